Context: an optimization exercise on an open-source flow, tuned for small area and a short achievable clock period. The choices shown serve that exercise and are no tape-out recipe. In this exercise RTL edits were held to simulation tests only and were not proved equivalent to the original. The runs stand in the order in which they began. Some may have run side by side, so a run need not build on the results above it, and the first need not be the original design. The series may have gaps, and a smaller design here may also do less where the tests do not look. Power is estimated from default activity; no workload was simulated.

==> flow/design.v <==
package pq_pkg;
    localparam int PQ_KEY_W = 32;
    localparam int PQ_VAL_W = 32;
    localparam int PQ_DEPTH = 16;
    typedef struct packed {
        logic                valid;
        logic [PQ_KEY_W-1:0] key;
        logic [PQ_VAL_W-1:0] val;
    } pq_elem_t;
    typedef enum logic [1:0] {
        SHIFT_HOLD = 2'd0,
        SHIFT_UP   = 2'd1,
        SHIFT_DOWN = 2'd2,
        SHIFT_LOAD = 2'd3
    } pq_shift_e;
endpackage
module pq_slot
#(
    parameter int KEY_W    = pq_pkg::PQ_KEY_W,
    parameter int VAL_W    = pq_pkg::PQ_VAL_W,
    parameter bit IS_FIRST = 1'b0
) (
    input  logic                   clk,
    input  logic                   rst,
    input  logic                   push_fire,
    input  logic                   pop_fire,
    input  logic [KEY_W-1:0]       push_key,
    input  logic [VAL_W-1:0]       push_val,
    input  logic [KEY_W+VAL_W:0]   below_elem,
    input  logic [KEY_W+VAL_W:0]   above_elem,
    input  logic                   gt_below,
    input  logic                   gt_above,
    output logic [KEY_W+VAL_W:0]   elem,
    output logic                   gt
);
    typedef struct packed {
        logic             valid;
        logic [KEY_W-1:0] key;
        logic [VAL_W-1:0] val;
    } slot_elem_t;
    slot_elem_t cur_r;
    slot_elem_t nxt_s;
    slot_elem_t below_s;
    slot_elem_t above_s;
    slot_elem_t push_s;
    pq_pkg::pq_shift_e  shift_s;
    assign below_s = below_elem;
    assign above_s = above_elem;
    assign push_s  = {1'b1, push_key, push_val};
    assign elem    = cur_r;
    assign gt = ~cur_r.valid | (cur_r.key > push_key);
    always_comb begin
        shift_s = pq_pkg::SHIFT_HOLD;
        if (push_fire && pop_fire) begin
            if (!gt_above) begin
                shift_s = pq_pkg::SHIFT_DOWN;
            end else if (IS_FIRST || !gt) begin
                shift_s = pq_pkg::SHIFT_LOAD;
            end else begin
                shift_s = pq_pkg::SHIFT_HOLD;
            end
        end else if (push_fire) begin
            if (gt && gt_below) begin
                shift_s = pq_pkg::SHIFT_UP;
            end else if (gt) begin
                shift_s = pq_pkg::SHIFT_LOAD;
            end else begin
                shift_s = pq_pkg::SHIFT_HOLD;
            end
        end else if (pop_fire) begin
            shift_s = pq_pkg::SHIFT_DOWN;
        end else begin
            shift_s = pq_pkg::SHIFT_HOLD;
        end
    end
    always_comb begin
        nxt_s = cur_r;
        case (shift_s)
            pq_pkg::SHIFT_HOLD: nxt_s = cur_r;
            pq_pkg::SHIFT_UP:   nxt_s = below_s;
            pq_pkg::SHIFT_DOWN: nxt_s = above_s;
            pq_pkg::SHIFT_LOAD: nxt_s = push_s;
            default:    nxt_s = cur_r;
        endcase
    end
    always_ff @(posedge clk) begin
        if (rst) begin
            cur_r <= '0;
        end else begin
            cur_r <= nxt_s;
        end
    end
endmodule
module pq_sorted_path
#(
    parameter int KEY_W = pq_pkg::PQ_KEY_W,
    parameter int VAL_W = pq_pkg::PQ_VAL_W,
    parameter int DEPTH = pq_pkg::PQ_DEPTH
) (
    input  logic                         system1000,
    input  logic                         system1000_rst,
    input  logic                         push_valid,
    output logic                         push_ready,
    input  logic [KEY_W-1:0]             push_key,
    input  logic [VAL_W-1:0]             push_val,
    input  logic                         pop_valid,
    output logic                         pop_ready,
    output logic                         out_valid,
    output logic [KEY_W-1:0]             out_key,
    output logic [VAL_W-1:0]             out_val,
    output logic [$clog2(DEPTH+1)-1:0]   count,
    output logic                         empty,
    output logic                         full
);
    localparam int EW    = 1 + KEY_W + VAL_W;
    localparam int CNT_W = $clog2(DEPTH + 1);
    logic [EW-1:0]    elem_s [DEPTH];
    logic             gt_s   [DEPTH];
    logic             push_fire_s;
    logic             pop_fire_s;
    logic [CNT_W-1:0] cnt_nxt_s;
    assign pop_ready = ~empty;
    assign push_ready = ~full | pop_valid;
    assign push_fire_s = push_valid & push_ready;
    assign pop_fire_s  = pop_valid & pop_ready;
    for (genvar i = 0; i < DEPTH; i++) begin : g_slot
        logic [EW-1:0] below_s;
        logic [EW-1:0] above_s;
        logic          gt_below_s;
        logic          gt_above_s;
        if (i == 0) begin : g_lo
            assign below_s    = '0;
            assign gt_below_s = 1'b0;
        end else begin : g_lo
            assign below_s    = elem_s[i-1];
            assign gt_below_s = gt_s[i-1];
        end
        if (i == DEPTH - 1) begin : g_hi
            assign above_s    = '0;
            assign gt_above_s = 1'b1;
        end else begin : g_hi
            assign above_s    = elem_s[i+1];
            assign gt_above_s = gt_s[i+1];
        end
        pq_slot #(
            .KEY_W    (KEY_W),
            .VAL_W    (VAL_W),
            .IS_FIRST (i == 0)
        ) u_slot (
            .clk        (system1000),
            .rst        (system1000_rst),
            .push_fire  (push_fire_s),
            .pop_fire   (pop_fire_s),
            .push_key   (push_key),
            .push_val   (push_val),
            .below_elem (below_s),
            .above_elem (above_s),
            .gt_below   (gt_below_s),
            .gt_above   (gt_above_s),
            .elem       (elem_s[i]),
            .gt         (gt_s[i])
        );
    end
    always_comb begin
        cnt_nxt_s = count;
        if (push_fire_s && !pop_fire_s) begin
            cnt_nxt_s = count + CNT_W'(1'b1);
        end else if (pop_fire_s && !push_fire_s) begin
            cnt_nxt_s = count - CNT_W'(1'b1);
        end else begin
            cnt_nxt_s = count;
        end
    end
    always_ff @(posedge system1000) begin
        if (system1000_rst) begin
            count     <= '0;
            empty     <= 1'b1;
            full      <= 1'b0;
            out_valid <= 1'b0;
            out_key   <= '0;
            out_val   <= '0;
        end else begin
            count     <= cnt_nxt_s;
            empty     <= (cnt_nxt_s == CNT_W'(0));
            full      <= (cnt_nxt_s == CNT_W'(DEPTH));
            out_valid <= pop_fire_s;
            if (pop_fire_s) begin
                out_key <= elem_s[0][KEY_W+VAL_W-1:VAL_W];
                out_val <= elem_s[0][VAL_W-1:0];
            end else begin
                out_key <= out_key;
                out_val <= out_val;
            end
        end
    end
endmodule
==> flow/run.sh <==
#!/bin/bash
# synth_recipe.tcl (not shown) runs the flow's synth.tcl, then flattens the netlist and writes it again
# the make line also repeats each setting of config.mk as NAME=value (left out here)
make -C /OpenROAD-flow-scripts/flow DESIGN_CONFIG=/design/flow/config.mk WORK_HOME=/design/flow/orfs CLKGATE_MAP_FILE= SYNTH_SCRIPT=/design/flow/synth_recipe.tcl finish
==> flow/config.mk <==
export PLATFORM = sky130hd
export DESIGN_NAME = pq_sorted_path
export DESIGN_NICKNAME = pq_sorted_path
export VERILOG_FILES = /design/flow/design.v
export SDC_FILE = /design/flow/constraint.sdc
export NUM_CORES = 4
export LEC_CHECK = 0
export CAP_MARGIN = 20
export CORE_MARGIN = 2
export CORE_UTILIZATION = 45
export PLACE_DENSITY = 0.6
export SLEW_MARGIN = 20
==> flow/constraint.sdc <==
create_clock -name core_clock -period 5.5 [get_ports {system1000}]
set_input_delay 1.1000 -clock core_clock [delete_from_list [all_inputs] [get_ports {system1000}]]
set_output_delay 1.1000 -clock core_clock [all_outputs]
set_load 0.01 [all_outputs]
==> impl_metrics.csv, run 1 <==
group,metric,value,unit
worst_setup_path,worst-setup-path-type,"in2reg",
finish,final_cell_area,0.07559,mm^2
clock_tree,cts_max_level,4,
clock_tree,cts_sinks,1112,
job,drv_cap,0,
detailed_routing,dr.first_iter.drc_count,5062,
synthesis,syn_nets,7251,
finish,fillers,12820,
outcome,status,"no timing/DRC/antenna violations",
detailed_routing,viasPerCell,6.469,
clock_tree,cts_made_buffers,131,
clock_tree,hold_buffers,0,
synthesis,synth.avg_cell_area,9.583,um^2
power_and_ir_drop,p_leak,30.86,nW
timing,skew,28.26,ps
finish,final_cell_mix,"dfxtp_1, mux2i_1, o22ai_1, ha_1, a21oi_1",
global_route,grt_pass1_vias,55870,
floorplan,coreArea,0.1412,mm^2
timing,slew_viol_final,0,
floorplan,rows,138,
synthesis,synth_edf_count,0,
worst_hold_path,hold_path_class,"reg2reg",
worst_setup_path,worstPathArrival,5990,ps
synthesis,synthCells,6669,
finish,layout_commonest_cell,"dfxtp_1",
floorplan,die_width,380.9,um
clock_tree,path_clk_slew,60,ps
floorplan,die_y,380.9,um
clock_tree,cts_root_buf,"clkbuf_16",
placed_design,dpl.hpwl,169100,um
detailed_routing,wl_per_cell,26.86,um
floorplan,dieArea,0.1450,mm^2
power_and_ir_drop,vdd_drop_max,335.3,uV
floorplan,io_pins,142,
detailed_routing,first_pass_iters,5,
finish,drive_gt1_frac,0.1346,
synthesis,ys_seq_area_frac,0.3483,
detailed_routing,ant_nets,0,
synthesis,synth_cell_types,88,
finish,nets,7421,
clock_tree,cts_setup_buffers,0,
synthesis,yosys.area.top_type,"dfxtp_1",
detailed_routing,drcViolationCount,0,
global_route,grt.total_usage,0.3170,
placed_design,gp_congestion,0.9919,
timing,setup_viol,0,
timing,rsz0062_at_grt,"false",
clock_tree,cts_buffer_depth,3,
finish,final_util,0.5352,
power_and_ir_drop,p_total,36.87,mW
synthesis,synth.cell_area,0.06391,mm^2
global_route,antenna_found_initial,2,
clock_tree,clk_latency,790,ps
timing,fmax,188.1,MHz
worst_setup_path,end_kind,"register",
worst_setup_path,path_cells,"clkdlybuf4s50_1, inv_1, buf_4, ha_1, nand4_1, nor3_1, a21boi_1, or4b_1, a31oi_1, or2b_2, o21ai_4, buf_12, mux2_2, o221a_1",
power_and_ir_drop,power_density,487.9,mW/mm^2
clock_tree,cts_tree,"built",
worst_setup_path,slowest_stage,"nor3_1",
synthesis,synth-warning-count,5,
timing,worstMarginPinSlew,1051,ps
detailed_routing,drt_wl_total,237200,um
synthesis,ys_ff_latch,1112,
worst_setup_path,crit_fanout,31,
timing,post-route-period-util,0.9668,
worst_setup_path,start_kind,"input port",
timing,max_slew_margin,0.2941,
finish,syn2layout_area_growth,18.27,%
detailed_routing,vias,57110,
timing,hold_violations,0,
placed_design,io_buffers,141,
global_route,grt_max_degree,110,
synthesis,netlist_top_cells_area,"dfxtp_1, mux2i_1, ha_1",
worst_setup_path,cp_data_required_time,6170,ps
clock_tree,post_cts_resized,0,
synthesis,synth-main-ff-cell,"dfxtp_1",
timing,period_minus_slack,5318,ps
synthesis,synth_top_cell_area_share,0.3483,
global_route,grt_pass1_wl,356400,um
placed_design,place_area,0.07129,mm^2
worst_setup_path,critPathMaxStageDelay,850,ps
synthesis,async_reset_ff_frac,0,
floorplan,start_util,0.4525,
global_route,overflow,0,
-- registers in the layout, summed over array words and instances (netlist names) --
register             count
count                    5
empty                    1
full                     1
g_slot.u_slot.cur_r   1040
out_key                 32
out_val                 32
out_valid                1
-- worst paths after layout --
path | slack, ps | start | end | cells after the start
worst max-delay path | 180 | push_key[14] | g_slot[5].u_slot.cur_r[41] | 14
worst min-delay path | 450 | out_key[9] | out_key[9] | 2
worst max register to register | 1250 | g_slot[6].u_slot.cur_r[46] | g_slot[5].u_slot.cur_r[41] | 11
worst min register to register | 450 | out_key[9] | out_key[9] | 2
-- kinds of logic after synthesis --
| logic type | Yosys count | synth area share |
|---|---|---|
| multiplexers | 1224 | 0.2055 |
| adder cells (fa/ha/maj) | 514 | 0.1006 |
| flip-flops | 1112 | 0.3483 |
| AND/OR/NAND/NOR | 1169 | 0.08440 |
| AO/OA/AOI/OAI | 1903 | 0.2109 |
| XOR/XNOR | 4 | 0.0005483 |
| buffers and inverters | 743 | 0.04969 |
-- cell usage after synthesis (12+ instances only) --
cell type  count
dfxtp_1     1112
mux2i_1     1094
o22ai_1      519
ha_1         514
a21oi_1      476
nand2_1      394
clkbuf_1     359
nor2_1       324
o221ai_1     257
inv_1        165
buf_2        135
nand4_1      117
nor3_1        94
a2111oi_0     87
a211oi_1      83
a31oi_1       78
and2_1        69
mux2_2        66
o2bb2ai_1     65
mux4_2        64
o21ai_0       63
nand3_1       60
o221a_1       60
a2111oi_2     47
a21o_1        41
buf_1         36
buf_4         35
nor4_1        25
nor2b_1       23
nand2b_1      19
o211ai_1      18
and4_1        12
-- cell type report --
class	instances	area, um^2	share of cell area
Clock inverter	36	440.4	0.005827
Clock buffer	195	3850	0.05094
Multi-Input combinational cell	4814	38990	0.5159
Sequential cell	1112	22260	0.2945
Timing Repair Buffer	614	7044	0.09320
Inverter	166	630.6	0.008343
Tap cell	1890	2365	0.03129
Antenna cell	1	2.502	0.00003311
-- report_power, final --
group	total, mW	leakage (nW)	switching (mW)	internal, mW
clock	8.90	2.12	3.72	5.18
sequential	12.4	9.11	2.23	10.1
combinational	15.6	19.6	8.66	6.94
total	36.9	30.9	14.6	22.3
-- routing by layer --
metal	up-vias	part of all wire	global-route usage	wire [um]
met2	2207	0.45	0.5000	106000
met4	4	0.047	0.1472	11250
li1	26110	-	-	-
met3	578	0.073	0.05695	17290
met5	-	0.000097	0	23
met1	28210	0.43	0.4198	102500
-- worst max-delay path, delay by kind of cell --
kind | cells | cell delay (ps)
adder cells (fa/ha/maj) | 1 | 340
AO/OA/AOI/OAI | 4 | 1030
AND/OR/NAND/NOR | 4 | 1750
multiplexers | 1 | 380
buffers and inverters | 4 | 1320
-- through the flow --
stage / setup slack, ps / hold WS, ps / TNS, ps / instances
after global placement: -500.0 / 440.9 / -67630 / 8596
after CTS: 351.2 / 452.9 / 0 / 8827
final: 182.3 / 451.0 / 0 / 8828
after global routing: 221.9 / 468.5 / 0 / 8827
after floorplan: 1259 / 445.3 / 0 / 6669
after detailed placement: -436.7 / 445.6 / -41210 / 8596
==> run 2, diff against run 1 <==
==> flow/design.v (replaced) <==
package pq_pkg;
    localparam int PQ_KEY_W = 32;
    localparam int PQ_VAL_W = 32;
    localparam int PQ_DEPTH = 16;
    typedef struct packed {
        logic                valid;
        logic [PQ_KEY_W-1:0] key;
        logic [PQ_VAL_W-1:0] val;
    } pq_elem_t;
    typedef enum logic [1:0] {
        SHIFT_HOLD = 2'd0,
        SHIFT_UP   = 2'd1,
        SHIFT_DOWN = 2'd2,
        SHIFT_LOAD = 2'd3
    } pq_shift_e;
endpackage
module pq_sorted_path
#(
    parameter int KEY_W = pq_pkg::PQ_KEY_W,
    parameter int VAL_W = pq_pkg::PQ_VAL_W,
    parameter int DEPTH = pq_pkg::PQ_DEPTH
) (
    input  logic                         system1000,
    input  logic                         system1000_rst,
    input  logic                         push_valid,
    output logic                         push_ready,
    input  logic [KEY_W-1:0]             push_key,
    input  logic [VAL_W-1:0]             push_val,
    input  logic                         pop_valid,
    output logic                         pop_ready,
    output logic                         out_valid,
    output logic [KEY_W-1:0]             out_key,
    output logic [VAL_W-1:0]             out_val,
    output logic [$clog2(DEPTH+1)-1:0]   count,
    output logic                         empty,
    output logic                         full
);
    localparam int CNT_W = $clog2(DEPTH + 1);
    localparam int RW    = $clog2(DEPTH);
    logic [KEY_W-1:0] key_r  [DEPTH];
    logic [VAL_W-1:0] val_r  [DEPTH];
    logic [RW-1:0]    rank_r [DEPTH];
    logic [DEPTH-1:0] vld_r;
    logic             push_fire_s;
    logic             pop_fire_s;
    logic [DEPTH-1:0] head_s;      
    logic [DEPTH-1:0] free_s;      
    logic [DEPTH-1:0] wsel_s;      
    logic [DEPTH-1:0] gt_s;        
    logic [DEPTH-1:0] le_s;        
    logic [RW-1:0]    new_rank_s;
    logic [CNT_W-1:0] cnt_nxt_s;
    logic [KEY_W-1:0] head_key_s;
    logic [VAL_W-1:0] head_val_s;
    assign pop_ready = ~empty;
    assign push_ready = ~full | pop_valid;
    assign push_fire_s = push_valid & push_ready;
    assign pop_fire_s  = pop_valid & pop_ready;
    always_comb begin
        for (int i = 0; i < DEPTH; i++) begin
            head_s[i] = vld_r[i] & (rank_r[i] == RW'(0));
            gt_s[i]   = key_r[i] > push_key;
            le_s[i]   = vld_r[i] & ~gt_s[i] & ~(pop_fire_s & head_s[i]);
        end
    end
    always_comb begin
        logic seen;
        seen = 1'b0;
        for (int i = 0; i < DEPTH; i++) begin
            free_s[i] = ~vld_r[i] & ~seen;
            seen      = seen | ~vld_r[i];
        end
    end
    assign wsel_s = full ? head_s : free_s;
    always_comb begin
        new_rank_s = '0;
        for (int i = 0; i < DEPTH; i++) begin
            new_rank_s = new_rank_s + RW'(le_s[i]);
        end
    end
    always_comb begin
        head_key_s = '0;
        head_val_s = '0;
        for (int i = 0; i < DEPTH; i++) begin
            head_key_s = head_key_s | ({KEY_W{head_s[i]}} & key_r[i]);
            head_val_s = head_val_s | ({VAL_W{head_s[i]}} & val_r[i]);
        end
    end
    always_ff @(posedge system1000) begin
        for (int i = 0; i < DEPTH; i++) begin
            if (free_s[i] | (full & head_s[i] & push_valid & pop_valid)) begin
                key_r[i] <= push_key;
                val_r[i] <= push_val;
            end
        end
    end
    always_ff @(posedge system1000) begin
        for (int i = 0; i < DEPTH; i++) begin
            if (push_fire_s & wsel_s[i]) begin
                rank_r[i] <= new_rank_s;
            end else if (push_fire_s & gt_s[i] & ~pop_fire_s) begin
                rank_r[i] <= rank_r[i] + RW'(1);
            end else if (pop_fire_s & ~(push_fire_s & gt_s[i])) begin
                rank_r[i] <= rank_r[i] - RW'(1);
            end
        end
    end
    always_ff @(posedge system1000) begin
        if (system1000_rst) begin
            vld_r <= '0;
        end else begin
            vld_r <= ({DEPTH{push_fire_s}} & wsel_s) | (vld_r & ~({DEPTH{pop_fire_s}} & head_s));
        end
    end
    always_comb begin
        cnt_nxt_s = count;
        if (push_fire_s && !pop_fire_s) begin
            cnt_nxt_s = count + CNT_W'(1'b1);
        end else if (pop_fire_s && !push_fire_s) begin
            cnt_nxt_s = count - CNT_W'(1'b1);
        end
    end
    always_ff @(posedge system1000) begin
        if (system1000_rst) begin
            count     <= '0;
            empty     <= 1'b1;
            full      <= 1'b0;
            out_valid <= 1'b0;
        end else begin
            count     <= cnt_nxt_s;
            empty     <= (cnt_nxt_s == CNT_W'(0));
            full      <= (cnt_nxt_s == CNT_W'(DEPTH));
            out_valid <= pop_fire_s;
        end
    end
    always_ff @(posedge system1000) begin
        out_key <= head_key_s;
        out_val <= head_val_s;
    end
endmodule
==> run 2 against run 1 <==
The layout now fails its checks (setup timing). Total power decreased by 43%. Wire length shrank 15%. Die area is 14% lower. Sequential power decreased by 17%. Count of clock-buffer cells in the layout decreased by 19. First-iteration DRC count barely moved. Synthesized cell count shrank 42%. Cell count down 28%. Sequential cell count increased by 64. Global-route usage fell by 0.33 points. Critical path type unchanged. Largest cell class is now flip-flops and latches.
==> impl_metrics.csv, run 2 <==
group,metric,value,unit
detailed_routing,drcViolationCount,0,
synthesis,netlist_top_cells_area,"edfxtp_1, ha_1, a221oi_1",
worst_setup_path,crit_fanout,8,
power_and_ir_drop,vdd_drop_max,320.6,uV
synthesis,synth-main-ff-cell,"edfxtp_1",
outcome,check.faults,"setup timing",
power_and_ir_drop,power_density,307.6,mW/mm^2
detailed_routing,dr.first_iter.drc_count,5064,
power_and_ir_drop,pwr-share-comb,0.111,
power_and_ir_drop,p_sw_frac,0.2427,
power_and_ir_drop,power_frac_seq,0.485,
worst_setup_path,start_kind,"input port",
detailed_routing,drt_wl_total,200700,um
floorplan,coreArea,0.1217,mm^2
synthesis,synth_top_cell_area_share,0.5925,
clock_tree,cts_made_buffers,121,
global_route,grt_max_degree,65,
finish,fillers,9875,
worst_setup_path,worstPathArrival,6480,ps
clock_tree,cts_tree,"built",
detailed_routing,viasPerCell,6.404,
job,drv_cap,0,
power_and_ir_drop,p_int,16.03,mW
synthesis,ys_ff_latch,1176,
synthesis,syn_nets,4540,
detailed_routing,first_pass_iters,6,
synthesis,synthCells,3895,
finish,layout_commonest_cell,"edfxtp_1",
clock_tree,cts_root_buf,"clkbuf_16",
placed_design,gp_congestion,1.003,
clock_tree,clk_latency,780,ps
timing,rsz0062_at_grt,"true",
timing,fmax,168.7,MHz
finish,drive_gt1_frac,0.2184,
timing,worstMarginPinSlew,1209,ps
clock_tree,cts_max_level,3,
power_and_ir_drop,p_clk_frac,0.404,
timing,skew,45.15,ps
finish,final_cell_mix,"edfxtp_1, buf_4, ha_1",
worst_setup_path,worstReg2RegStart,"key_r[5][28]",
timing,worst_slack,-427.8,ps
clock_tree,hold_buffers,0,
detailed_routing,highest_layer,"met5",
synthesis,async_reset_ff_frac,0,
synthesis,synth.top_cells.by_count,"edfxtp_1, ha_1, a221oi_1",
timing,period_minus_slack,5928,ps
placed_design,dpl.hpwl,129700,um
timing,post-route-period-util,1.078,
global_route,antenna_found_initial,7,
global_route,grt_pass1_wl,283100,um
finish,final_cell_area,0.06881,mm^2
worst_setup_path,cp_data_required_time,6050,ps
synthesis,yosysMostFrequentCell,"edfxtp_1",
floorplan,rows,128,
floorplan,die_y,354.1,um
global_route,grt_pass1_vias,38890,
placed_design,io_buffers,141,
timing,slew_viol_final,0,
detailed_routing,routedLengthMet1,83620,um
power_and_ir_drop,power_switching,5.138,mW
worst_setup_path,end_kind,"register",
finish,top_regs,"key_r: 512 flops, val_r: 512 flops, rank_r: 64 flops",
finish,nets,5274,
detailed_routing,dr_wl_met2,89710,um
synthesis,synth_edf_count,1088,
synthesis,synth_cell_types,67,
synthesis,ys_seq_area_frac,0.6244,
clock_tree,cts_sinks,1176,
clock_tree,path_clk_slew,60,ps
detailed_routing,vias,40730,
global_route,overflow,0,
worst_setup_path,startpoint,"push_key[3]",
floorplan,start_util,0.4531,
power_and_ir_drop,p_total,21.17,mW
clock_tree,cts_buffer_depth,3,
timing,hold_violations,0,
timing,setup_viol,48,
synthesis,synth.cell_area,0.05515,mm^2
floorplan,io_pins,142,
placed_design,place_area,0.06312,mm^2
worst_hold_path,hp-start,"val_r[2][30]",
global_route,grt.total_usage,0.3137,
floorplan,dieArea,0.1254,mm^2
detailed_routing,ant_nets,0,
synthesis,synth-warning-count,4,
power_and_ir_drop,p_leak,24.89,nW
finish,syn2layout_area_growth,24.78,%
worst_hold_path,hold_path_class,"reg2reg",
floorplan,die_width,354.1,um
timing,max_slew_margin,0.1919,
detailed_routing,wl_met3,18540,um
outcome,status,"complete, but fails checks",
synthesis,synth.avg_cell_area,14.16,um^2
detailed_routing,wl_per_cell,31.56,um
synthesis,yosys.area.top_type,"edfxtp_1",
worst_setup_path,worst-setup-path-type,"in2reg",
run 2: logic make-up after synthesis:
family | after synthesis | synth area share
flip-flops | 1176 | 0.6244
adder cells (fa/ha/maj) | 577 | 0.1345
buffers and inverters | 225 | 0.01532
AND/OR/NAND/NOR | 722 | 0.06682
AO/OA/AOI/OAI | 1143 | 0.1505
multiplexers | 7 | 0.001316
XOR/XNOR | 45 | 0.007147
run 2: routing by layer:
metal | vias up | global-route usage
li1 | 17550 | -
met1 | 20500 | 0.4462
met2 | 2260 | 0.4814
met3 | 409 | 0.04990
met4 | 10 | 0.1269
met5 | - | 0
run 2: worst paths after layout:
| kind | to | slack, ps | cells after the start |
|---|---|---|---|
| max reg2reg | rank_r[2][3] | -180 | 20 |
| max | rank_r[2][3] | -430 | 23 |
| min reg2reg | out_val[30] | 470 | 2 |
| min | out_val[30] | 470 | 2 |
run 2: area by class of cell:
class	count	area, um^2	share of cell area
antenna	1	2.502	0.00003637
clock buffer	176	3455	0.05020
clock inverter	52	680.7	0.009892
inverter	84	370.4	0.005382
multi-input combinational	2494	21240	0.3087
sequential	1176	34430	0.5004
tap	1625	2033	0.02955
timing repair buffer	752	6598	0.09588
run 2: repair_timing:
item / CTS / global route
endpoints found under the setup margin: 64 / 64
setup buffers: 38 / 23
gates cloned: 1 / 1
gates resized for setup: 231 / 79
pin swaps: 86 / 35
run 2: power by group through the flow:
| stage | Sequential, mW | Combinational (mW) | Clock (mW) |
|---|---|---|---|
| 6_report | 10.3 | 2.35 | 8.55 |
| 5_1_grt | 10.3 | 2.56 | 8.98 |
| 4_1_cts | 10.3 | 2.28 | 8.65 |
| 3_5_place_dp | 10.5 | 2.19 | 0 |
| 3_3_place_gp | 10.4 | 2.15 | 0 |
| 2_1_floorplan | 10.4 | 1.15 | 0 |
run 2: through the flow:
| stage | util | setup WS, ps | std cells | setup TNS [ps] | hold slack [ps] |
|---|---|---|---|---|---|
| final | 0.5653 | -427.8 | 6360 | -17720 | 473.2 |
| after global routing | 0.5653 | -536.9 | 6359 | -22680 | 513.3 |
| after CTS | 0.5609 | -364.5 | 6335 | -15180 | 486.5 |
| after detailed placement | 0.5185 | -1874 | 6068 | -105840 | 470.7 |
| after global placement | 0.5185 | -1782 | 6068 | -100730 | 469.1 |
| after floorplan | - | -1540 | 3895 | -243260 | 447.1 |
run 2: worst max-delay path: stages:
cell             delay [ps]
clkdlybuf4s15_2         260
inv_2                   100
buf_4                   200
ha_1                    340
a21oi_1                 310
a2111oi_1               150
o41a_1                  390
nor2_1                  130
o21bai_1                 90
fa_1                    500
inv_2                    50
fa_1                    550
inv_2                    40
fa_2                    560
inv_2                    40
fa_2                    530
ha_4                    140
a21o_1                  150
a21oi_4                  70
xor2_2                  180
buf_12                  160
buf_4                   130
a221oi_2                280
==> run 3, diff against run 2 <==
--- a/flow/design.v
+++ b/flow/design.v
@@ -16,2 +16,29 @@
 endpackage
+module pq_key_gt
+#(
+    parameter int W = 32
+) (
+    input  logic [W-1:0] a,
+    input  logic [W-1:0] b,
+    output logic         gt
+);
+    localparam int LV = $clog2(W);
+    logic [W-1:0] g [LV+1];
+    logic [W-1:0] p [LV+1];
+    always_comb begin
+        for (int l = 0; l <= LV; l++) begin
+            g[l] = '0;
+            p[l] = '0;
+        end
+        g[0] = a & ~b;
+        p[0] = a | ~b;
+        for (int l = 1; l <= LV; l++) begin
+            for (int n = 0; n < (W >> l); n++) begin
+                g[l][n] = g[l-1][2*n+1] | (p[l-1][2*n+1] & g[l-1][2*n]);
+                p[l][n] = p[l-1][2*n+1] & p[l-1][2*n];
+            end
+        end
+        gt = g[LV][0];
+    end
+endmodule
 module pq_sorted_path
@@ -43,13 +70,23 @@
     logic [DEPTH-1:0] vld_r;
+    logic [DEPTH-1:0] pend_r;      
+    logic [KEY_W-1:0] pend_key_r;  
     logic             push_fire_s;
     logic             pop_fire_s;
+    logic [DEPTH-1:0] rkd_s;       
     logic [DEPTH-1:0] head_s;      
     logic [DEPTH-1:0] free_s;      
+    logic [DEPTH-1:0] gt_s;        
+    logic             has_pend_s;
+    logic             pend_min_s;  
+    logic [DEPTH-1:0] min_s;       
+    logic             pop_head_s;
+    logic             ins_s;       
     logic [DEPTH-1:0] wsel_s;      
-    logic [DEPTH-1:0] gt_s;        
-    logic [DEPTH-1:0] le_s;        
-    logic [RW-1:0]    new_rank_s;
+    logic [DEPTH-1:0] gpos_s;      
+    logic [DEPTH-1:0] first_s;
+    logic [RW-1:0]    rkd_cnt_s;   
+    logic [RW-1:0]    ins_rank_s;  
     logic [CNT_W-1:0] cnt_nxt_s;
-    logic [KEY_W-1:0] head_key_s;
-    logic [VAL_W-1:0] head_val_s;
+    logic [KEY_W-1:0] min_key_s;
+    logic [VAL_W-1:0] min_val_s;
     assign pop_ready = ~empty;
@@ -58,9 +95,16 @@
     assign pop_fire_s  = pop_valid & pop_ready;
+    for (genvar i = 0; i < DEPTH; i++) begin : g_cmp
+        pq_key_gt #(.W(KEY_W)) u_gt (.a(key_r[i]), .b(pend_key_r), .gt(gt_s[i]));
+    end
     always_comb begin
         for (int i = 0; i < DEPTH; i++) begin
-            head_s[i] = vld_r[i] & (rank_r[i] == RW'(0));
-            gt_s[i]   = key_r[i] > push_key;
-            le_s[i]   = vld_r[i] & ~gt_s[i] & ~(pop_fire_s & head_s[i]);
+            rkd_s[i]  = vld_r[i] & ~pend_r[i];
+            head_s[i] = rkd_s[i] & (rank_r[i] == RW'(0));
         end
     end
+    assign has_pend_s = |(vld_r & pend_r);
+    assign pend_min_s = has_pend_s & (~|head_s | |(head_s & gt_s));
+    assign min_s      = pend_min_s ? pend_r : head_s;
+    assign pop_head_s = pop_fire_s & ~pend_min_s;
+    assign ins_s      = has_pend_s & ~(pop_fire_s & pend_min_s);
     always_comb begin
@@ -73,7 +117,18 @@
     end
-    assign wsel_s = full ? head_s : free_s;
+    assign wsel_s = full ? min_s : free_s;
+    assign rkd_cnt_s = RW'(count - CNT_W'(has_pend_s));
     always_comb begin
-        new_rank_s = '0;
-        for (int i = 0; i < DEPTH; i++) begin
-            new_rank_s = new_rank_s + RW'(le_s[i]);
+        for (int p = 0; p < DEPTH; p++) begin
+            gpos_s[p] = 1'b0;
+            for (int i = 0; i < DEPTH; i++) begin
+                gpos_s[p] = gpos_s[p] | (gt_s[i] & rkd_s[i] & (rank_r[i] == RW'(p)));
+            end
+        end
+        first_s[0] = gpos_s[0];
+        for (int p = 1; p < DEPTH; p++) begin
+            first_s[p] = gpos_s[p] & ~gpos_s[p-1];
+        end
+        ins_rank_s = (|gpos_s) ? RW'(0) : rkd_cnt_s;
+        for (int p = 1; p < DEPTH; p++) begin
+            ins_rank_s = ins_rank_s | ({RW{first_s[p]}} & RW'(p));
         end
@@ -81,7 +136,7 @@
     always_comb begin
-        head_key_s = '0;
-        head_val_s = '0;
+        min_key_s = '0;
+        min_val_s = '0;
         for (int i = 0; i < DEPTH; i++) begin
-            head_key_s = head_key_s | ({KEY_W{head_s[i]}} & key_r[i]);
-            head_val_s = head_val_s | ({VAL_W{head_s[i]}} & val_r[i]);
+            min_key_s = min_key_s | ({KEY_W{min_s[i]}} & key_r[i]);
+            min_val_s = min_val_s | ({VAL_W{min_s[i]}} & val_r[i]);
         end
@@ -90,3 +145,3 @@
         for (int i = 0; i < DEPTH; i++) begin
-            if (free_s[i] | (full & head_s[i] & push_valid & pop_valid)) begin
+            if (free_s[i] | (full & min_s[i] & push_valid & pop_valid)) begin
                 key_r[i] <= push_key;
@@ -97,8 +152,12 @@
     always_ff @(posedge system1000) begin
+        pend_key_r <= push_key;
+        pend_r     <= {DEPTH{push_fire_s}} & wsel_s;
+    end
+    always_ff @(posedge system1000) begin
         for (int i = 0; i < DEPTH; i++) begin
-            if (push_fire_s & wsel_s[i]) begin
-                rank_r[i] <= new_rank_s;
-            end else if (push_fire_s & gt_s[i] & ~pop_fire_s) begin
+            if (pend_r[i]) begin
+                rank_r[i] <= ins_rank_s - RW'(pop_head_s);
+            end else if (ins_s & gt_s[i] & ~pop_head_s) begin
                 rank_r[i] <= rank_r[i] + RW'(1);
-            end else if (pop_fire_s & ~(push_fire_s & gt_s[i])) begin
+            end else if (pop_head_s & ~(ins_s & gt_s[i])) begin
                 rank_r[i] <= rank_r[i] - RW'(1);
@@ -111,3 +170,3 @@
         end else begin
-            vld_r <= ({DEPTH{push_fire_s}} & wsel_s) | (vld_r & ~({DEPTH{pop_fire_s}} & head_s));
+            vld_r <= ({DEPTH{push_fire_s}} & wsel_s) | (vld_r & ~({DEPTH{pop_fire_s}} & min_s));
         end
@@ -136,4 +195,4 @@
     always_ff @(posedge system1000) begin
-        out_key <= head_key_s;
-        out_val <= head_val_s;
+        out_key <= min_key_s;
+        out_val <= min_val_s;
     end
==> run 3 against run 2 <==
Still fails the layout checks on setup timing. Count of clock-buffer cells in the layout is 10 higher. Sequential share of layout area is 5.1 points lower. First-iteration DRC count is 55% higher. Critical path depth is 2 lower. Die area is 6.4% higher. Clock power is 8.9% higher.
==> impl_metrics.csv, run 3 <==
group,metric,value,unit
synthesis,synth_cell_types,114,
worst_hold_path,hold_path_class,"reg2reg",
detailed_routing,viasPerCell,6.536,
clock_tree,cts_buffer_depth,3,
timing,holdWs,485.3,ps
global_route,grt_max_degree,36,
power_and_ir_drop,vdd_drop_max,329.7,uV
timing,rsz0062_at_grt,"true",
floorplan,die_width,365.3,um
clock_tree,hold_buffers,0,
clock_tree,cts_tree,"built",
power_and_ir_drop,p_int,17.54,mW
timing,worstMarginPinSlew,1050,ps
floorplan,rows,132,
synthesis,synth.cell_area,0.05874,mm^2
detailed_routing,first_pass_iters,8,
power_and_ir_drop,p_sw_frac,0.2744,
detailed_routing,drt_wl_total,267400,um
placed_design,gp_congestion,1.085,
synthesis,yosys.area.top_type,"edfxtp_1",
power_and_ir_drop,p_clk_frac,0.385,
synthesis,ys_seq_area_frac,0.6026,
worst_hold_path,whs_path_depth,2,
synthesis,ys_ff_latch,1224,
timing,setup_viol,32,
global_route,grt_pass1_wl,361500,um
worst_setup_path,start_kind,"register",
clock_tree,clk_latency,800,ps
job,drv_cap,0,
detailed_routing,wl_per_cell,34.41,um
synthesis,syn_nets,4843,
placed_design,io_buffers,141,
synthesis,yosysMostFrequentCell,"edfxtp_1",
global_route,top_usage_layer,"met2",
timing,slew_viol_final,0,
finish,syn2layout_area_growth,34.10,%
timing,skew,35.14,ps
global_route,antenna_found_initial,13,
global_route,grt.total_usage,0.3833,
synthesis,synth-main-ff-cell,"edfxtp_1",
clock_tree,cts_max_level,4,
timing,hold_violations,0,
worst_setup_path,worst-setup-path-type,"reg2reg",
global_route,overflow,0,
synthesis,synth-warning-count,10,
timing,max_slew_margin,0.2978,
placed_design,dpl.hpwl,190300,um
power_and_ir_drop,p_total,24.17,mW
power_and_ir_drop,power_density,306.9,mW/mm^2
synthesis,synth.top_cells.by_count,"edfxtp_1, a22o_1, a221oi_1",
global_route,grt_pass1_vias,47650,
synthesis,synthCells,4689,
detailed_routing,dr.first_iter.drc_count,7841,
outcome,check.faults,"setup timing",
power_and_ir_drop,p_leak,28.63,nW
finish,final_cell_area,0.07876,mm^2
floorplan,start_util,0.4536,
timing,worst_slack,-197.5,ps
floorplan,coreArea,0.1295,mm^2
clock_tree,cts_sinks,1224,
global_route,use_met3,0.08313,
synthesis,synth_edf_count,1088,
finish,final_cells,7772,
detailed_routing,drcViolationCount,0,
clock_tree,path_clk_slew,60,ps
global_route,met1_usage,0.5268,
clock_tree,cts_root_buf,"clkbuf_16",
power_and_ir_drop,power_switching,6.633,mW
finish,drive_gt1_frac,0.2983,
synthesis,async_reset_ff_frac,0,
finish,layout_commonest_cell,"edfxtp_1",
synthesis,netlist_top_cells_area,"edfxtp_1, dfxtp_1, a22o_1",
worst_setup_path,crit_fanout,12,
placed_design,place_area,0.07121,mm^2
global_route,grtUsageMet2,0.5752,
worst_setup_path,worstPathArrival,6230,ps
finish,nets,6065,
placed_design,placed_cells,7423,
power_and_ir_drop,power_frac_seq,0.452,
worst_setup_path,cp_data_required_time,6040,ps
power_and_ir_drop,pwr-share-comb,0.163,
synthesis,synth.avg_cell_area,12.53,um^2
finish,top_regs,"key_r: 512 flops, val_r: 512 flops, rank_r: 64 flops",
synthesis,synth_top_cell_area_share,0.5562,
timing,period_minus_slack,5697,ps
timing,setup_tns,-5116,ps
outcome,status,"complete, but fails checks",
floorplan,io_pins,142,
timing,fmax,175.5,MHz
timing,post-route-period-util,1.036,
detailed_routing,ant_nets,0,
detailed_routing,vias,50800,
floorplan,die_y,365.3,um
floorplan,dieArea,0.1334,mm^2
worst_setup_path,r2r_cells,21,
finish,final_cell_mix,"edfxtp_1, buf_4, a22o_1",
clock_tree,cts_made_buffers,135,
worst_setup_path,end_kind,"register",
[run 3: metrics by stage]
step             util  worst slack, ps
6_report       0.6083           -197.5
5_1_grt        0.6082           -291.9
2_1_floorplan       -            28.10
3_5_place_dp   0.5499           -642.1
3_3_place_gp   0.5499           -909.6
4_1_cts        0.5925           -86.98
[run 3: timing repair]
action / CTS / global route
endpoints found under the setup margin: 892 / 567
pin swaps: 47 / 66
setup buffers: 25 / 46
hold endpoints to repair: 0 / 0
gates resized for setup: 171 / 192
cloned: 2 / 23
[run 3: power by group through the flow]
stage / clock (mW) / combinational [mW] / sequential [mW]
3_3_place_gp: 0 / 3.54 / 11.1
3_5_place_dp: 0 / 3.56 / 11.1
4_1_cts: 9.36 / 3.77 / 10.9
6_report: 9.31 / 3.94 / 10.9
2_1_floorplan: 0 / 1.76 / 10.9
5_1_grt: 9.75 / 4.12 / 10.9
[run 3: cells by family (layout without fill, tap and decap cells)]
kind of cell	count (synthesis)	count (layout)	share of synthesized area
other	0	5	0
DFF	1224	1224	0.6026
buffers and inverters	469	1805	0.03477
AOI/OAI and AO/OA	1409	1409	0.1904
and+or+nand+nor	1307	1307	0.1211
adders and majority gates	161	161	0.03123
muxes	66	66	0.01193
xor gates and xnor gates	53	53	0.007903
[run 3: metal layers]
layer,wire (um),vias to the layer above,share of wire
li1,-,21330,-
met1,106000,25370,0.40
met2,116300,3413,0.43
met3,28500,679,0.11
met4,16560,12,0.062
met5,88,-,0.00033
[run 3: final cells by class]
cell class | count | area (um^2)
Antenna cell | 5 | 12.51
Clock buffer | 186 | 3815
Clock inverter | 65 | 716.9
Fill cell | 10370 | 50720
Inverter | 197 | 754.5
Multi-Input combinational cell | 2996 | 23010
Sequential cell | 1224 | 35420
Tap cell | 1742 | 2180
Timing Repair Buffer | 1357 | 12850
[run 3: critical path, cell delays in order, from the launching register on]
cell       delay (ps)
edfxtp_1          460
and4b_1           250
a2111oi_4         350
nand4_1           340
a221o_1           500
nand2_1           120
buf_4             120
nand3_2           100
buf_4             170
buf_4             180
nand3_1            90
nand2_1            50
or4_4             560
o2bb2ai_4         140
nand2b_4          150
nor4b_4           280
ha_2              220
nand2_1            50
or4_4             430
or3_4             450
buf_8             170
a31o_4            230
[run 3: worst paths after layout]
kind / startpoint / slack [ps] / endpoint
min: val_r[13][21] / 490 / out_val[21]
min reg2reg: val_r[13][21] / 490 / out_val[21]
max: key_r[6][18] / -200 / rank_r[2][3]
max reg2reg: key_r[6][18] / -200 / rank_r[2][3]
==> run 4, diff against run 3 <==
--- a/flow/config.mk
+++ b/flow/config.mk
@@ -9,4 +9,4 @@
 export CORE_MARGIN = 2
-export CORE_UTILIZATION = 45
-export PLACE_DENSITY = 0.6
+export CORE_UTILIZATION = 65
+export PLACE_DENSITY = 0.75
 export SLEW_MARGIN = 20
==> run 4 against run 3 <==
The run now fails in global routing. Synthesized cell count did not move. Synthesized area did not move.
==> impl_metrics.csv, run 4 <==
group,metric,value,unit
placed_design,placed_cells,6720,
floorplan,io_pins,142,
synthesis,async_reset_ff_frac,0,
synthesis,ys_ff_latch,1224,
synthesis,syn_nets,4843,
synthesis,synth_cell_types,114,
clock_tree,cts_sinks,1224,
synthesis,synth_top_cell_area_share,0.5562,
clock_tree,cts_max_level,3,
clock_tree,cts_buffer_depth,3,
outcome,firstError,"[ERROR GRT-0232] Routing congestion too high. Check the congestion heatmap in the GUI.",
synthesis,synth.cell_area,0.05874,mm^2
synthesis,synthXorXnorAreaFrac,0.007903,
outcome,lastStage,"global routing",
global_route,grt_max_degree,36,
timing,worst_endpoint_kind,"sequential cell input",
synthesis,synth.top_cells.by_count,"edfxtp_1, a22o_1, a221oi_1",
synthesis,yosysMostFrequentCell,"edfxtp_1",
synthesis,synth.area.mux_share,0.01193,
placed_design,gp_congestion,1.143,
synthesis,synth.avg_cell_area,12.53,um^2
global_route,antenna_found_initial,49,
global_route,grt.total_usage,0.8068,
clock_tree,cts_made_buffers,115,
global_route,overflow,9,
synthesis,ys_seq_area_frac,0.6026,
synthesis,synth-main-ff-cell,"edfxtp_1",
synthesis,netlist_top_cells_area,"edfxtp_1, dfxtp_1, a22o_1",
outcome,status,"aborted with a tool error",
floorplan,rows,110,
synthesis,synth_compound_area_frac,0.1904,
synthesis,synthCells,4689,
synthesis,synth_fa_ha_area_frac,0.03123,
placed_design,dpl.hpwl,182200,um
clock_tree,cts_root_buf,"clkbuf_16",
placed_design,io_buffers,141,
floorplan,die_width,304.6,um
synthesis,synth_comb_area_leader,"compound AO/OA/AOI/OAI gates",
floorplan,start_util,0.6545,
synthesis,synth_edf_count,1088,
synthesis,yosys.area_share.simple,0.1211,
synthesis,yosys.area.top_type,"edfxtp_1",
timing,worst_endpoint,"rank_r[13][3]$_DFFE_PP_/D",
synthesis,synth-warning-count,10,
floorplan,die_y,304.6,um
clock_tree,hold_buffers,0,
[run 4: cell counts after synthesis]
No cell type changed its count.
[run 4: timing repair]
item / 4_1_cts
gates resized for setup: 123
setup buffers: 28
setup endpoints to repair: 556
pin swaps: 27
[run 4: power groups by stage]
stage               sequential [mW]  clock (mW)  combinational (mW)
detailed placement             11.1           0                3.37
global placement               11.1           0                3.26
CTS                            10.9        8.84                3.56
floorplan                      10.9           0                1.76
[run 4: logic make-up after synthesis]
| logic type | after synthesis |
|---|---|
| xor+xnor | 53 |
| compound gates | 1409 |
| fa+ha+maj | 161 |
| mux | 66 |
| flops | 1224 |
| simple gates | 1307 |
| buf+inv | 469 |
[run 4: how the worst min path moves through the flow]
stage,from,end,slack (ps),depth (start not counted)
2_1_floorplan,val_r[14][0],out_val[0],450,2
3_5_place_dp,val_r[7][21],out_val[21],480,2
3_3_place_gp,val_r[7][21],out_val[21],460,2
4_1_cts,val_r[7][14],out_val[14],500,2
[run 4: stage by stage]
| stage | worst slack [ps] | instance area, um^2 | util |
|---|---|---|---|
| after floorplan | 28.10 | 58930 | - |
| after global placement | -438.9 | 69580 | 0.7753 |
| after detailed placement | -575.5 | 69580 | 0.7753 |
| after CTS | -97.85 | 74470 | 0.8298 |
[run 4: routing by layer]
metal  track usage  GRT overflow
met4        0.7491             5
met5        0.4470             0
met1        0.8268             0
met2        0.9246             4
met3        0.7072             0
==> run 5, diff against run 4 <==
--- a/flow/design.v
+++ b/flow/design.v
@@ -71,3 +71,3 @@
     logic [DEPTH-1:0] pend_r;      
-    logic [KEY_W-1:0] pend_key_r;  
+    logic [DEPTH-1:0] gt_r;        
     logic             push_fire_s;
@@ -84,5 +84,3 @@
     logic [DEPTH-1:0] wsel_s;      
-    logic [DEPTH-1:0] gpos_s;      
-    logic [DEPTH-1:0] first_s;
-    logic [RW-1:0]    rkd_cnt_s;   
+    logic [RW-1:0]    le_cnt_s;    
     logic [RW-1:0]    ins_rank_s;  
@@ -96,3 +94,3 @@
     for (genvar i = 0; i < DEPTH; i++) begin : g_cmp
-        pq_key_gt #(.W(KEY_W)) u_gt (.a(key_r[i]), .b(pend_key_r), .gt(gt_s[i]));
+        pq_key_gt #(.W(KEY_W)) u_gt (.a(key_r[i]), .b(push_key), .gt(gt_s[i]));
     end
@@ -105,3 +103,3 @@
     assign has_pend_s = |(vld_r & pend_r);
-    assign pend_min_s = has_pend_s & (~|head_s | |(head_s & gt_s));
+    assign pend_min_s = has_pend_s & (~|head_s | |(head_s & gt_r));
     assign min_s      = pend_min_s ? pend_r : head_s;
@@ -118,17 +116,6 @@
     assign wsel_s = full ? min_s : free_s;
-    assign rkd_cnt_s = RW'(count - CNT_W'(has_pend_s));
     always_comb begin
-        for (int p = 0; p < DEPTH; p++) begin
-            gpos_s[p] = 1'b0;
-            for (int i = 0; i < DEPTH; i++) begin
-                gpos_s[p] = gpos_s[p] | (gt_s[i] & rkd_s[i] & (rank_r[i] == RW'(p)));
-            end
-        end
-        first_s[0] = gpos_s[0];
-        for (int p = 1; p < DEPTH; p++) begin
-            first_s[p] = gpos_s[p] & ~gpos_s[p-1];
-        end
-        ins_rank_s = (|gpos_s) ? RW'(0) : rkd_cnt_s;
-        for (int p = 1; p < DEPTH; p++) begin
-            ins_rank_s = ins_rank_s | ({RW{first_s[p]}} & RW'(p));
+        le_cnt_s = '0;
+        for (int i = 0; i < DEPTH; i++) begin
+            le_cnt_s = le_cnt_s + RW'(rkd_s[i] & ~head_s[i] & ~gt_r[i]);
         end
@@ -151,4 +138,5 @@
     end
+    assign ins_rank_s = le_cnt_s + RW'(|head_s & ~pend_min_s & ~pop_head_s);
     always_ff @(posedge system1000) begin
-        pend_key_r <= push_key;
+        gt_r       <= gt_s;
         pend_r     <= {DEPTH{push_fire_s}} & wsel_s;
@@ -158,6 +146,6 @@
             if (pend_r[i]) begin
-                rank_r[i] <= ins_rank_s - RW'(pop_head_s);
-            end else if (ins_s & gt_s[i] & ~pop_head_s) begin
+                rank_r[i] <= ins_rank_s;
+            end else if (ins_s & gt_r[i] & ~pop_head_s) begin
                 rank_r[i] <= rank_r[i] + RW'(1);
-            end else if (pop_head_s & ~(ins_s & gt_s[i])) begin
+            end else if (pop_head_s & ~(ins_s & gt_r[i])) begin
                 rank_r[i] <= rank_r[i] - RW'(1);
--- a/flow/config.mk
+++ b/flow/config.mk
@@ -9,4 +9,4 @@
 export CORE_MARGIN = 2
-export CORE_UTILIZATION = 65
-export PLACE_DENSITY = 0.75
+export CORE_UTILIZATION = 45
+export PLACE_DENSITY = 0.6
 export SLEW_MARGIN = 20
==> run 5 against run 4 <==
Now clean on timing, DRC and antenna. Synthesized cell count down 17%. Synthesized area decreased by 9.6%.
==> impl_metrics.csv, run 5 <==
group,metric,value,unit
worst_setup_path,path_cells,"or4_1, o22ai_1, nor4_1, nand3_2, a31oi_4, or2_2, fa_1, fa_1, inv_1, fa_1, fa_1, fa_1, xnor2_1, buf_6, a21oi_1",
clock_tree,hold_buffers,0,
global_route,met1_usage,0.4293,
finish,layout_commonest_cell,"edfxtp_1",
detailed_routing,vias,38790,
power_and_ir_drop,p_clk_frac,0.413,
finish,nets,4221,
worst_setup_path,cp_data_required_time,5960,ps
floorplan,dieArea,0.1208,mm^2
synthesis,synth.avg_cell_area,13.69,um^2
detailed_routing,drt_wl_total,189600,um
worst_setup_path,end_kind,"register",
placed_design,io_buffers,141,
synthesis,synth_cell_types,79,
power_and_ir_drop,power_frac_seq,0.499,
power_and_ir_drop,vdd_drop_max,264.3,uV
placed_design,gp_congestion,0.9619,
power_and_ir_drop,pwr-share-comb,0.088,
global_route,grtUsageMet2,0.4642,
clock_tree,cts_made_buffers,132,
worst_setup_path,path_delay_family,"adder cells",
job,drv_cap,0,
clock_tree,path_clk_slew,60,ps
floorplan,io_pins,142,
global_route,grt_pass1_wl,269500,um
synthesis,synth_top_cell_area_share,0.6153,
worst_setup_path,path_buf_inv,2,
global_route,overflow,0,
outcome,status,"no timing/DRC/antenna violations",
synthesis,syn_nets,4012,
floorplan,coreArea,0.1176,mm^2
detailed_routing,viasPerCell,6.757,
synthesis,yosysMostFrequentCell,"edfxtp_1",
worst_setup_path,critPathMaxStageDelay,630,ps
timing,rsz0062_at_grt,"false",
global_route,grt_max_degree,65,
synthesis,synth.top_cells.by_count,"edfxtp_1, a21oi_1, a221oi_1",
worst_setup_path,crit_fanout,14,
global_route,top_usage_layer,"met2",
global_route,antenna_found_initial,13,
finish,top_regs,"key_r: 512 flops, val_r: 512 flops, rank_r: 64 flops",
global_route,grt.total_usage,0.3081,
worst_setup_path,start_kind,"register",
clock_tree,cts_tree,"built",
timing,hold_violations,0,
worst_setup_path,slowest_stage,"or4_1",
floorplan,die_y,347.5,um
synthesis,synth.cell_area,0.05310,mm^2
worst_setup_path,cpMostUsedCell,"fa_1",
power_and_ir_drop,p_sw_frac,0.2422,
synthesis,synth_compound_area_frac,0.1947,
detailed_routing,first_pass_iters,7,
synthesis,ys_ff_latch,1208,
synthesis,ys_seq_area_frac,0.6605,
power_and_ir_drop,power_switching,5.126,mW
synthesis,synth-warning-count,10,
finish,syn2layout_area_growth,15.24,%
global_route,use_met3,0.06562,
clock_tree,cts_sinks,1208,
worst_setup_path,worst-setup-path-type,"reg2reg",
timing,setup_viol,0,
finish,drive_gt1_frac,0.1062,
synthesis,synth_comb_area_leader,"compound AO/OA/AOI/OAI gates",
floorplan,die_width,347.5,um
synthesis,netlist_top_cells_area,"edfxtp_1, dfxtp_1, a221oi_1",
clock_tree,clk_latency,760,ps
synthesis,synth_edf_count,1088,
power_and_ir_drop,power_density,345.8,mW/mm^2
timing,period_minus_slack,5263,ps
power_and_ir_drop,p_int,16.03,mW
clock_tree,cts_buffer_depth,3,
synthesis,synth_fa_ha_area_frac,0.03723,
synthesis,async_reset_ff_frac,0,
timing,post-route-period-util,0.9569,
synthesis,synth-main-ff-cell,"edfxtp_1",
clock_tree,cts_max_level,4,
finish,fillers,9894,
synthesis,synth.area.mux_share,0.009896,
power_and_ir_drop,p_leak,20.13,nW
finish,final_cell_mix,"edfxtp_1, a21oi_1, a221oi_1",
floorplan,rows,126,
placed_design,placed_cells,5490,
synthesis,yosys.area.top_type,"edfxtp_1",
timing,worstMarginPinSlew,1255,ps
timing,skew,35.36,ps
detailed_routing,drcViolationCount,0,
placed_design,place_area,0.05695,mm^2
timing,max_slew_margin,0.1633,
detailed_routing,wl_per_cell,33.02,um
global_route,grt_pass1_vias,36960,
worst_setup_path,worstPathArrival,5730,ps
worst_hold_path,hold_path_class,"reg2reg",
floorplan,start_util,0.4515,
detailed_routing,ant_nets,0,
synthesis,synthCells,3879,
synthesis,synthXorXnorAreaFrac,0.008906,
timing,slew_viol_final,0,
finish,final_cell_area,0.06119,mm^2
synthesis,yosys.area_share.simple,0.05443,
finish,final_cells,5740,
clock_tree,cts_root_buf,"clkbuf_16",
placed_design,dpl.hpwl,115900,um
detailed_routing,dr.first_iter.drc_count,6624,
timing,fmax,190.0,MHz
==> run 5: cell types whose count changed after synthesis, moves of 40 or more <==
cell      previous run  this run
o21ai_0            110       157
nand2b_1           194        41
a21oi_1            158       276
nand3_1            121        19
ha_1                86        38
nor3_1              71        31
o22ai_1             58       144
nor2b_1            169        10
nand2_1            225       177
nand4_1            126        71
==> run 5: path summary, 6_finish.rpt <==
path                 from      endpoint  slack, ps  cells after the start
min          val_r[1][12]   out_val[12]        490                      2
max          rank_r[4][0]  rank_r[8][2]        240                     15
max reg2reg  rank_r[4][0]  rank_r[8][2]        240                     15
min reg2reg  val_r[1][12]   out_val[12]        490                      2
==> run 5: routing by layer <==
metal | up-vias | wire length, um
met5 | - | 101
met3 | 469 | 20000
met2 | 2594 | 84040
met1 | 19490 | 76360
li1 | 16220 | -
met4 | 16 | 9055
==> run 5: tightest hold or removal path, stage by stage (launching register included) <==
cell and delay (ps):
edfxtp_1 320, a221oi_1 80, nand4_1 60
==> run 5: power groups by stage <==
| stage | Sequential [mW] | Clock (mW) | Combinational, mW |
|---|---|---|---|
| 2_1_floorplan | 10.7 | 0 | 1.05 |
| 3_3_place_gp | 10.7 | 0 | 1.81 |
| 3_5_place_dp | 10.7 | 0 | 1.83 |
| 4_1_cts | 10.6 | 8.81 | 1.84 |
| 5_1_grt | 10.6 | 9.15 | 2.03 |
| 6_report | 10.6 | 8.73 | 1.87 |
==> run 5: area by class of cell <==
cell class                 instances  area [um^2]  share of cell area
inverter                         145        544.3            0.008894
antenna                            5        12.51           0.0002045
sequential                      1208        35070              0.5731
multi-input combinational       2282        16430              0.2685
timing repair buffer             319         2989             0.04885
clock inverter                    50        539.3            0.008812
tap                             1536         1922             0.03141
clock buffer                     195         3681             0.06015
==> run 5: stage by stage <==
step | TNS [ps] | worst slack, ps | power (mW) | hold slack, ps | util
4_1_cts | 0 | 192.1 | 21.20 | 492.9 | 0.5201
6_report | 0 | 237.1 | 21.16 | 489.9 | 0.5203
5_1_grt | 0 | 15.37 | 21.76 | 516.0 | 0.5202
2_1_floorplan | -409480 | -1714 | 11.76 | 447.0 | -
3_5_place_dp | 0 | 158.0 | 12.57 | 477.8 | 0.4842
3_3_place_gp | 0 | 230.3 | 12.55 | 477.1 | 0.4842
==> run 5: timing repair <==
action | CTS | global route
setup buffers | 0 | 0
endpoints found under the setup margin | 0 | 9
resized for setup | 0 | 2
==> run 5: kinds of logic after synthesis <==
family                     count (synthesis)
AOI/OAI and AO/OA                       1420
DFF                                     1208
and+or+nand+nor                          603
adders and majority gates                161
muxes                                     44
xor gates and xnor gates                  54
buffers and inverters                    389
==> run 6, diff against run 5 <==
--- a/flow/config.mk
+++ b/flow/config.mk
@@ -9,4 +9,4 @@
 export CORE_MARGIN = 2
-export CORE_UTILIZATION = 45
-export PLACE_DENSITY = 0.6
+export CORE_UTILIZATION = 55
+export PLACE_DENSITY = 0.65
 export SLEW_MARGIN = 20
==> run 6 against run 5 <==
Largest cell class unchanged. Largest power group unchanged. Critical path depth unchanged. Count of clock-buffer cells in the layout down 13. Via count is essentially flat. Highest routed layer unchanged. Synthesized cell count stayed put. Non-clock buffer count up 2. Clock power shrank 0.5%.
==> impl_metrics.csv, run 6 <==
group,metric,value,unit
timing,post-route-period-util,0.9533,
clock_tree,path_clk_slew,60,ps
finish,nets,4221,
placed_design,placed_cells,5221,
timing,skew,46.25,ps
worst_setup_path,slowest_stage,"or4_1",
clock_tree,hold_buffers,0,
synthesis,yosys.area.top_type,"edfxtp_1",
placed_design,gp_congestion,0.9970,
power_and_ir_drop,p_total,21.10,mW
floorplan,die_y,314.7,um
clock_tree,post_cts_resized,0,
clock_tree,cts_tree,"built",
worst_setup_path,r2r-end,"rank_r[3][2]",
floorplan,dieArea,0.09905,mm^2
clock_tree,cts_root_buf,"clkbuf_16",
worst_setup_path,path_buf_inv,2,
timing,setup_tns,0,ps
worst_setup_path,worstPathArrival,5710,ps
worst_setup_path,worst-setup-path-type,"reg2reg",
global_route,grt_max_degree,65,
clock_tree,cts_buffer_depth,3,
finish,final_cells,5464,
synthesis,synthCells,3879,
synthesis,synth-main-ff-cell,"edfxtp_1",
placed_design,dpl.hpwl,112200,um
finish,layout_commonest_cell,"edfxtp_1",
global_route,antenna_found_initial,4,
worst_setup_path,worstReg2RegStart,"rank_r[9][0]",
global_route,grt.total_usage,0.3641,
synthesis,syn_nets,4012,
worst_setup_path,reg2reg_slack,260,ps
detailed_routing,vias,38760,
timing,worstMarginPinSlew,1174,ps
detailed_routing,drcViolationCount,0,
floorplan,die_width,314.7,um
clock_tree,cts_sinks,1208,
detailed_routing,drt_wl_total,182500,um
clock_tree,cts_setup_buffers,0,
detailed_routing,viasPerCell,7.093,
synthesis,synth.avg_cell_area,13.69,um^2
timing,max_slew_margin,0.2021,
worst_setup_path,r2r_cells,15,
synthesis,ys_seq_area_frac,0.6605,
power_and_ir_drop,vdd_drop_max,344.4,uV
finish,final_cell_mix,"edfxtp_1, a21oi_1, a221oi_1",
synthesis,synth_top_cell_area_share,0.6153,
floorplan,coreArea,0.09529,mm^2
synthesis,synth_edf_count,1088,
worst_setup_path,end_kind,"register",
synthesis,synth.cell_area,0.05310,mm^2
finish,drive_gt1_frac,0.1082,
worst_setup_path,crit_fanout,13,
worst_hold_path,hold_end,"out_val[16]",
placed_design,io_buffers,141,
floorplan,io_pins,142,
finish,top_regs,"key_r: 512 flops, val_r: 512 flops, rank_r: 64 flops",
worst_hold_path,hold_path_class,"reg2reg",
timing,worst_slack,257.0,ps
detailed_routing,first_pass_iters,9,
worst_hold_path,hp-start,"val_r[0][16]",
worst_setup_path,critPathMaxStageDelay,620,ps
timing,rsz0062_at_grt,"false",
detailed_routing,ant_nets,0,
power_and_ir_drop,p_leak,20.15,nW
floorplan,rows,113,
worst_setup_path,cpMostUsedCell,"fa_1",
finish,seq_area,0.03507,mm^2
timing,setup_viol,0,
detailed_routing,dr.first_iter.drc_count,6683,
synthesis,ys_ff_latch,1208,
global_route,grt_pass1_wl,258300,um
clock_tree,cts_made_buffers,130,
worst_setup_path,path_delay_family,"adder cells",
timing,period_minus_slack,5243,ps
power_and_ir_drop,power_density,347.1,mW/mm^2
worst_setup_path,path_cells,"or4_1, o22ai_1, nor4_1, nand3_2, a31oi_4, or2_2, fa_1, fa_1, inv_1, fa_1, fa_1, fa_1, xnor2_1, buf_4, a21oi_1",
placed_design,place_ws,144.0,ps
worst_setup_path,start_kind,"register",
finish,syn2layout_area_growth,14.48,%
synthesis,synth.top_cells.by_count,"edfxtp_1, a21oi_1, a221oi_1",
finish,multi_input_area,0.01642,mm^2
outcome,status,"no timing/DRC/antenna violations",
synthesis,synth-warning-count,10,
clock_tree,cts_max_level,4,
synthesis,yosysMostFrequentCell,"edfxtp_1",
synthesis,synth_cell_types,79,
global_route,overflow,0,
synthesis,netlist_top_cells_area,"edfxtp_1, dfxtp_1, a221oi_1",
timing,slew_viol_final,0,
synthesis,async_reset_ff_frac,0,
timing,hold_violations,0,
worst_hold_path,whs_path_depth,2,
finish,fillers,7153,
floorplan,start_util,0.5572,
job,drv_cap,0,
timing,fmax,190.7,MHz
worst_setup_path,cp_data_required_time,5960,ps
global_route,grt_pass1_vias,36570,
detailed_routing,wl_per_cell,33.40,um
clock_tree,clk_latency,760,ps
run 6: metrics by stage:
stage	hold WS [ps]	instance area, um^2	utilization
4_1_cts	491.9	60790	0.6379
5_1_grt	506.4	60790	0.6379
3_3_place_gp	473.8	56580	0.5937
3_5_place_dp	471.6	56580	0.5937
2_1_floorplan	447.0	53110	-
6_report	491.6	60790	0.6380
run 6: final cells by class:
| cell class | instances | share of cell area |
|---|---|---|
| antenna | 2 | 0.00008232 |
| clock buffer | 182 | 0.05977 |
| clock inverter | 59 | 0.009467 |
| inverter | 145 | 0.008953 |
| multi-input combinational | 2282 | 0.2700 |
| sequential | 1208 | 0.5769 |
| tap | 1265 | 0.02604 |
| timing repair buffer | 321 | 0.04874 |
run 6: layer usage:
| metal | track usage | routed length, um |
|---|---|---|
| met1 | 0.5171 | 70360 |
| met2 | 0.5324 | 78940 |
| met3 | 0.08308 | 23010 |
| met4 | 0.1775 | 10150 |
| met5 | 0 | 37 |
run 6: worst register-to-register path, delay by kind of cell, from the launching register on:
kind	cells	cell delay [ps]
fa+ha+maj	5	2320
simple gates	4	1180
compound gates	3	470
flops	1	450
buf+inv	2	330
xor+xnor	1	220
run 6: how the worst max path moves through the flow:
| stage | to | depth (start not counted) | startpoint |
|---|---|---|---|
| 2_1_floorplan | key_r[5][0] | 5 | push_valid |
| 6_report | rank_r[3][2] | 15 | rank_r[9][0] |
| 3_3_place_gp | rank_r[14][2] | 13 | pop_valid |
| 4_1_cts | rank_r[3][2] | 15 | rank_r[5][0] |
| 5_1_grt | rank_r[15][2] | 15 | rank_r[15][0] |
| 3_5_place_dp | rank_r[13][2] | 13 | pop_valid |
run 6: kinds of logic (layout without fill, tap and decap cells):
logic type	after synthesis	count (layout)	synth area share
other	0	2	0
XOR/XNOR	54	54	0.008906
AO/OA/AOI/OAI	1420	1420	0.1947
flip-flops	1208	1208	0.6605
multiplexers	44	44	0.009896
adder cells (fa/ha/maj)	161	161	0.03723
AND/OR/NAND/NOR	603	603	0.05443
buffers and inverters	389	707	0.03431
run 6: power by group:
part	total [mW]	internal, mW	switching (mW)
sequential	10.5	10.4	0.195
combinational	1.86	0.737	1.13
clock	8.69	4.92	3.77
==> run 7, diff against run 6 <==
--- a/flow/design.v
+++ b/flow/design.v
@@ -84,3 +84,6 @@
     logic [DEPTH-1:0] wsel_s;      
-    logic [RW-1:0]    le_cnt_s;    
+    logic [DEPTH-1:0] gpos_s;      
+    logic [DEPTH-1:0] first_s;
+    logic [RW-1:0]    rkd_cnt_s;   
+    logic [RW-1:0]    ins_rank0_s; 
     logic [RW-1:0]    ins_rank_s;  
@@ -116,8 +119,20 @@
     assign wsel_s = full ? min_s : free_s;
-    always_comb begin
-        le_cnt_s = '0;
-        for (int i = 0; i < DEPTH; i++) begin
-            le_cnt_s = le_cnt_s + RW'(rkd_s[i] & ~head_s[i] & ~gt_r[i]);
-        end
-    end
+    assign rkd_cnt_s = RW'(count - CNT_W'(has_pend_s));
+    always_comb begin
+        for (int p = 0; p < DEPTH; p++) begin
+            gpos_s[p] = 1'b0;
+            for (int i = 0; i < DEPTH; i++) begin
+                gpos_s[p] = gpos_s[p] | (gt_r[i] & rkd_s[i] & (rank_r[i] == RW'(p)));
+            end
+        end
+        first_s[0] = gpos_s[0];
+        for (int p = 1; p < DEPTH; p++) begin
+            first_s[p] = gpos_s[p] & ~gpos_s[p-1];
+        end
+        ins_rank0_s = (|gpos_s) ? RW'(0) : rkd_cnt_s;
+        for (int p = 1; p < DEPTH; p++) begin
+            ins_rank0_s = ins_rank0_s | ({RW{first_s[p]}} & RW'(p));
+        end
+    end
+    assign ins_rank_s = pop_head_s ? (ins_rank0_s - RW'(1)) : ins_rank0_s;
     always_comb begin
@@ -138,3 +153,2 @@
     end
-    assign ins_rank_s = le_cnt_s + RW'(|head_s & ~pend_min_s & ~pop_head_s);
     always_ff @(posedge system1000) begin
--- a/flow/config.mk
+++ b/flow/config.mk
@@ -11,2 +11,3 @@
 export PLACE_DENSITY = 0.65
+export SETUP_SLACK_MARGIN = 1.5
 export SLEW_MARGIN = 20
==> run 7 against run 6 <==
Still clean on timing, DRC and antenna. Critical path depth increased by 1. Cell count increased by 14%. Final area increased by 11%. Sequential share of layout area decreased by 5.5 points. Synthesized area increased by 5.0%. Maximum frequency increased by 28%. Synthesized cell count increased by 12%. Clock skew increased by 30 ps. Setup slack improved by 1100 ps. Global-route usage increased by 3.7 points. Count of clock-buffer cells in the layout decreased by 18. Critical endpoint is now rank_r[8][1].
==> impl_metrics.csv, run 7 <==
group,metric,value,unit
power_and_ir_drop,power_switching,5.374,mW
synthesis,yosysMostFrequentCell,"edfxtp_1",
synthesis,synth_top_cell_area_share,0.5862,
timing,setup_tns,0,ps
detailed_routing,vias,44350,
synthesis,yosys.area.top_type,"edfxtp_1",
worst_hold_path,hold_path_class,"reg2reg",
detailed_routing,wl_per_cell,34.72,um
worst_setup_path,r2r-end,"rank_r[8][1]",
worst_setup_path,reg2reg_slack,1400,ps
synthesis,ys_ff_latch,1208,
synthesis,async_reset_ff_frac,0,
floorplan,coreArea,0.1003,mm^2
finish,fillers,7311,
clock_tree,cts_sinks,1208,
detailed_routing,drcViolationCount,0,
clock_tree,cts_tree,"built",
finish,top_regs,"key_r: 512 flops, val_r: 512 flops, rank_r: 64 flops",
placed_design,io_buffers,141,
global_route,overflow,0,
outcome,status,"no timing/DRC/antenna violations",
synthesis,synthCells,4363,
global_route,antenna_found_initial,15,
clock_tree,hold_buffers,0,
detailed_routing,dr_wl_met2,92590,um
finish,final_cells,6212,
job,drv_cap,0,
timing,period_minus_slack,4101,ps
timing,post-route-period-util,0.7457,
placed_design,dpl.hpwl,134700,um
detailed_routing,dr.first_iter.drc_count,8126,
synthesis,synth-warning-count,10,
timing,skew,76.70,ps
detailed_routing,ant_nets,0,
worst_setup_path,startpoint,"rank_r[5][1]",
clock_tree,cts_made_buffers,120,
synthesis,synth_cell_types,92,
floorplan,die_width,322.3,um
worst_setup_path,worst-setup-path-type,"reg2reg",
timing,hold_violations,0,
global_route,grt.total_usage,0.4013,
worst_setup_path,worstReg2RegStart,"rank_r[5][1]",
finish,nets,4894,
worst_setup_path,worstPathArrival,4530,ps
detailed_routing,highest_layer,"met5",
global_route,grt_pass1_vias,41260,
timing,setup_viol,0,
synthesis,synth-main-ff-cell,"edfxtp_1",
finish,final_cell_mix,"edfxtp_1, buf_4, a22oi_1",
power_and_ir_drop,power_density,321.3,mW/mm^2
timing,fmax,243.8,MHz
synthesis,synth.top_cells.by_count,"edfxtp_1, inv_1, a22oi_1",
synthesis,syn_nets,4516,
placed_design,gp_congestion,1.042,
detailed_routing,routedLengthMet1,80610,um
synthesis,netlist_top_cells_area,"edfxtp_1, dfxtp_1, a22oi_1",
floorplan,io_pins,142,
timing,slew_viol_final,0,
power_and_ir_drop,vdd_drop_max,324.5,uV
timing,worstMarginPinSlew,1235,ps
synthesis,ys_seq_area_frac,0.6293,
timing,rsz0062_at_grt,"true",
finish,layout_commonest_cell,"edfxtp_1",
worst_hold_path,hp-start,"val_r[9][21]",
clock_tree,cts_max_level,3,
synthesis,synth_edf_count,1088,
power_and_ir_drop,pwr-share-comb,0.112,
detailed_routing,viasPerCell,7.139,
power_and_ir_drop,p_sw_frac,0.2488,
worst_setup_path,r2r_cells,16,
worst_setup_path,cp_data_required_time,5930,ps
power_and_ir_drop,p_int,16.22,mW
worst_setup_path,crit_end,"rank_r[8][1]",
power_and_ir_drop,power_frac_seq,0.487,
global_route,grt_pass1_wl,298200,um
worst_setup_path,end_kind,"register",
power_and_ir_drop,p_leak,23.61,nW
clock_tree,path_clk_slew,60,ps
detailed_routing,drt_wl_total,215700,um
floorplan,rows,116,
clock_tree,cts_buffer_depth,3,
timing,max_slew_margin,0.1679,
floorplan,dieArea,0.1039,mm^2
power_and_ir_drop,p_clk_frac,0.400,
synthesis,synth.avg_cell_area,12.77,um^2
synthesis,synth.cell_area,0.05573,mm^2
floorplan,start_util,0.5557,
finish,drive_gt1_frac,0.1731,
worst_setup_path,crit_fanout,6,
global_route,grt_max_degree,51,
clock_tree,cts_root_buf,"clkbuf_16",
worst_setup_path,start_kind,"register",
detailed_routing,first_pass_iters,10,
finish,syn2layout_area_growth,20.60,%
placed_design,placed_cells,5776,
floorplan,die_y,322.3,um
detailed_routing,wl_met3,30410,um
clock_tree,clk_latency,760,ps
[run 7: repair_timing]
item | in CTS | in global routing
gates cloned | 7 | 8
endpoints found under the setup margin | 1135 | 513
gates resized for setup | 149 | 162
pin swaps | 30 | 52
setup buffers | 94 | 91
[run 7: critical path, cell delays in order (launching register included)]
cell	delay, ps
edfxtp_1	450
buf_4	180
ha_1	170
nand4b_1	240
o32ai_1	180
nor4_2	400
nand4_1	370
buf_4	260
nor3_2	160
nand4_1	190
o2111ai_4	270
inv_1	110
ha_4	270
nand2_1	50
o21ai_2	170
buf_6	240
a21oi_1	80
[run 7: through the flow]
| stage | setup slack (ps) | util | area, um^2 | power [mW] | hold slack, ps |
|---|---|---|---|---|---|
| 2_1_floorplan | 1222 | - | 56120 | 11.71 | 428.3 |
| 3_3_place_gp | 309.8 | 0.5966 | 59830 | 12.60 | 436.1 |
| 3_5_place_dp | 276.0 | 0.5966 | 59830 | 12.62 | 438.1 |
| 4_1_cts | 1498 | 0.6550 | 65690 | 21.35 | 456.0 |
| 5_1_grt | 1367 | 0.6701 | 67200 | 22.09 | 465.2 |
| 6_report | 1399 | 0.6702 | 67220 | 21.60 | 453.7 |
[run 7: cell type report]
| class | instances | area [um^2] | area share |
|---|---|---|---|
| Antenna cell | 8 | 20.02 | 0.0002978 |
| Clock buffer | 164 | 3402 | 0.05061 |
| Clock inverter | 64 | 792.0 | 0.01178 |
| Inverter | 263 | 1044 | 0.01552 |
| Multi-Input combinational cell | 2628 | 19940 | 0.2967 |
| Sequential cell | 1208 | 35110 | 0.5224 |
| Tap cell | 1357 | 1698 | 0.02526 |
| Timing Repair Buffer | 520 | 5207 | 0.07747 |
[run 7: logic make-up (layout without fill, tap and decap cells)]
kind of cell,Yosys count,count (layout),share of synthesized area
other,0,8,0
AO/OA/AOI/OAI,1363,1363,0.1786
multiplexers,68,72,0.01336
XOR/XNOR,57,57,0.009227
adder cells (fa/ha/maj),248,248,0.04838
buffers and inverters,531,1011,0.03794
AND/OR/NAND/NOR,888,888,0.08315
flip-flops,1208,1208,0.6293
[run 7: power by group through the flow]
| stage | Clock (mW) | Sequential [mW] | Combinational (mW) |
|---|---|---|---|
| final | 8.65 | 10.5 | 2.42 |
| after global placement | 0 | 10.7 | 1.88 |
| after floorplan | 0 | 10.6 | 1.11 |
| after global routing | 9.02 | 10.5 | 2.53 |
| after detailed placement | 0 | 10.7 | 1.90 |
| after CTS | 8.67 | 10.5 | 2.17 |
[run 7: worst min path at each step]
stage               slack (ps)  cells after the start           to
global placement           440                      1   out_val[1]
finish                     450                      1  out_val[21]
floorplan                  430                      1   out_val[0]
CTS                        460                      1  out_val[21]
global route               470                      1   out_val[2]
detailed placement         440                      1   out_val[8]
[run 7: per-layer routing]
| layer | up-vias | track usage |
|---|---|---|
| li1 | 18240 | - |
| met4 | 14 | 0.1865 |
| met1 | 21780 | 0.5616 |
| met2 | 3623 | 0.5899 |
| met5 | - | 0 |
| met3 | 689 | 0.1021 |
==> run 8, diff against run 7 <==
--- a/flow/design.v
+++ b/flow/design.v
@@ -84,6 +84,3 @@
     logic [DEPTH-1:0] wsel_s;      
-    logic [DEPTH-1:0] gpos_s;      
-    logic [DEPTH-1:0] first_s;
-    logic [RW-1:0]    rkd_cnt_s;   
-    logic [RW-1:0]    ins_rank0_s; 
+    logic [RW-1:0]    le_cnt_s;    
     logic [RW-1:0]    ins_rank_s;  
@@ -119,20 +116,8 @@
     assign wsel_s = full ? min_s : free_s;
-    assign rkd_cnt_s = RW'(count - CNT_W'(has_pend_s));
     always_comb begin
-        for (int p = 0; p < DEPTH; p++) begin
-            gpos_s[p] = 1'b0;
-            for (int i = 0; i < DEPTH; i++) begin
-                gpos_s[p] = gpos_s[p] | (gt_r[i] & rkd_s[i] & (rank_r[i] == RW'(p)));
-            end
-        end
-        first_s[0] = gpos_s[0];
-        for (int p = 1; p < DEPTH; p++) begin
-            first_s[p] = gpos_s[p] & ~gpos_s[p-1];
-        end
-        ins_rank0_s = (|gpos_s) ? RW'(0) : rkd_cnt_s;
-        for (int p = 1; p < DEPTH; p++) begin
-            ins_rank0_s = ins_rank0_s | ({RW{first_s[p]}} & RW'(p));
+        le_cnt_s = '0;
+        for (int i = 0; i < DEPTH; i++) begin
+            le_cnt_s = le_cnt_s + RW'(rkd_s[i] & ~head_s[i] & ~gt_r[i]);
         end
     end
-    assign ins_rank_s = pop_head_s ? (ins_rank0_s - RW'(1)) : ins_rank0_s;
     always_comb begin
@@ -153,2 +138,3 @@
     end
+    assign ins_rank_s = le_cnt_s + RW'(|head_s & ~pend_min_s & ~pop_head_s);
     always_ff @(posedge system1000) begin
==> run 8 against run 7 <==
Still clean on timing, DRC and antenna. Register-to-register slack worse by 690 ps. Setup slack worse by 690 ps. Sequential share of layout area up 4.4 points. Count of clock-buffer cells in the layout up 9. Via count down 12%. First-iteration DRC count down 18%. Non-clock buffer count down 158. Sequential power about the same. Largest power group unchanged.
==> impl_metrics.csv, run 8 <==
group,metric,value,unit
clock_tree,hold_buffers,0,
global_route,grt_pass1_vias,36830,
detailed_routing,ant_nets,0,
clock_tree,cts_buffer_depth,3,
global_route,overflow,0,
timing,fmax,208.6,MHz
clock_tree,cts_made_buffers,130,
synthesis,yosysMostFrequentCell,"edfxtp_1",
floorplan,die_width,314.7,um
worst_setup_path,cp.depth,14,
finish,nets,4262,
synthesis,synthCells,3879,
synthesis,synth_cell_types,79,
synthesis,synth.cell_area,0.05310,mm^2
global_route,grt_max_degree,65,
clock_tree,cts_max_level,4,
detailed_routing,drcViolationCount,0,
floorplan,io_pins,142,
synthesis,synth-warning-count,10,
worst_setup_path,path_delay_family,"adder cells",
worst_setup_path,worstPathArrival,5270,ps
timing,period_minus_slack,4793,ps
power_and_ir_drop,vdd_drop_max,339.8,uV
timing,setup_tns,0,ps
synthesis,synth_edf_count,1088,
placed_design,gp_congestion,0.9948,
finish,drive_gt1_frac,0.1364,
detailed_routing,wl_per_cell,33.08,um
timing,slew_viol_final,0,
worst_setup_path,crit_fanout,16,
finish,fillers,7037,
timing,skew,50.86,ps
worst_setup_path,end_kind,"register",
synthesis,synth.avg_cell_area,13.69,um^2
timing,max_slew_margin,0.2476,
timing,worstMarginPinSlew,1129,ps
placed_design,io_buffers,141,
timing,post-route-period-util,0.8715,
synthesis,synth.top_cells.by_count,"edfxtp_1, a21oi_1, a221oi_1",
timing,hold_violations,0,
finish,layout_commonest_cell,"edfxtp_1",
global_route,grt_pass1_wl,260500,um
finish,multi_input_area,0.01682,mm^2
detailed_routing,dr.first_iter.drc_count,6700,
worst_setup_path,reg2reg_slack,710,ps
synthesis,ys_seq_area_frac,0.6605,
placed_design,dpl.hpwl,111500,um
detailed_routing,viasPerCell,7.088,
worst_setup_path,path_buf_inv,2,
clock_tree,cts_root_buf,"clkbuf_16",
worst_setup_path,critPathMaxStageDelay,600,ps
synthesis,yosys.area.top_type,"edfxtp_1",
worst_setup_path,crit_end,"rank_r[12][1]",
timing,setup_viol,0,
worst_setup_path,r2r_cells,14,
global_route,antenna_found_initial,12,
worst_setup_path,startpoint,"rank_r[12][2]",
worst_setup_path,worst-setup-path-type,"reg2reg",
power_and_ir_drop,power_density,349.7,mW/mm^2
worst_setup_path,worstReg2RegStart,"rank_r[12][2]",
timing,rsz0062_at_grt,"true",
global_route,grt.total_usage,0.3656,
worst_setup_path,start_kind,"register",
finish,final_util,0.6505,
finish,final_cell_mix,"edfxtp_1, a221oi_1, a21oi_1",
worst_hold_path,hold_path_class,"reg2reg",
worst_setup_path,r2r-end,"rank_r[12][1]",
worst_setup_path,slowest_stage,"or4_4",
detailed_routing,vias,39020,
power_and_ir_drop,p_leak,20.63,nW
floorplan,die_y,314.7,um
synthesis,syn_nets,4012,
synthesis,netlist_top_cells_area,"edfxtp_1, dfxtp_1, a221oi_1",
floorplan,rows,113,
clock_tree,cts_tree,"built",
synthesis,async_reset_ff_frac,0,
synthesis,synth-main-ff-cell,"edfxtp_1",
detailed_routing,drt_wl_total,182100,um
outcome,status,"no timing/DRC/antenna violations",
floorplan,start_util,0.5572,
worst_setup_path,cp_data_required_time,5980,ps
finish,syn2layout_area_growth,16.74,%
detailed_routing,first_pass_iters,6,
worst_setup_path,path_cells,"or4_4, nor3_4, a2111oi_2, and3_1, a31oi_4, or2_4, fa_1, fa_1, inv_1, fa_1, fa_2, fa_2, buf_12, mux2_2",
worst_setup_path,cpMostUsedCell,"fa_1",
clock_tree,cts_sinks,1208,
clock_tree,clk_latency,780,ps
floorplan,coreArea,0.09529,mm^2
finish,seq_area,0.03508,mm^2
synthesis,ys_ff_latch,1208,
finish,top_regs,"key_r: 512 flops, val_r: 512 flops, rank_r: 64 flops",
job,drv_cap,0,
clock_tree,path_clk_slew,60,ps
floorplan,dieArea,0.09905,mm^2
synthesis,synth_top_cell_area_share,0.6153,
## run 8: changes by cell type in the layout (fill, tap and decap cells not counted), sizes merged, moves of 67 or more
cell,delta
buf,-152
a22o,+174
a21oi,+80
a22oi,-194
maj3,-67
inv,-100
a222oi,-96
a221oi,+169
nand3,-131
## run 8: how the worst min path moves through the flow
| stage | start | endpoint | slack [ps] | cells past startpoint |
|---|---|---|---|---|
| detailed placement | val_r[15][26] | out_val[26] | 480 | 2 |
| finish | val_r[15][20] | out_val[20] | 480 | 2 |
| CTS | val_r[15][20] | out_val[20] | 480 | 2 |
| floorplan | val_r[3][0] | out_val[0] | 450 | 2 |
| global placement | val_r[2][20] | out_val[20] | 470 | 2 |
| global route | val_r[15][20] | out_val[20] | 510 | 2 |
## run 8: repair_timing
| item | 4_1_cts | 5_1_grt |
|---|---|---|
| setup endpoints to repair | 356 | 446 |
| hold endpoints to repair | 0 | 0 |
| setup buffers | 31 | 8 |
| resized for setup | 74 | 14 |
| cloned | 1 | 0 |
| pin swaps | 13 | 2 |
## run 8: layer usage
layer,wire length (um),part of all wire,track usage
met1,70050,0.38,0.5148
met3,22160,0.12,0.08196
met5,75,0.00041,0
met4,9362,0.051,0.1718
met2,80450,0.44,0.5435
## run 8: cell type report
cell class | instances | share of cell area
timing repair buffer | 362 | 0.05643
sequential | 1208 | 0.5659
inverter | 145 | 0.008780
tap | 1265 | 0.02553
clock buffer | 173 | 0.05819
antenna | 2 | 0.00008073
multi-input combinational | 2282 | 0.2713
clock inverter | 68 | 0.01372
## run 8: tightest hold or removal path, cell delays in order, from the launching register on
cell,delay (ps)
edfxtp_1,320
a221oi_1,70
nand4_1,70
## run 8: power breakdown
| part | switching, mW | internal (mW) |
|---|---|---|
| clock network | 3.78 | 5.34 |
| logic | 1.19 | 0.834 |
| registers | 0.190 | 10.4 |
## run 8: kinds of logic (layout without fill, tap and decap cells)
logic type               after synthesis  after routing  synth area share
AO/OA/AOI/OAI                       1420           1420            0.1947
XOR/XNOR                              54             54          0.008906
adder cells (fa/ha/maj)              161            161           0.03723
buffers and inverters                389            748           0.03431
flip-flops                          1208           1208            0.6605
multiplexers                          44             44          0.009896
other                                  0              2                 0
AND/OR/NAND/NOR                      603            603           0.05443
## run 8: metrics by stage
stage                     std cells  setup WS, ps  power (mW)  cell area, um^2  hold WS (ps)
after floorplan                3879         592.5       11.79            53460         447.0
after global placement         5219         220.4       12.57            56830         471.8
after detailed placement       5222         298.4       12.59            56880         476.1
after CTS                      5495         651.0       21.67            61880         483.3
after global routing           5504         553.4       22.28            61990         515.0
final                          5505         707.0       21.68            61990         479.7
==> run 9, diff against run 8 <==
--- a/flow/design.v
+++ b/flow/design.v
@@ -84,3 +84,6 @@
     logic [DEPTH-1:0] wsel_s;      
-    logic [RW-1:0]    le_cnt_s;    
+    logic [DEPTH-1:0] gpos_s;      
+    logic [DEPTH-1:0] first_s;
+    logic [RW-1:0]    rkd_cnt_s;   
+    logic [RW-1:0]    ins_rank0_s; 
     logic [RW-1:0]    ins_rank_s;  
@@ -116,8 +119,20 @@
     assign wsel_s = full ? min_s : free_s;
-    always_comb begin
-        le_cnt_s = '0;
-        for (int i = 0; i < DEPTH; i++) begin
-            le_cnt_s = le_cnt_s + RW'(rkd_s[i] & ~head_s[i] & ~gt_r[i]);
-        end
-    end
+    assign rkd_cnt_s = RW'(count - CNT_W'(has_pend_s));
+    always_comb begin
+        for (int p = 0; p < DEPTH; p++) begin
+            gpos_s[p] = 1'b0;
+            for (int i = 0; i < DEPTH; i++) begin
+                gpos_s[p] = gpos_s[p] | (gt_r[i] & rkd_s[i] & (rank_r[i] == RW'(p)));
+            end
+        end
+        first_s[0] = gpos_s[0];
+        for (int p = 1; p < DEPTH; p++) begin
+            first_s[p] = gpos_s[p] & ~gpos_s[p-1];
+        end
+        ins_rank0_s = (|gpos_s) ? RW'(0) : rkd_cnt_s;
+        for (int p = 1; p < DEPTH; p++) begin
+            ins_rank0_s = ins_rank0_s | ({RW{first_s[p]}} & RW'(p));
+        end
+    end
+    assign ins_rank_s = pop_head_s ? (ins_rank0_s - RW'(1)) : ins_rank0_s;
     always_comb begin
@@ -138,3 +153,2 @@
     end
-    assign ins_rank_s = le_cnt_s + RW'(|head_s & ~pend_min_s & ~pop_head_s);
     always_ff @(posedge system1000) begin
==> flow/flow/run.sh (new file) <==
#!/bin/bash
set -euo pipefail
bash standard.sh MATCH_CELL_FOOTPRINT=0 "BUFFER_PORTS_ARGS=-buffer_cell sky130_fd_sc_hd__buf_2" finish > flow_make.log 2>&1
==> flow/standard.sh (new file) <==
#!/bin/bash
# synth_recipe.tcl (not shown) runs the flow's synth.tcl, then flattens the netlist and writes it again
# the make line also repeats each setting of config.mk as NAME=value (left out here)
make -C /OpenROAD-flow-scripts/flow DESIGN_CONFIG=/design/flow/config.mk WORK_HOME=/design/flow/orfs CLKGATE_MAP_FILE= SYNTH_SCRIPT=/design/flow/synth_recipe.tcl "${@:-finish}"
removed: flow/run.sh
==> run 9 against run 8 <==
Utilization is 1.3 points higher. Final area is 7.4% higher. Count of clock-buffer cells in the layout is 19 higher. Sequential cell count stayed put. Critical endpoint is now rank_r[6][2]. Wire length is 20% higher. Combinational power is 17% higher. Non-clock buffer count is 110 higher.
==> impl_metrics.csv, run 9 <==
group,metric,value,unit
worst_setup_path,r2r-end,"rank_r[6][2]",
timing,worstMarginPinSlew,1235,ps
finish,top_regs,"key_r: 512 flops, val_r: 512 flops, rank_r: 64 flops",
floorplan,start_util,0.5557,
worst_setup_path,startpoint,"vld_r[15]",
synthesis,synth_compound_area_frac,0.1786,
worst_setup_path,worstPathArrival,4850,ps
worst_setup_path,path_delay_family,"simple AND/OR/NAND/NOR gates",
global_route,overflow,0,
power_and_ir_drop,power_frac_seq,0.481,
detailed_routing,dr.first_iter.drc_count,7907,
detailed_routing,first_pass_iters,9,
timing,post-route-period-util,0.7726,
detailed_routing,wl_per_cell,35.40,um
worst_setup_path,reg2reg_slack,1250,ps
synthesis,yosys.area_share.simple,0.08315,
power_and_ir_drop,p_int,16.38,mW
floorplan,die_y,322.3,um
floorplan,die_width,322.3,um
worst_setup_path,cp_data_required_time,6100,ps
detailed_routing,viasPerCell,7.161,
worst_hold_path,hold_path_class,"reg2reg",
global_route,grt_max_degree,65,
finish,seq_area,0.03510,mm^2
floorplan,rows,116,
clock_tree,cts_max_level,4,
timing,setup_tns,0,ps
synthesis,synthXorXnorAreaFrac,0.009227,
synthesis,synth_cell_types,92,
worst_setup_path,crit_fanout,7,
synthesis,synth_comb_area_leader,"compound AO/OA/AOI/OAI gates",
synthesis,synth.cell_area,0.05573,mm^2
finish,drive_gt1_frac,0.2006,
power_and_ir_drop,vdd_drop_max,325.0,uV
worst_setup_path,worstReg2RegStart,"vld_r[15]",
clock_tree,cts_tree,"built",
clock_tree,cts_made_buffers,130,
finish,final_cell_area,0.06658,mm^2
floorplan,coreArea,0.1003,mm^2
synthesis,netlist_top_cells_area,"edfxtp_1, dfxtp_1, a22oi_1",
global_route,grtUsageMet2,0.5838,
timing,holdWs,446.9,ps
finish,layout_commonest_cell,"edfxtp_1",
placed_design,place_area,0.05900,mm^2
clock_tree,clk_latency,770,ps
power_and_ir_drop,p_leak,23.59,nW
timing,hold_violations,0,
synthesis,synth_edf_count,1088,
global_route,top_usage_layer,"met2",
detailed_routing,vias,44270,
global_route,grt_pass1_wl,299700,um
power_and_ir_drop,power_density,328.8,mW/mm^2
worst_setup_path,r2r_cells,14,
timing,max_slew_margin,0.1767,
synthesis,synth.top_cells.by_count,"edfxtp_1, inv_1, a22oi_1",
worst_setup_path,path_buf_inv,1,
timing,period_minus_slack,4250,ps
worst_setup_path,cp.depth,14,
synthesis,ys_seq_area_frac,0.6293,
clock_tree,cts_root_buf,"clkbuf_16",
clock_tree,hold_buffers,0,
power_and_ir_drop,pwr-share-comb,0.108,
synthesis,synth_top_cell_area_share,0.5862,
power_and_ir_drop,p_clk_frac,0.410,
detailed_routing,drcViolationCount,0,
global_route,met1_usage,0.5703,
timing,skew,45.03,ps
floorplan,dieArea,0.1039,mm^2
worst_setup_path,critPathMaxStageDelay,610,ps
worst_setup_path,worst-setup-path-type,"reg2reg",
global_route,use_met3,0.1096,
synthesis,yosys.area.top_type,"edfxtp_1",
timing,fmax,235.3,MHz
timing,slew_viol_final,0,
global_route,antenna_found_initial,11,
synthesis,synth.area.mux_share,0.01336,
synthesis,synth.avg_cell_area,12.77,um^2
worst_setup_path,start_kind,"register",
synthesis,synthCells,4363,
finish,final_cell_mix,"edfxtp_1, buf_4, a22oi_1",
finish,nets,4859,
placed_design,gp_congestion,1.043,
global_route,grt.total_usage,0.4058,
finish,fillers,7311,
worst_setup_path,path_cells,"nand4b_1, o22ai_1, nor4_4, nand3_1, nor2b_1, a2111o_1, or4_4, a21oi_4, ha_4, nand2_4, xnor2_4, buf_8, nand2_1, o21ai_1",
power_and_ir_drop,p_sw_frac,0.2516,
worst_setup_path,end_kind,"register",
placed_design,dpl.hpwl,136000,um
synthesis,async_reset_ff_frac,0,
synthesis,synth-main-ff-cell,"edfxtp_1",
timing,setup_viol,0,
synthesis,syn_nets,4516,
detailed_routing,drt_wl_total,218800,um
synthesis,yosysMostFrequentCell,"edfxtp_1",
clock_tree,cts_sinks,1208,
placed_design,io_buffers,141,
power_and_ir_drop,power_switching,5.507,mW
clock_tree,cts_buffer_depth,3,
finish,multi_input_area,0.02008,mm^2
worst_setup_path,slowest_stage,"dfxtp_1",
floorplan,io_pins,142,
synthesis,synth_fa_ha_area_frac,0.04838,
detailed_routing,ant_nets,0,
power_and_ir_drop,p_total,21.89,mW
placed_design,place_ws,593.6,ps
synthesis,ys_ff_latch,1208,
job,drv_cap,0,
worst_setup_path,crit_end,"rank_r[6][2]",
timing,rsz0062_at_grt,"true",
finish,syn2layout_area_growth,19.46,%
timing,worst_slack,1250,ps
clock_tree,path_clk_slew,60,ps
global_route,grt_pass1_vias,40930,
synthesis,synth-warning-count,10,
outcome,status,"no timing/DRC/antenna violations",
==> run 9: changes by cell type in the layout (fill, tap and decap cells not counted), moves of 47 or more <==
cell,previous run,this run
nand3_1,18,145
inv_1,136,232
a22o_1,263,88
buf_2,0,141
maj3_1,96,162
clkdlybuf4s50_1,141,0
nand4_1,71,24
a21oi_1,265,193
a222oi_1,7,103
a221oi_1,269,80
a22oi_1,44,234
buf_4,183,240
==> run 9: cell families (layout without fill, tap and decap cells) <==
group | count (synthesis) | count (layout)
mux | 68 | 73
simple gates | 888 | 888
flops | 1208 | 1208
xor+xnor | 57 | 57
compound gates | 1363 | 1363
fa+ha+maj | 248 | 248
other cells | 0 | 8
buf+inv | 531 | 979
==> run 9: worst min-delay path by stage <==
| stage | startpoint | depth (start not counted) | slack (ps) | endpoint |
|---|---|---|---|---|
| 6_report | val_r[9][28] | 1 | 450 | out_val[28] |
| 5_1_grt | val_r[9][20] | 1 | 460 | out_val[20] |
| 4_1_cts | val_r[9][28] | 1 | 440 | out_val[28] |
| 2_1_floorplan | val_r[9][0] | 1 | 430 | out_val[0] |
| 3_3_place_gp | val_r[9][0] | 1 | 430 | out_val[0] |
| 3_5_place_dp | val_r[9][31] | 1 | 440 | out_val[31] |
==> run 9: what timing repair did <==
action / in CTS / in global routing
setup endpoints to repair: 1118 / 622
pin swaps: 9 / 46
gates resized for setup: 107 / 224
gates cloned: 6 / 14
setup buffers: 63 / 92
==> run 9: power groups by stage <==
stage	combinational [mW]	sequential, mW	clock (mW)
2_1_floorplan	1.11	10.6	0
3_3_place_gp	1.84	10.7	0
3_5_place_dp	1.86	10.7	0
4_1_cts	2.06	10.5	9.02
5_1_grt	2.47	10.6	9.38
6_report	2.37	10.5	8.98
==> run 9: through the flow <==
stage,instances,utilization
finish,6181,0.6639
global route,6176,0.6637
CTS,6067,0.6442
detailed placement,5756,0.5883
global placement,5756,0.5881
floorplan,4363,-
==> run 9: metal layers <==
layer	part of all wire	up-vias	routed length, um
li1	-	18150	-
met1	0.38	21780	82630
met2	0.43	3653	93480
met3	0.14	669	30320
met4	0.056	12	12310
met5	0.00032	-	70
==> run 9: area by class of cell <==
| cell class | instances | share of cell area |
|---|---|---|
| multi-input cells | 2629 | 0.3016 |
| clock inverters | 50 | 0.009528 |
| well taps | 1357 | 0.02550 |
| repair buffers | 472 | 0.06309 |
| flip-flops and latches | 1208 | 0.5272 |
| inverters | 263 | 0.01560 |
| clock buffers | 192 | 0.05711 |
| diodes | 8 | 0.0003007 |
| repair inverters | 2 | 0.0001503 |
==> run 10, diff against run 9 <==
--- a/flow/design.v
+++ b/flow/design.v
@@ -71,2 +71,4 @@
     logic [DEPTH-1:0] pend_r;      
+    logic             has_pend_r;  
+    logic [DEPTH-1:0] head_r;      
     logic [DEPTH-1:0] gt_r;        
@@ -87,5 +89,10 @@
     logic [RW-1:0]    rkd_cnt_s;   
+    logic [RW-1:0]    rkd_cnt1_s;  
     logic [RW-1:0]    ins_rank0_s; 
+    logic [RW-1:0]    ins_rank1_s; 
     logic [RW-1:0]    ins_rank_s;  
     logic [CNT_W-1:0] cnt_nxt_s;
+    logic [RW-1:0]    rank_nxt_s [DEPTH];
+    logic [DEPTH-1:0] vld_nxt_s;
+    logic [DEPTH-1:0] pend_nxt_s;
     logic [KEY_W-1:0] min_key_s;
@@ -102,6 +109,6 @@
             rkd_s[i]  = vld_r[i] & ~pend_r[i];
-            head_s[i] = rkd_s[i] & (rank_r[i] == RW'(0));
-        end
-    end
-    assign has_pend_s = |(vld_r & pend_r);
+            head_s[i] = head_r[i];
+        end
+    end
+    assign has_pend_s = has_pend_r;
     assign pend_min_s = has_pend_s & (~|head_s | |(head_s & gt_r));
@@ -119,3 +126,4 @@
     assign wsel_s = full ? min_s : free_s;
-    assign rkd_cnt_s = RW'(count - CNT_W'(has_pend_s));
+    assign rkd_cnt_s  = RW'(count - CNT_W'(has_pend_s));
+    assign rkd_cnt1_s = RW'(count - CNT_W'(has_pend_s) - CNT_W'(1));
     always_comb begin
@@ -132,7 +140,9 @@
         ins_rank0_s = (|gpos_s) ? RW'(0) : rkd_cnt_s;
+        ins_rank1_s = (|gpos_s) ? RW'(0) : rkd_cnt1_s;
         for (int p = 1; p < DEPTH; p++) begin
             ins_rank0_s = ins_rank0_s | ({RW{first_s[p]}} & RW'(p));
-        end
-    end
-    assign ins_rank_s = pop_head_s ? (ins_rank0_s - RW'(1)) : ins_rank0_s;
+            ins_rank1_s = ins_rank1_s | ({RW{first_s[p]}} & RW'(p - 1));
+        end
+    end
+    assign ins_rank_s = pop_head_s ? ins_rank1_s : ins_rank0_s;
     always_comb begin
@@ -155,12 +165,32 @@
         gt_r       <= gt_s;
-        pend_r     <= {DEPTH{push_fire_s}} & wsel_s;
-    end
-    always_ff @(posedge system1000) begin
+        pend_r     <= pend_nxt_s;
+    end
+    always_comb begin
         for (int i = 0; i < DEPTH; i++) begin
             if (pend_r[i]) begin
-                rank_r[i] <= ins_rank_s;
+                rank_nxt_s[i] = ins_rank_s;
             end else if (ins_s & gt_r[i] & ~pop_head_s) begin
-                rank_r[i] <= rank_r[i] + RW'(1);
+                rank_nxt_s[i] = rank_r[i] + RW'(1);
             end else if (pop_head_s & ~(ins_s & gt_r[i])) begin
-                rank_r[i] <= rank_r[i] - RW'(1);
+                rank_nxt_s[i] = rank_r[i] - RW'(1);
+            end else begin
+                rank_nxt_s[i] = rank_r[i];
+            end
+        end
+    end
+    assign vld_nxt_s  = ({DEPTH{push_fire_s}} & wsel_s) | (vld_r & ~({DEPTH{pop_fire_s}} & min_s));
+    assign pend_nxt_s = {DEPTH{push_fire_s}} & wsel_s;
+    always_ff @(posedge system1000) begin
+        for (int i = 0; i < DEPTH; i++) begin
+            rank_r[i] <= rank_nxt_s[i];
+        end
+    end
+    always_ff @(posedge system1000) begin
+        if (system1000_rst) begin
+            has_pend_r <= 1'b0;
+            head_r     <= '0;
+        end else begin
+            has_pend_r <= push_fire_s;
+            for (int i = 0; i < DEPTH; i++) begin
+                head_r[i] <= vld_nxt_s[i] & ~pend_nxt_s[i] & (rank_nxt_s[i] == RW'(0));
             end
@@ -172,3 +202,3 @@
         end else begin
-            vld_r <= ({DEPTH{push_fire_s}} & wsel_s) | (vld_r & ~({DEPTH{pop_fire_s}} & min_s));
+            vld_r <= vld_nxt_s;
         end
==> flow/run.sh (new file) <==
#!/bin/bash
# synth_recipe.tcl (not shown) runs the flow's synth.tcl, then flattens the netlist and writes it again
# the make line also repeats each setting of config.mk as NAME=value (left out here)
make -C /OpenROAD-flow-scripts/flow DESIGN_CONFIG=/design/flow/config.mk WORK_HOME=/design/flow/orfs CLKGATE_MAP_FILE= SYNTH_SCRIPT=/design/flow/synth_recipe.tcl finish
--- a/flow/config.mk
+++ b/flow/config.mk
@@ -10,2 +10,5 @@
 export CORE_UTILIZATION = 55
+export CTS_BUF_LIST = sky130_fd_sc_hd__clkbuf_8
+export CTS_CLUSTER_DIAMETER = 50
+export CTS_CLUSTER_SIZE = 14
 export PLACE_DENSITY = 0.65
removed: flow/flow/run.sh
removed: flow/standard.sh
==> run 10 against run 9 <==
Utilization is 3.8 points lower. Die area increased by 0.79%. Cell count grew 0.18%. Critical path depth fell by 4. Via count rose by 0.61%. Final area is 4.6% lower. Count of clock-buffer cells in the layout decreased by 57. Global-route usage fell by 0.14 points. Setup slack better by 230 ps. Non-clock buffer count down 137. Clock power is 29% lower. Sequential cell count grew 17. Critical path type unchanged. Largest cell class unchanged. Highest routed layer unchanged.
==> impl_metrics.csv, run 10 <==
group,metric,value,unit
timing,post-route-period-util,0.7302,
synthesis,synthCells,4513,
floorplan,coreArea,0.1016,mm^2
timing,setup_tns,0,ps
global_route,overflow,0,
synthesis,ys_seq_area_frac,0.6190,
clock_tree,cts_root_buf,"clkbuf_8",
placed_design,placed_cells,5910,
worst_setup_path,crit_fanout,22,
clock_tree,cts_max_level,4,
finish,top_regs,"key_r: 512 flops, val_r: 512 flops, rank_r: 64 flops",
timing,setup_viol,0,
global_route,grt_max_degree,65,
floorplan,io_pins,142,
worst_setup_path,start_kind,"register",
placed_design,gp_congestion,1.050,
power_and_ir_drop,p_leak,21.32,nW
detailed_routing,vias,44540,
detailed_routing,dr.first_iter.drc_count,7347,
outcome,status,"no timing/DRC/antenna violations",
synthesis,async_reset_ff_frac,0,
detailed_routing,viasPerCell,7.193,
synthesis,syn_nets,4666,
finish,drive_gt1_frac,0.1205,
clock_tree,cts_buffer_depth,3,
clock_tree,cts_sinks,1225,
detailed_routing,first_pass_iters,10,
placed_design,place_ws,-26.81,ps
power_and_ir_drop,power_density,347.7,mW/mm^2
floorplan,die_y,323.6,um
synthesis,ys_ff_latch,1225,
clock_tree,path_clk_slew,80,ps
placed_design,io_buffers,141,
synthesis,synth.avg_cell_area,12.45,um^2
global_route,grt_pass1_wl,301100,um
synthesis,synth.top_cells.by_count,"edfxtp_1, nand2_1, inv_1",
timing,hold_violations,0,
detailed_routing,ant_nets,0,
timing,max_slew_margin,0.2692,
worst_setup_path,worst-setup-path-type,"reg2reg",
timing,skew,55.77,ps
timing,fmax,249.0,MHz
synthesis,synth-main-ff-cell,"edfxtp_1",
floorplan,die_width,323.6,um
clock_tree,clk_latency,910,ps
finish,final_cells,6192,
detailed_routing,drt_wl_total,215800,um
synthesis,synth_cell_types,104,
finish,nets,4864,
finish,final_cell_mix,"edfxtp_1, inv_1, nand2_1",
finish,fillers,8089,
finish,final_cell_area,0.06354,mm^2
clock_tree,cts_made_buffers,132,
global_route,grt.total_usage,0.4045,
global_route,grt_pass1_vias,41800,
worst_hold_path,hold_path_class,"reg2reg",
finish,layout_commonest_cell,"edfxtp_1",
timing,slew_viol_final,0,
synthesis,netlist_top_cells_area,"edfxtp_1, dfxtp_1, a221oi_1",
detailed_routing,wl_per_cell,34.86,um
power_and_ir_drop,vdd_drop_max,414.2,uV
placed_design,dpl.hpwl,137800,um
job,drv_cap,0,
synthesis,synth-warning-count,12,
synthesis,synth.cell_area,0.05618,mm^2
finish,syn2layout_area_growth,13.11,%
worst_setup_path,worstPathArrival,4600,ps
floorplan,start_util,0.5530,
clock_tree,cts_tree,"built",
timing,rsz0062_at_grt,"true",
floorplan,dieArea,0.1047,mm^2
synthesis,synth_edf_count,1024,
timing,period_minus_slack,4016,ps
finish,final_util,0.6255,
placed_design,place_area,0.06006,mm^2
global_route,antenna_found_initial,10,
synthesis,yosys.area.top_type,"edfxtp_1",
synthesis,synth_top_cell_area_share,0.5473,
floorplan,rows,117,
synthesis,yosysMostFrequentCell,"edfxtp_1",
timing,worstMarginPinSlew,1092,ps
worst_setup_path,cp_data_required_time,6090,ps
worst_setup_path,end_kind,"register",
timing,worst_slack,1484,ps
detailed_routing,drcViolationCount,0,
run 10: power breakdown:
group	switching [mW]	internal, mW
clock	3.56	2.80
combinational	2.84	1.72
sequential	0.677	10.5
run 10: cell families (layout without fill, tap and decap cells):
group | count (synthesis) | in the layout | synth area share
compound gates | 1415 | 1415 | 0.1841
flops | 1225 | 1225 | 0.6190
simple gates | 1027 | 1029 | 0.09897
buf+inv | 521 | 826 | 0.03708
fa+ha+maj | 221 | 221 | 0.04316
xor+xnor | 69 | 69 | 0.01076
mux | 35 | 35 | 0.006926
other cells | 0 | 4 | 0
run 10: final cells by class:
cell class                 count  area (um^2)  share of cell area
antenna                        4        10.01           0.0001575
clock buffer                 135         1858             0.02924
clock inverter               108        869.6             0.01368
inverter                     248        938.4             0.01477
multi-input combinational   2769        20050              0.3155
sequential                  1225        34810              0.5478
tap                         1368         1712             0.02694
timing repair buffer         335         3302             0.05196
run 10: metrics by stage:
| stage | power, mW | hold slack [ps] |
|---|---|---|
| global route | 22.76 | 503.0 |
| global placement | 15.26 | 462.5 |
| finish | 22.09 | 488.3 |
| floorplan | 13.62 | 444.4 |
| detailed placement | 15.29 | 474.9 |
| CTS | 21.53 | 493.2 |
run 10: final timing paths:
check | start | to | slack, ps | cells after the start
max | gt_r[4] | out_key[24] | 1480 | 10
min | val_r[0][8] | out_val[8] | 490 | 2
max reg2reg | gt_r[4] | out_key[24] | 1480 | 10
min reg2reg | val_r[0][8] | out_val[8] | 490 | 2
run 10: critical path, cell delays in order (launching register included):
cell and delay, ps:
dfxtp_1 510, a22oi_1 250, nand4_1 170, nor4_4 350
nand2b_1 240, buf_12 240, mux2_8 530, buf_4 300
a22o_1 260, a221oi_1 320, nand4_1 460
run 10: metal layers:
metal	wire, um	global-route usage	part of all wire
met1	80260	0.5397	0.37
met4	14150	0.2177	0.066
met5	164	0	0.00076
met3	28260	0.1085	0.13
met2	93010	0.6054	0.43
run 10: repair_timing:
item	in CTS	in global routing
gates resized for setup	28	97
setup buffers	4	28
pin swaps	3	20
hold buffers	0	0
endpoints found under the setup margin	706	444
gates cloned	0	3
==> run 11, diff against run 10 <==
--- a/flow/config.mk
+++ b/flow/config.mk
@@ -14,3 +14,3 @@
 export PLACE_DENSITY = 0.65
-export SETUP_SLACK_MARGIN = 1.5
+export SETUP_SLACK_MARGIN = 2.0
 export SLEW_MARGIN = 20
==> run 11 against run 10 <==
Wire length grew 5.7%. Count of clock-buffer cells in the layout increased by 7. Die area did not move. Setup slack gained 340 ps. Synthesized area unchanged. Highest routed layer unchanged. Clock skew decreased by 4.3 ps. Register-to-register slack gained 340 ps.
==> impl_metrics.csv, run 11 <==
group,metric,value,unit
clock_tree,hold_buffers,0,
worst_setup_path,path_buf_inv,2,
clock_tree,cts_max_level,4,
clock_tree,cts_tree,"built",
power_and_ir_drop,power_density,346.0,mW/mm^2
worst_setup_path,slowest_stage,"or3b_4",
timing,slew_viol_final,0,
synthesis,yosysMostFrequentCell,"edfxtp_1",
synthesis,synth.top_cells.by_count,"edfxtp_1, nand2_1, inv_1",
global_route,grt_pass1_wl,315900,um
worst_setup_path,crit_fanout,11,
clock_tree,cts_root_buf,"clkbuf_8",
floorplan,io_pins,142,
global_route,overflow,0,
power_and_ir_drop,p_clk_frac,0.285,
synthesis,synth_top_cell_area_share,0.5473,
worst_setup_path,worst-setup-path-type,"reg2reg",
worst_setup_path,worstPathArrival,4410,ps
clock_tree,path_clk_slew,90,ps
placed_design,dpl.hpwl,139000,um
synthesis,synth_cell_types,104,
finish,final_cell_area,0.06705,mm^2
floorplan,coreArea,0.1016,mm^2
placed_design,place_area,0.06033,mm^2
worst_setup_path,cp.depth,13,
power_and_ir_drop,p_sw_frac,0.3224,
global_route,grt_max_degree,65,
worst_hold_path,hold_path_class,"reg2reg",
global_route,grt.total_usage,0.4269,
detailed_routing,wl_per_cell,35.84,um
timing,rsz0062_at_grt,"true",
worst_setup_path,cp_data_required_time,6240,ps
synthesis,async_reset_ff_frac,0,
worst_setup_path,critPathMaxStageDelay,440,ps
timing,setup_tns,0,ps
floorplan,dieArea,0.1047,mm^2
outcome,status,"no timing/DRC/antenna violations",
finish,drive_gt1_frac,0.2059,
global_route,antenna_found_initial,15,
power_and_ir_drop,power_frac_seq,0.485,
timing,hold_violations,0,
global_route,grt_pass1_vias,43140,
finish,final_cell_mix,"edfxtp_1, nand2_1, inv_1",
worst_setup_path,start_kind,"register",
timing,setup_viol,0,
power_and_ir_drop,p_leak,22.74,nW
synthesis,synth.cell_area,0.05618,mm^2
detailed_routing,vias,46150,
power_and_ir_drop,vdd_drop_max,370.2,uV
placed_design,place_ws,179.0,ps
finish,syn2layout_area_growth,19.34,%
clock_tree,cts_sinks,1225,
detailed_routing,viasPerCell,7.252,
worst_hold_path,whs_path_depth,2,
power_and_ir_drop,p_int,15.72,mW
clock_tree,cts_made_buffers,133,
detailed_routing,dr.first_iter.drc_count,8270,
floorplan,die_y,323.6,um
floorplan,start_util,0.5530,
synthesis,synthCells,4513,
power_and_ir_drop,power_switching,7.479,mW
synthesis,ys_ff_latch,1225,
clock_tree,clk_latency,880,ps
synthesis,synth_edf_count,1024,
power_and_ir_drop,p_total,23.20,mW
floorplan,die_width,323.6,um
timing,fmax,272.2,MHz
job,drv_cap,0,
clock_tree,cts_buffer_depth,3,
worst_setup_path,path_cells,"or3b_4, nor3b_4, buf_4, a22oi_1, and4_2, and3_1, a222oi_1, and4_1, o21a_1, o21ai_4, buf_12, a2111o_1, nor4_1",
detailed_routing,first_pass_iters,11,
finish,top_regs,"key_r: 512 flops, val_r: 512 flops, rank_r: 64 flops",
synthesis,synth-main-ff-cell,"edfxtp_1",
detailed_routing,ant_nets,0,
synthesis,synth.avg_cell_area,12.45,um^2
synthesis,synth-warning-count,12,
finish,layout_commonest_cell,"edfxtp_1",
synthesis,ys_seq_area_frac,0.6190,
synthesis,yosys.area.top_type,"edfxtp_1",
timing,post-route-period-util,0.6679,
worst_setup_path,end_kind,"register",
floorplan,rows,117,
worst_setup_path,path_delay_family,"simple AND/OR/NAND/NOR gates",
finish,nets,5034,
synthesis,netlist_top_cells_area,"edfxtp_1, dfxtp_1, a221oi_1",
worst_setup_path,reg2reg_slack,1830,ps
timing,worstMarginPinSlew,1160,ps
timing,period_minus_slack,3674,ps
power_and_ir_drop,pwr-share-comb,0.230,
detailed_routing,drt_wl_total,228100,um
timing,worst_slack,1826,ps
detailed_routing,drcViolationCount,0,
worst_setup_path,r2r_cells,13,
placed_design,gp_congestion,1.040,
synthesis,syn_nets,4666,
placed_design,io_buffers,141,
timing,skew,51.42,ps
finish,final_util,0.6599,
timing,max_slew_margin,0.2266,
==> run 11: cell counts after synthesis <==
No cell type changed its count.
==> run 11: final cells by class <==
class,count,area (um^2)
Sequential cell,1225,34980
Tap cell,1368,1712
Clock inverter,104,927.1
Timing Repair inverter,2,15.01
Timing Repair Buffer,494,5055
Inverter,248,993.5
Clock buffer,142,1954
Multi-Input combinational cell,2777,21400
Fill cell,7634,34550
Antenna cell,4,10.01
==> run 11: per-layer routing <==
| metal | GRT usage | part of all wire |
|---|---|---|
| met3 | 0.1203 | 0.14 |
| met4 | 0.2496 | 0.071 |
| met5 | 0 | 0.00050 |
| met1 | 0.5683 | 0.36 |
| met2 | 0.6275 | 0.43 |
==> run 11: final timing paths <==
path                 from     endpoint
max reg2reg     pend_r[4]    head_r[0]
max             pend_r[4]    head_r[0]
min          val_r[6][12]  out_val[12]
min reg2reg  val_r[6][12]  out_val[12]
==> run 11: what timing repair did <==
action / CTS / global route
gates resized for setup: 373 / 226
gates cloned: 16 / 4
pin swaps: 84 / 74
endpoints found under the setup margin: 1196 / 618
endpoints found under the hold margin: 0 / 0
setup buffers: 107 / 60
==> run 11: per-stage QoR <==
stage	instances	hold WS (ps)
2_1_floorplan	4513	444.4
3_5_place_dp	5927	462.1
3_3_place_gp	5927	459.7
5_1_grt	6361	499.9
4_1_cts	6296	483.1
6_report	6364	481.6
==> run 11: kinds of logic (layout without fill, tap and decap cells) <==
family / after synthesis / in the layout / share of synthesized area
adder cells (fa/ha/maj): 221 / 221 / 0.04316
buffers and inverters: 521 / 990 / 0.03708
XOR/XNOR: 69 / 69 / 0.01076
AO/OA/AOI/OAI: 1415 / 1416 / 0.1841
AND/OR/NAND/NOR: 1027 / 1030 / 0.09897
multiplexers: 35 / 41 / 0.006926
other: 0 / 4 / 0
flip-flops: 1225 / 1225 / 0.6190
==> run 11: power groups by stage <==
stage | clock [mW] | sequential [mW] | combinational (mW)
floorplan | 0 | 11.0 | 2.60
global placement | 0 | 11.3 | 3.98
detailed placement | 0 | 11.3 | 4.01
CTS | 6.62 | 11.2 | 4.82
global route | 6.98 | 11.3 | 5.59
finish | 6.61 | 11.2 | 5.34
==> run 11: worst reg2reg max path, cell delays in order (launching register included) <==
cell      delay [ps]
dfxtp_4          390
or3b_4           440
nor3b_4          280
buf_4            190
a22oi_1           60
and4_2           290
and3_1           200
a222oi_1         300
and4_1           310
o21a_1           220
o21ai_4          130
buf_12           170
a2111o_1         370
nor4_1           210
==> run 12, diff against run 11 <==
--- a/flow/config.mk
+++ b/flow/config.mk
@@ -14,3 +14,3 @@
 export PLACE_DENSITY = 0.65
-export SETUP_SLACK_MARGIN = 2.0
+export SETUP_SLACK_MARGIN = 2.5
 export SLEW_MARGIN = 20
==> run 12 against run 11 <==
Still clean. Combinational power increased by 6.9%. Critical path depth increased by 3. Sequential cell count stayed put. Clock skew increased by 24 ps. Sequential share of layout area shrank 2.3 points. Worst hold slack worse by 1.4 ps.
==> impl_metrics.csv, run 12 <==
group,metric,value,unit
detailed_routing,wl_per_cell,36.97,um
clock_tree,path_clk_slew,90,ps
worst_setup_path,r2r_cells,16,
clock_tree,cts_tree,"built",
synthesis,synth.cell_area,0.05618,mm^2
detailed_routing,vias,47300,
timing,worst_slack,1745,ps
global_route,use_met3,0.1489,
placed_design,io_buffers,141,
finish,nets,5172,
synthesis,async_reset_ff_frac,0,
worst_setup_path,slowest_stage,"a2111oi_0",
worst_setup_path,end_kind,"register",
job,drv_cap,0,
synthesis,ys_ff_latch,1225,
timing,fmax,266.3,MHz
worst_setup_path,worstReg2RegStart,"vld_r[5]",
synthesis,synth-warning-count,12,
synthesis,synthCells,4513,
global_route,met1_usage,0.5925,
timing,setup_tns,0,ps
synthesis,synth_top_cell_area_share,0.5473,
power_and_ir_drop,vdd_drop_max,323.0,uV
floorplan,coreArea,0.1016,mm^2
placed_design,gp_congestion,1.051,
outcome,status,"no timing/DRC/antenna violations",
timing,slew_viol_final,0,
worst_setup_path,cp_data_required_time,6260,ps
global_route,antenna_found_initial,17,
clock_tree,hold_buffers,0,
clock_tree,cts_root_buf,"clkbuf_8",
synthesis,netlist_top_cells_area,"edfxtp_1, dfxtp_1, a221oi_1",
global_route,grt_pass1_vias,43350,
synthesis,synth_cell_types,104,
worst_hold_path,hold_path_class,"reg2reg",
global_route,grt_pass1_wl,322000,um
finish,final_cells,6508,
detailed_routing,viasPerCell,7.268,
global_route,overflow,0,
timing,skew,75.03,ps
floorplan,die_y,323.6,um
detailed_routing,first_pass_iters,12,
synthesis,synth_edf_count,1024,
global_route,grt_max_degree,65,
worst_setup_path,crit_fanout,7,
detailed_routing,ant_nets,0,
timing,worstMarginPinSlew,1324,ps
synthesis,ys_seq_area_frac,0.6190,
clock_tree,cts_max_level,4,
timing,max_slew_margin,0.1104,
finish,drive_gt1_frac,0.2673,
synthesis,synth.avg_cell_area,12.45,um^2
placed_design,dpl.hpwl,137600,um
placed_design,place_ws,467.1,ps
finish,final_cell_mix,"edfxtp_1, buf_4, nand2_1",
worst_setup_path,startpoint,"vld_r[5]",
worst_setup_path,path_cells,"nor4bb_2, buf_4, buf_4, and3b_1, a2111oi_0, and4_4, nand3_1, nor4_2, nand4_2, buf_6, or3b_4, o21ai_4, buf_12, buf_12, a21o_1, nor4_4",
power_and_ir_drop,p_leak,24.13,nW
timing,period_minus_slack,3755,ps
clock_tree,cts_sinks,1225,
synthesis,synth-main-ff-cell,"edfxtp_1",
global_route,top_usage_layer,"met2",
finish,layout_commonest_cell,"edfxtp_1",
floorplan,dieArea,0.1047,mm^2
detailed_routing,dr.first_iter.drc_count,8804,
worst_setup_path,start_kind,"register",
timing,post-route-period-util,0.6827,
worst_setup_path,worst-setup-path-type,"reg2reg",
detailed_routing,drcViolationCount,0,
worst_setup_path,crit_end,"head_r[9]",
placed_design,placed_cells,5923,
worst_setup_path,r2r-end,"head_r[9]",
worst_setup_path,reg2reg_slack,1750,ps
worst_setup_path,critPathMaxStageDelay,430,ps
clock_tree,cts_buffer_depth,3,
timing,rsz0062_at_grt,"true",
clock_tree,clk_latency,900,ps
floorplan,start_util,0.5530,
synthesis,synth.top_cells.by_count,"edfxtp_1, nand2_1, inv_1",
synthesis,yosys.area.top_type,"edfxtp_1",
global_route,grt.total_usage,0.4362,
floorplan,die_width,323.6,um
floorplan,rows,117,
worst_setup_path,path_buf_inv,5,
worst_setup_path,worstPathArrival,4520,ps
synthesis,yosysMostFrequentCell,"edfxtp_1",
detailed_routing,drt_wl_total,240600,um
clock_tree,cts_made_buffers,135,
power_and_ir_drop,power_density,338.4,mW/mm^2
synthesis,syn_nets,4666,
floorplan,io_pins,142,
worst_setup_path,cp.depth,16,
worst_setup_path,path_delay_family,"simple AND/OR/NAND/NOR gates",
timing,holdWs,480.1,ps
finish,syn2layout_area_growth,25.06,%
global_route,grtUsageMet2,0.6181,
timing,hold_violations,0,
timing,setup_viol,0,
finish,top_regs,"key_r: 512 flops, val_r: 512 flops, rank_r: 64 flops",
==> run 12: power by group <==
group / internal [mW] / switching, mW
Combinational: 2.35 / 3.36
Clock: 3.26 / 3.59
Sequential: 10.5 / 0.684
==> run 12: kinds of logic after synthesis <==
family	synth area share
xor+xnor	0.01076
flops	0.6190
simple gates	0.09897
mux	0.006926
fa+ha+maj	0.04316
buf+inv	0.03708
compound gates	0.1841
==> run 12: cell type report <==
cell class | count | area, um^2
diodes | 11 | 27.53
clock buffers | 148 | 2037
clock inverters | 99 | 989.7
fillers | 7248 | 31340
inverters | 248 | 1023
multi-input cells | 2779 | 22280
flip-flops and latches | 1225 | 35010
well taps | 1368 | 1712
repair buffers | 627 | 7157
repair inverters | 3 | 22.52
==> run 12: timing repair <==
item                        CTS  global route
setup endpoints to repair  1221           979
gates resized for setup     684           268
pin swaps                   174           116
cloned                       35            20
setup buffers               200            72
==> run 12: per-layer routing <==
| metal | vias to the layer above | part of all wire |
|---|---|---|
| met4 | 18 | 0.071 |
| met2 | 4294 | 0.41 |
| met5 | - | 0.0014 |
| met3 | 985 | 0.16 |
| li1 | 19060 | - |
| met1 | 22950 | 0.36 |
==> run 12: how the worst min path moves through the flow <==
stage / cells past startpoint / slack, ps / from / to
2_1_floorplan: 2 / 440 / val_r[0][10] / out_val[10]
5_1_grt: 2 / 500 / val_r[0][8] / out_val[8]
3_5_place_dp: 2 / 470 / val_r[0][8] / out_val[8]
6_report: 2 / 480 / val_r[0][8] / out_val[8]
3_3_place_gp: 2 / 460 / val_r[0][8] / out_val[8]
4_1_cts: 2 / 470 / push_key[0] / key_r[2][0]
==> run 12: worst reg2reg max path, stage by stage (launching register included) <==
cell	delay, ps
dfxtp_1	340
nor4bb_2	170
buf_4	150
buf_4	160
and3b_1	210
a2111oi_0	430
and4_4	330
nand3_1	110
nor4_2	320
nand4_2	140
buf_6	170
or3b_4	420
o21ai_4	120
buf_12	190
buf_12	150
a21o_1	180
nor4_4	40
==> run 12: metrics by stage <==
| step | instance area, um^2 | util | power [mW] |
|---|---|---|---|
| finish | 70260 | 0.6916 | 23.77 |
| detailed placement | 60270 | 0.5933 | 15.33 |
| CTS | 68140 | 0.6707 | 23.05 |
| global placement | 60270 | 0.5933 | 15.31 |
| floorplan | 56740 | - | 13.65 |
| global route | 70250 | 0.6914 | 24.37 |
==> run 13, diff against run 12 <==
--- a/flow/config.mk
+++ b/flow/config.mk
@@ -14,3 +14,4 @@
 export PLACE_DENSITY = 0.65
-export SETUP_SLACK_MARGIN = 2.5
+export SETUP_SLACK_MARGIN = 2.0
 export SLEW_MARGIN = 20
+export TNS_END_PERCENT = 5
==> run 13 against run 12 <==
Critical path type is now in2reg. Sequential share of layout area rose by 3.6 points. Final area decreased by 6.9%. Setup slack worse by 110 ps. Cell count decreased by 3.3%. Total power decreased by 5.8%. Largest cell class unchanged. Worst hold slack improved by 2.6 ps. Count of clock-buffer cells in the layout shrank 17. Synthesized area unchanged. Maximum frequency fell by 2.9%. Clock skew grew 20 ps.
==> impl_metrics.csv, run 13 <==
group,metric,value,unit
floorplan,io_pins,142,
placed_design,place_area,0.06017,mm^2
worst_setup_path,start_kind,"input port",
synthesis,ys_ff_latch,1225,
power_and_ir_drop,p_clk_frac,0.273,
finish,top_regs,"key_r: 512 flops, val_r: 512 flops, rank_r: 64 flops",
power_and_ir_drop,vdd_drop_max,516.1,uV
clock_tree,cts_max_level,3,
timing,setup_tns,0,ps
timing,skew,94.94,ps
timing,slew_viol_final,0,
power_and_ir_drop,p_int,15.12,mW
clock_tree,cts_tree,"built",
floorplan,die_y,323.6,um
timing,fmax,258.7,MHz
power_and_ir_drop,power_switching,7.275,mW
detailed_routing,ant_nets,0,
global_route,grt_pass1_vias,42190,
synthesis,netlist_top_cells_area,"edfxtp_1, dfxtp_1, a221oi_1",
worst_setup_path,end_kind,"register",
placed_design,place_ws,327.3,ps
detailed_routing,drt_wl_total,221900,um
job,drv_cap,0,
worst_setup_path,worstPathArrival,4580,ps
synthesis,synth.cell_area,0.05618,mm^2
global_route,antenna_found_initial,16,
placed_design,dpl.hpwl,137400,um
clock_tree,path_clk_slew,100,ps
synthesis,synth-main-ff-cell,"edfxtp_1",
timing,worstMarginPinSlew,1253,ps
global_route,grt_pass1_wl,306700,um
worst_hold_path,hp-start,"val_r[7][3]",
worst_setup_path,worstReg2RegStart,"vld_r[3]",
synthesis,synth_cell_types,104,
finish,final_cell_mix,"edfxtp_1, inv_1, nand2_1",
synthesis,synth_edf_count,1024,
finish,fillers,7933,
global_route,grt.total_usage,0.4120,
clock_tree,clk_latency,890,ps
floorplan,die_width,323.6,um
global_route,grt_max_degree,65,
power_and_ir_drop,pwr-share-comb,0.229,
timing,post-route-period-util,0.7029,
timing,max_slew_margin,0.1529,
outcome,status,"no timing/DRC/antenna violations",
power_and_ir_drop,power_frac_seq,0.498,
placed_design,gp_congestion,1.024,
floorplan,dieArea,0.1047,mm^2
worst_setup_path,worst-setup-path-type,"in2reg",
timing,rsz0062_at_grt,"true",
floorplan,start_util,0.5530,
global_route,overflow,0,
worst_setup_path,crit_fanout,22,
detailed_routing,vias,45370,
detailed_routing,viasPerCell,7.207,
placed_design,io_buffers,141,
synthesis,yosysMostFrequentCell,"edfxtp_1",
power_and_ir_drop,p_sw_frac,0.3249,
synthesis,synth-warning-count,12,
synthesis,syn_nets,4666,
clock_tree,cts_buffer_depth,3,
synthesis,synth.avg_cell_area,12.45,um^2
detailed_routing,dr.first_iter.drc_count,7922,
timing,setup_viol,0,
timing,period_minus_slack,3866,ps
clock_tree,cts_root_buf,"clkbuf_8",
power_and_ir_drop,power_density,342.2,mW/mm^2
worst_hold_path,whs_path_depth,2,
finish,drive_gt1_frac,0.1779,
power_and_ir_drop,p_total,22.39,mW
worst_hold_path,hold_path_class,"reg2reg",
timing,worst_slack,1634,ps
finish,syn2layout_area_growth,16.46,%
synthesis,synth_top_cell_area_share,0.5473,
power_and_ir_drop,p_leak,22.13,nW
finish,final_cell_area,0.06543,mm^2
synthesis,synth.top_cells.by_count,"edfxtp_1, nand2_1, inv_1",
worst_setup_path,cp_data_required_time,6220,ps
detailed_routing,drcViolationCount,0,
detailed_routing,wl_per_cell,35.25,um
detailed_routing,first_pass_iters,10,
floorplan,coreArea,0.1016,mm^2
finish,layout_commonest_cell,"edfxtp_1",
clock_tree,cts_made_buffers,119,
clock_tree,cts_sinks,1225,
synthesis,async_reset_ff_frac,0,
worst_setup_path,startpoint,"push_key[29]",
synthesis,synthCells,4513,
floorplan,rows,117,
synthesis,yosys.area.top_type,"edfxtp_1",
timing,hold_violations,0,
worst_setup_path,r2r_cells,7,
finish,final_util,0.6440,
finish,nets,4964,
synthesis,ys_seq_area_frac,0.6190,
run 13: cell types whose count changed in the layout (fill, tap and decap cells not counted), moves of 25 or more:
cell | previous run | this run
buf_4 | 302 | 236
maj3_1 | 72 | 132
maj3_2 | 64 | 4
buf_6 | 64 | 15
inv_1 | 233 | 269
a21oi_1 | 199 | 231
a221oi_1 | 183 | 213
clkinvlp_4 | 38 | 13
run 13: cells by family (layout without fill, tap and decap cells):
family	Yosys count	in the layout	synth area share
fa+ha+maj	221	221	0.04316
simple gates	1027	1031	0.09897
compound gates	1415	1416	0.1841
xor+xnor	69	69	0.01076
mux	35	36	0.006926
other cells	0	9	0
flops	1225	1225	0.6190
buf+inv	521	920	0.03708
run 13: critical path, cell delays in order:
cell,delay (ps)
clkdlybuf4s50_1,680
inv_1,130
buf_4,300
o22ai_1,120
nor3_1,270
o2111ai_1,640
nor4_1,530
o211ai_1,380
o221ai_2,420
run 13: final cells by class:
cell class | count | area [um^2] | area share
flip-flops and latches | 1225 | 34960 | 0.5343
multi-input cells | 2773 | 20820 | 0.3183
repair buffers | 443 | 4367 | 0.06674
clock buffers | 131 | 1803 | 0.02756
well taps | 1368 | 1712 | 0.02616
inverters | 248 | 969.7 | 0.01482
clock inverters | 97 | 768.2 | 0.01174
diodes | 9 | 22.52 | 0.0003442
repair inverters | 1 | 7.507 | 0.0001147
run 13: power groups by stage:
stage / clock network, mW / logic [mW] / registers, mW
global route: 6.43 / 5.35 / 11.2
detailed placement: 0 / 4.09 / 11.3
CTS: 6.09 / 4.68 / 11.1
global placement: 0 / 4.07 / 11.2
finish: 6.10 / 5.13 / 11.2
floorplan: 0 / 2.59 / 11.0
run 13: worst paths after layout:
check                                endpoint  slack [ps]
worst max-delay path                  gt_r[8]        1630
worst min-delay path               out_val[3]         480
worst max register to register  key_r[11][19]        1640
worst min register to register     out_val[3]         480
run 13: timing repair:
action / 4_1_cts / 5_1_grt
endpoints found under the setup margin: 1047 / 826
endpoints found under the hold margin: 0 / 0
hold buffers: 0 / 0
setup buffers: 78 / 50
pin swaps: 66 / 61
resized for setup: 242 / 206
cloned: 6 / 3
run 13: per-layer routing:
layer	part of all wire	vias to the layer above	global-route usage
met2	0.43	3583	0.6169
met5	0.00040	-	0
met4	0.063	12	0.2167
met1	0.37	22370	0.5543
li1	-	18580	-
met3	0.13	824	0.1068
run 13: stage by stage:
stage          cells  hold WS, ps
6_report        6295        482.7
5_1_grt         6290        511.9
4_1_cts         6233        490.5
3_5_place_dp    5921        463.7
3_3_place_gp    5921        455.9
2_1_floorplan   4513        444.4
==> run 14, diff against run 13 <==
--- a/flow/design.v
+++ b/flow/design.v
@@ -96,2 +96,3 @@
     logic [DEPTH-1:0] vld_nxt_s;
+    logic [DEPTH-1:0] head_nxt_s;
     logic [DEPTH-1:0] pend_nxt_s;
@@ -182,2 +183,13 @@
     assign pend_nxt_s = {DEPTH{push_fire_s}} & wsel_s;
+    always_comb begin
+        for (int i = 0; i < DEPTH; i++) begin
+            if (pend_r[i]) begin
+                head_nxt_s[i] = ins_s & (pop_head_s ? (gpos_s[1] | (rkd_cnt_s == RW'(1)))
+                                                     : pend_min_s);
+            end else begin
+                head_nxt_s[i] = vld_nxt_s[i] & ~pend_nxt_s[i] & ~(ins_s & gt_r[i]) &
+                                (pop_head_s ? (rank_r[i] == RW'(1)) : (rank_r[i] == RW'(0)));
+            end
+        end
+    end
     always_ff @(posedge system1000) begin
@@ -193,5 +205,3 @@
             has_pend_r <= push_fire_s;
-            for (int i = 0; i < DEPTH; i++) begin
-                head_r[i] <= vld_nxt_s[i] & ~pend_nxt_s[i] & (rank_nxt_s[i] == RW'(0));
-            end
+            head_r <= head_nxt_s;
         end
--- a/flow/config.mk
+++ b/flow/config.mk
@@ -16,2 +16 @@
 export SLEW_MARGIN = 20
-export TNS_END_PERCENT = 5
==> run 14 against run 13 <==
Worst hold slack better by 6.5 ps. Setup slack better by 220 ps. Cell count is 0.21% higher. Sequential share of layout area is 0.74 points higher. Global-route usage is 1.0 points lower. Maximum frequency is 6.2% higher. Wire length hardly changed. Via count is 0.77% higher. Synthesized cell count is 0.78% higher. Clock skew is 9.1 ps lower. Combinational power is 53% lower. Critical path type is now reg2reg.
==> impl_metrics.csv, run 14 <==
group,metric,value,unit
detailed_routing,dr_wl_met2,96380,um
global_route,grt.total_usage,0.4017,
placed_design,io_buffers,141,
global_route,grt_pass1_vias,41800,
worst_setup_path,slowest_stage,"clkinvlp_4",
floorplan,die_y,325.2,um
clock_tree,cts_tree,"built",
worst_setup_path,worstPathArrival,4170,ps
synthesis,synth-warning-count,12,
floorplan,dieArea,0.1057,mm^2
finish,syn2layout_area_growth,15.41,%
clock_tree,clk_latency,910,ps
timing,hold_violations,0,
timing,fmax,274.6,MHz
placed_design,gp_congestion,1.060,
detailed_routing,first_pass_iters,10,
worst_setup_path,critPathMaxStageDelay,480,ps
finish,nets,4967,
finish,top_regs,"key_r: 512 flops, val_r: 512 flops, rank_r: 64 flops",
detailed_routing,routedLengthMet1,82050,um
floorplan,io_pins,142,
detailed_routing,drcViolationCount,0,
job,drv_cap,0,
power_and_ir_drop,p_leak,22.36,nW
synthesis,synth.avg_cell_area,12.48,um^2
worst_setup_path,cp_data_required_time,6020,ps
clock_tree,cts_root_buf,"clkbuf_8",
clock_tree,path_clk_slew,90,ps
floorplan,start_util,0.5561,
worst_setup_path,start_kind,"register",
worst_hold_path,hold_path_class,"reg2reg",
floorplan,die_width,325.2,um
timing,post-route-period-util,0.6620,
detailed_routing,wl_met3,29410,um
power_and_ir_drop,vdd_drop_max,268.5,uV
finish,final_cell_area,0.06548,mm^2
placed_design,place_area,0.06058,mm^2
global_route,overflow,0,
clock_tree,cts_max_level,4,
synthesis,synth.cell_area,0.05674,mm^2
timing,worst_slack,1859,ps
detailed_routing,highest_layer,"met5",
synthesis,yosys.area.top_type,"edfxtp_1",
timing,setup_tns,0,ps
clock_tree,cts_made_buffers,136,
placed_design,place_ws,636.6,ps
synthesis,ys_seq_area_frac,0.6242,
worst_setup_path,worst-setup-path-type,"reg2reg",
global_route,grt_max_degree,65,
detailed_routing,wl_per_cell,35.18,um
detailed_routing,dr.first_iter.drc_count,8238,
worst_setup_path,crit_fanout,47,
synthesis,synth_edf_count,1088,
finish,layout_commonest_cell,"edfxtp_1",
synthesis,netlist_top_cells_area,"edfxtp_1, dfxtp_1, a221oi_1",
synthesis,async_reset_ff_frac,0,
global_route,grt_pass1_wl,305900,um
worst_setup_path,cpMostUsedCell,"buf_4",
synthesis,synth_top_cell_area_share,0.5758,
finish,drive_gt1_frac,0.1427,
detailed_routing,vias,45720,
power_and_ir_drop,power_density,301.9,mW/mm^2
global_route,antenna_found_initial,18,
clock_tree,cts_buffer_depth,3,
timing,rsz0062_at_grt,"true",
synthesis,syn_nets,4702,
synthesis,synth_cell_types,95,
detailed_routing,ant_nets,0,
synthesis,synth-main-ff-cell,"edfxtp_1",
timing,worstMarginPinSlew,1238,ps
clock_tree,hold_buffers,0,
worst_setup_path,path_cells,"a22oi_1, nand2_1, o41ai_4, buf_4, buf_6, buf_4, mux2_4, clkinvlp_4, o22ai_4, buf_12",
outcome,status,"no timing/DRC/antenna violations",
timing,slew_viol_final,0,
timing,period_minus_slack,3641,ps
timing,max_slew_margin,0.1673,
synthesis,ys_ff_latch,1225,
detailed_routing,drt_wl_total,221900,um
synthesis,synth.top_cells.by_count,"edfxtp_1, a221oi_1, a21oi_1",
synthesis,synthCells,4548,
worst_setup_path,end_kind,"register",
detailed_routing,viasPerCell,7.248,
synthesis,yosysMostFrequentCell,"edfxtp_1",
placed_design,dpl.hpwl,140000,um
clock_tree,cts_sinks,1225,
timing,skew,85.81,ps
floorplan,rows,117,
timing,setup_viol,0,
floorplan,coreArea,0.1020,mm^2
finish,final_cell_mix,"edfxtp_1, a221oi_1, a21oi_1",
run 14: cell count changes in the layout (fill, tap and decap cells not counted), moves of 27 or more:
cell / previous run / this run
nor2_1: 184 / 224
nand2_1: 259 / 192
edfxtp_1: 1024 / 1088
a22o_1: 156 / 210
a21oi_1: 231 / 284
a221oi_1: 213 / 286
buf_4: 236 / 209
a22oi_1: 171 / 51
a31oi_1: 10 / 45
run 14: final timing paths:
path | from | end | slack [ps] | depth (start not counted)
max | gt_r[14] | val_r[14][29] | 1860 | 10
min reg2reg | val_r[4][9] | out_val[9] | 490 | 2
min | val_r[4][9] | out_val[9] | 490 | 2
max reg2reg | gt_r[14] | val_r[14][29] | 1860 | 10
run 14: kinds of logic after synthesis:
logic type,count (synthesis),synth area share
AOI/OAI and AO/OA,1494,0.1904
xor gates and xnor gates,55,0.008490
adders and majority gates,199,0.03890
buffers and inverters,556,0.03795
DFF,1225,0.6242
muxes,61,0.01222
and+or+nand+nor,958,0.08790
run 14: final cells by class:
cell class,instances,area [um^2]
diodes,13,32.53
clock buffers,149,2051
clock inverters,103,924.6
fillers,7779,36550
inverters,265,1056
multi-input cells,2772,20190
flip-flops and latches,1225,35470
well taps,1368,1712
repair buffers,412,4036
repair inverters,1,5.005
run 14: power breakdown:
part,switching (mW),internal (mW),total (mW)
sequential,0.251,10.4,10.6
clock,3.54,3.17,6.72
combinational,1.54,0.886,2.43
total,5.34,14.4,19.8
run 14: stage by stage:
step / utilization / power (mW) / hold slack (ps) / cells
after floorplan: - / 11.90 / 447.0 / 4548
after global routing: 0.6416 / 20.25 / 508.2 / 6301
after CTS: 0.6325 / 19.56 / 494.5 / 6232
after global placement: 0.5936 / 12.87 / 468.3 / 5924
after detailed placement: 0.5938 / 12.89 / 468.0 / 5925
final: 0.6417 / 19.77 / 489.2 / 6308
run 14: timing repair:
item,in CTS,in global routing
pin swaps,17,25
gates resized for setup,102,113
endpoints found under the setup margin,825,204
hold endpoints to repair,0,0
setup buffers,53,56
gates cloned,2,7
run 14: critical path: cells and delay by family (launching register included):
family | cells | cell delay [ps]
AOI/OAI and AO/OA | 3 | 990
buffers and inverters | 5 | 1420
DFF | 1 | 440
muxes | 1 | 210
and+or+nand+nor | 1 | 150
run 14: layer usage:
metal / GRT usage / vias up
met1: 0.5554 / 22490
met4: 0.2099 / 14
li1: - / 18770
met3: 0.08842 / 742
met5: 0 / -
met2: 0.5975 / 3701
==> run 15, diff against run 14 <==
==> flow/flow/run.sh (new file) <==
#!/bin/bash
set -euo pipefail
CTS="-sink_clustering_enable -repair_clock_nets -sink_clustering_size 14 -sink_clustering_max_diameter 50 -buf_list sky130_fd_sc_hd__clkbuf_8 -dont_use_dummy_load"
bash standard.sh MATCH_CELL_FOOTPRINT=0 \
    "BUFFER_PORTS_ARGS=-buffer_cell sky130_fd_sc_hd__buf_2" \
    "CTS_ARGS=$CTS" finish > flow_make.log 2>&1
==> flow/standard.sh (new file) <==
#!/bin/bash
# synth_recipe.tcl (not shown) runs the flow's synth.tcl, then flattens the netlist and writes it again
# the make line also repeats each setting of config.mk as NAME=value (left out here)
make -C /OpenROAD-flow-scripts/flow DESIGN_CONFIG=/design/flow/config.mk WORK_HOME=/design/flow/orfs CLKGATE_MAP_FILE= SYNTH_SCRIPT=/design/flow/synth_recipe.tcl "${@:-finish}"
removed: flow/run.sh
==> run 15 against run 14 <==
Clock power down 23%. Largest power group unchanged. Synthesized area unchanged. Critical path type unchanged. Critical path depth up 2. Utilization down 2.3 points. Still clean on timing, DRC and antenna. Combinational power down 5%. Sequential share of layout area up 2.0 points.
==> impl_metrics.csv, run 15 <==
group,metric,value,unit
power_and_ir_drop,pwr-share-comb,0.128,
timing,setup_viol,0,
clock_tree,clk_latency,900,ps
power_and_ir_drop,p_clk_frac,0.285,
finish,layout_commonest_cell,"edfxtp_1",
timing,worstMarginPinSlew,1211,ps
floorplan,coreArea,0.1020,mm^2
synthesis,synth-main-ff-cell,"edfxtp_1",
power_and_ir_drop,power_frac_seq,0.587,
timing,slew_viol_final,0,
clock_tree,cts_made_buffers,131,
detailed_routing,viasPerCell,7.444,
synthesis,ys_ff_latch,1225,
worst_setup_path,cpMostUsedCell,"nand4_1",
placed_design,io_buffers,141,
timing,setup_tns,0,ps
timing,skew,105.5,ps
power_and_ir_drop,power_switching,4.803,mW
global_route,overflow,0,
timing,holdWs,481.5,ps
detailed_routing,drcViolationCount,0,
worst_setup_path,path_delay_family,"simple AND/OR/NAND/NOR gates",
timing,max_slew_margin,0.1852,
global_route,grt_pass1_vias,42120,
timing,rsz0062_at_grt,"true",
synthesis,syn_nets,4702,
synthesis,synth_top_cell_area_share,0.5758,
finish,syn2layout_area_growth,11.28,%
finish,drive_gt1_frac,0.1511,
timing,post-route-period-util,0.6757,
global_route,grt_pass1_wl,309400,um
worst_setup_path,crit_fanout,9,
floorplan,die_y,325.2,um
floorplan,start_util,0.5561,
finish,fillers,8004,
detailed_routing,drt_wl_total,224900,um
timing,fmax,269.1,MHz
placed_design,dpl.hpwl,136900,um
worst_setup_path,path_buf_inv,2,
synthesis,async_reset_ff_frac,0,
floorplan,die_width,325.2,um
synthesis,synth-warning-count,12,
synthesis,synth.top_cells.by_count,"edfxtp_1, a221oi_1, a21oi_1",
floorplan,rows,117,
clock_tree,hold_buffers,0,
global_route,antenna_found_initial,17,
clock_tree,cts_sinks,1225,
finish,nets,4902,
worst_setup_path,path_cells,"buf_4, ha_1, nand4b_1, nand3b_1, nand4_1, nor4_2, a21oi_1, a221oi_2, nand4_1, o211ai_4, buf_6, a31oi_1",
detailed_routing,vias,45620,
clock_tree,cts_buffer_depth,3,
power_and_ir_drop,vdd_drop_max,225.9,uV
synthesis,ys_seq_area_frac,0.6242,
worst_setup_path,slowest_stage,"nor4_2",
detailed_routing,wl_per_cell,36.70,um
clock_tree,path_clk_slew,90,ps
power_and_ir_drop,p_leak,21.37,nW
worst_setup_path,critPathMaxStageDelay,490,ps
detailed_routing,first_pass_iters,12,
power_and_ir_drop,power_density,286.1,mW/mm^2
synthesis,synth.cell_area,0.05674,mm^2
timing,hold_violations,0,
global_route,grt.total_usage,0.4079,
worst_setup_path,worst-setup-path-type,"reg2reg",
finish,final_cell_mix,"edfxtp_1, a221oi_1, a21oi_1",
clock_tree,cts_max_level,4,
detailed_routing,ant_nets,0,
worst_setup_path,start_kind,"register",
finish,top_regs,"key_r: 512 flops, val_r: 512 flops, rank_r: 64 flops",
synthesis,synth_edf_count,1088,
floorplan,dieArea,0.1057,mm^2
worst_setup_path,cp_data_required_time,6000,ps
worst_hold_path,hold_path_class,"reg2reg",
placed_design,gp_congestion,1.056,
timing,period_minus_slack,3716,ps
power_and_ir_drop,p_int,13.26,mW
job,drv_cap,0,
clock_tree,cts_tree,"built",
synthesis,synth_cell_types,95,
outcome,status,"no timing/DRC/antenna violations",
synthesis,yosys.area.top_type,"edfxtp_1",
synthesis,yosysMostFrequentCell,"edfxtp_1",
power_and_ir_drop,p_sw_frac,0.2659,
synthesis,synthCells,4548,
synthesis,netlist_top_cells_area,"edfxtp_1, dfxtp_1, a221oi_1",
worst_setup_path,worstPathArrival,4210,ps
floorplan,io_pins,142,
detailed_routing,dr.first_iter.drc_count,8030,
worst_setup_path,end_kind,"register",
synthesis,synth.avg_cell_area,12.48,um^2
global_route,grt_max_degree,65,
clock_tree,cts_root_buf,"clkbuf_8",
run 15: kinds of logic (layout without fill, tap and decap cells):
kind of cell / after synthesis / in the layout / synth area share
other cells: 0 / 14 / 0
simple gates: 958 / 959 / 0.08790
xor+xnor: 55 / 55 / 0.008490
mux: 61 / 69 / 0.01222
compound gates: 1494 / 1494 / 0.1904
fa+ha+maj: 199 / 199 / 0.03890
buf+inv: 556 / 745 / 0.03795
flops: 1225 / 1225 / 0.6242
run 15: final timing paths:
kind	cells after the start	start	end	slack, ps
min reg2reg	2	val_r[4][1]	out_val[1]	480
max	12	rank_r[9][1]	rank_r[11][0]	1780
max reg2reg	12	rank_r[9][1]	rank_r[11][0]	1780
min	2	val_r[4][1]	out_val[1]	480
run 15: metal layers:
layer  share of wire  wire [um]  track usage
met2            0.43      97560       0.6067
met1            0.37      82450       0.5499
met3            0.13      29820       0.1045
met5         0.00083        186            0
met4           0.066      14860       0.2229
run 15: stage by stage:
step                worst slack [ps]  utilization  std cells  total power [mW]  instance area [um^2]
finish                          1784       0.6188       6128             18.06                 63140
global route                    1851       0.6185       6117             18.50                 63110
CTS                             1991       0.6085       6050             17.85                 62080
detailed placement             721.2       0.5815       5871             12.79                 59330
global placement               699.7       0.5814       5870             12.78                 59320
floorplan                       1566            -       4548             11.90                 56990
run 15: final cells by class:
type	count	area, um^2	area share
diodes	14	35.03	0.0005549
clock buffers	131	1803	0.02856
inverters	265	1070	0.01694
multi-input cells	2776	20300	0.3215
flip-flops and latches	1225	35470	0.5617
well taps	1368	1712	0.02711
repair buffers	343	2721	0.04310
repair inverters	6	32.53	0.0005152
run 15: tightest hold or removal path, cell delays in order, from the launching register on:
cell and delay [ps]:
edfxtp_1 330, a221oi_1 70, nand4_1 60
run 15: timing repair:
action                                   CTS  global route
setup buffers                             40            54
endpoints found under the setup margin  1175           582
cloned                                     8            10
resized for setup                        117           135
pin swaps                                 17            29
run 15: power by group through the flow:
stage / clock [mW] / combinational, mW / sequential (mW)
after CTS: 5.16 / 2.09 / 10.6
after global placement: 0 / 1.96 / 10.8
after detailed placement: 0 / 1.96 / 10.8
final: 5.15 / 2.31 / 10.6
after global routing: 5.48 / 2.40 / 10.6
after floorplan: 0 / 1.19 / 10.7
==> run 16, diff against run 15 <==
==> flow/run.sh (new file) <==
#!/bin/bash
# synth_recipe.tcl (not shown) runs the flow's synth.tcl, then flattens the netlist and writes it again
# the make line also repeats each setting of config.mk as NAME=value (left out here)
make -C /OpenROAD-flow-scripts/flow DESIGN_CONFIG=/design/flow/config.mk WORK_HOME=/design/flow/orfs CLKGATE_MAP_FILE= SYNTH_SCRIPT=/design/flow/synth_recipe.tcl finish
--- a/flow/config.mk
+++ b/flow/config.mk
@@ -14,3 +14,3 @@
 export PLACE_DENSITY = 0.65
-export SETUP_SLACK_MARGIN = 2.0
+export SETUP_SLACK_MARGIN = 2.25
 export SLEW_MARGIN = 20
removed: flow/flow/run.sh
removed: flow/standard.sh
==> run 16 against run 15 <==
Utilization grew 3.8 points. Setup slack gained 200 ps. Synthesized cell count is the same. Critical path depth shrank 1. Maximum frequency grew 5.8%. Clock power grew 25%. Sequential share of layout area shrank 3.2 points. Wire length grew 4.6%. Worst hold slack gained 3.6 ps. Critical endpoint is now rank_r[1][0].
==> impl_metrics.csv, run 16 <==
group,metric,value,unit
detailed_routing,dr.first_iter.drc_count,8199,
worst_setup_path,critPathMaxStageDelay,510,ps
synthesis,synth_cell_types,95,
global_route,grt_pass1_wl,322000,um
synthesis,ys_seq_area_frac,0.6242,
timing,skew,66.84,ps
worst_hold_path,whs_path_depth,2,
clock_tree,hold_buffers,0,
worst_setup_path,worstReg2RegStart,"vld_r[7]",
worst_setup_path,cpMostUsedCell,"nand4_1",
detailed_routing,first_pass_iters,14,
placed_design,gp_congestion,1.021,
timing,setup_tns,0,ps
worst_setup_path,start_kind,"register",
power_and_ir_drop,power_density,293.4,mW/mm^2
synthesis,yosys.area.top_type,"edfxtp_1",
worst_setup_path,worstPathArrival,4100,ps
worst_setup_path,cp_data_required_time,6090,ps
placed_design,io_buffers,141,
timing,max_slew_margin,0.2317,
clock_tree,path_clk_slew,90,ps
timing,fmax,284.6,MHz
outcome,status,"no timing/DRC/antenna violations",
worst_setup_path,path_buf_inv,2,
worst_setup_path,reg2reg_slack,1990,ps
synthesis,synth_edf_count,1088,
finish,drive_gt1_frac,0.1781,
global_route,grt_pass1_vias,43250,
detailed_routing,drcViolationCount,0,
finish,final_util,0.6568,
detailed_routing,ant_nets,0,
worst_setup_path,path_cells,"nor2b_1, and2_1, a2111oi_2, buf_4, nand4_1, nand4_1, a21boi_2, nand4_1, o211ai_4, clkbuf_16, a31oi_1",
global_route,grt_max_degree,65,
floorplan,start_util,0.5561,
synthesis,netlist_top_cells_area,"edfxtp_1, dfxtp_1, a221oi_1",
floorplan,die_y,325.2,um
power_and_ir_drop,vdd_drop_max,303.3,uV
global_route,antenna_found_initial,13,
power_and_ir_drop,p_leak,22.89,nW
timing,worstMarginPinSlew,1142,ps
detailed_routing,wl_per_cell,36.92,um
clock_tree,cts_tree,"built",
worst_setup_path,path_delay_family,"compound AO/OA/AOI/OAI gates",
worst_setup_path,end_kind,"register",
timing,slew_viol_final,0,
worst_setup_path,worst-setup-path-type,"reg2reg",
detailed_routing,drt_wl_total,235300,um
worst_setup_path,crit_fanout,9,
synthesis,synth-main-ff-cell,"edfxtp_1",
timing,rsz0062_at_grt,"true",
timing,worst_slack,1987,ps
global_route,overflow,0,
timing,hold_violations,0,
floorplan,coreArea,0.1020,mm^2
placed_design,dpl.hpwl,141700,um
clock_tree,cts_made_buffers,131,
finish,final_cells,6373,
worst_setup_path,r2r_cells,11,
timing,setup_viol,0,
placed_design,place_ws,767.5,ps
floorplan,io_pins,142,
clock_tree,cts_max_level,4,
clock_tree,cts_root_buf,"clkbuf_8",
synthesis,ys_ff_latch,1225,
clock_tree,clk_latency,890,ps
detailed_routing,vias,47130,
finish,top_regs,"key_r: 512 flops, val_r: 512 flops, rank_r: 64 flops",
global_route,grt.total_usage,0.4257,
synthesis,synth.cell_area,0.05674,mm^2
clock_tree,cts_sinks,1225,
detailed_routing,viasPerCell,7.395,
synthesis,syn_nets,4702,
finish,nets,5046,
synthesis,synth.avg_cell_area,12.48,um^2
finish,layout_commonest_cell,"edfxtp_1",
worst_hold_path,hold_path_class,"reg2reg",
worst_hold_path,hold_end,"out_val[14]",
floorplan,rows,117,
finish,final_cell_mix,"edfxtp_1, a21oi_1, a221oi_1",
placed_design,place_area,0.06041,mm^2
floorplan,dieArea,0.1057,mm^2
worst_setup_path,slowest_stage,"dfxtp_1",
finish,final_cell_area,0.06701,mm^2
synthesis,synthCells,4548,
worst_setup_path,r2r-end,"rank_r[1][0]",
job,drv_cap,0,
finish,syn2layout_area_growth,18.10,%
synthesis,synth-warning-count,12,
synthesis,async_reset_ff_frac,0,
floorplan,die_width,325.2,um
timing,post-route-period-util,0.6388,
clock_tree,cts_buffer_depth,3,
timing,period_minus_slack,3513,ps
finish,fillers,7781,
synthesis,yosysMostFrequentCell,"edfxtp_1",
worst_hold_path,hp-start,"val_r[5][14]",
synthesis,synth_top_cell_area_share,0.5758,
synthesis,synth.top_cells.by_count,"edfxtp_1, a221oi_1, a21oi_1",
placed_design,placed_cells,5918,
-- run 16: changes by cell type in the layout (fill, tap and decap cells not counted), sizes merged, moves of 9 or more --
cell,change
bufinv,+9
clkdlybuf4s50,+127
clkinv,+27
clkinvlp,+10
inv,+52
-- run 16: tightest hold or removal path: cells and delay by family (launching register included) --
family | cells | cell delay (ps)
flops | 1 | 330
compound gates | 1 | 70
simple gates | 1 | 60
-- run 16: kinds of logic after synthesis --
group,count (synthesis),synth area share
adder cells (fa/ha/maj),199,0.03890
AO/OA/AOI/OAI,1494,0.1904
flip-flops,1225,0.6242
AND/OR/NAND/NOR,958,0.08790
buffers and inverters,556,0.03795
XOR/XNOR,55,0.008490
multiplexers,61,0.01222
-- run 16: area by class of cell --
type	instances	area (um^2)	share of cell area
Sequential cell	1225	35520	0.5300
Multi-Input combinational cell	2781	20950	0.3126
Timing Repair Buffer	484	4903	0.07317
Clock buffer	138	1899	0.02834
Tap cell	1368	1712	0.02554
Inverter	265	1107	0.01652
Clock inverter	100	882.1	0.01316
Timing Repair inverter	4	22.52	0.0003361
Antenna cell	8	20.02	0.0002987
-- run 16: how the worst max path moves through the flow --
stage / from / to / slack, ps / cells after the start
after floorplan: vld_r[0] / key_r[11][0] / 1980 / 6
after global placement: push_key[15] / gt_r[12] / 830 / 9
after detailed placement: push_key[1] / gt_r[8] / 770 / 10
after CTS: pend_r[12] / rank_r[10][3] / 2070 / 11
after global routing: vld_r[6] / rank_r[11][0] / 1900 / 12
final: vld_r[7] / rank_r[1][0] / 1990 / 11
-- run 16: metal layers --
layer | part of all wire | vias up | GRT usage | routed length (um)
met5 | 0.00026 | - | 0 | 60
met2 | 0.43 | 4127 | 0.6360 | 102300
met1 | 0.36 | 23130 | 0.5663 | 84450
li1 | - | 18920 | - | -
met3 | 0.14 | 938 | 0.1052 | 31810
met4 | 0.071 | 8 | 0.2510 | 16670
-- run 16: through the flow --
step	total power [mW]	hold slack (ps)
after CTS	19.37	485.3
after floorplan	11.91	447.0
after detailed placement	12.90	469.8
after global routing	20.11	511.5
final	19.66	485.1
after global placement	12.88	460.3
-- run 16: power breakdown --
part	total [mW]	leakage [nW]	switching, mW	internal (mW)
Sequential	10.6	11.0	0.252	10.4
Combinational	2.60	10.3	1.65	0.953
Clock	6.44	1.52	3.56	2.88
Total	19.7	22.9	5.46	14.2
-- run 16: timing repair --
item	in CTS	in global routing
resized for setup	267	205
cloned	18	10
setup endpoints to repair	1214	456
pin swaps	61	55
setup buffers	98	83
==> run 17, diff against run 16 <==
--- a/flow/design.v
+++ b/flow/design.v
@@ -73,2 +73,3 @@
     logic [DEPTH-1:0] head_r;      
+    logic             pend_min_r;  
     logic [DEPTH-1:0] gt_r;        
@@ -114,3 +115,3 @@
     assign has_pend_s = has_pend_r;
-    assign pend_min_s = has_pend_s & (~|head_s | |(head_s & gt_r));
+    assign pend_min_s = pend_min_r;
     assign min_s      = pend_min_s ? pend_r : head_s;
@@ -202,2 +203,3 @@
             has_pend_r <= 1'b0;
+            pend_min_r <= 1'b0;
             head_r     <= '0;
@@ -205,2 +207,3 @@
             has_pend_r <= push_fire_s;
+            pend_min_r <= push_fire_s & ~|(head_nxt_s & ~gt_s);
             head_r <= head_nxt_s;
==> flow/flow/run.sh (new file) <==
#!/bin/bash
set -euo pipefail
CTS="-sink_clustering_enable -repair_clock_nets -sink_clustering_size 14 -sink_clustering_max_diameter 50 -buf_list sky130_fd_sc_hd__clkbuf_8 -dont_use_dummy_load"
bash standard.sh MATCH_CELL_FOOTPRINT=0 \
    "BUFFER_PORTS_ARGS=-buffer_cell sky130_fd_sc_hd__buf_2" \
    "CTS_ARGS=$CTS" finish > flow_make.log 2>&1
==> flow/standard.sh (new file) <==
#!/bin/bash
# synth_recipe.tcl (not shown) runs the flow's synth.tcl, then flattens the netlist and writes it again
# the make line also repeats each setting of config.mk as NAME=value (left out here)
make -C /OpenROAD-flow-scripts/flow DESIGN_CONFIG=/design/flow/config.mk WORK_HOME=/design/flow/orfs CLKGATE_MAP_FILE= SYNTH_SCRIPT=/design/flow/synth_recipe.tcl "${@:-finish}"
--- a/flow/config.mk
+++ b/flow/config.mk
@@ -14,3 +14,3 @@
 export PLACE_DENSITY = 0.65
-export SETUP_SLACK_MARGIN = 2.25
+export SETUP_SLACK_MARGIN = 2.0
 export SLEW_MARGIN = 20
removed: flow/run.sh
==> run 17 against run 16 <==
Setup slack lost 71 ps. Critical path depth is the same. Sequential share of layout area grew 2.7 points. Combinational power grew 3%. Clock power shrank about 20%. Count of clock-buffer cells in the layout shrank 5. Critical endpoint is now pend_min_r.
==> impl_metrics.csv, run 17 <==
group,metric,value,unit
timing,slew_viol_final,0,
finish,syn2layout_area_growth,10.99,%
clock_tree,cts_sinks,1226,
power_and_ir_drop,power_density,291.0,mW/mm^2
synthesis,yosys.area.top_type,"edfxtp_1",
floorplan,die_y,327.1,um
job,drv_cap,0,
worst_hold_path,hold_path_class,"reg2reg",
synthesis,syn_nets,4684,
timing,skew,90.17,ps
placed_design,gp_congestion,1.073,
worst_setup_path,end_kind,"register",
synthesis,synth_edf_count,1088,
synthesis,synth-warning-count,12,
finish,final_cell_mix,"edfxtp_1, inv_1, a221oi_1",
global_route,overflow,0,
global_route,grt_pass1_vias,42030,
floorplan,start_util,0.5548,
global_route,grt.total_usage,0.4143,
detailed_routing,vias,45140,
detailed_routing,viasPerCell,7.357,
detailed_routing,dr.first_iter.drc_count,7929,
clock_tree,cts_tree,"built",
timing,post-route-period-util,0.6518,
worst_setup_path,path_buf_inv,3,
floorplan,die_width,327.1,um
finish,final_util,0.6158,
synthesis,synth-main-ff-cell,"edfxtp_1",
floorplan,coreArea,0.1035,mm^2
timing,setup_tns,0,ps
worst_setup_path,slowest_stage,"or3_1",
global_route,grt_max_degree,65,
detailed_routing,drcViolationCount,0,
clock_tree,cts_root_buf,"clkbuf_8",
floorplan,dieArea,0.1070,mm^2
timing,fmax,279.0,MHz
finish,fillers,8116,
global_route,antenna_found_initial,17,
synthesis,synth_top_cell_area_share,0.5690,
finish,layout_commonest_cell,"edfxtp_1",
clock_tree,clk_latency,870,ps
power_and_ir_drop,p_leak,21.61,nW
timing,max_slew_margin,0.2122,
synthesis,ys_seq_area_frac,0.6171,
clock_tree,cts_made_buffers,133,
timing,worstMarginPinSlew,1182,ps
worst_setup_path,worstPathArrival,4320,ps
worst_setup_path,path_delay_family,"compound AO/OA/AOI/OAI gates",
synthesis,synthCells,4530,
finish,nets,4900,
synthesis,synth.cell_area,0.05742,mm^2
placed_design,dpl.hpwl,142500,um
detailed_routing,wl_per_cell,37.03,um
power_and_ir_drop,p_total,18.55,mW
finish,top_regs,"key_r: 512 flops, val_r: 512 flops, rank_r: 64 flops",
power_and_ir_drop,vdd_drop_max,270.0,uV
placed_design,io_buffers,141,
worst_setup_path,path_cells,"buf_2, inv_1, buf_4, o22ai_1, or3_1, a21o_1, a311oi_1, nor2_1, a32oi_1, nand4_1, nor4_1",
timing,rsz0062_at_grt,"true",
detailed_routing,first_pass_iters,19,
clock_tree,cts_buffer_depth,3,
synthesis,netlist_top_cells_area,"edfxtp_1, dfxtp_1, a221oi_1",
floorplan,io_pins,142,
clock_tree,cts_max_level,4,
timing,period_minus_slack,3585,ps
synthesis,yosysMostFrequentCell,"edfxtp_1",
timing,setup_viol,0,
worst_setup_path,crit_fanout,27,
clock_tree,hold_buffers,0,
global_route,grt_pass1_wl,314300,um
floorplan,rows,118,
synthesis,synth_cell_types,108,
worst_setup_path,start_kind,"input port",
detailed_routing,drt_wl_total,227200,um
clock_tree,path_clk_slew,70,ps
worst_setup_path,critPathMaxStageDelay,540,ps
outcome,status,"no timing/DRC/antenna violations",
detailed_routing,ant_nets,0,
synthesis,synth.top_cells.by_count,"edfxtp_1, inv_1, a221oi_1",
synthesis,synth.avg_cell_area,12.68,um^2
synthesis,ys_ff_latch,1226,
finish,drive_gt1_frac,0.1615,
timing,hold_violations,0,
synthesis,async_reset_ff_frac,0,
worst_setup_path,cp_data_required_time,6230,ps
worst_setup_path,worst-setup-path-type,"in2reg",
run 17: cell types whose count changed after synthesis, moves of 25 or more:
cell,change
a221oi_1,-27
nor2b_1,+76
a21oi_1,-145
maj3_1,+49
a22o_1,-33
o21ai_0,-25
nand2b_1,+55
inv_1,+44
a31oi_1,-29
nor2_1,-75
nand3_1,-46
run 17: cell type report:
type                            count  area (um^2)  area share
Antenna cell                       11        27.53   0.0004319
Clock buffer                      133         1831     0.02872
Inverter                          309         1209     0.01896
Multi-Input combinational cell   2712        20780      0.3260
Sequential cell                  1226        35470      0.5566
Tap cell                         1380         1727     0.02709
Timing Repair Buffer              362         2678     0.04201
Timing Repair inverter              2        10.01   0.0001571
run 17: path summary, 6_finish.rpt:
kind	slack, ps	endpoint	cells past startpoint	from
hold / removal	480	out_val[31]	2	val_r[1][31]
setup / recovery	1920	pend_min_r	11	push_key[30]
setup reg to reg	1970	rank_r[11][0]	12	vld_r[9]
hold reg to reg	480	out_val[31]	2	val_r[1][31]
run 17: kinds of logic (layout without fill, tap and decap cells):
family	count (synthesis)	in the layout	synth area share
flip-flops	1226	1226	0.6171
buffers and inverters	592	806	0.03979
AO/OA/AOI/OAI	1334	1334	0.1765
other	0	11	0
AND/OR/NAND/NOR	983	983	0.09396
adder cells (fa/ha/maj)	250	250	0.04737
XOR/XNOR	57	57	0.008694
multiplexers	88	88	0.01660
run 17: routing by layer:
metal / wire length, um / part of all wire / up-vias / GRT usage
li1: - / - / 18330 / -
met1: 87270 / 0.38 / 22230 / 0.5855
met2: 95700 / 0.42 / 3726 / 0.5911
met3: 30820 / 0.14 / 826 / 0.1075
met4: 13270 / 0.058 / 20 / 0.2142
met5: 149 / 0.00066 / - / 0.003106
run 17: timing repair:
action,CTS,global route
pin swaps,15,36
setup endpoints to repair,101,68
gates resized for setup,72,138
gates cloned,1,3
setup buffers,27,71
run 17: worst min-delay path, cell delays in order (launching register included):
cell and delay [ps]:
edfxtp_1 320, a221oi_1 70, nand4_1 60
run 17: metrics by stage:
stage / hold slack (ps) / setup WS [ps] / cells / instance area (um^2)
after floorplan: 447.1 / 1367 / 4530 / 57550
after global placement: 463.0 / 460.6 / 5889 / 60250
after detailed placement: 466.9 / 516.0 / 5889 / 60250
after CTS: 481.3 / 1988 / 6050 / 62570
after global routing: 495.4 / 1891 / 6127 / 63710
final: 476.8 / 1915 / 6135 / 63730
run 17: where the power goes:
part           switching [mW]  total (mW)  leakage (nW)  internal, mW
Combinational            1.73        2.67          9.61         0.938
Clock                    3.03        5.17         0.956          2.15
Sequential              0.274        10.7          11.0          10.4
Total                    5.03        18.5          21.6          13.5
==> run 18, diff against run 17 <==
--- a/flow/config.mk
+++ b/flow/config.mk
@@ -14,3 +14,3 @@
 export PLACE_DENSITY = 0.65
-export SETUP_SLACK_MARGIN = 2.0
+export SETUP_SLACK_MARGIN = 2.25
 export SLEW_MARGIN = 20
==> run 18 against run 17 <==
Wire length fell by 1.7%. Worst hold slack improved by 2.2 ps. Sequential cell count did not move. Critical path type is now reg2reg. Non-clock buffer count rose by 22. Still clean on timing, DRC and antenna. Total power rose by 0.20%. Sequential share of layout area fell by 0.31 points. Count of clock-buffer cells in the layout fell by 1. Via count fell by 0.42%. Critical path depth rose by 2. Die area did not move.
==> impl_metrics.csv, run 18 <==
group,metric,value,unit
finish,final_cell_area,0.06413,mm^2
detailed_routing,wl_per_cell,36.32,um
global_route,grtUsageMet2,0.5955,
power_and_ir_drop,p_sw_frac,0.2709,
placed_design,io_buffers,141,
power_and_ir_drop,p_clk_frac,0.277,
worst_setup_path,cp_data_required_time,6030,ps
power_and_ir_drop,power_frac_seq,0.576,
floorplan,die_width,327.1,um
detailed_routing,vias,44950,
worst_setup_path,start_kind,"register",
timing,max_slew_margin,0.2019,
global_route,grt.total_usage,0.4098,
finish,syn2layout_area_growth,11.69,%
timing,worstMarginPinSlew,1197,ps
synthesis,synthXorXnorAreaFrac,0.008694,
synthesis,synthCells,4530,
timing,hold_violations,0,
timing,setup_tns,0,ps
synthesis,synth_top_cell_area_share,0.5690,
timing,holdWs,479.1,ps
timing,slew_viol_final,0,
timing,rsz0062_at_grt,"true",
timing,post-route-period-util,0.6319,
clock_tree,cts_made_buffers,132,
worst_setup_path,crit_end,"rank_r[12][1]",
clock_tree,cts_buffer_depth,3,
floorplan,coreArea,0.1035,mm^2
placed_design,gp_congestion,1.035,
synthesis,synth_comb_area_leader,"compound AO/OA/AOI/OAI gates",
synthesis,synth_fa_ha_area_frac,0.04737,
synthesis,yosysMostFrequentCell,"edfxtp_1",
power_and_ir_drop,p_total,18.59,mW
finish,final_util,0.6196,
power_and_ir_drop,p_int,13.55,mW
worst_setup_path,cpMostUsedCell,"buf_4",
detailed_routing,first_pass_iters,8,
power_and_ir_drop,p_leak,21.84,nW
synthesis,synth.avg_cell_area,12.68,um^2
detailed_routing,drcViolationCount,0,
worst_setup_path,startpoint,"rank_r[11][3]",
synthesis,synth-main-ff-cell,"edfxtp_1",
finish,drive_gt1_frac,0.1694,
clock_tree,cts_root_buf,"clkbuf_8",
global_route,use_met3,0.1096,
timing,setup_viol,0,
worst_setup_path,worst-setup-path-type,"reg2reg",
timing,skew,107.5,ps
synthesis,syn_nets,4684,
clock_tree,cts_tree,"built",
worst_setup_path,r2r-end,"rank_r[12][1]",
global_route,antenna_found_initial,19,
finish,top_regs,"key_r: 512 flops, val_r: 512 flops, rank_r: 64 flops",
global_route,grt_pass1_vias,42030,
finish,fillers,8090,
synthesis,async_reset_ff_frac,0,
power_and_ir_drop,vdd_drop_max,247.8,uV
synthesis,synth.area.mux_share,0.01660,
floorplan,die_y,327.1,um
worst_setup_path,end_kind,"register",
clock_tree,clk_latency,890,ps
synthesis,synth.cell_area,0.05742,mm^2
finish,final_cell_mix,"edfxtp_1, inv_1, a221oi_1",
timing,period_minus_slack,3475,ps
worst_hold_path,hold_path_class,"reg2reg",
global_route,met1_usage,0.5784,
detailed_routing,ant_nets,0,
placed_design,place_area,0.06029,mm^2
power_and_ir_drop,pwr-share-comb,0.148,
global_route,grt_pass1_wl,312400,um
floorplan,io_pins,142,
worst_setup_path,reg2reg_slack,2020,ps
detailed_routing,dr.first_iter.drc_count,7537,
job,drv_cap,0,
outcome,status,"no timing/DRC/antenna violations",
worst_setup_path,worstReg2RegStart,"rank_r[11][3]",
global_route,grt_max_degree,65,
clock_tree,cts_max_level,4,
placed_design,dpl.hpwl,142400,um
synthesis,synth_compound_area_frac,0.1765,
placed_design,place_ws,430.5,ps
synthesis,yosys.area.top_type,"edfxtp_1",
power_and_ir_drop,power_density,289.8,mW/mm^2
synthesis,yosys.area_share.simple,0.09396,
global_route,top_usage_layer,"met2",
worst_setup_path,path_cells,"buf_4, nand3_1, o22ai_1, a2111o_1, a2111oi_4, buf_4, and2_4, o22ai_2, nor2_2, o211ai_2, a221oi_4, buf_6, a21oi_2",
global_route,overflow,0,
synthesis,ys_ff_latch,1226,
floorplan,dieArea,0.1070,mm^2
worst_setup_path,r2r_cells,13,
finish,final_cells,6149,
worst_setup_path,critPathMaxStageDelay,570,ps
synthesis,synth.top_cells.by_count,"edfxtp_1, inv_1, a221oi_1",
synthesis,synth-warning-count,12,
finish,layout_commonest_cell,"edfxtp_1",
worst_setup_path,worstPathArrival,4010,ps
worst_setup_path,slowest_stage,"edfxtp_1",
clock_tree,cts_sinks,1226,
synthesis,synth_cell_types,108,
synthesis,netlist_top_cells_area,"edfxtp_1, dfxtp_1, a221oi_1",
timing,worst_slack,2025,ps
floorplan,rows,118,
detailed_routing,drt_wl_total,223300,um
synthesis,synth_edf_count,1088,
power_and_ir_drop,power_switching,5.034,mW
finish,nets,4920,
timing,fmax,287.7,MHz
detailed_routing,viasPerCell,7.309,
placed_design,placed_cells,5893,
clock_tree,path_clk_slew,70,ps
floorplan,start_util,0.5548,
synthesis,ys_seq_area_frac,0.6171,
worst_setup_path,crit_fanout,8,
==> run 18: changes by cell type in the layout (fill, tap and decap cells not counted), sizes merged <==
cell,before,now
buf,354,373
diode,11,5
clkbuf,141,143
clkinv,5,4
==> run 18: area by class of cell <==
class,count,area [um^2],area share
Multi-Input combinational cell,2712,20910,0.3261
Timing Repair inverter,1,5.005,0.00007804
Inverter,309,1215,0.01894
Antenna cell,5,12.51,0.0001951
Sequential cell,1226,35500,0.5535
Tap cell,1380,1727,0.02692
Clock buffer,132,1817,0.02833
Timing Repair Buffer,384,2944,0.04591
==> run 18: power by group through the flow <==
stage / clock network (mW) / registers, mW / logic [mW]
2_1_floorplan: 0 / 10.8 / 1.35
3_3_place_gp: 0 / 10.9 / 2.23
3_5_place_dp: 0 / 10.9 / 2.24
4_1_cts: 5.18 / 10.7 / 2.57
5_1_grt: 5.48 / 10.7 / 2.85
6_report: 5.15 / 10.7 / 2.74
==> run 18: cell families after synthesis <==
| logic type | count (synthesis) |
|---|---|
| AOI/OAI and AO/OA | 1334 |
| adders and majority gates | 250 |
| buffers and inverters | 592 |
| and+or+nand+nor | 983 |
| muxes | 88 |
| DFF | 1226 |
| xor gates and xnor gates | 57 |
==> run 18: how the worst min path moves through the flow <==
stage	from	to	slack [ps]	depth (start not counted)
finish	val_r[6][23]	out_val[23]	480	2
global route	val_r[6][23]	out_val[23]	490	2
CTS	val_r[6][23]	out_val[23]	490	2
detailed placement	val_r[5][16]	out_val[16]	480	2
global placement	val_r[11][3]	out_val[3]	470	2
floorplan	val_r[8][0]	out_val[0]	450	2
==> run 18: timing repair <==
item | CTS | global route
cloned | 3 | 0
setup buffers | 76 | 37
pin swaps | 41 | 39
hold buffers | 0 | 0
gates resized for setup | 186 | 69
setup endpoints to repair | 437 | 152
==> run 18: worst max-delay path: cells and delay by family, from the launching register on <==
| family | cells | cell delay [ps] |
|---|---|---|
| AO/OA/AOI/OAI | 7 | 1520 |
| buffers and inverters | 3 | 650 |
| flip-flops | 1 | 570 |
| AND/OR/NAND/NOR | 3 | 450 |
==> run 18: metal layers <==
layer	vias up	wire length, um	part of all wire
met3	653	29610	0.13
met4	24	11680	0.052
met5	-	168	0.00075
met1	22300	86890	0.39
li1	18360	-	-
met2	3609	94990	0.43
==> run 19, diff against run 18 <==
--- a/flow/config.mk
+++ b/flow/config.mk
@@ -14,3 +14,3 @@
 export PLACE_DENSITY = 0.65
-export SETUP_SLACK_MARGIN = 2.25
+export SETUP_SLACK_MARGIN = 2.5
 export SLEW_MARGIN = 20
==> run 19 against run 18 <==
Non-clock buffer count is 46 higher. Total power is 0.75% higher. Setup slack better by 11 ps. Final area is 1.3% higher. Largest cell class unchanged.
==> impl_metrics.csv, run 19 <==
group,metric,value,unit
finish,nets,4973,
timing,hold_violations,0,
placed_design,gp_congestion,1.053,
global_route,overflow,0,
timing,setup_tns,0,ps
floorplan,coreArea,0.1035,mm^2
outcome,status,"no timing/DRC/antenna violations",
clock_tree,cts_sinks,1226,
timing,slew_viol_final,0,
detailed_routing,ant_nets,0,
synthesis,synth_edf_count,1088,
synthesis,ys_seq_area_frac,0.6171,
clock_tree,cts_buffer_depth,3,
synthesis,synth.avg_cell_area,12.68,um^2
floorplan,start_util,0.5548,
synthesis,ys_ff_latch,1226,
worst_setup_path,slowest_stage,"a222oi_1",
worst_setup_path,path_cells,"inv_1, a222oi_1, o2111ai_2, nor4bb_4, nand4_1, nand3_2, a21oi_2, nor2_1, nand4_1, nor4_2",
global_route,grt.total_usage,0.4175,
synthesis,synth_cell_types,108,
detailed_routing,viasPerCell,7.328,
worst_setup_path,worstReg2RegStart,"key_r[11][24]",
global_route,grt_pass1_vias,42390,
detailed_routing,drt_wl_total,229700,um
floorplan,rows,118,
worst_hold_path,hp-start,"val_r[4][12]",
synthesis,synth-main-ff-cell,"edfxtp_1",
clock_tree,cts_tree,"built",
timing,worstMarginPinSlew,1272,ps
timing,max_slew_margin,0.1432,
timing,post-route-period-util,0.6298,
power_and_ir_drop,vdd_drop_max,273.1,uV
worst_setup_path,path_delay_family,"simple AND/OR/NAND/NOR gates",
finish,layout_commonest_cell,"edfxtp_1",
clock_tree,cts_max_level,4,
worst_setup_path,path_buf_inv,1,
synthesis,yosys.area.top_type,"edfxtp_1",
clock_tree,clk_latency,900,ps
timing,period_minus_slack,3464,ps
synthesis,synthCells,4530,
worst_setup_path,crit_fanout,2,
clock_tree,cts_made_buffers,134,
detailed_routing,first_pass_iters,10,
worst_setup_path,worstPathArrival,4190,ps
timing,skew,94.03,ps
worst_hold_path,whs_path_depth,2,
synthesis,synth_top_cell_area_share,0.5690,
finish,syn2layout_area_growth,13.18,%
worst_setup_path,end_kind,"register",
synthesis,synth.cell_area,0.05742,mm^2
synthesis,syn_nets,4684,
finish,drive_gt1_frac,0.1929,
worst_setup_path,r2r_cells,10,
global_route,antenna_found_initial,10,
worst_setup_path,start_kind,"register",
power_and_ir_drop,power_density,288.1,mW/mm^2
finish,top_regs,"key_r: 512 flops, val_r: 512 flops, rank_r: 64 flops",
detailed_routing,dr.first_iter.drc_count,8245,
synthesis,async_reset_ff_frac,0,
global_route,grt_max_degree,65,
worst_setup_path,reg2reg_slack,2040,ps
detailed_routing,vias,45430,
placed_design,dpl.hpwl,144500,um
worst_hold_path,hold_path_class,"reg2reg",
synthesis,netlist_top_cells_area,"edfxtp_1, dfxtp_1, a221oi_1",
floorplan,dieArea,0.1070,mm^2
finish,final_cell_mix,"edfxtp_1, inv_1, a221oi_1",
worst_setup_path,cpMostUsedCell,"nand4_1",
detailed_routing,drcViolationCount,0,
clock_tree,path_clk_slew,90,ps
floorplan,die_width,327.1,um
floorplan,die_y,327.1,um
timing,fmax,288.7,MHz
clock_tree,cts_root_buf,"clkbuf_8",
synthesis,synth-warning-count,12,
timing,holdWs,472.5,ps
worst_setup_path,critPathMaxStageDelay,870,ps
synthesis,yosysMostFrequentCell,"edfxtp_1",
worst_setup_path,cp_data_required_time,6230,ps
global_route,grt_pass1_wl,318100,um
worst_setup_path,r2r-end,"pend_min_r",
floorplan,io_pins,142,
worst_hold_path,hold_end,"out_val[12]",
job,drv_cap,0,
timing,rsz0062_at_grt,"true",
finish,fillers,7987,
power_and_ir_drop,p_total,18.73,mW
placed_design,io_buffers,141,
detailed_routing,wl_per_cell,37.05,um
clock_tree,hold_buffers,0,
timing,setup_viol,0,
synthesis,synth.top_cells.by_count,"edfxtp_1, inv_1, a221oi_1",
worst_setup_path,worst-setup-path-type,"reg2reg",
power_and_ir_drop,p_leak,22.16,nW
run 19: cell counts after synthesis:
No cell type changed its count.
run 19: where the power goes:
group          internal [mW]  total, mW  switching [mW]
Combinational           1.02       2.81            1.79
Sequential              10.4       10.7           0.252
Clock                   2.16       5.23            3.07
run 19: cell type report:
type | instances | area [um^2] | share of cell area
multi-input combinational | 2713 | 21300 | 0.3278
clock buffer | 134 | 1844 | 0.02838
timing repair buffer | 430 | 3344 | 0.05146
inverter | 309 | 1244 | 0.01914
antenna | 3 | 7.507 | 0.0001155
timing repair inverter | 5 | 27.53 | 0.0004235
tap | 1380 | 1727 | 0.02657
sequential | 1226 | 35500 | 0.5462
run 19: logic make-up after synthesis:
kind of cell | synth area share
AOI/OAI and AO/OA | 0.1765
xor gates and xnor gates | 0.008694
adders and majority gates | 0.04737
buffers and inverters | 0.03979
DFF | 0.6171
muxes | 0.01660
and+or+nand+nor | 0.09396
run 19: tightest hold or removal path, cell delays in order (launching register included):
cell and delay, ps:
edfxtp_1 330, a221oi_1 70, nand4_1 60
run 19: per-stage QoR:
stage,area [um^2],setup WS [ps],std cells,utilization
floorplan,57770,2216,4530,-
global placement,60280,299.1,5899,0.5825
detailed placement,60340,628.4,5901,0.5830
CTS,63720,2197,6124,0.6156
global route,64990,2012,6198,0.6279
finish,64990,2036,6200,0.6280
run 19: worst max-delay path by stage:
stage	startpoint	end	slack [ps]	cells past startpoint
after floorplan	pop_valid	key_r[14][0]	2220	6
after global placement	push_key[19]	pend_min_r	300	11
after detailed placement	push_key[30]	pend_min_r	630	12
after CTS	rank_r[4][2]	rank_r[8][1]	2200	10
after global routing	rank_r[5][1]	rank_r[4][1]	2010	12
final	key_r[11][24]	pend_min_r	2040	10
run 19: timing repair:
action                     4_1_cts  5_1_grt
setup buffers                   82       70
gates resized for setup        216      164
cloned                           7        2
setup endpoints to repair      360      137
pin swaps                       58       54
run 19: layer usage:
metal  wire [um]  track usage  up-vias
met5          81            0        -
met4       13560       0.2053       12
met3       31390       0.1115      739
met2       96500       0.5961     3778
met1       88150       0.5922    22470
li1            -            -    18440
==> run 20, diff against run 19 <==
--- a/flow/config.mk
+++ b/flow/config.mk
@@ -9,3 +9,3 @@
 export CORE_MARGIN = 2
-export CORE_UTILIZATION = 55
+export CORE_UTILIZATION = 60
 export CTS_BUF_LIST = sky130_fd_sc_hd__clkbuf_8
@@ -13,4 +13,4 @@
 export CTS_CLUSTER_SIZE = 14
-export PLACE_DENSITY = 0.65
-export SETUP_SLACK_MARGIN = 2.5
+export PLACE_DENSITY = 0.7
+export SETUP_SLACK_MARGIN = 2.25
 export SLEW_MARGIN = 20
==> run 20 against run 19 <==
Still clean. Maximum frequency is 2.7% lower. Register-to-register slack worse by 96 ps. Synthesized cell count stayed put. Synthesized area stayed put. Largest cell class unchanged.
==> impl_metrics.csv, run 20 <==
group,metric,value,unit
outcome,status,"no timing/DRC/antenna violations",
timing,fmax,280.9,MHz
worst_setup_path,slowest_stage,"edfxtp_1",
clock_tree,cts_buffer_depth,3,
timing,setup_viol,0,
clock_tree,clk_latency,880,ps
power_and_ir_drop,power_density,287.6,mW/mm^2
synthesis,synth_edf_count,1088,
worst_setup_path,path_buf_inv,3,
detailed_routing,vias,45830,
global_route,grt_max_degree,65,
clock_tree,cts_root_buf,"clkbuf_8",
finish,layout_commonest_cell,"edfxtp_1",
placed_design,io_buffers,141,
worst_setup_path,worstPathArrival,4120,ps
synthesis,yosys.area.top_type,"edfxtp_1",
finish,top_regs,"key_r: 512 flops, val_r: 512 flops, rank_r: 64 flops",
timing,rsz0062_at_grt,"true",
timing,worstMarginPinSlew,1324,ps
timing,period_minus_slack,3560,ps
timing,setup_tns,0,ps
synthesis,synth_cell_types,108,
placed_design,dpl.hpwl,140400,um
floorplan,dieArea,0.09819,mm^2
timing,max_slew_margin,0.1171,
worst_hold_path,hold_path_class,"reg2reg",
floorplan,die_width,313.4,um
worst_setup_path,worst-setup-path-type,"reg2reg",
clock_tree,hold_buffers,0,
worst_setup_path,end_kind,"register",
global_route,grt.total_usage,0.4472,
synthesis,ys_ff_latch,1226,
floorplan,coreArea,0.09487,mm^2
worst_setup_path,startpoint,"rank_r[10][1]",
clock_tree,cts_tree,"built",
clock_tree,cts_sinks,1226,
worst_setup_path,crit_fanout,8,
detailed_routing,viasPerCell,7.590,
worst_setup_path,worstReg2RegStart,"rank_r[10][1]",
synthesis,yosysMostFrequentCell,"edfxtp_1",
global_route,grt_pass1_wl,312800,um
detailed_routing,wl_per_cell,37.21,um
worst_setup_path,critPathMaxStageDelay,470,ps
finish,drive_gt1_frac,0.1755,
global_route,overflow,0,
synthesis,async_reset_ff_frac,0,
synthesis,ys_seq_area_frac,0.6171,
detailed_routing,drt_wl_total,224700,um
detailed_routing,first_pass_iters,9,
detailed_routing,ant_nets,0,
worst_setup_path,cp.depth,14,
job,drv_cap,0,
timing,hold_violations,0,
clock_tree,path_clk_slew,80,ps
worst_hold_path,whs_path_depth,2,
floorplan,start_util,0.6053,
timing,slew_viol_final,0,
power_and_ir_drop,vdd_drop_max,288.8,uV
floorplan,rows,113,
worst_setup_path,path_cells,"buf_6, ha_4, nand4b_1, buf_4, nor3b_2, nor3_4, nand3_2, or2_4, a222oi_1, and3_4, a31oi_4, a21oi_4, clkbuf_16, mux2i_1",
clock_tree,cts_max_level,3,
timing,holdWs,481.1,ps
worst_setup_path,r2r_cells,14,
worst_setup_path,start_kind,"register",
worst_hold_path,hp-start,"val_r[3][5]",
synthesis,syn_nets,4684,
floorplan,io_pins,142,
detailed_routing,dr.first_iter.drc_count,9385,
global_route,antenna_found_initial,18,
global_route,grt_pass1_vias,43100,
synthesis,synth.top_cells.by_count,"edfxtp_1, inv_1, a221oi_1",
floorplan,die_y,313.4,um
synthesis,netlist_top_cells_area,"edfxtp_1, dfxtp_1, a221oi_1",
timing,skew,104.4,ps
synthesis,synth.cell_area,0.05742,mm^2
power_and_ir_drop,p_leak,21.76,nW
timing,post-route-period-util,0.6472,
synthesis,synthCells,4530,
synthesis,synth.avg_cell_area,12.68,um^2
worst_setup_path,path_delay_family,"simple AND/OR/NAND/NOR gates",
finish,nets,4919,
clock_tree,cts_made_buffers,120,
placed_design,gp_congestion,1.063,
detailed_routing,drcViolationCount,0,
synthesis,synth-main-ff-cell,"edfxtp_1",
synthesis,synth_top_cell_area_share,0.5690,
worst_setup_path,cp_data_required_time,6060,ps
finish,final_cell_mix,"edfxtp_1, inv_1, a221oi_1",
finish,syn2layout_area_growth,11.63,%
synthesis,synth-warning-count,12,
==> run 20: cell count changes in the layout (fill, tap and decap cells not counted), sizes merged <==
cell / before / now
clkbuf: 147 / 135
diode: 3 / 10
mux2: 44 / 43
buf: 417 / 375
o21ai: 166 / 167
==> run 20: power by group <==
| part | switching, mW | internal [mW] | total, mW |
|---|---|---|---|
| Clock | 2.94 | 1.92 | 4.85 |
| Sequential | 0.264 | 10.4 | 10.7 |
| Combinational | 1.83 | 1.06 | 2.89 |
| Total | 5.03 | 13.4 | 18.4 |
==> run 20: timing repair <==
item | CTS | global route
setup buffers | 103 | 34
cloned | 6 | 3
endpoints found under the setup margin | 358 | 72
pin swaps | 39 | 37
resized for setup | 237 | 68
hold endpoints to repair | 0 | 0
==> run 20: final cells by class <==
type                    instances  area [um^2]
diodes                         10        25.02
clock buffers                 120         1652
fillers                      6809        30770
inverters                     309         1234
multi-input cells            2713        21080
flip-flops and latches       1226        35500
well taps                    1265         1583
repair buffers                390         3000
repair inverters                5        27.53
==> run 20: per-stage QoR <==
step	instances	total power [mW]	setup WS, ps	area [um^2]	util
6_report	6038	18.44	1940	64100	0.6757
5_1_grt	6033	18.82	1870	64090	0.6755
4_1_cts	5990	18.14	2063	63470	0.6690
3_5_place_dp	5761	13.15	835.7	59990	0.6323
3_3_place_gp	5760	13.12	88.97	59980	0.6322
2_1_floorplan	4530	12.15	2234	57720	-
==> run 20: cell families after synthesis <==
logic type / synth area share
AOI/OAI and AO/OA: 0.1765
DFF: 0.6171
and+or+nand+nor: 0.09396
buffers and inverters: 0.03979
adders and majority gates: 0.04737
muxes: 0.01660
xor gates and xnor gates: 0.008694
==> run 20: worst paths after layout <==
path | slack [ps] | to
worst max register to register | 1940 | rank_r[13][0]
worst min-delay path | 480 | out_val[5]
worst max-delay path | 1940 | rank_r[13][0]
worst min register to register | 480 | out_val[5]
==> run 20: worst reg2reg max path: cells and delay by family, from the launching register on <==
family / cells / cell delay, ps
flip-flops: 1 / 470
AND/OR/NAND/NOR: 6 / 1210
buffers and inverters: 3 / 570
AO/OA/AOI/OAI: 3 / 780
adder cells (fa/ha/maj): 1 / 150
multiplexers: 1 / 90
==> run 20: metal layers <==
metal	global-route usage	wire, um
met1	0.6180	80990
met2	0.6385	93970
met3	0.1436	35590
met4	0.2267	13910
met5	0	204
==> run 21, diff against run 20 <==
--- a/flow/config.mk
+++ b/flow/config.mk
@@ -9,3 +9,3 @@
 export CORE_MARGIN = 2
-export CORE_UTILIZATION = 60
+export CORE_UTILIZATION = 55
 export CTS_BUF_LIST = sky130_fd_sc_hd__clkbuf_8
@@ -13,4 +13,4 @@
 export CTS_CLUSTER_SIZE = 14
-export PLACE_DENSITY = 0.7
-export SETUP_SLACK_MARGIN = 2.25
+export PLACE_DENSITY = 0.65
+export SETUP_SLACK_MARGIN = 2.75
 export SLEW_MARGIN = 20
==> run 21 against run 20 <==
Still clean on timing, DRC and antenna. Die area rose by 9.0%. Global-route usage fell by 2.7 points. Final area rose by 3.1%. Cell count rose by 3.4%. First-iteration DRC count fell by 9.3%. Sequential cell count did not move. Count of clock-buffer cells in the layout rose by 18. Critical path type unchanged. Critical endpoint is now rank_r[8][3]. Highest routed layer unchanged.
==> impl_metrics.csv, run 21 <==
group,metric,value,unit
worst_setup_path,worst-setup-path-type,"reg2reg",
synthesis,synth.top_cells.by_count,"edfxtp_1, inv_1, a221oi_1",
clock_tree,path_clk_slew,90,ps
power_and_ir_drop,p_clk_frac,0.278,
floorplan,io_pins,142,
timing,max_slew_margin,0.1691,
synthesis,synth.cell_area,0.05742,mm^2
timing,setup_viol,0,
worst_setup_path,end_kind,"register",
detailed_routing,wl_per_cell,36.82,um
finish,drive_gt1_frac,0.2059,
power_and_ir_drop,power_frac_seq,0.563,
timing,post-route-period-util,0.6313,
finish,final_cell_mix,"edfxtp_1, inv_1, a221oi_1",
worst_setup_path,path_buf_inv,3,
floorplan,start_util,0.5548,
timing,fmax,288.0,MHz
floorplan,rows,118,
timing,hold_violations,0,
worst_setup_path,path_delay_family,"simple AND/OR/NAND/NOR gates",
worst_setup_path,crit_fanout,15,
power_and_ir_drop,power_density,287.1,mW/mm^2
floorplan,die_width,327.1,um
synthesis,synth_edf_count,1088,
finish,nets,5012,
synthesis,synth.avg_cell_area,12.68,um^2
detailed_routing,first_pass_iters,14,
detailed_routing,viasPerCell,7.365,
worst_setup_path,crit_end,"rank_r[8][3]",
synthesis,async_reset_ff_frac,0,
finish,seq_area,0.03550,mm^2
worst_setup_path,path_cells,"and3b_1, a2111o_1, nor3_4, nand4_1, nor4_4, buf_4, and3_1, nand2_1, nand4_1, buf_4, clkbuf_16, mux2_4",
worst_setup_path,worstReg2RegStart,"rank_r[15][2]",
detailed_routing,drt_wl_total,230000,um
placed_design,dpl.hpwl,142200,um
synthesis,synth-warning-count,12,
worst_setup_path,r2r_cells,12,
synthesis,synth_top_cell_area_share,0.5690,
outcome,status,"no timing/DRC/antenna violations",
timing,skew,82.45,ps
job,drv_cap,0,
timing,setup_tns,0,ps
finish,layout_commonest_cell,"edfxtp_1",
global_route,overflow,0,
detailed_routing,drcViolationCount,0,
power_and_ir_drop,p_int,13.81,mW
synthesis,synth_cell_types,108,
clock_tree,hold_buffers,0,
finish,final_util,0.6386,
synthesis,yosysMostFrequentCell,"edfxtp_1",
synthesis,yosys.area.top_type,"edfxtp_1",
synthesis,ys_ff_latch,1226,
power_and_ir_drop,vdd_drop_max,267.4,uV
global_route,antenna_found_initial,19,
power_and_ir_drop,power_switching,5.167,mW
worst_setup_path,worstPathArrival,4160,ps
clock_tree,cts_tree,"built",
timing,slew_viol_final,0,
power_and_ir_drop,pwr-share-comb,0.159,
finish,syn2layout_area_growth,15.09,%
worst_setup_path,reg2reg_slack,2030,ps
detailed_routing,dr.first_iter.drc_count,8512,
synthesis,synth-main-ff-cell,"edfxtp_1",
worst_setup_path,cp_data_required_time,6190,ps
timing,period_minus_slack,3472,ps
detailed_routing,vias,46000,
detailed_routing,ant_nets,0,
clock_tree,clk_latency,880,ps
global_route,grt_pass1_wl,319600,um
synthesis,netlist_top_cells_area,"edfxtp_1, dfxtp_1, a221oi_1",
worst_setup_path,slowest_stage,"edfxtp_1",
timing,rsz0062_at_grt,"true",
synthesis,synthCells,4530,
global_route,grt_max_degree,65,
floorplan,dieArea,0.1070,mm^2
finish,fillers,7906,
finish,multi_input_area,0.02160,mm^2
worst_setup_path,startpoint,"rank_r[15][2]",
clock_tree,cts_buffer_depth,3,
global_route,grt_pass1_vias,43220,
worst_hold_path,hold_path_class,"reg2reg",
clock_tree,cts_root_buf,"clkbuf_8",
timing,worstMarginPinSlew,1233,ps
worst_hold_path,whs_path_depth,2,
power_and_ir_drop,p_leak,22.61,nW
placed_design,gp_congestion,1.044,
finish,top_regs,"key_r: 512 flops, val_r: 512 flops, rank_r: 64 flops",
clock_tree,cts_made_buffers,138,
worst_setup_path,cp.depth,12,
placed_design,io_buffers,141,
worst_setup_path,critPathMaxStageDelay,830,ps
floorplan,die_y,327.1,um
worst_setup_path,start_kind,"register",
synthesis,syn_nets,4684,
floorplan,coreArea,0.1035,mm^2
clock_tree,cts_max_level,4,
global_route,grt.total_usage,0.4202,
worst_setup_path,r2r-end,"rank_r[8][3]",
synthesis,ys_seq_area_frac,0.6171,
clock_tree,cts_sinks,1226,
power_and_ir_drop,p_sw_frac,0.2723,
[run 21: cell counts after synthesis]
No cell type changed its count.
[run 21: timing repair]
| item | in CTS | in global routing |
|---|---|---|
| resized for setup | 376 | 127 |
| gates cloned | 10 | 6 |
| pin swaps | 94 | 44 |
| setup buffers | 135 | 54 |
| setup endpoints to repair | 892 | 159 |
[run 21: worst reg2reg max path, cell delays in order, from the launching register on]
cell and delay [ps]:
edfxtp_1 830, and3b_1 260, a2111o_1 330, nor3_4 280, nand4_1 180, nor4_4 390
buf_4 180, and3_1 160, nand2_1 60, nand4_1 150, buf_4 170, clkbuf_16 190
mux2_4 160
[run 21: layout make-up]
cell class	instances	area share
antenna	10	0.0003786
clock buffer	138	0.02874
inverter	309	0.01882
multi-input combinational	2714	0.3269
sequential	1226	0.5371
tap	1380	0.02613
timing repair buffer	465	0.06159
timing repair inverter	4	0.0003408
[run 21: metal layers]
layer,global-route usage,vias up,part of all wire
li1,-,18560,-
met1,0.5895,22700,0.38
met2,0.6029,3914,0.42
met3,0.1261,809,0.14
met4,0.1929,18,0.055
met5,0,-,0.00056
[run 21: logic make-up after synthesis]
kind of cell               synth area share
adders and majority gates           0.04737
DFF                                  0.6171
AOI/OAI and AO/OA                    0.1765
and+or+nand+nor                     0.09396
buffers and inverters               0.03979
xor gates and xnor gates           0.008694
muxes                               0.01660
[run 21: worst min path at each step]
stage | startpoint | to | slack (ps)
floorplan | val_r[8][0] | out_val[0] | 450
global placement | val_r[6][23] | out_val[23] | 470
detailed placement | val_r[5][16] | out_val[16] | 460
CTS | val_r[5][16] | out_val[16] | 480
global route | val_r[5][16] | out_val[16] | 500
finish | val_r[5][16] | out_val[16] | 480
[run 21: power by group through the flow]
stage	clock, mW	sequential [mW]	combinational (mW)
floorplan	0	10.8	1.36
global placement	0	10.9	2.24
detailed placement	0	10.9	2.25
CTS	5.29	10.7	2.81
global route	5.61	10.7	3.12
finish	5.27	10.7	3.01
[run 21: per-stage QoR]
step / total power, mW / hold WS (ps) / instances / cell area [um^2] / setup slack [ps]
5_1_grt: 19.44 / 505.0 / 6241 / 66080 / 2007
3_3_place_gp: 13.15 / 468.8 / 5893 / 60300 / 471.2
2_1_floorplan: 12.15 / 447.1 / 4530 / 57790 / 2216
6_report: 18.97 / 481.7 / 6246 / 66090 / 2028
3_5_place_dp: 13.16 / 464.7 / 5893 / 60310 / 502.9
4_1_cts: 18.78 / 478.9 / 6176 / 64990 / 2148
==> run 22, diff against run 21 <==
--- a/flow/config.mk
+++ b/flow/config.mk
@@ -14,3 +14,4 @@
 export PLACE_DENSITY = 0.65
-export SETUP_SLACK_MARGIN = 2.75
+export SETUP_SLACK_MARGIN = 2.5
 export SLEW_MARGIN = 20
+export TNS_END_PERCENT = 20
==> run 22 against run 21 <==
Die area unchanged. Synthesized area unchanged. First-iteration DRC count decreased by 2.9%. Cell count decreased by 1.8%. Register-to-register slack got worse by 40 ps. Via count decreased by 2.4%. Critical endpoint is now pend_min_r. Largest cell class unchanged.
==> impl_metrics.csv, run 22 <==
group,metric,value,unit
detailed_routing,ant_nets,0,
floorplan,coreArea,0.1035,mm^2
synthesis,yosysMostFrequentCell,"edfxtp_1",
worst_setup_path,path_cells,"buf_2, buf_4, nor2b_1, maj3_1, a221oi_1, o21ai_0, a211oi_1, o2111ai_1, a21oi_1, a2111oi_2, nand4_1, nor4_1",
floorplan,dieArea,0.1070,mm^2
timing,slew_viol_final,0,
worst_setup_path,cp_data_required_time,6210,ps
timing,fmax,280.2,MHz
synthesis,synth.avg_cell_area,12.68,um^2
synthesis,ys_ff_latch,1226,
worst_hold_path,hold_path_class,"reg2reg",
finish,nets,4897,
global_route,grt_max_degree,65,
worst_setup_path,path_delay_family,"compound AO/OA/AOI/OAI gates",
clock_tree,cts_made_buffers,136,
finish,drive_gt1_frac,0.1643,
worst_setup_path,worst-setup-path-type,"in2reg",
power_and_ir_drop,vdd_drop_max,264.6,uV
synthesis,synth.top_cells.by_count,"edfxtp_1, inv_1, a221oi_1",
finish,fillers,8049,
floorplan,die_y,327.1,um
global_route,overflow,0,
global_route,antenna_found_initial,18,
synthesis,synth_top_cell_area_share,0.5690,
worst_setup_path,crit_fanout,30,
synthesis,synthCells,4530,
floorplan,die_width,327.1,um
finish,final_util,0.6186,
job,drv_cap,0,
finish,syn2layout_area_growth,11.50,%
finish,layout_commonest_cell,"edfxtp_1",
placed_design,dpl.hpwl,144100,um
clock_tree,path_clk_slew,70,ps
clock_tree,cts_sinks,1226,
timing,setup_tns,0,ps
placed_design,place_ws,491.2,ps
floorplan,rows,118,
timing,max_slew_margin,0.2111,
synthesis,synth_cell_types,108,
detailed_routing,wl_per_cell,36.92,um
placed_design,gp_congestion,1.041,
detailed_routing,drcViolationCount,0,
global_route,grt.total_usage,0.4144,
clock_tree,hold_buffers,0,
synthesis,synth_edf_count,1088,
worst_setup_path,slowest_stage,"a211oi_1",
detailed_routing,dr.first_iter.drc_count,8267,
timing,hold_violations,0,
synthesis,syn_nets,4684,
synthesis,yosys.area.top_type,"edfxtp_1",
detailed_routing,vias,44870,
floorplan,start_util,0.5548,
detailed_routing,viasPerCell,7.318,
synthesis,synth.cell_area,0.05742,mm^2
timing,skew,87.19,ps
synthesis,synth-main-ff-cell,"edfxtp_1",
power_and_ir_drop,power_density,292.1,mW/mm^2
clock_tree,cts_buffer_depth,3,
clock_tree,cts_tree,"built",
worst_setup_path,start_kind,"input port",
power_and_ir_drop,p_leak,21.76,nW
detailed_routing,drt_wl_total,226400,um
worst_setup_path,worstPathArrival,4280,ps
worst_setup_path,path_buf_inv,2,
timing,period_minus_slack,3568,ps
detailed_routing,first_pass_iters,9,
timing,worstMarginPinSlew,1179,ps
outcome,status,"no timing/DRC/antenna violations",
clock_tree,clk_latency,890,ps
placed_design,io_buffers,141,
global_route,grt_pass1_vias,41980,
synthesis,synth-warning-count,12,
floorplan,io_pins,142,
clock_tree,cts_root_buf,"clkbuf_8",
synthesis,netlist_top_cells_area,"edfxtp_1, dfxtp_1, a221oi_1",
worst_setup_path,critPathMaxStageDelay,580,ps
timing,worst_slack,1932,ps
global_route,grt_pass1_wl,314600,um
clock_tree,cts_max_level,4,
finish,top_regs,"key_r: 512 flops, val_r: 512 flops, rank_r: 64 flops",
synthesis,ys_seq_area_frac,0.6171,
timing,post-route-period-util,0.6488,
timing,rsz0062_at_grt,"true",
finish,final_cell_mix,"edfxtp_1, inv_1, a221oi_1",
synthesis,async_reset_ff_frac,0,
timing,setup_viol,0,
worst_setup_path,end_kind,"register",
run 22: cell counts after synthesis:
Identical to the previous run, type by type.
run 22: cell families (layout without fill, tap and decap cells):
kind of cell	after synthesis	in the layout	share of synthesized area
AO/OA/AOI/OAI	1334	1334	0.1765
flip-flops	1226	1226	0.6171
AND/OR/NAND/NOR	983	983	0.09396
buffers and inverters	592	803	0.03979
adder cells (fa/ha/maj)	250	250	0.04737
multiplexers	88	88	0.01660
XOR/XNOR	57	57	0.008694
other	0	11	0
run 22: worst paths after layout:
| path | slack (ps) | cells after the start | start | to |
|---|---|---|---|---|
| min | 460 | 2 | val_r[1][31] | out_val[31] |
| min reg2reg | 460 | 2 | val_r[1][31] | out_val[31] |
| max reg2reg | 1990 | 12 | vld_r[11] | rank_r[9][1] |
| max | 1930 | 12 | push_key[10] | pend_min_r |
run 22: timing repair:
action,in CTS,in global routing
gates resized for setup,177,50
cloned,2,0
endpoints found under the setup margin,551,105
endpoints found under the hold margin,0,0
pin swaps,56,29
setup buffers,63,21
run 22: per-layer routing:
layer	vias to the layer above	part of all wire	wire length, um	global-route usage
met4	18	0.050	11260	0.1856
li1	18310	-	-	-
met1	22270	0.39	87710	0.5930
met3	657	0.14	30770	0.1039
met5	-	0.00049	110	0
met2	3620	0.43	96560	0.5993
run 22: tightest hold or removal path, stage by stage, from the launching register on:
cell,delay (ps)
edfxtp_1,320
a221oi_1,80
nand4_1,60
run 22: per-stage QoR:
step / power [mW] / instance area, um^2 / hold WS, ps / instances
final: 18.70 / 64030 / 456.2 / 6132
after global routing: 19.19 / 64010 / 465.5 / 6125
after CTS: 18.55 / 63550 / 450.4 / 6100
after detailed placement: 13.16 / 60400 / 468.2 / 5899
after global placement: 13.13 / 60360 / 459.4 / 5897
after floorplan: 12.14 / 57730 / 447.1 / 4530
run 22: layout make-up:
| type | count | area [um^2] | share of cell area |
|---|---|---|---|
| multi-input combinational | 2712 | 20970 | 0.3275 |
| inverter | 309 | 1192 | 0.01862 |
| timing repair buffer | 358 | 2745 | 0.04287 |
| sequential | 1226 | 35500 | 0.5544 |
| antenna | 11 | 27.53 | 0.0004299 |
| tap | 1380 | 1727 | 0.02697 |
| clock buffer | 136 | 1872 | 0.02923 |
run 22: power breakdown:
group | switching (mW) | internal, mW
Clock | 3.03 | 2.19
Sequential | 0.257 | 10.4
Combinational | 1.78 | 1.01

what the ideal ports hide:
The results above use ideal ports. As a check the final layouts listed here were re-extracted and re-timed, cells and wires unchanged. Step 1 (the two cells are an assumption about what drives the block):
set clk [get_ports {system1000}]
set_driving_cell -lib_cell sky130_fd_sc_hd__clkbuf_16 $clk
set_driving_cell -lib_cell sky130_fd_sc_hd__buf_2 [delete_from_list [all_inputs] $clk]
Step 2 adds t to the input delays and takes it off the output delays; t is the mean of the earliest and latest rising clock arrival at the registers after step 1. Input paths then give back, and output paths get back, about the clock's delay inside the block. a / b / c = ideal ports / drivers / drivers and shift; a / b = the first two.
run	shift t [ns]	slack for setup (ns)	worst setup path at the end	worst data-port slew with drivers (ns)
run 1	0.859	0.182 / 0.242 / -0.617	input to register	0.05
run 2	0.831	-0.428 / -0.386 / -1.216	input to register	0.14
run 3	0.865	-0.197 / -0.197 / -0.197	register to register	0.17
run 5	0.818	0.237 / 0.237 / 0.164	input to register	0.15
run 6	0.810	0.257 / 0.257 / 0.108	input to register	0.14
run 7	0.796	1.399 / 1.399 / 0.775	input to register	0.12
run 8	0.822	0.707 / 0.707 / 0.404	input to register	0.15
run 9	0.828	1.250 / 1.250 / 0.738	input to register	0.12
run 10	0.953	1.484 / 1.484 / 0.639	input to register	0.11
run 11	0.922	1.826 / 1.826 / 0.956	input to register	0.09
run 12	0.940	1.745 / 1.745 / 1.400	input to register	0.11
run 13	0.924	1.634 / 1.644 / 0.762	input to register	0.10
run 14	0.934	1.859 / 1.844 / 0.910	input to register	0.14
run 15	0.907	1.784 / 1.784 / 0.977	input to register	0.13
run 16	0.940	1.987 / 1.987 / 1.329	input to register	0.15
run 17	0.908	1.915 / 1.932 / 1.024	input to register	0.10
run 18	0.908	2.025 / 2.025 / 1.194	input to register	0.10
run 19	0.920	2.036 / 2.036 / 1.196	input to register	0.11
run 20	0.890	1.940 / 1.940 / 1.166	input to register	0.10
run 21	0.908	2.028 / 2.028 / 1.237	input to register	0.11
run 22	0.915	1.932 / 1.983 / 1.068	input to register	0.10
Met with ideal ports but missed after step 2: setup timing in run 1. The setup slack of run 14, which loses most, moves by -0.015 ns with the drivers and by -0.949 ns with both steps.
